This design comes from an exercise in tuning for small area, a short achievable clock period and few clock cycles on the open sky130 flow, not from production work.
At most, simulation tests tie the RTL to the original design; equivalence was not proved.
Runs are listed by start time; runs that overlapped did not see each other's results, and the first one shown may already differ from the original design.
The series may have gaps, and a smaller design here may also do less where the tests do not look.
Function not checked in run 2: the RTL went through the layout flow alone.
Power figures rest on the tool's default switching activity, not on a simulated workload.

==> flow/design.v <==
`default_nettype none
`default_nettype wire
`default_nettype none
package mandel_pkg;
	typedef logic signed [27-1:0] fixed_t;
	typedef logic [10-1:0] iter_t;
	typedef logic [10-1:0] coord_t;
	typedef logic [19-1:0] pix_addr_t;
	typedef logic [8-1:0] color_t;
	typedef logic [8-1:0] apb_addr_t;
	typedef logic [32-1:0] word_t;
	typedef enum logic [1:0] {
		ITER_IDLE,
		ITER_CALC,
		ITER_DONE
	} iter_state_t;
	typedef enum logic [1:0] {
		WALK_IDLE,
		WALK_ISSUE,
		WALK_WAIT,
		WALK_EMIT
	} walk_state_t;
endpackage
`default_nettype wire
`timescale 1ns/1ps
`default_nettype none
module mandel_iterator (
	input  wire                 clk,
	input  wire                 rst,
	input  wire                 calc_start,
	input  mandel_pkg::fixed_t  cr,
	input  mandel_pkg::fixed_t  ci,
	input  mandel_pkg::iter_t   max_iter,
	output logic                calc_done,
	output mandel_pkg::iter_t   iter
);
	mandel_pkg::iter_state_t state;
	mandel_pkg::fixed_t zr;
	mandel_pkg::fixed_t zi;
	mandel_pkg::fixed_t zr_sq;
	mandel_pkg::fixed_t zi_sq;
	mandel_pkg::iter_t  count;
	mandel_pkg::iter_t  count_next;
	logic signed [2*27-1:0] prod_ri;
	logic signed [2*27-1:0] prod_rr;
	logic signed [2*27-1:0] prod_ii;
	logic signed [2*27-1:0] mag_sq;
	mandel_pkg::fixed_t zri;
	mandel_pkg::fixed_t zr_next;
	mandel_pkg::fixed_t zi_next;
	logic escaped;
	logic finish;
	always_comb begin
		prod_ri = zr * zi;
		zri     = mandel_pkg::fixed_t'(prod_ri >>> 23);
		zr_next = zr_sq - zi_sq + cr;
		zi_next = (zri <<< 1) + ci;
		prod_rr = zr_next * zr_next;
		prod_ii = zi_next * zi_next;
		mag_sq  = (prod_rr >>> 23) + (prod_ii >>> 23);
		escaped = mag_sq > (4 << 23);
		count_next = count + 1'b1;
		finish     = escaped || (count_next >= max_iter);
	end
	always_ff @(posedge clk or posedge rst) begin
		if (rst) begin
			state     <= mandel_pkg::ITER_IDLE;
			count     <= '0;
			calc_done <= 1'b0;
		end else begin
			calc_done <= 1'b0;
			case (state)
				mandel_pkg::ITER_IDLE: begin
					if (calc_start) begin
						count <= '0;
						state <= mandel_pkg::ITER_CALC;
					end
				end
				mandel_pkg::ITER_CALC: begin
					count <= count_next;
					if (finish)
						state <= mandel_pkg::ITER_DONE;
				end
				mandel_pkg::ITER_DONE: begin
					calc_done <= 1'b1;
					state     <= mandel_pkg::ITER_IDLE;
				end
				default: state <= mandel_pkg::ITER_IDLE;
			endcase
		end
	end
	always_ff @(posedge clk) begin
		if (state == mandel_pkg::ITER_IDLE && calc_start) begin
			zr    <= '0;
			zi    <= '0;
			zr_sq <= '0;
			zi_sq <= '0;
		end else if (state == mandel_pkg::ITER_CALC) begin
			zr    <= zr_next;
			zi    <= zi_next;
			zr_sq <= mandel_pkg::fixed_t'(prod_rr >>> 23);
			zi_sq <= mandel_pkg::fixed_t'(prod_ii >>> 23);
		end
		if (state == mandel_pkg::ITER_DONE)
			iter <= count;
	end
endmodule
`default_nettype wire
`timescale 1ns/1ps
`default_nettype none
module palette_lut (
	input  mandel_pkg::iter_t   iter,
	input  mandel_pkg::iter_t   max_iter,
	output mandel_pkg::color_t  color
);
	always_comb begin
		if (iter >= max_iter)
			color = 8'h00;   
		else if (iter >= 250)
			color = 8'h64;
		else if (iter >= 125)
			color = 8'hA9;
		else if (iter >= 62)
			color = 8'h65;
		else if (iter >= 31)
			color = 8'h25;
		else if (iter >= 15)
			color = 8'h6A;
		else
			color = 8'h92;
	end
endmodule
`default_nettype wire
`timescale 1ns/1ps
`default_nettype none
module pixel_walker (
	input  wire                    clk,
	input  wire                    rst,
	input  wire                    frame_start,
	input  mandel_pkg::fixed_t     cr_start,
	input  mandel_pkg::fixed_t     ci_start,
	input  mandel_pkg::fixed_t     dx,
	input  mandel_pkg::fixed_t     dy,
	input  mandel_pkg::coord_t     cols,
	input  mandel_pkg::coord_t     rows,
	input  wire                    calc_done,
	input  mandel_pkg::iter_t      iter,
	input  mandel_pkg::color_t     color,
	output logic                   calc_start,
	output mandel_pkg::fixed_t     cr,
	output mandel_pkg::fixed_t     ci,
	output logic                   frame_done,
	output logic                   pix_valid,
	output mandel_pkg::pix_addr_t  pix_addr,
	output mandel_pkg::iter_t      pix_iter,
	output mandel_pkg::color_t     pix_color
);
	mandel_pkg::walk_state_t state;
	mandel_pkg::coord_t x;
	mandel_pkg::coord_t y;
	logic last_col;
	logic last_row;
	assign last_col = (x == mandel_pkg::coord_t'(cols - 1'b1));
	assign last_row = (y == mandel_pkg::coord_t'(rows - 1'b1));
	assign calc_start = (state == mandel_pkg::WALK_ISSUE);
	always_ff @(posedge clk or posedge rst) begin
		if (rst) begin
			state      <= mandel_pkg::WALK_IDLE;
			x          <= '0;
			y          <= '0;
			pix_valid  <= 1'b0;
			frame_done <= 1'b0;
		end else begin
			pix_valid  <= 1'b0;
			frame_done <= 1'b0;
			case (state)
				mandel_pkg::WALK_IDLE: begin
					if (frame_start) begin
						x <= '0;
						y <= '0;
						if (cols == '0 || rows == '0)
							frame_done <= 1'b1;
						else
							state <= mandel_pkg::WALK_ISSUE;
					end
				end
				mandel_pkg::WALK_ISSUE: state <= mandel_pkg::WALK_WAIT;
				mandel_pkg::WALK_WAIT: begin
					if (calc_done) begin
						pix_valid <= 1'b1;
						state     <= mandel_pkg::WALK_EMIT;
					end
				end
				mandel_pkg::WALK_EMIT: begin
					if (!last_col) begin
						x     <= x + 1'b1;
						state <= mandel_pkg::WALK_ISSUE;
					end else if (!last_row) begin
						x     <= '0;
						y     <= y + 1'b1;
						state <= mandel_pkg::WALK_ISSUE;
					end else begin
						frame_done <= 1'b1;
						state      <= mandel_pkg::WALK_IDLE;
					end
				end
				default: state <= mandel_pkg::WALK_IDLE;
			endcase
		end
	end
	always_ff @(posedge clk) begin
		if (state == mandel_pkg::WALK_IDLE && frame_start) begin
			cr       <= cr_start;
			ci       <= ci_start;
			pix_addr <= '0;
		end
		if (state == mandel_pkg::WALK_WAIT && calc_done) begin
			pix_iter  <= iter;
			pix_color <= color;
		end
		if (state == mandel_pkg::WALK_EMIT) begin
			pix_addr <= pix_addr + 1'b1;
			if (last_col) begin
				cr <= cr_start;
				ci <= ci - dy;   
			end else begin
				cr <= cr + dx;
			end
		end
	end
endmodule
`default_nettype wire
`timescale 1ns/1ps
`default_nettype none
module apb_regs (
	input  wire                    clk,
	input  wire                    rst,
	input  wire                    psel,
	input  wire                    penable,
	input  wire                    pwrite,
	input  mandel_pkg::apb_addr_t  paddr,
	input  mandel_pkg::word_t      pwdata,
	output mandel_pkg::word_t      prdata,
	output logic                   pready,
	output logic                   pslverr,
	input  wire                    frame_done,
	output logic                   frame_start,
	output mandel_pkg::fixed_t     cr_start,
	output mandel_pkg::fixed_t     ci_start,
	output mandel_pkg::fixed_t     dx,
	output mandel_pkg::fixed_t     dy,
	output mandel_pkg::coord_t     cols,
	output mandel_pkg::coord_t     rows,
	output mandel_pkg::iter_t      max_iter
);
	logic access;
	logic wr_en;
	logic mapped;
	logic start_req;
	logic busy;
	logic done;
	mandel_pkg::word_t cycles;
	assign pready = 1'b1;
	assign access = psel & penable;
	assign wr_en  = access & pwrite;
	always_comb begin
		case (paddr)
			8'h00, 8'h04, 8'h08, 8'h0C,
			8'h10, 8'h14, 8'h18, 8'h1C, 8'h20:
				mapped = 1'b1;
			default: mapped = 1'b0;
		endcase
	end
	assign pslverr = access & (~mapped | (pwrite & busy & (paddr != 8'h00)));
	assign start_req = wr_en & (paddr == 8'h00) & pwdata[0] & ~busy;
	always_ff @(posedge clk or posedge rst) begin
		if (rst) begin
			frame_start <= 1'b0;
			busy        <= 1'b0;
			done        <= 1'b0;
			cycles      <= '0;
		end else begin
			frame_start <= start_req;
			if (start_req) begin
				busy <= 1'b1;
				done <= 1'b0;
			end else if (frame_done) begin
				busy <= 1'b0;
				done <= 1'b1;   
			end
			if (start_req)
				cycles <= '0;
			else if (busy)
				cycles <= cycles + 1'b1;
		end
	end
	always_ff @(posedge clk or posedge rst) begin
		if (rst) begin
			cr_start <= '0;
			ci_start <= '0;
			dx       <= '0;
			dy       <= '0;
			cols     <= '0;
			rows     <= '0;
			max_iter <= 999;
		end else if (wr_en & ~busy) begin
			case (paddr)
				8'h08: cr_start <= pwdata[27-1:0];
				8'h0C: ci_start <= pwdata[27-1:0];
				8'h10:       dx       <= pwdata[27-1:0];
				8'h14:       dy       <= pwdata[27-1:0];
				8'h18: begin
					cols <= pwdata[9:0];
					rows <= pwdata[25:16];
				end
				8'h1C: max_iter <= pwdata[10-1:0];
				default: ;
			endcase
		end
	end
	always_comb begin
		prdata = '0;
		if (access & ~pwrite) begin
			case (paddr)
				8'h04:   prdata[1:0] = {done, busy};
				8'h08: prdata = mandel_pkg::word_t'(cr_start);
				8'h0C: prdata = mandel_pkg::word_t'(ci_start);
				8'h10:       prdata = mandel_pkg::word_t'(dx);
				8'h14:       prdata = mandel_pkg::word_t'(dy);
				8'h18: begin
					prdata[9:0]   = cols;
					prdata[25:16] = rows;
				end
				8'h1C: prdata[10-1:0] = max_iter;
				8'h20:   prdata = cycles;
				default:       prdata = '0;
			endcase
		end
	end
endmodule
`default_nettype wire
`timescale 1ns/1ps
`default_nettype none
module mandel_top (
	input  wire                    clk,
	input  wire                    rst,
	input  wire                    psel,
	input  wire                    penable,
	input  wire                    pwrite,
	input  mandel_pkg::apb_addr_t  paddr,
	input  mandel_pkg::word_t      pwdata,
	output mandel_pkg::word_t      prdata,
	output logic                   pready,
	output logic                   pslverr,
	output logic                   pix_valid,
	output mandel_pkg::pix_addr_t  pix_addr,
	output mandel_pkg::iter_t      pix_iter,
	output mandel_pkg::color_t     pix_color
);
	logic               frame_start;
	logic               frame_done;
	mandel_pkg::fixed_t cr_start;
	mandel_pkg::fixed_t ci_start;
	mandel_pkg::fixed_t dx;
	mandel_pkg::fixed_t dy;
	mandel_pkg::coord_t cols;
	mandel_pkg::coord_t rows;
	mandel_pkg::iter_t  max_iter;
	logic               calc_start;
	logic               calc_done;
	mandel_pkg::fixed_t cr;
	mandel_pkg::fixed_t ci;
	mandel_pkg::iter_t  iter;
	mandel_pkg::color_t color;
	apb_regs i_regs (
		.clk(clk), .rst(rst),
		.psel(psel), .penable(penable), .pwrite(pwrite),
		.paddr(paddr), .pwdata(pwdata), .prdata(prdata),
		.pready(pready), .pslverr(pslverr),
		.frame_done(frame_done), .frame_start(frame_start),
		.cr_start(cr_start), .ci_start(ci_start), .dx(dx), .dy(dy),
		.cols(cols), .rows(rows), .max_iter(max_iter)
	);
	pixel_walker i_walker (
		.clk(clk), .rst(rst), .frame_start(frame_start),
		.cr_start(cr_start), .ci_start(ci_start), .dx(dx), .dy(dy),
		.cols(cols), .rows(rows),
		.calc_done(calc_done), .iter(iter), .color(color),
		.calc_start(calc_start), .cr(cr), .ci(ci), .frame_done(frame_done),
		.pix_valid(pix_valid), .pix_addr(pix_addr),
		.pix_iter(pix_iter), .pix_color(pix_color)
	);
	mandel_iterator i_iter (
		.clk(clk), .rst(rst), .calc_start(calc_start),
		.cr(cr), .ci(ci), .max_iter(max_iter),
		.calc_done(calc_done), .iter(iter)
	);
	palette_lut i_palette (
		.iter(iter), .max_iter(max_iter), .color(color)
	);
endmodule
`default_nettype wire
==> flow/run.sh <==
#!/bin/bash
# synth_recipe.tcl (not shown) runs the flow's synth.tcl, then flattens the netlist and writes it again
# the make line also repeats each setting of config.mk as NAME=value (left out here)
make -C /OpenROAD-flow-scripts/flow DESIGN_CONFIG=/design/flow/config.mk WORK_HOME=/design/flow/orfs CLKGATE_MAP_FILE= SYNTH_SCRIPT=/design/flow/synth_recipe.tcl finish
==> flow/config.mk <==
export PLATFORM = sky130hd
export DESIGN_NAME = mandel_top
export DESIGN_NICKNAME = mandel_top
export VERILOG_FILES = /design/flow/design.v
export SDC_FILE = /design/flow/constraint.sdc
export NUM_CORES = 4
export LEC_CHECK = 0
export CAP_MARGIN = 20
export CORE_MARGIN = 2
export CORE_UTILIZATION = 40
export SLEW_MARGIN = 20
==> flow/constraint.sdc <==
create_clock -name core_clock -period 22.0 [get_ports {clk}]
set_input_delay 4.4000 -clock core_clock [delete_from_list [all_inputs] [get_ports {clk}]]
set_output_delay 4.4000 -clock core_clock [all_outputs]
set_load 0.01 [all_outputs]
==> results.ini, run 1 <==
[critical_path]
crit_fanout=25
endpoint_kind=flop
r2r-end=i_iter.state[1]
crit_path_frequent_cell=fa_1
max_stage_delay_ps=570
worst_path_max_delay_cell=fa_1
startpoint_type=flop
rr_worst_depth=82
reg2reg_slack_ps=1280
required_ps=22530
crit_type=flop to flop
startpoint=i_iter.zi[9]
r2r_start=i_iter.zi[9]
critical_path.endpoint=i_iter.state[1]
arrival_ps=21250

[clock_network]
cts_max_level=2
path_clk_slew_ps=60
numCtsBuffers=52
cts_buffer_depth=3
clkLatencyLatePin_ps=670
cts_tree=built
clock-sinks=419
root_buffer=clkbuf_16

[sta]
slew_headroom_pct=25.86
report.final.slew_viol_count=0
setup_viol=0
rsz0062_at_grt=false
clock_skew_ps=33.90
max_freq_ghz=0.04827
hold_violations=0
fin_crit_ps=20720
worst_pin_slew_ps=1097
timing.final.crit_share_pct=94.18
tns_ps=0

[yosys]
syn_nets=12850
ys_warn_count=4
synth_area_mm2=0.09393
syn_area_per_cell_um2=9.371
ys_seq_area_share_pct=10.85
synthTopCellsByArea=fa_1, inv_1, ha_1
synth_top_area_share_pct=45.48
synth.largest_area_cell=fa_1
synth_flop_cell=dfrtp_1
yosysUniqueCellTypes=89
synth-seq-cells=419
synth-async-reset-ratio_pct=50.12
synth_edf_count=74
synth_cells=10020

[finish]
layout-drive-gt1-share_pct=5.066
layout.cells.most_common_list=inv_1, fa_1, nand2_1
final_common_cell=inv_1
final_nets=12810
syn_to_final_growth_pct=7.419

[floorplan]
rows=177
io_pins=117
start_util_pct=40.31
die_h_um=488.6
design.die.area_mm2=0.2387
fp.dieW_um=488.6
core_mm2=0.2330

[routing]
antenna_left=0
drc=0
via_per_inst=5.102
routedWlPerCell_um=19.57
drt_first_iter_violations=4117
vias=67140
wirelength_mm=257.6
first_pass_iters=6

[placement]
place_congestion=0.9271
io_buffers=110
place_hpwl_mm=212.8

[grt]
grt_pass1_vias=74220
antenna_found_initial=6
grt_overflow=0
grt_pass1_wl_mm=417.5
grt_max_degree=144
grt_usage_pct=22.41

[run]
maxCapViolCount=0

[min_path]
hold_class=flop to flop
hold_start=i_iter.zr[2]

[run_status]
outcome=timing/DRC/antenna clean

[registers in the layout, summed over array words and instances (netlist names), 2 cells and up]
signal,flops
i_regs.rows,10
i_iter.zi_sq,27
i_regs.dx,27
i_walker.cr,27
i_iter.zr_sq,27
i_walker.pix_iter,10
i_iter.zr,27
i_regs.dy,27
i_iter.zi,27
i_walker.pix_color,8
i_regs.cr_start,27
i_walker.state,2
i_regs.ci_start,27
i_regs.cols,10
i_iter.count,10
i_regs.cycles,32
i_walker.x,10
i_walker.pix_addr,19
i_walker.ci,27
i_walker.y,10
i_iter.iter,10
i_iter.state,2
i_regs.max_iter,10
[kinds of logic after synthesis]
group	share of synthesized area (%)
buf+inv	11.75
fa+ha+maj	54.08
simple gates	11.87
compound gates	6.374
flops	10.85
xor+xnor	2.796
mux	2.286
other cells	0.003993
[metal layers]
| metal | part of all wire [%] | GRT usage [%] | vias to the layer above |
|---|---|---|---|
| met1 | 41 | 29.09 | 34870 |
| met4 | 4.3 | 7.628 | 6 |
| met3 | 5.8 | 2.988 | 465 |
| li1 | - | - | 29900 |
| met5 | 0.018 | 0 | - |
| met2 | 49 | 38.43 | 1900 |
[per-stage QoR]
stage | hold slack, ps | cell area, um^2 | worst slack (ps) | utilization, % | instances
global placement | 437.5 | 99060 | 742.3 | 42.52 | 13060
floorplan | 425.0 | 93930 | 4182 | - | 10020
detailed placement | 445.9 | 99060 | 612.6 | 42.52 | 13060
CTS | 458.0 | 100800 | 507.8 | 43.27 | 13160
finish | 453.3 | 100900 | 1281 | 43.31 | 13160
global route | 483.0 | 100900 | 88.28 | 43.30 | 13160
[final cells by class]
type                            count  area, um^2
Antenna cell                        1       2.502
Inverter                         2549        9579
Multi-Input combinational cell   6667       72950
Sequential cell                   419       10190
Tap cell                         3132        3919
Timing Repair Buffer              295        2505
Clock buffer                       71        1454
Fill cell                       22710      132100
Clock inverter                     26       289.0
[synthesized netlist by cell type, types with 14 or more instances]
master    instances
fa_1           2134
nand4_1          47
nand2_1        1098
a22o_1           62
a21o_1           89
edfxtp_1         74
and2_1          351
a31oi_1          26
and3_1           29
xnor2_1         213
inv_1          2530
a21oi_1         211
clkinv_1         16
o21a_1           48
a21boi_0         19
o31ai_1          21
nor4_1           14
or3_1            22
mux2i_1          39
dfxtp_1         135
a222oi_1         26
mux2_2          156
a211oi_1         26
o21ai_0         256
ha_1            645
nor2b_1          27
o21bai_1         27
dfrtp_1         202
or2_2            18
nor2_1          607
nand3_1          96
nor3_1           71
clkbuf_1        369
xor2_1           85
nand2b_1         53
o211ai_1         14
[critical path: cells and delay by family (launching register included)]
family                   cells  cell delay, ps
AO/OA/AOI/OAI               24            5040
XOR/XNOR                     4             900
adder cells (fa/ha/maj)     18            8270
buffers and inverters       17            1930
flip-flops                   1             490
AND/OR/NAND/NOR             19            3890
[how the worst min path moves through the flow]
stage | cells after the start | end | slack (ps)
2_1_floorplan | 2 | i_iter.zr_sq[19] | 430
3_3_place_gp | 2 | i_iter.zr_sq[19] | 440
3_5_place_dp | 2 | i_iter.zr[2] | 450
4_1_cts | 2 | i_iter.zr[2] | 460
5_1_grt | 2 | i_iter.zi[23] | 480
6_report | 2 | i_iter.zr[2] | 450
[timing repair]
item	4_1_cts	5_1_grt
hold buffers	0	0
gates resized for setup	0	8
setup endpoints to repair	0	2
setup buffers	0	3
Testbench counts, summed over its fixed seeds: cycles 851,420.
Power of run 1 is left out: the tool's default activity adds up to more than one toggle a clock period on the data nets, which glitch-free logic cannot reach.
==> run 2: too many edits to list; what changed since run 1 <==
flow/design.v: 402 -> 6958 lines; modules unchanged: 1
  mandel_sq_tree: new, 1631 lines, not shown
  mandel_booth_tree: new, 1752 lines, not shown
  mandel_mul_tree: new, 3174 lines, shown in part
  mandel_iterator: edited, 81 -> 113 lines
  pixel_walker: edited, 96 -> 51 lines
  apb_regs: edited, 106 -> 121 lines
  mandel_top: edited, 58 -> 53 lines
  code outside the modules changed too, not shown
==> module mandel_mul_tree as of run 2, first 65 of 3174 lines <==
module mandel_mul_tree (
	input  wire [25:0] a,
	input  wire [25:0] b,
	output wire [48:0] r0,
	output wire [48:0] r1
);
	wire p_0_0 = a[0] & b[0];
	wire p_0_1 = a[0] & b[1];
	wire p_0_2 = a[0] & b[2];
	wire p_0_3 = a[0] & b[3];
	wire p_0_4 = a[0] & b[4];
	wire p_0_5 = a[0] & b[5];
	wire p_0_6 = a[0] & b[6];
	wire p_0_7 = a[0] & b[7];
	wire p_0_8 = a[0] & b[8];
	wire p_0_9 = a[0] & b[9];
	wire p_0_10 = a[0] & b[10];
	wire p_0_11 = a[0] & b[11];
	wire p_0_12 = a[0] & b[12];
	wire p_0_13 = a[0] & b[13];
	wire p_0_14 = a[0] & b[14];
	wire p_0_15 = a[0] & b[15];
	wire p_0_16 = a[0] & b[16];
	wire p_0_17 = a[0] & b[17];
	wire p_0_18 = a[0] & b[18];
	wire p_0_19 = a[0] & b[19];
	wire p_0_20 = a[0] & b[20];
	wire p_0_21 = a[0] & b[21];
	wire p_0_22 = a[0] & b[22];
	wire p_0_23 = a[0] & b[23];
	wire p_0_24 = a[0] & b[24];
	wire p_1_0 = a[1] & b[0];
	wire p_1_1 = a[1] & b[1];
	wire p_1_2 = a[1] & b[2];
	wire p_1_3 = a[1] & b[3];
	wire p_1_4 = a[1] & b[4];
	wire p_1_5 = a[1] & b[5];
	wire p_1_6 = a[1] & b[6];
	wire p_1_7 = a[1] & b[7];
	wire p_1_8 = a[1] & b[8];
	wire p_1_9 = a[1] & b[9];
	wire p_1_10 = a[1] & b[10];
	wire p_1_11 = a[1] & b[11];
	wire p_1_12 = a[1] & b[12];
	wire p_1_13 = a[1] & b[13];
	wire p_1_14 = a[1] & b[14];
	wire p_1_15 = a[1] & b[15];
	wire p_1_16 = a[1] & b[16];
	wire p_1_17 = a[1] & b[17];
	wire p_1_18 = a[1] & b[18];
	wire p_1_19 = a[1] & b[19];
	wire p_1_20 = a[1] & b[20];
	wire p_1_21 = a[1] & b[21];
	wire p_1_22 = a[1] & b[22];
	wire p_1_23 = a[1] & b[23];
	wire p_1_24 = a[1] & b[24];
	wire p_2_0 = a[2] & b[0];
	wire p_2_1 = a[2] & b[1];
	wire p_2_2 = a[2] & b[2];
	wire p_2_3 = a[2] & b[3];
	wire p_2_4 = a[2] & b[4];
	wire p_2_5 = a[2] & b[5];
	wire p_2_6 = a[2] & b[6];
	wire p_2_7 = a[2] & b[7];
	wire p_2_8 = a[2] & b[8];
==> module mandel_iterator as of run 2 <==
module mandel_iterator (
	input  wire                    clk,
	input  wire                    rst,
	input  wire                    frame_start,
	input  mandel_pkg::iter_t      max_iter,
	input  wire                    have,
	input  mandel_pkg::fixed_t     new_cr,
	input  mandel_pkg::fixed_t     new_ci,
	input  mandel_pkg::pix_addr_t  new_addr,
	output logic                   take,
	output logic                   frame_done,
	output logic                   res_valid,
	output mandel_pkg::pix_addr_t  res_addr,
	output mandel_pkg::iter_t      res_iter,
	output mandel_pkg::color_t     res_color
);
	localparam logic signed [26:0] LIM = 27'sd16777216;   
	logic                  v1;
	mandel_pkg::fixed_t    zr1, zi1, cr1, ci1;
	mandel_pkg::iter_t     n1;
	mandel_pkg::pix_addr_t a1;
	logic                  v2;
	logic                  big2;
	logic [25:0]           rr2a, rr2b, ii2a, ii2b, ri2a, ri2b;
	logic                  rr2c, ii2c, ri2c;
	mandel_pkg::fixed_t    cr2, ci2;
	mandel_pkg::iter_t     n2;
	mandel_pkg::pix_addr_t a2;
	logic        big1;
	logic [48:0] sqr0, sqr1, sqi0, sqi1, pr0, pr1;
	logic [23:0] lo_r, lo_i, lo_p;
	assign big1 = (zr1 > LIM) || (zr1 < -LIM) || (zi1 > LIM) || (zi1 < -LIM);
	mandel_sq_tree    i_sq_r (.x(zr1[25:0]), .r0(sqr0), .r1(sqr1));
	mandel_sq_tree    i_sq_i (.x(zi1[25:0]), .r0(sqi0), .r1(sqi1));
	mandel_booth_tree i_mul  (.a(zr1[25:0]), .b(zi1[25:0]), .r0(pr0), .r1(pr1));
	assign lo_r = 24'(sqr0[22:0]) + 24'(sqr1[22:0]);
	assign lo_i = 24'(sqi0[22:0]) + 24'(sqi1[22:0]);
	assign lo_p = 24'(pr0[22:0]) + 24'(pr1[22:0]);
	logic [25:0] rr, ii, ri;
	assign rr = rr2a + rr2b + 26'(rr2c);
	assign ii = ii2a + ii2b + 26'(ii2c);
	assign ri = ri2a + ri2b + 26'(ri2c);
	mandel_pkg::color_t color2;
	palette_lut i_palette (.iter(n2), .max_iter(max_iter), .color(color2));
	logic [26:0]        mag;
	logic               finish;
	mandel_pkg::fixed_t zr_next, zi_next;
	always_comb begin
		mag     = 27'(rr) + 27'(ii);
		finish  = big2 || (mag > 27'((4 << 23))) || (n2 >= max_iter);
		zr_next = mandel_pkg::fixed_t'(rr) - mandel_pkg::fixed_t'(ii) + cr2;
		zi_next = mandel_pkg::fixed_t'({ri, 1'b0}) + ci2;
		take    = have && !(v2 && !finish);
	end
	always_ff @(posedge clk or posedge rst) begin
		if (rst) begin
			v1        <= 1'b0;
			v2        <= 1'b0;
			res_valid <= 1'b0;
		end else begin
			v1        <= (v2 && !finish) || have;
			v2        <= v1;
			res_valid <= v2 && finish;
		end
	end
	always_ff @(posedge clk) begin
		big2 <= big1;
		rr2a <= sqr0[48:23];
		rr2b <= sqr1[48:23];
		rr2c <= lo_r[23];
		ii2a <= sqi0[48:23];
		ii2b <= sqi1[48:23];
		ii2c <= lo_i[23];
		ri2a <= pr0[48:23];
		ri2b <= pr1[48:23];
		ri2c <= lo_p[23];
		cr2  <= cr1;
		ci2  <= ci1;
		n2   <= n1;
		a2   <= a1;
		if (v2 && !finish) begin
			zr1 <= zr_next;
			zi1 <= zi_next;
			n1  <= n2 + 1'b1;
		end else begin
			zr1 <= new_cr;
			zi1 <= new_ci;
			n1  <= mandel_pkg::iter_t'(1);
		end
		if (!(v2 && !finish)) begin
			cr1 <= new_cr;
			ci1 <= new_ci;
			a1  <= new_addr;
		end else begin
			cr1 <= cr2;
			ci1 <= ci2;
			a1  <= a2;
		end
		res_addr <= a2;
		res_iter <= n2;
		res_color <= color2;
	end
	logic run;
	always_ff @(posedge clk or posedge rst) begin
		if (rst)
			run <= 1'b0;
		else if (frame_start)
			run <= 1'b1;
		else if (frame_done)
			run <= 1'b0;
	end
	assign frame_done = run && !have && !v1 && !v2;
endmodule
==> module pixel_walker as of run 2 <==
module pixel_walker (
	input  wire                    clk,
	input  wire                    rst,
	input  wire                    frame_start,
	input  mandel_pkg::fixed_t     cr_start,
	input  mandel_pkg::fixed_t     ci_start,
	input  mandel_pkg::fixed_t     dx,
	input  mandel_pkg::fixed_t     dy,
	input  mandel_pkg::coord_t     cols,
	input  mandel_pkg::coord_t     rows,
	input  wire                    take,
	output logic                   have,
	output mandel_pkg::fixed_t     cr,
	output mandel_pkg::fixed_t     ci,
	output mandel_pkg::pix_addr_t  addr
);
	mandel_pkg::coord_t x;
	mandel_pkg::coord_t y;
	logic last_col;
	logic last_row;
	assign last_col = (x == mandel_pkg::coord_t'(cols - 1'b1));
	assign last_row = (y == mandel_pkg::coord_t'(rows - 1'b1));
	always_ff @(posedge clk or posedge rst) begin
		if (rst)
			have <= 1'b0;
		else if (frame_start)
			have <= (cols != '0) && (rows != '0);
		else if (take && last_col && last_row)
			have <= 1'b0;
	end
	always_ff @(posedge clk) begin
		if (frame_start) begin
			x    <= '0;
			y    <= '0;
			cr   <= cr_start;
			ci   <= ci_start;
			addr <= '0;
		end else if (take) begin
			addr <= addr + 1'b1;
			if (last_col) begin
				x  <= '0;
				y  <= y + 1'b1;
				cr <= cr_start;
				ci <= ci - dy;   
			end else begin
				x  <= x + 1'b1;
				cr <= cr + dx;
			end
		end
	end
endmodule
==> module apb_regs as of run 2 <==
module apb_regs (
	input  wire                    clk,
	input  wire                    rst,
	input  wire                    psel,
	input  wire                    penable,
	input  wire                    pwrite,
	input  mandel_pkg::apb_addr_t  paddr,
	input  mandel_pkg::word_t      pwdata,
	output mandel_pkg::word_t      prdata,
	output logic                   pready,
	output logic                   pslverr,
	input  wire                    frame_done,
	output logic                   frame_start,
	output mandel_pkg::fixed_t     cr_start,
	output mandel_pkg::fixed_t     ci_start,
	output mandel_pkg::fixed_t     dx,
	output mandel_pkg::fixed_t     dy,
	output mandel_pkg::coord_t     cols,
	output mandel_pkg::coord_t     rows,
	output mandel_pkg::iter_t      max_iter
);
	logic access;
	logic wr_en;
	logic start_req;
	logic busy;
	logic done;
	logic busy_d;
	logic done_d;
	mandel_pkg::word_t cycles;
	mandel_pkg::word_t cycles_d;
	logic sel_ctrl, sel_cr, sel_ci, sel_dx, sel_dy, sel_size, sel_max;
	mandel_pkg::word_t rdata_d;
	logic              err_d;
	logic              mapped;
	assign pready = 1'b1;
	assign access = psel & penable;
	assign wr_en  = access & pwrite;
	assign start_req = wr_en & sel_ctrl & pwdata[0] & ~busy;
	always_comb begin
		busy_d = busy;
		done_d = done;
		if (start_req) begin
			busy_d = 1'b1;
			done_d = 1'b0;
		end else if (frame_done) begin
			busy_d = 1'b0;
			done_d = 1'b1;
		end
		if (start_req)
			cycles_d = '0;
		else if (busy)
			cycles_d = cycles + 1'b1;
		else
			cycles_d = cycles;
	end
	always_ff @(posedge clk or posedge rst) begin
		if (rst) begin
			frame_start <= 1'b0;
			busy        <= 1'b0;
			done        <= 1'b0;
			cycles      <= '0;
		end else begin
			frame_start <= start_req;
			busy        <= busy_d;
			done        <= done_d;
			cycles      <= cycles_d;
		end
	end
	always_ff @(posedge clk or posedge rst) begin
		if (rst) begin
			cr_start <= '0;
			ci_start <= '0;
			dx       <= '0;
			dy       <= '0;
			cols     <= '0;
			rows     <= '0;
			max_iter <= 999;
		end else if (wr_en & ~busy) begin
			if (sel_cr) cr_start <= pwdata[27-1:0];
			if (sel_ci) ci_start <= pwdata[27-1:0];
			if (sel_dx) dx       <= pwdata[27-1:0];
			if (sel_dy) dy       <= pwdata[27-1:0];
			if (sel_size) begin
				cols <= pwdata[9:0];
				rows <= pwdata[25:16];
			end
			if (sel_max) max_iter <= pwdata[10-1:0];
		end
	end
	always_comb begin
		mapped  = 1'b1;
		rdata_d = '0;
		case (paddr)
			8'h00:     ;
			8'h04:   rdata_d[1:0] = {done_d, busy_d};
			8'h08: rdata_d = mandel_pkg::word_t'(cr_start);
			8'h0C: rdata_d = mandel_pkg::word_t'(ci_start);
			8'h10:       rdata_d = mandel_pkg::word_t'(dx);
			8'h14:       rdata_d = mandel_pkg::word_t'(dy);
			8'h18: begin
				rdata_d[9:0]   = cols;
				rdata_d[25:16] = rows;
			end
			8'h1C: rdata_d[10-1:0] = max_iter;
			8'h20:   rdata_d = cycles_d;
			default:       mapped = 1'b0;
		endcase
		err_d = ~mapped | (pwrite & busy_d & (paddr != 8'h00));
	end
	always_ff @(posedge clk) begin
		prdata   <= rdata_d;
		pslverr  <= err_d;
		sel_ctrl <= (paddr == 8'h00);
		sel_cr   <= (paddr == 8'h08);
		sel_ci   <= (paddr == 8'h0C);
		sel_dx   <= (paddr == 8'h10);
		sel_dy   <= (paddr == 8'h14);
		sel_size <= (paddr == 8'h18);
		sel_max  <= (paddr == 8'h1C);
	end
endmodule
==> module mandel_top as of run 2 <==
module mandel_top (
	input  wire                    clk,
	input  wire                    rst,
	input  wire                    psel,
	input  wire                    penable,
	input  wire                    pwrite,
	input  mandel_pkg::apb_addr_t  paddr,
	input  mandel_pkg::word_t      pwdata,
	output mandel_pkg::word_t      prdata,
	output logic                   pready,
	output logic                   pslverr,
	output logic                   pix_valid,
	output mandel_pkg::pix_addr_t  pix_addr,
	output mandel_pkg::iter_t      pix_iter,
	output mandel_pkg::color_t     pix_color
);
	logic               frame_start;
	logic               frame_done;
	mandel_pkg::fixed_t cr_start;
	mandel_pkg::fixed_t ci_start;
	mandel_pkg::fixed_t dx;
	mandel_pkg::fixed_t dy;
	mandel_pkg::coord_t cols;
	mandel_pkg::coord_t rows;
	mandel_pkg::iter_t  max_iter;
	logic                  take;
	logic                  have;
	mandel_pkg::fixed_t    cr;
	mandel_pkg::fixed_t    ci;
	mandel_pkg::pix_addr_t addr;
	apb_regs i_regs (
		.clk(clk), .rst(rst),
		.psel(psel), .penable(penable), .pwrite(pwrite),
		.paddr(paddr), .pwdata(pwdata), .prdata(prdata),
		.pready(pready), .pslverr(pslverr),
		.frame_done(frame_done), .frame_start(frame_start),
		.cr_start(cr_start), .ci_start(ci_start), .dx(dx), .dy(dy),
		.cols(cols), .rows(rows), .max_iter(max_iter)
	);
	pixel_walker i_walker (
		.clk(clk), .rst(rst), .frame_start(frame_start),
		.cr_start(cr_start), .ci_start(ci_start), .dx(dx), .dy(dy),
		.cols(cols), .rows(rows),
		.take(take), .have(have), .cr(cr), .ci(ci), .addr(addr)
	);
	mandel_iterator i_iter (
		.clk(clk), .rst(rst), .frame_start(frame_start), .max_iter(max_iter),
		.have(have), .new_cr(cr), .new_ci(ci), .new_addr(addr),
		.take(take), .frame_done(frame_done),
		.res_valid(pix_valid), .res_addr(pix_addr),
		.res_iter(pix_iter), .res_color(pix_color)
	);
endmodule
==> run 2 against run 1 <==
Against the previous run: utilization up 0.80 points; critical path depth down 56; setup slack better by 12000 ps; clock skew up 20 ps; first-iteration DRC count down 3.7%; maximum frequency up 140%; design area down 27%; die area down 28%; wire length down 22%; largest cell class unchanged; sequential share of layout area up 12 points; final cell count down 28%.
==> results.ini, run 2 <==
[run_status]
outcome=timing/DRC/antenna clean

[yosys]
synth-seq-cells=727  ; +74%
syn_area_per_cell_um2=9.262  ; -1.2%
synth_area_mm2=0.06725  ; -28%
yosysUniqueCellTypes=91  ; +2.2%
synth_adder_area_share_pct=32.89  ; -21 points
ys_seq_area_share_pct=23.78  ; +13 points
synthTopCellsByArea=fa_1, dfxtp_1, ha_1
syn_nets=8590  ; -33%
synth-async-reset-ratio_pct=24.48  ; -26 points
synth_edf_count=54  ; -27%
synth_xor_area_share_pct=7.379  ; +4.6 points
synth_commonest_cells=inv_1, fa_1, nor2_1, dfxtp_1, ha_1
muxShareOfSynthArea_pct=3.589  ; +1.3 points
synthSimpleGateAreaFrac_pct=10.74  ; -1.1 points
ys_warn_count=4  ; unchanged
synth_flop_cell=dfxtp_1
synth_compound_gate_area_share_pct=11.76  ; +5.4 points
synth_comb_area_leader=adder cells
synth_cells=7261  ; -28%
synth_top_area_share_pct=23.99  ; -21 points
synth.largest_area_cell=fa_1
synth_most_common_cell=inv_1

[power]
pwr_density_cell_mw_per_mm2=64.02
ir_drop_mv=0.07046
pwr-share-seq_pct=30.6
switchingPower_mw=1.711
p_total_mw=4.717
clkPwrFrac_pct=30.9
p_leak_nw=34.81
switching_share_pct=36.27
combPwrFrac_pct=38.5
p_int_mw=3.006

[routing]
vias=51350  ; -24%
antenna_left=0  ; unchanged
wirelength_mm=201.4  ; -22%
via_per_inst=5.411  ; +6.0%
drc=0  ; unchanged
routedWlPerCell_um=21.23  ; +8.4%
drt_first_iter_violations=3964  ; -3.7%
first_pass_iters=6  ; unchanged

[critical_path]
worst_path_max_delay_cell=nand3_4
crit_fanout=34  ; +36%
endpoint_kind=flop
startpoint_type=flop
path_buf_inv=2  ; -15
startpoint=i_iter.ii2c
crit_family=compound AO/OA/AOI/OAI gates
required_ps=22370  ; -160 ps
max_stage_delay_ps=590  ; +20 ps
arrival_ps=8870  ; -12,380 ps
crit_type=flop to flop
r2r_start=i_iter.ii2c

[finish]
layout-drive-gt1-share_pct=9.364  ; +4.3 points
final_common_cell=inv_1
final_nets=8544  ; -33%
layout.cells.non_filler=9490  ; -28%
top_regs=i_regs.cycles (32), i_regs.prdata (32)
fin_util_pct=44.11  ; +0.80 points
syn_to_final_growth_pct=9.553
layout.cells.most_common_list=inv_1, fa_1, nor2_1

[sta]
timing.final.crit_share_pct=38.65  ; -56 points
hold_violations=0  ; unchanged
finalHoldWorstSlack_ps=322.1  ; -131.2 ps
fin_crit_ps=8504  ; -12,210 ps
clock_skew_ps=54.39  ; +20.49 ps
rsz0062_at_grt=false
report.final.slew_viol_count=0  ; unchanged
setup_viol=0  ; unchanged
tns_ps=0  ; unchanged
max_freq_ghz=0.1176  ; +140%
slew_headroom_pct=24.04  ; -1.8 points
worst_pin_slew_ps=1139  ; +42.71 ps

[floorplan]
design.die.area_mm2=0.1714  ; -28%
core_mm2=0.1670  ; -28%
start_util_pct=40.26  ; -0.053 points
die_h_um=414.0  ; -15%
rows=150  ; -15%
fp.dieW_um=414.0  ; -15%
io_pins=117  ; unchanged

[grt]
grt_usage_pct=23.53  ; +1.1 points
antenna_found_initial=5  ; -1
grt_pass1_wl_mm=316.3  ; -24%
grt_max_degree=164  ; +14%
grt_pass1_vias=54040  ; -27%
grt_overflow=0  ; unchanged

[clock_network]
hold_buffers=0  ; unchanged
cts_setup_buffers=0  ; unchanged
numCtsBuffers=83  ; +60%
clkLatencyLatePin_ps=680  ; about the same
cts_max_level=3  ; +1
root_buffer=clkbuf_16
cts_buffer_depth=3  ; unchanged
path_clk_slew_ps=60  ; about the same
cts_resized=0  ; unchanged
clock-sinks=727  ; +74%
cts_tree=built

[min_path]
hold_start=i_iter.cr1[18]
hold_class=flop to flop

[run]
maxCapViolCount=0  ; unchanged

[placement]
io_buffers=110  ; unchanged
place_congestion=0.8975  ; -3.2%
dp_cells=9334  ; -29%
place_hpwl_mm=143.4  ; -33%

==> run 2: cell types whose count changed after synthesis, sizes merged, moves of 49 or more <==
cell / delta
fa: -1328
inv: -1157
nand2: -759
dfxtp: +360
and2: -326
a22oi: +316
xnor2: +239
ha: -167
or2: +159
clkbuf: -60
a21oi: -55
a22o: -49
==> run 2: final cells by class <==
class | instances | area (um^2)
Clock buffer | 120 | 2460
Tap cell | 2204 | 2758
Multi-Input combinational cell | 4781 | 44710
Inverter | 1378 | 5177
Clock inverter | 33 | 446.7
Antenna cell | 3 | 7.507
Fill cell | 16200 | 93360
Sequential cell | 727 | 16000
Timing Repair Buffer | 244 | 2115
==> run 2: metal layers <==
metal	wire length, um	track usage [%]
met1	85130	31.23
met2	92360	38.12
met3	14580	3.763
met4	9362	9.915
met5	0	0
==> run 2: final timing paths <==
path                              endpoint  slack, ps  cells after the start
setup reg to reg           i_walker.cr[12]      13500                     26
hold / removal              i_iter.cr2[18]        320                      0
setup / recovery           i_walker.cr[12]      13500                     26
min in group asynchronous   i_regs.cols[3]       4330                      2
hold reg to reg             i_iter.cr2[18]        320                      0
max in group asynchronous    i_regs.dx[21]      16120                      3
==> run 2: cell families after synthesis <==
| logic type | after synthesis |
|---|---|
| flip-flops | 727 |
| AND/OR/NAND/NOR | 1545 |
| adder cells (fa/ha/maj) | 1284 |
| AO/OA/AOI/OAI | 1175 |
| other | 1 |
| multiplexers | 211 |
| buffers and inverters | 1753 |
| XOR/XNOR | 565 |
==> run 2: metrics by stage <==
| stage | setup WS, ps | cell area (um^2) |
|---|---|---|
| CTS | 13440 | 73670 |
| global placement | 13550 | 70760 |
| finish | 13500 | 73680 |
| detailed placement | 13490 | 70760 |
| global route | 12890 | 73670 |
| floorplan | 12780 | 67250 |
==> run 2: power by group through the flow <==
stage / registers, mW / logic [mW] / clock network (mW)
final: 1.44 / 1.82 / 1.46
after global routing: 1.45 / 2.04 / 1.54
after CTS: 1.44 / 1.80 / 1.48
after detailed placement: 1.47 / 1.78 / 0
after global placement: 1.47 / 1.76 / 0
after floorplan: 1.46 / 1.36 / 0
==> run 3: changes to the inputs <==
--- a/flow/design.v
+++ b/flow/design.v
@@ -6580,6 +6580,1255 @@
 	assign r0[48] = bw_w1197;
 	assign r1[48] = bw_w1196;
 endmodule
+module mandel_step_sums (
+	input  wire [25:0] rra,
+	input  wire [25:0] rrb,
+	input  wire        rrc,
+	input  wire [25:0] iia,
+	input  wire [25:0] iib,
+	input  wire        iic,
+	input  wire [25:0] ria,
+	input  wire [25:0] rib,
+	input  wire        ric,
+	input  wire [26:0] cr,
+	input  wire [26:0] ci,
+	output wire        esc,
+	output wire [26:0] zr,
+	output wire [26:0] zi
+);
+	wire [28:0] m0, m1;
+	wire [29:0] msum = {1'b0, m0} + {1'b0, m1};
+	assign esc = msum[28];
+	wire me_w1;
+	wire me_w2;
+	assign me_w1 = 1'b1 ^ iia[0];
+	assign me_w2 = 1'b1 & iia[0];
+	wire me_w3;
+	wire me_w4;
+	assign me_w3 = iib[0] ^ iic ^ rra[0];
+	assign me_w4 = (iib[0] & iic) | (iib[0] & rra[0]) | (iic & rra[0]);
+	wire me_w5;
+	wire me_w6;
+	assign me_w5 = 1'b1 ^ iia[1] ^ iib[1];
+	assign me_w6 = (1'b1 & iia[1]) | (1'b1 & iib[1]) | (iia[1] & iib[1]);
+	wire me_w7;
+	wire me_w8;
+	assign me_w7 = rra[1] ^ rrb[1];
+	assign me_w8 = rra[1] & rrb[1];
+	wire me_w9;
+	wire me_w10;
+	assign me_w9 = 1'b1 ^ iia[2] ^ iib[2];
+	assign me_w10 = (1'b1 & iia[2]) | (1'b1 & iib[2]) | (iia[2] & iib[2]);
+	wire me_w11;
+	wire me_w12;
+	assign me_w11 = rra[2] ^ rrb[2];
+	assign me_w12 = rra[2] & rrb[2];
+	wire me_w13;
+	wire me_w14;
+	assign me_w13 = 1'b1 ^ iia[3] ^ iib[3];
+	assign me_w14 = (1'b1 & iia[3]) | (1'b1 & iib[3]) | (iia[3] & iib[3]);
+	wire me_w15;
+	wire me_w16;
+	assign me_w15 = rra[3] ^ rrb[3];
+	assign me_w16 = rra[3] & rrb[3];
+	wire me_w17;
+	wire me_w18;
+	assign me_w17 = 1'b1 ^ iia[4] ^ iib[4];
+	assign me_w18 = (1'b1 & iia[4]) | (1'b1 & iib[4]) | (iia[4] & iib[4]);
+	wire me_w19;
+	wire me_w20;
+	assign me_w19 = rra[4] ^ rrb[4];
+	assign me_w20 = rra[4] & rrb[4];
+	wire me_w21;
+	wire me_w22;
+	assign me_w21 = 1'b1 ^ iia[5] ^ iib[5];
+	assign me_w22 = (1'b1 & iia[5]) | (1'b1 & iib[5]) | (iia[5] & iib[5]);
+	wire me_w23;
+	wire me_w24;
+	assign me_w23 = rra[5] ^ rrb[5];
+	assign me_w24 = rra[5] & rrb[5];
+	wire me_w25;
+	wire me_w26;
+	assign me_w25 = 1'b1 ^ iia[6] ^ iib[6];
+	assign me_w26 = (1'b1 & iia[6]) | (1'b1 & iib[6]) | (iia[6] & iib[6]);
+	wire me_w27;
+	wire me_w28;
+	assign me_w27 = rra[6] ^ rrb[6];
+	assign me_w28 = rra[6] & rrb[6];
+	wire me_w29;
+	wire me_w30;
+	assign me_w29 = 1'b1 ^ iia[7] ^ iib[7];
+	assign me_w30 = (1'b1 & iia[7]) | (1'b1 & iib[7]) | (iia[7] & iib[7]);
+	wire me_w31;
+	wire me_w32;
+	assign me_w31 = rra[7] ^ rrb[7];
+	assign me_w32 = rra[7] & rrb[7];
+	wire me_w33;
+	wire me_w34;
+	assign me_w33 = 1'b1 ^ iia[8] ^ iib[8];
+	assign me_w34 = (1'b1 & iia[8]) | (1'b1 & iib[8]) | (iia[8] & iib[8]);
+	wire me_w35;
+	wire me_w36;
+	assign me_w35 = rra[8] ^ rrb[8];
+	assign me_w36 = rra[8] & rrb[8];
+	wire me_w37;
+	wire me_w38;
+	assign me_w37 = 1'b1 ^ iia[9] ^ iib[9];
+	assign me_w38 = (1'b1 & iia[9]) | (1'b1 & iib[9]) | (iia[9] & iib[9]);
+	wire me_w39;
+	wire me_w40;
+	assign me_w39 = rra[9] ^ rrb[9];
+	assign me_w40 = rra[9] & rrb[9];
+	wire me_w41;
+	wire me_w42;
+	assign me_w41 = 1'b1 ^ iia[10] ^ iib[10];
+	assign me_w42 = (1'b1 & iia[10]) | (1'b1 & iib[10]) | (iia[10] & iib[10]);
+	wire me_w43;
+	wire me_w44;
+	assign me_w43 = rra[10] ^ rrb[10];
+	assign me_w44 = rra[10] & rrb[10];
+	wire me_w45;
+	wire me_w46;
+	assign me_w45 = 1'b1 ^ iia[11] ^ iib[11];
+	assign me_w46 = (1'b1 & iia[11]) | (1'b1 & iib[11]) | (iia[11] & iib[11]);
+	wire me_w47;
+	wire me_w48;
+	assign me_w47 = rra[11] ^ rrb[11];
+	assign me_w48 = rra[11] & rrb[11];
+	wire me_w49;
+	wire me_w50;
+	assign me_w49 = 1'b1 ^ iia[12] ^ iib[12];
+	assign me_w50 = (1'b1 & iia[12]) | (1'b1 & iib[12]) | (iia[12] & iib[12]);
+	wire me_w51;
+	wire me_w52;
+	assign me_w51 = rra[12] ^ rrb[12];
+	assign me_w52 = rra[12] & rrb[12];
+	wire me_w53;
+	wire me_w54;
+	assign me_w53 = 1'b1 ^ iia[13] ^ iib[13];
+	assign me_w54 = (1'b1 & iia[13]) | (1'b1 & iib[13]) | (iia[13] & iib[13]);
+	wire me_w55;
+	wire me_w56;
+	assign me_w55 = rra[13] ^ rrb[13];
+	assign me_w56 = rra[13] & rrb[13];
+	wire me_w57;
+	wire me_w58;
+	assign me_w57 = 1'b1 ^ iia[14] ^ iib[14];
+	assign me_w58 = (1'b1 & iia[14]) | (1'b1 & iib[14]) | (iia[14] & iib[14]);
+	wire me_w59;
+	wire me_w60;
+	assign me_w59 = rra[14] ^ rrb[14];
+	assign me_w60 = rra[14] & rrb[14];
+	wire me_w61;
+	wire me_w62;
+	assign me_w61 = 1'b1 ^ iia[15] ^ iib[15];
+	assign me_w62 = (1'b1 & iia[15]) | (1'b1 & iib[15]) | (iia[15] & iib[15]);
+	wire me_w63;
+	wire me_w64;
+	assign me_w63 = rra[15] ^ rrb[15];
+	assign me_w64 = rra[15] & rrb[15];
+	wire me_w65;
+	wire me_w66;
+	assign me_w65 = 1'b1 ^ iia[16] ^ iib[16];
+	assign me_w66 = (1'b1 & iia[16]) | (1'b1 & iib[16]) | (iia[16] & iib[16]);
+	wire me_w67;
+	wire me_w68;
+	assign me_w67 = rra[16] ^ rrb[16];
+	assign me_w68 = rra[16] & rrb[16];
+	wire me_w69;
+	wire me_w70;
+	assign me_w69 = 1'b1 ^ iia[17] ^ iib[17];
+	assign me_w70 = (1'b1 & iia[17]) | (1'b1 & iib[17]) | (iia[17] & iib[17]);
+	wire me_w71;
+	wire me_w72;
+	assign me_w71 = rra[17] ^ rrb[17];
+	assign me_w72 = rra[17] & rrb[17];
+	wire me_w73;
+	wire me_w74;
+	assign me_w73 = 1'b1 ^ iia[18] ^ iib[18];
+	assign me_w74 = (1'b1 & iia[18]) | (1'b1 & iib[18]) | (iia[18] & iib[18]);
+	wire me_w75;
+	wire me_w76;
+	assign me_w75 = rra[18] ^ rrb[18];
+	assign me_w76 = rra[18] & rrb[18];
+	wire me_w77;
+	wire me_w78;
+	assign me_w77 = 1'b1 ^ iia[19] ^ iib[19];
+	assign me_w78 = (1'b1 & iia[19]) | (1'b1 & iib[19]) | (iia[19] & iib[19]);
+	wire me_w79;
+	wire me_w80;
+	assign me_w79 = rra[19] ^ rrb[19];
+	assign me_w80 = rra[19] & rrb[19];
+	wire me_w81;
+	wire me_w82;
+	assign me_w81 = 1'b1 ^ iia[20] ^ iib[20];
+	assign me_w82 = (1'b1 & iia[20]) | (1'b1 & iib[20]) | (iia[20] & iib[20]);
+	wire me_w83;
+	wire me_w84;
+	assign me_w83 = rra[20] ^ rrb[20];
+	assign me_w84 = rra[20] & rrb[20];
+	wire me_w85;
+	wire me_w86;
+	assign me_w85 = 1'b1 ^ iia[21] ^ iib[21];
+	assign me_w86 = (1'b1 & iia[21]) | (1'b1 & iib[21]) | (iia[21] & iib[21]);
+	wire me_w87;
+	wire me_w88;
+	assign me_w87 = rra[21] ^ rrb[21];
+	assign me_w88 = rra[21] & rrb[21];
+	wire me_w89;
+	wire me_w90;
+	assign me_w89 = 1'b1 ^ iia[22] ^ iib[22];
+	assign me_w90 = (1'b1 & iia[22]) | (1'b1 & iib[22]) | (iia[22] & iib[22]);
+	wire me_w91;
+	wire me_w92;
+	assign me_w91 = rra[22] ^ rrb[22];
+	assign me_w92 = rra[22] & rrb[22];
+	wire me_w93;
+	wire me_w94;
+	assign me_w93 = 1'b1 ^ iia[23] ^ iib[23];
+	assign me_w94 = (1'b1 & iia[23]) | (1'b1 & iib[23]) | (iia[23] & iib[23]);
+	wire me_w95;
+	wire me_w96;
+	assign me_w95 = rra[23] ^ rrb[23];
+	assign me_w96 = rra[23] & rrb[23];
+	wire me_w97;
+	wire me_w98;
+	assign me_w97 = 1'b1 ^ iia[24] ^ iib[24];
+	assign me_w98 = (1'b1 & iia[24]) | (1'b1 & iib[24]) | (iia[24] & iib[24]);
+	wire me_w99;
+	wire me_w100;
+	assign me_w99 = rra[24] ^ rrb[24];
+	assign me_w100 = rra[24] & rrb[24];
+	wire me_w101;
+	wire me_w102;
+	assign me_w101 = iia[25] ^ iib[25] ^ rra[25];
+	assign me_w102 = (iia[25] & iib[25]) | (iia[25] & rra[25]) | (iib[25] & rra[25]);
+	wire me_w103;
+	wire me_w104;
+	assign me_w103 = rrb[0] ^ rrc;
+	assign me_w104 = rrb[0] & rrc;
+	wire me_w105;
+	wire me_w106;
+	assign me_w105 = me_w2 ^ me_w7 ^ me_w4;
+	assign me_w106 = (me_w2 & me_w7) | (me_w2 & me_w4) | (me_w7 & me_w4);
+	wire me_w107;
+	wire me_w108;
+	assign me_w107 = me_w8 ^ me_w11 ^ me_w6;
+	assign me_w108 = (me_w8 & me_w11) | (me_w8 & me_w6) | (me_w11 & me_w6);
+	wire me_w109;
+	wire me_w110;
+	assign me_w109 = me_w12 ^ me_w15 ^ me_w10;
+	assign me_w110 = (me_w12 & me_w15) | (me_w12 & me_w10) | (me_w15 & me_w10);
+	wire me_w111;
+	wire me_w112;
+	assign me_w111 = me_w16 ^ me_w19 ^ me_w14;
+	assign me_w112 = (me_w16 & me_w19) | (me_w16 & me_w14) | (me_w19 & me_w14);
+	wire me_w113;
+	wire me_w114;
+	assign me_w113 = me_w20 ^ me_w23 ^ me_w18;
+	assign me_w114 = (me_w20 & me_w23) | (me_w20 & me_w18) | (me_w23 & me_w18);
+	wire me_w115;
+	wire me_w116;
+	assign me_w115 = me_w24 ^ me_w27 ^ me_w22;
+	assign me_w116 = (me_w24 & me_w27) | (me_w24 & me_w22) | (me_w27 & me_w22);
+	wire me_w117;
+	wire me_w118;
+	assign me_w117 = me_w28 ^ me_w31 ^ me_w26;
+	assign me_w118 = (me_w28 & me_w31) | (me_w28 & me_w26) | (me_w31 & me_w26);
+	wire me_w119;
+	wire me_w120;
+	assign me_w119 = me_w32 ^ me_w35 ^ me_w30;
+	assign me_w120 = (me_w32 & me_w35) | (me_w32 & me_w30) | (me_w35 & me_w30);
+	wire me_w121;
+	wire me_w122;
+	assign me_w121 = me_w36 ^ me_w39 ^ me_w34;
+	assign me_w122 = (me_w36 & me_w39) | (me_w36 & me_w34) | (me_w39 & me_w34);
+	wire me_w123;
+	wire me_w124;
+	assign me_w123 = me_w40 ^ me_w43 ^ me_w38;
+	assign me_w124 = (me_w40 & me_w43) | (me_w40 & me_w38) | (me_w43 & me_w38);
+	wire me_w125;
+	wire me_w126;
+	assign me_w125 = me_w44 ^ me_w47 ^ me_w42;
+	assign me_w126 = (me_w44 & me_w47) | (me_w44 & me_w42) | (me_w47 & me_w42);
+	wire me_w127;
+	wire me_w128;
+	assign me_w127 = me_w48 ^ me_w51 ^ me_w46;
+	assign me_w128 = (me_w48 & me_w51) | (me_w48 & me_w46) | (me_w51 & me_w46);
+	wire me_w129;
+	wire me_w130;
+	assign me_w129 = me_w52 ^ me_w55 ^ me_w50;
+	assign me_w130 = (me_w52 & me_w55) | (me_w52 & me_w50) | (me_w55 & me_w50);
+	wire me_w131;
+	wire me_w132;
+	assign me_w131 = me_w56 ^ me_w59 ^ me_w54;
+	assign me_w132 = (me_w56 & me_w59) | (me_w56 & me_w54) | (me_w59 & me_w54);
+	wire me_w133;
+	wire me_w134;
+	assign me_w133 = me_w60 ^ me_w63 ^ me_w58;
+	assign me_w134 = (me_w60 & me_w63) | (me_w60 & me_w58) | (me_w63 & me_w58);
+	wire me_w135;
+	wire me_w136;
+	assign me_w135 = me_w64 ^ me_w67 ^ me_w62;
+	assign me_w136 = (me_w64 & me_w67) | (me_w64 & me_w62) | (me_w67 & me_w62);
+	wire me_w137;
+	wire me_w138;
+	assign me_w137 = me_w68 ^ me_w71 ^ me_w66;
+	assign me_w138 = (me_w68 & me_w71) | (me_w68 & me_w66) | (me_w71 & me_w66);
+	wire me_w139;
+	wire me_w140;
+	assign me_w139 = me_w72 ^ me_w75 ^ me_w70;
+	assign me_w140 = (me_w72 & me_w75) | (me_w72 & me_w70) | (me_w75 & me_w70);
+	wire me_w141;
+	wire me_w142;
+	assign me_w141 = me_w76 ^ me_w79 ^ me_w74;
+	assign me_w142 = (me_w76 & me_w79) | (me_w76 & me_w74) | (me_w79 & me_w74);
+	wire me_w143;
+	wire me_w144;
+	assign me_w143 = me_w80 ^ me_w83 ^ me_w78;
+	assign me_w144 = (me_w80 & me_w83) | (me_w80 & me_w78) | (me_w83 & me_w78);
+	wire me_w145;
+	wire me_w146;
+	assign me_w145 = me_w84 ^ me_w87 ^ me_w82;
+	assign me_w146 = (me_w84 & me_w87) | (me_w84 & me_w82) | (me_w87 & me_w82);
+	wire me_w147;
+	wire me_w148;
+	assign me_w147 = me_w88 ^ me_w91 ^ me_w86;
+	assign me_w148 = (me_w88 & me_w91) | (me_w88 & me_w86) | (me_w91 & me_w86);
+	wire me_w149;
+	wire me_w150;
+	assign me_w149 = me_w92 ^ me_w95 ^ me_w90;
+	assign me_w150 = (me_w92 & me_w95) | (me_w92 & me_w90) | (me_w95 & me_w90);
+	wire me_w151;
+	wire me_w152;
+	assign me_w151 = me_w96 ^ me_w99 ^ me_w94;
+	assign me_w152 = (me_w96 & me_w99) | (me_w96 & me_w94) | (me_w99 & me_w94);
+	wire me_w153;
+	wire me_w154;
+	assign me_w153 = rrb[25] ^ me_w100 ^ me_w98;
+	assign me_w154 = (rrb[25] & me_w100) | (rrb[25] & me_w98) | (me_w100 & me_w98);
+	wire me_w155;
+	wire me_w156;
+	assign me_w155 = me_w1 ^ me_w103;
+	assign me_w156 = me_w1 & me_w103;
+	wire me_w157;
+	wire me_w158;
+	assign me_w157 = me_w104 ^ me_w5 ^ me_w105;
+	assign me_w158 = (me_w104 & me_w5) | (me_w104 & me_w105) | (me_w5 & me_w105);
+	wire me_w159;
+	wire me_w160;
+	assign me_w159 = me_w9 ^ me_w106 ^ me_w107;
+	assign me_w160 = (me_w9 & me_w106) | (me_w9 & me_w107) | (me_w106 & me_w107);
+	wire me_w161;
+	wire me_w162;
+	assign me_w161 = me_w13 ^ me_w108 ^ me_w109;
+	assign me_w162 = (me_w13 & me_w108) | (me_w13 & me_w109) | (me_w108 & me_w109);
+	wire me_w163;
+	wire me_w164;
+	assign me_w163 = me_w17 ^ me_w110 ^ me_w111;
+	assign me_w164 = (me_w17 & me_w110) | (me_w17 & me_w111) | (me_w110 & me_w111);
+	wire me_w165;
+	wire me_w166;
+	assign me_w165 = me_w21 ^ me_w112 ^ me_w113;
+	assign me_w166 = (me_w21 & me_w112) | (me_w21 & me_w113) | (me_w112 & me_w113);
+	wire me_w167;
+	wire me_w168;
+	assign me_w167 = me_w25 ^ me_w114 ^ me_w115;
+	assign me_w168 = (me_w25 & me_w114) | (me_w25 & me_w115) | (me_w114 & me_w115);
+	wire me_w169;
+	wire me_w170;
+	assign me_w169 = me_w29 ^ me_w116 ^ me_w117;
+	assign me_w170 = (me_w29 & me_w116) | (me_w29 & me_w117) | (me_w116 & me_w117);
+	wire me_w171;
+	wire me_w172;
+	assign me_w171 = me_w33 ^ me_w118 ^ me_w119;
+	assign me_w172 = (me_w33 & me_w118) | (me_w33 & me_w119) | (me_w118 & me_w119);
+	wire me_w173;
+	wire me_w174;
+	assign me_w173 = me_w37 ^ me_w120 ^ me_w121;
+	assign me_w174 = (me_w37 & me_w120) | (me_w37 & me_w121) | (me_w120 & me_w121);
+	wire me_w175;
+	wire me_w176;
+	assign me_w175 = me_w41 ^ me_w122 ^ me_w123;
+	assign me_w176 = (me_w41 & me_w122) | (me_w41 & me_w123) | (me_w122 & me_w123);
+	wire me_w177;
+	wire me_w178;
+	assign me_w177 = me_w45 ^ me_w124 ^ me_w125;
+	assign me_w178 = (me_w45 & me_w124) | (me_w45 & me_w125) | (me_w124 & me_w125);
+	wire me_w179;
+	wire me_w180;
+	assign me_w179 = me_w49 ^ me_w126 ^ me_w127;
+	assign me_w180 = (me_w49 & me_w126) | (me_w49 & me_w127) | (me_w126 & me_w127);
+	wire me_w181;
+	wire me_w182;
+	assign me_w181 = me_w53 ^ me_w128 ^ me_w129;
+	assign me_w182 = (me_w53 & me_w128) | (me_w53 & me_w129) | (me_w128 & me_w129);
+	wire me_w183;
+	wire me_w184;
+	assign me_w183 = me_w57 ^ me_w130 ^ me_w131;
+	assign me_w184 = (me_w57 & me_w130) | (me_w57 & me_w131) | (me_w130 & me_w131);
+	wire me_w185;
+	wire me_w186;
+	assign me_w185 = me_w61 ^ me_w132 ^ me_w133;
+	assign me_w186 = (me_w61 & me_w132) | (me_w61 & me_w133) | (me_w132 & me_w133);
+	wire me_w187;
+	wire me_w188;
+	assign me_w187 = me_w65 ^ me_w134 ^ me_w135;
+	assign me_w188 = (me_w65 & me_w134) | (me_w65 & me_w135) | (me_w134 & me_w135);
+	wire me_w189;
+	wire me_w190;
+	assign me_w189 = me_w69 ^ me_w136 ^ me_w137;
+	assign me_w190 = (me_w69 & me_w136) | (me_w69 & me_w137) | (me_w136 & me_w137);
+	wire me_w191;
+	wire me_w192;
+	assign me_w191 = me_w73 ^ me_w138 ^ me_w139;
+	assign me_w192 = (me_w73 & me_w138) | (me_w73 & me_w139) | (me_w138 & me_w139);
+	wire me_w193;
+	wire me_w194;
+	assign me_w193 = me_w77 ^ me_w140 ^ me_w141;
+	assign me_w194 = (me_w77 & me_w140) | (me_w77 & me_w141) | (me_w140 & me_w141);
+	wire me_w195;
+	wire me_w196;
+	assign me_w195 = me_w81 ^ me_w142 ^ me_w143;
+	assign me_w196 = (me_w81 & me_w142) | (me_w81 & me_w143) | (me_w142 & me_w143);
+	wire me_w197;
+	wire me_w198;
+	assign me_w197 = me_w85 ^ me_w144 ^ me_w145;
+	assign me_w198 = (me_w85 & me_w144) | (me_w85 & me_w145) | (me_w144 & me_w145);
+	wire me_w199;
+	wire me_w200;
+	assign me_w199 = me_w89 ^ me_w146 ^ me_w147;
+	assign me_w200 = (me_w89 & me_w146) | (me_w89 & me_w147) | (me_w146 & me_w147);
+	wire me_w201;
+	wire me_w202;
+	assign me_w201 = me_w93 ^ me_w148 ^ me_w149;
+	assign me_w202 = (me_w93 & me_w148) | (me_w93 & me_w149) | (me_w148 & me_w149);
+	wire me_w203;
+	wire me_w204;
+	assign me_w203 = me_w97 ^ me_w150 ^ me_w151;
+	assign me_w204 = (me_w97 & me_w150) | (me_w97 & me_w151) | (me_w150 & me_w151);
+	wire me_w205;
+	wire me_w206;
+	assign me_w205 = me_w101 ^ me_w152 ^ me_w153;
+	assign me_w206 = (me_w101 & me_w152) | (me_w101 & me_w153) | (me_w152 & me_w153);
+	wire me_w207;
+	wire me_w208;
+	assign me_w207 = 1'b1 ^ me_w102 ^ me_w154;
+	assign me_w208 = (1'b1 & me_w102) | (1'b1 & me_w154) | (me_w102 & me_w154);
+	assign m0[0] = me_w3;
+	assign m1[0] = me_w155;
+	assign m0[1] = me_w156;
+	assign m1[1] = me_w157;
+	assign m0[2] = me_w158;
+	assign m1[2] = me_w159;
+	assign m0[3] = me_w160;
+	assign m1[3] = me_w161;
+	assign m0[4] = me_w162;
+	assign m1[4] = me_w163;
+	assign m0[5] = me_w164;
+	assign m1[5] = me_w165;
+	assign m0[6] = me_w166;
+	assign m1[6] = me_w167;
+	assign m0[7] = me_w168;
+	assign m1[7] = me_w169;
+	assign m0[8] = me_w170;
+	assign m1[8] = me_w171;
+	assign m0[9] = me_w172;
+	assign m1[9] = me_w173;
+	assign m0[10] = me_w174;
+	assign m1[10] = me_w175;
+	assign m0[11] = me_w176;
+	assign m1[11] = me_w177;
+	assign m0[12] = me_w178;
+	assign m1[12] = me_w179;
+	assign m0[13] = me_w180;
+	assign m1[13] = me_w181;
+	assign m0[14] = me_w182;
+	assign m1[14] = me_w183;
+	assign m0[15] = me_w184;
+	assign m1[15] = me_w185;
+	assign m0[16] = me_w186;
+	assign m1[16] = me_w187;
+	assign m0[17] = me_w188;
+	assign m1[17] = me_w189;
+	assign m0[18] = me_w190;
+	assign m1[18] = me_w191;
+	assign m0[19] = me_w192;
+	assign m1[19] = me_w193;
+	assign m0[20] = me_w194;
+	assign m1[20] = me_w195;
+	assign m0[21] = me_w196;
+	assign m1[21] = me_w197;
+	assign m0[22] = me_w198;
+	assign m1[22] = me_w199;
+	assign m0[23] = me_w200;
+	assign m1[23] = me_w201;
+	assign m0[24] = me_w202;
+	assign m1[24] = me_w203;
+	assign m0[25] = me_w204;
+	assign m1[25] = me_w205;
+	assign m0[26] = me_w206;
+	assign m1[26] = me_w207;
+	assign m0[27] = 1'b1;
+	assign m1[27] = me_w208;
+	assign m0[28] = 1'b0;
+	assign m1[28] = 1'b0;
+	wire [26:0] x0, x1;
+	assign zr = x0 + x1;
+	wire xr_w1;
+	wire xr_w2;
+	assign xr_w1 = 1'b1 ^ cr[0] ^ rra[0];
+	assign xr_w2 = (1'b1 & cr[0]) | (1'b1 & rra[0]) | (cr[0] & rra[0]);
+	wire xr_w3;
+	wire xr_w4;
+	assign xr_w3 = rrb[0] ^ rrc ^ ~iia[0];
+	assign xr_w4 = (rrb[0] & rrc) | (rrb[0] & ~iia[0]) | (rrc & ~iia[0]);
+	wire xr_w5;
+	wire xr_w6;
+	assign xr_w5 = cr[1] ^ rra[1] ^ rrb[1];
+	assign xr_w6 = (cr[1] & rra[1]) | (cr[1] & rrb[1]) | (rra[1] & rrb[1]);
+	wire xr_w7;
+	wire xr_w8;
+	assign xr_w7 = ~iia[1] ^ ~iib[1];
+	assign xr_w8 = ~iia[1] & ~iib[1];
+	wire xr_w9;
+	wire xr_w10;
+	assign xr_w9 = cr[2] ^ rra[2] ^ rrb[2];
+	assign xr_w10 = (cr[2] & rra[2]) | (cr[2] & rrb[2]) | (rra[2] & rrb[2]);
+	wire xr_w11;
+	wire xr_w12;
+	assign xr_w11 = ~iia[2] ^ ~iib[2];
+	assign xr_w12 = ~iia[2] & ~iib[2];
+	wire xr_w13;
+	wire xr_w14;
+	assign xr_w13 = cr[3] ^ rra[3] ^ rrb[3];
+	assign xr_w14 = (cr[3] & rra[3]) | (cr[3] & rrb[3]) | (rra[3] & rrb[3]);
+	wire xr_w15;
+	wire xr_w16;
+	assign xr_w15 = ~iia[3] ^ ~iib[3];
+	assign xr_w16 = ~iia[3] & ~iib[3];
+	wire xr_w17;
+	wire xr_w18;
+	assign xr_w17 = cr[4] ^ rra[4] ^ rrb[4];
+	assign xr_w18 = (cr[4] & rra[4]) | (cr[4] & rrb[4]) | (rra[4] & rrb[4]);
+	wire xr_w19;
+	wire xr_w20;
+	assign xr_w19 = ~iia[4] ^ ~iib[4];
+	assign xr_w20 = ~iia[4] & ~iib[4];
+	wire xr_w21;
+	wire xr_w22;
+	assign xr_w21 = cr[5] ^ rra[5] ^ rrb[5];
+	assign xr_w22 = (cr[5] & rra[5]) | (cr[5] & rrb[5]) | (rra[5] & rrb[5]);
+	wire xr_w23;
+	wire xr_w24;
+	assign xr_w23 = ~iia[5] ^ ~iib[5];
+	assign xr_w24 = ~iia[5] & ~iib[5];
+	wire xr_w25;
+	wire xr_w26;
+	assign xr_w25 = cr[6] ^ rra[6] ^ rrb[6];
+	assign xr_w26 = (cr[6] & rra[6]) | (cr[6] & rrb[6]) | (rra[6] & rrb[6]);
+	wire xr_w27;
+	wire xr_w28;
+	assign xr_w27 = ~iia[6] ^ ~iib[6];
+	assign xr_w28 = ~iia[6] & ~iib[6];
+	wire xr_w29;
+	wire xr_w30;
+	assign xr_w29 = cr[7] ^ rra[7] ^ rrb[7];
+	assign xr_w30 = (cr[7] & rra[7]) | (cr[7] & rrb[7]) | (rra[7] & rrb[7]);
+	wire xr_w31;
+	wire xr_w32;
+	assign xr_w31 = ~iia[7] ^ ~iib[7];
+	assign xr_w32 = ~iia[7] & ~iib[7];
+	wire xr_w33;
+	wire xr_w34;
+	assign xr_w33 = cr[8] ^ rra[8] ^ rrb[8];
+	assign xr_w34 = (cr[8] & rra[8]) | (cr[8] & rrb[8]) | (rra[8] & rrb[8]);
+	wire xr_w35;
+	wire xr_w36;
+	assign xr_w35 = ~iia[8] ^ ~iib[8];
+	assign xr_w36 = ~iia[8] & ~iib[8];
+	wire xr_w37;
+	wire xr_w38;
+	assign xr_w37 = cr[9] ^ rra[9] ^ rrb[9];
+	assign xr_w38 = (cr[9] & rra[9]) | (cr[9] & rrb[9]) | (rra[9] & rrb[9]);
+	wire xr_w39;
+	wire xr_w40;
+	assign xr_w39 = ~iia[9] ^ ~iib[9];
+	assign xr_w40 = ~iia[9] & ~iib[9];
+	wire xr_w41;
+	wire xr_w42;
+	assign xr_w41 = cr[10] ^ rra[10] ^ rrb[10];
+	assign xr_w42 = (cr[10] & rra[10]) | (cr[10] & rrb[10]) | (rra[10] & rrb[10]);
+	wire xr_w43;
+	wire xr_w44;
+	assign xr_w43 = ~iia[10] ^ ~iib[10];
+	assign xr_w44 = ~iia[10] & ~iib[10];
+	wire xr_w45;
+	wire xr_w46;
+	assign xr_w45 = cr[11] ^ rra[11] ^ rrb[11];
+	assign xr_w46 = (cr[11] & rra[11]) | (cr[11] & rrb[11]) | (rra[11] & rrb[11]);
+	wire xr_w47;
+	wire xr_w48;
+	assign xr_w47 = ~iia[11] ^ ~iib[11];
+	assign xr_w48 = ~iia[11] & ~iib[11];
+	wire xr_w49;
+	wire xr_w50;
+	assign xr_w49 = cr[12] ^ rra[12] ^ rrb[12];
+	assign xr_w50 = (cr[12] & rra[12]) | (cr[12] & rrb[12]) | (rra[12] & rrb[12]);
+	wire xr_w51;
+	wire xr_w52;
+	assign xr_w51 = ~iia[12] ^ ~iib[12];
+	assign xr_w52 = ~iia[12] & ~iib[12];
+	wire xr_w53;
+	wire xr_w54;
+	assign xr_w53 = cr[13] ^ rra[13] ^ rrb[13];
+	assign xr_w54 = (cr[13] & rra[13]) | (cr[13] & rrb[13]) | (rra[13] & rrb[13]);
+	wire xr_w55;
+	wire xr_w56;
+	assign xr_w55 = ~iia[13] ^ ~iib[13];
+	assign xr_w56 = ~iia[13] & ~iib[13];
+	wire xr_w57;
+	wire xr_w58;
+	assign xr_w57 = cr[14] ^ rra[14] ^ rrb[14];
+	assign xr_w58 = (cr[14] & rra[14]) | (cr[14] & rrb[14]) | (rra[14] & rrb[14]);
+	wire xr_w59;
+	wire xr_w60;
+	assign xr_w59 = ~iia[14] ^ ~iib[14];
+	assign xr_w60 = ~iia[14] & ~iib[14];
+	wire xr_w61;
+	wire xr_w62;
+	assign xr_w61 = cr[15] ^ rra[15] ^ rrb[15];
+	assign xr_w62 = (cr[15] & rra[15]) | (cr[15] & rrb[15]) | (rra[15] & rrb[15]);
+	wire xr_w63;
+	wire xr_w64;
+	assign xr_w63 = ~iia[15] ^ ~iib[15];
+	assign xr_w64 = ~iia[15] & ~iib[15];
+	wire xr_w65;
+	wire xr_w66;
+	assign xr_w65 = cr[16] ^ rra[16] ^ rrb[16];
+	assign xr_w66 = (cr[16] & rra[16]) | (cr[16] & rrb[16]) | (rra[16] & rrb[16]);
+	wire xr_w67;
+	wire xr_w68;
+	assign xr_w67 = ~iia[16] ^ ~iib[16];
+	assign xr_w68 = ~iia[16] & ~iib[16];
+	wire xr_w69;
+	wire xr_w70;
+	assign xr_w69 = cr[17] ^ rra[17] ^ rrb[17];
+	assign xr_w70 = (cr[17] & rra[17]) | (cr[17] & rrb[17]) | (rra[17] & rrb[17]);
+	wire xr_w71;
+	wire xr_w72;
+	assign xr_w71 = ~iia[17] ^ ~iib[17];
+	assign xr_w72 = ~iia[17] & ~iib[17];
+	wire xr_w73;
+	wire xr_w74;
+	assign xr_w73 = cr[18] ^ rra[18] ^ rrb[18];
+	assign xr_w74 = (cr[18] & rra[18]) | (cr[18] & rrb[18]) | (rra[18] & rrb[18]);
+	wire xr_w75;
+	wire xr_w76;
+	assign xr_w75 = ~iia[18] ^ ~iib[18];
+	assign xr_w76 = ~iia[18] & ~iib[18];
+	wire xr_w77;
+	wire xr_w78;
+	assign xr_w77 = cr[19] ^ rra[19] ^ rrb[19];
+	assign xr_w78 = (cr[19] & rra[19]) | (cr[19] & rrb[19]) | (rra[19] & rrb[19]);
+	wire xr_w79;
+	wire xr_w80;
+	assign xr_w79 = ~iia[19] ^ ~iib[19];
+	assign xr_w80 = ~iia[19] & ~iib[19];
+	wire xr_w81;
+	wire xr_w82;
+	assign xr_w81 = cr[20] ^ rra[20] ^ rrb[20];
+	assign xr_w82 = (cr[20] & rra[20]) | (cr[20] & rrb[20]) | (rra[20] & rrb[20]);
+	wire xr_w83;
+	wire xr_w84;
+	assign xr_w83 = ~iia[20] ^ ~iib[20];
+	assign xr_w84 = ~iia[20] & ~iib[20];
+	wire xr_w85;
+	wire xr_w86;
+	assign xr_w85 = cr[21] ^ rra[21] ^ rrb[21];
+	assign xr_w86 = (cr[21] & rra[21]) | (cr[21] & rrb[21]) | (rra[21] & rrb[21]);
+	wire xr_w87;
+	wire xr_w88;
+	assign xr_w87 = ~iia[21] ^ ~iib[21];
+	assign xr_w88 = ~iia[21] & ~iib[21];
+	wire xr_w89;
+	wire xr_w90;
+	assign xr_w89 = cr[22] ^ rra[22] ^ rrb[22];
+	assign xr_w90 = (cr[22] & rra[22]) | (cr[22] & rrb[22]) | (rra[22] & rrb[22]);
+	wire xr_w91;
+	wire xr_w92;
+	assign xr_w91 = ~iia[22] ^ ~iib[22];
+	assign xr_w92 = ~iia[22] & ~iib[22];
+	wire xr_w93;
+	wire xr_w94;
+	assign xr_w93 = cr[23] ^ rra[23] ^ rrb[23];
+	assign xr_w94 = (cr[23] & rra[23]) | (cr[23] & rrb[23]) | (rra[23] & rrb[23]);
+	wire xr_w95;
+	wire xr_w96;
+	assign xr_w95 = ~iia[23] ^ ~iib[23];
+	assign xr_w96 = ~iia[23] & ~iib[23];
+	wire xr_w97;
+	wire xr_w98;
+	assign xr_w97 = cr[24] ^ rra[24] ^ rrb[24];
+	assign xr_w98 = (cr[24] & rra[24]) | (cr[24] & rrb[24]) | (rra[24] & rrb[24]);
+	wire xr_w99;
+	wire xr_w100;
+	assign xr_w99 = ~iia[24] ^ ~iib[24];
+	assign xr_w100 = ~iia[24] & ~iib[24];
+	wire xr_w101;
+	wire xr_w102;
+	assign xr_w101 = cr[25] ^ rra[25] ^ rrb[25];
+	assign xr_w102 = (cr[25] & rra[25]) | (cr[25] & rrb[25]) | (rra[25] & rrb[25]);
+	wire xr_w103;
+	wire xr_w104;
+	assign xr_w103 = ~iia[25] ^ ~iib[25];
+	assign xr_w104 = ~iia[25] & ~iib[25];
+	wire xr_w105;
+	wire xr_w106;
+	assign xr_w105 = ~iib[0] ^ ~iic;
+	assign xr_w106 = ~iib[0] & ~iic;
+	wire xr_w107;
+	wire xr_w108;
+	assign xr_w107 = xr_w7 ^ xr_w2 ^ xr_w4;
+	assign xr_w108 = (xr_w7 & xr_w2) | (xr_w7 & xr_w4) | (xr_w2 & xr_w4);
+	wire xr_w109;
+	wire xr_w110;
+	assign xr_w109 = xr_w8 ^ xr_w11 ^ xr_w6;
+	assign xr_w110 = (xr_w8 & xr_w11) | (xr_w8 & xr_w6) | (xr_w11 & xr_w6);
+	wire xr_w111;
+	wire xr_w112;
+	assign xr_w111 = xr_w12 ^ xr_w15 ^ xr_w10;
+	assign xr_w112 = (xr_w12 & xr_w15) | (xr_w12 & xr_w10) | (xr_w15 & xr_w10);
+	wire xr_w113;
+	wire xr_w114;
+	assign xr_w113 = xr_w16 ^ xr_w19 ^ xr_w14;
+	assign xr_w114 = (xr_w16 & xr_w19) | (xr_w16 & xr_w14) | (xr_w19 & xr_w14);
+	wire xr_w115;
+	wire xr_w116;
+	assign xr_w115 = xr_w20 ^ xr_w23 ^ xr_w18;
+	assign xr_w116 = (xr_w20 & xr_w23) | (xr_w20 & xr_w18) | (xr_w23 & xr_w18);
+	wire xr_w117;
+	wire xr_w118;
+	assign xr_w117 = xr_w24 ^ xr_w27 ^ xr_w22;
+	assign xr_w118 = (xr_w24 & xr_w27) | (xr_w24 & xr_w22) | (xr_w27 & xr_w22);
+	wire xr_w119;
+	wire xr_w120;
+	assign xr_w119 = xr_w28 ^ xr_w31 ^ xr_w26;
+	assign xr_w120 = (xr_w28 & xr_w31) | (xr_w28 & xr_w26) | (xr_w31 & xr_w26);
+	wire xr_w121;
+	wire xr_w122;
+	assign xr_w121 = xr_w32 ^ xr_w35 ^ xr_w30;
+	assign xr_w122 = (xr_w32 & xr_w35) | (xr_w32 & xr_w30) | (xr_w35 & xr_w30);
+	wire xr_w123;
+	wire xr_w124;
+	assign xr_w123 = xr_w36 ^ xr_w39 ^ xr_w34;
+	assign xr_w124 = (xr_w36 & xr_w39) | (xr_w36 & xr_w34) | (xr_w39 & xr_w34);
+	wire xr_w125;
+	wire xr_w126;
+	assign xr_w125 = xr_w40 ^ xr_w43 ^ xr_w38;
+	assign xr_w126 = (xr_w40 & xr_w43) | (xr_w40 & xr_w38) | (xr_w43 & xr_w38);
+	wire xr_w127;
+	wire xr_w128;
+	assign xr_w127 = xr_w44 ^ xr_w47 ^ xr_w42;
+	assign xr_w128 = (xr_w44 & xr_w47) | (xr_w44 & xr_w42) | (xr_w47 & xr_w42);
+	wire xr_w129;
+	wire xr_w130;
+	assign xr_w129 = xr_w48 ^ xr_w51 ^ xr_w46;
+	assign xr_w130 = (xr_w48 & xr_w51) | (xr_w48 & xr_w46) | (xr_w51 & xr_w46);
+	wire xr_w131;
+	wire xr_w132;
+	assign xr_w131 = xr_w52 ^ xr_w55 ^ xr_w50;
+	assign xr_w132 = (xr_w52 & xr_w55) | (xr_w52 & xr_w50) | (xr_w55 & xr_w50);
+	wire xr_w133;
+	wire xr_w134;
+	assign xr_w133 = xr_w56 ^ xr_w59 ^ xr_w54;
+	assign xr_w134 = (xr_w56 & xr_w59) | (xr_w56 & xr_w54) | (xr_w59 & xr_w54);
+	wire xr_w135;
+	wire xr_w136;
+	assign xr_w135 = xr_w60 ^ xr_w63 ^ xr_w58;
+	assign xr_w136 = (xr_w60 & xr_w63) | (xr_w60 & xr_w58) | (xr_w63 & xr_w58);
+	wire xr_w137;
+	wire xr_w138;
+	assign xr_w137 = xr_w64 ^ xr_w67 ^ xr_w62;
+	assign xr_w138 = (xr_w64 & xr_w67) | (xr_w64 & xr_w62) | (xr_w67 & xr_w62);
+	wire xr_w139;
+	wire xr_w140;
+	assign xr_w139 = xr_w68 ^ xr_w71 ^ xr_w66;
+	assign xr_w140 = (xr_w68 & xr_w71) | (xr_w68 & xr_w66) | (xr_w71 & xr_w66);
+	wire xr_w141;
+	wire xr_w142;
+	assign xr_w141 = xr_w72 ^ xr_w75 ^ xr_w70;
+	assign xr_w142 = (xr_w72 & xr_w75) | (xr_w72 & xr_w70) | (xr_w75 & xr_w70);
+	wire xr_w143;
+	wire xr_w144;
+	assign xr_w143 = xr_w76 ^ xr_w79 ^ xr_w74;
+	assign xr_w144 = (xr_w76 & xr_w79) | (xr_w76 & xr_w74) | (xr_w79 & xr_w74);
+	wire xr_w145;
+	wire xr_w146;
+	assign xr_w145 = xr_w80 ^ xr_w83 ^ xr_w78;
+	assign xr_w146 = (xr_w80 & xr_w83) | (xr_w80 & xr_w78) | (xr_w83 & xr_w78);
+	wire xr_w147;
+	wire xr_w148;
+	assign xr_w147 = xr_w84 ^ xr_w87 ^ xr_w82;
+	assign xr_w148 = (xr_w84 & xr_w87) | (xr_w84 & xr_w82) | (xr_w87 & xr_w82);
+	wire xr_w149;
+	wire xr_w150;
+	assign xr_w149 = xr_w88 ^ xr_w91 ^ xr_w86;
+	assign xr_w150 = (xr_w88 & xr_w91) | (xr_w88 & xr_w86) | (xr_w91 & xr_w86);
+	wire xr_w151;
+	wire xr_w152;
+	assign xr_w151 = xr_w92 ^ xr_w95 ^ xr_w90;
+	assign xr_w152 = (xr_w92 & xr_w95) | (xr_w92 & xr_w90) | (xr_w95 & xr_w90);
+	wire xr_w153;
+	wire xr_w154;
+	assign xr_w153 = xr_w96 ^ xr_w99 ^ xr_w94;
+	assign xr_w154 = (xr_w96 & xr_w99) | (xr_w96 & xr_w94) | (xr_w99 & xr_w94);
+	wire xr_w155;
+	wire xr_w156;
+	assign xr_w155 = xr_w100 ^ xr_w103 ^ xr_w98;
+	assign xr_w156 = (xr_w100 & xr_w103) | (xr_w100 & xr_w98) | (xr_w103 & xr_w98);
+	wire xr_w157;
+	wire xr_w158;
+	assign xr_w157 = cr[26] ^ xr_w104;
+	assign xr_w158 = cr[26] & xr_w104;
+	wire xr_w159;
+	wire xr_w160;
+	assign xr_w159 = xr_w105 ^ xr_w1;
+	assign xr_w160 = xr_w105 & xr_w1;
+	wire xr_w161;
+	wire xr_w162;
+	assign xr_w161 = xr_w106 ^ xr_w5 ^ xr_w107;
+	assign xr_w162 = (xr_w106 & xr_w5) | (xr_w106 & xr_w107) | (xr_w5 & xr_w107);
+	wire xr_w163;
+	wire xr_w164;
+	assign xr_w163 = xr_w9 ^ xr_w108 ^ xr_w109;
+	assign xr_w164 = (xr_w9 & xr_w108) | (xr_w9 & xr_w109) | (xr_w108 & xr_w109);
+	wire xr_w165;
+	wire xr_w166;
+	assign xr_w165 = xr_w13 ^ xr_w110 ^ xr_w111;
+	assign xr_w166 = (xr_w13 & xr_w110) | (xr_w13 & xr_w111) | (xr_w110 & xr_w111);
+	wire xr_w167;
+	wire xr_w168;
+	assign xr_w167 = xr_w17 ^ xr_w112 ^ xr_w113;
+	assign xr_w168 = (xr_w17 & xr_w112) | (xr_w17 & xr_w113) | (xr_w112 & xr_w113);
+	wire xr_w169;
+	wire xr_w170;
+	assign xr_w169 = xr_w21 ^ xr_w114 ^ xr_w115;
+	assign xr_w170 = (xr_w21 & xr_w114) | (xr_w21 & xr_w115) | (xr_w114 & xr_w115);
+	wire xr_w171;
+	wire xr_w172;
+	assign xr_w171 = xr_w25 ^ xr_w116 ^ xr_w117;
+	assign xr_w172 = (xr_w25 & xr_w116) | (xr_w25 & xr_w117) | (xr_w116 & xr_w117);
+	wire xr_w173;
+	wire xr_w174;
+	assign xr_w173 = xr_w29 ^ xr_w118 ^ xr_w119;
+	assign xr_w174 = (xr_w29 & xr_w118) | (xr_w29 & xr_w119) | (xr_w118 & xr_w119);
+	wire xr_w175;
+	wire xr_w176;
+	assign xr_w175 = xr_w33 ^ xr_w120 ^ xr_w121;
+	assign xr_w176 = (xr_w33 & xr_w120) | (xr_w33 & xr_w121) | (xr_w120 & xr_w121);
+	wire xr_w177;
+	wire xr_w178;
+	assign xr_w177 = xr_w37 ^ xr_w122 ^ xr_w123;
+	assign xr_w178 = (xr_w37 & xr_w122) | (xr_w37 & xr_w123) | (xr_w122 & xr_w123);
+	wire xr_w179;
+	wire xr_w180;
+	assign xr_w179 = xr_w41 ^ xr_w124 ^ xr_w125;
+	assign xr_w180 = (xr_w41 & xr_w124) | (xr_w41 & xr_w125) | (xr_w124 & xr_w125);
+	wire xr_w181;
+	wire xr_w182;
+	assign xr_w181 = xr_w45 ^ xr_w126 ^ xr_w127;
+	assign xr_w182 = (xr_w45 & xr_w126) | (xr_w45 & xr_w127) | (xr_w126 & xr_w127);
+	wire xr_w183;
+	wire xr_w184;
+	assign xr_w183 = xr_w49 ^ xr_w128 ^ xr_w129;
+	assign xr_w184 = (xr_w49 & xr_w128) | (xr_w49 & xr_w129) | (xr_w128 & xr_w129);
+	wire xr_w185;
+	wire xr_w186;
+	assign xr_w185 = xr_w53 ^ xr_w130 ^ xr_w131;
+	assign xr_w186 = (xr_w53 & xr_w130) | (xr_w53 & xr_w131) | (xr_w130 & xr_w131);
+	wire xr_w187;
+	wire xr_w188;
+	assign xr_w187 = xr_w57 ^ xr_w132 ^ xr_w133;
+	assign xr_w188 = (xr_w57 & xr_w132) | (xr_w57 & xr_w133) | (xr_w132 & xr_w133);
+	wire xr_w189;
+	wire xr_w190;
+	assign xr_w189 = xr_w61 ^ xr_w134 ^ xr_w135;
+	assign xr_w190 = (xr_w61 & xr_w134) | (xr_w61 & xr_w135) | (xr_w134 & xr_w135);
+	wire xr_w191;
+	wire xr_w192;
+	assign xr_w191 = xr_w65 ^ xr_w136 ^ xr_w137;
+	assign xr_w192 = (xr_w65 & xr_w136) | (xr_w65 & xr_w137) | (xr_w136 & xr_w137);
+	wire xr_w193;
+	wire xr_w194;
+	assign xr_w193 = xr_w69 ^ xr_w138 ^ xr_w139;
+	assign xr_w194 = (xr_w69 & xr_w138) | (xr_w69 & xr_w139) | (xr_w138 & xr_w139);
+	wire xr_w195;
+	wire xr_w196;
+	assign xr_w195 = xr_w73 ^ xr_w140 ^ xr_w141;
+	assign xr_w196 = (xr_w73 & xr_w140) | (xr_w73 & xr_w141) | (xr_w140 & xr_w141);
+	wire xr_w197;
+	wire xr_w198;
+	assign xr_w197 = xr_w77 ^ xr_w142 ^ xr_w143;
+	assign xr_w198 = (xr_w77 & xr_w142) | (xr_w77 & xr_w143) | (xr_w142 & xr_w143);
+	wire xr_w199;
+	wire xr_w200;
+	assign xr_w199 = xr_w81 ^ xr_w144 ^ xr_w145;
+	assign xr_w200 = (xr_w81 & xr_w144) | (xr_w81 & xr_w145) | (xr_w144 & xr_w145);
+	wire xr_w201;
+	wire xr_w202;
+	assign xr_w201 = xr_w85 ^ xr_w146 ^ xr_w147;
+	assign xr_w202 = (xr_w85 & xr_w146) | (xr_w85 & xr_w147) | (xr_w146 & xr_w147);
+	wire xr_w203;
+	wire xr_w204;
+	assign xr_w203 = xr_w89 ^ xr_w148 ^ xr_w149;
+	assign xr_w204 = (xr_w89 & xr_w148) | (xr_w89 & xr_w149) | (xr_w148 & xr_w149);
+	wire xr_w205;
+	wire xr_w206;
+	assign xr_w205 = xr_w93 ^ xr_w150 ^ xr_w151;
+	assign xr_w206 = (xr_w93 & xr_w150) | (xr_w93 & xr_w151) | (xr_w150 & xr_w151);
+	wire xr_w207;
+	wire xr_w208;
+	assign xr_w207 = xr_w97 ^ xr_w152 ^ xr_w153;
+	assign xr_w208 = (xr_w97 & xr_w152) | (xr_w97 & xr_w153) | (xr_w152 & xr_w153);
+	wire xr_w209;
+	wire xr_w210;
+	assign xr_w209 = xr_w101 ^ xr_w154 ^ xr_w155;
+	assign xr_w210 = (xr_w101 & xr_w154) | (xr_w101 & xr_w155) | (xr_w154 & xr_w155);
+	wire xr_w211;
+	wire xr_w212;
+	assign xr_w211 = xr_w102 ^ xr_w157 ^ xr_w156;
+	assign xr_w212 = (xr_w102 & xr_w157) | (xr_w102 & xr_w156) | (xr_w157 & xr_w156);
+	assign x0[0] = xr_w3;
+	assign x1[0] = xr_w159;
+	assign x0[1] = xr_w160;
+	assign x1[1] = xr_w161;
+	assign x0[2] = xr_w162;
+	assign x1[2] = xr_w163;
+	assign x0[3] = xr_w164;
+	assign x1[3] = xr_w165;
+	assign x0[4] = xr_w166;
+	assign x1[4] = xr_w167;
+	assign x0[5] = xr_w168;
+	assign x1[5] = xr_w169;
+	assign x0[6] = xr_w170;
+	assign x1[6] = xr_w171;
+	assign x0[7] = xr_w172;
+	assign x1[7] = xr_w173;
+	assign x0[8] = xr_w174;
+	assign x1[8] = xr_w175;
+	assign x0[9] = xr_w176;
+	assign x1[9] = xr_w177;
+	assign x0[10] = xr_w178;
+	assign x1[10] = xr_w179;
+	assign x0[11] = xr_w180;
+	assign x1[11] = xr_w181;
+	assign x0[12] = xr_w182;
+	assign x1[12] = xr_w183;
+	assign x0[13] = xr_w184;
+	assign x1[13] = xr_w185;
+	assign x0[14] = xr_w186;
+	assign x1[14] = xr_w187;
+	assign x0[15] = xr_w188;
+	assign x1[15] = xr_w189;
+	assign x0[16] = xr_w190;
+	assign x1[16] = xr_w191;
+	assign x0[17] = xr_w192;
+	assign x1[17] = xr_w193;
+	assign x0[18] = xr_w194;
+	assign x1[18] = xr_w195;
+	assign x0[19] = xr_w196;
+	assign x1[19] = xr_w197;
+	assign x0[20] = xr_w198;
+	assign x1[20] = xr_w199;
+	assign x0[21] = xr_w200;
+	assign x1[21] = xr_w201;
+	assign x0[22] = xr_w202;
+	assign x1[22] = xr_w203;
+	assign x0[23] = xr_w204;
+	assign x1[23] = xr_w205;
+	assign x0[24] = xr_w206;
+	assign x1[24] = xr_w207;
+	assign x0[25] = xr_w208;
+	assign x1[25] = xr_w209;
+	assign x0[26] = xr_w210;
+	assign x1[26] = xr_w211;
+	wire [26:0] ria2 = {ria, 1'b0};
+	wire [26:0] rib2 = {rib, 1'b0};
+	wire [1:0]  ric2 = {ric, 1'b0};
+	wire [26:0] y0, y1;
+	assign zi = y0 + y1;
+	wire yi_w1;
+	wire yi_w2;
+	assign yi_w1 = ci[0] ^ ria2[0];
+	assign yi_w2 = ci[0] & ria2[0];
+	wire yi_w3;
+	wire yi_w4;
+	assign yi_w3 = ci[1] ^ ria2[1] ^ rib2[1];
+	assign yi_w4 = (ci[1] & ria2[1]) | (ci[1] & rib2[1]) | (ria2[1] & rib2[1]);
+	wire yi_w5;
+	wire yi_w6;
+	assign yi_w5 = ci[2] ^ ria2[2];
+	assign yi_w6 = ci[2] & ria2[2];
+	wire yi_w7;
+	wire yi_w8;
+	assign yi_w7 = ci[3] ^ ria2[3];
+	assign yi_w8 = ci[3] & ria2[3];
+	wire yi_w9;
+	wire yi_w10;
+	assign yi_w9 = ci[4] ^ ria2[4];
+	assign yi_w10 = ci[4] & ria2[4];
+	wire yi_w11;
+	wire yi_w12;
+	assign yi_w11 = ci[5] ^ ria2[5];
+	assign yi_w12 = ci[5] & ria2[5];
+	wire yi_w13;
+	wire yi_w14;
+	assign yi_w13 = ci[6] ^ ria2[6];
+	assign yi_w14 = ci[6] & ria2[6];
+	wire yi_w15;
+	wire yi_w16;
+	assign yi_w15 = ci[7] ^ ria2[7];
+	assign yi_w16 = ci[7] & ria2[7];
+	wire yi_w17;
+	wire yi_w18;
+	assign yi_w17 = ci[8] ^ ria2[8];
+	assign yi_w18 = ci[8] & ria2[8];
+	wire yi_w19;
+	wire yi_w20;
+	assign yi_w19 = ci[9] ^ ria2[9];
+	assign yi_w20 = ci[9] & ria2[9];
+	wire yi_w21;
+	wire yi_w22;
+	assign yi_w21 = ci[10] ^ ria2[10];
+	assign yi_w22 = ci[10] & ria2[10];
+	wire yi_w23;
+	wire yi_w24;
+	assign yi_w23 = ci[11] ^ ria2[11];
+	assign yi_w24 = ci[11] & ria2[11];
+	wire yi_w25;
+	wire yi_w26;
+	assign yi_w25 = ci[12] ^ ria2[12];
+	assign yi_w26 = ci[12] & ria2[12];
+	wire yi_w27;
+	wire yi_w28;
+	assign yi_w27 = ci[13] ^ ria2[13];
+	assign yi_w28 = ci[13] & ria2[13];
+	wire yi_w29;
+	wire yi_w30;
+	assign yi_w29 = ci[14] ^ ria2[14];
+	assign yi_w30 = ci[14] & ria2[14];
+	wire yi_w31;
+	wire yi_w32;
+	assign yi_w31 = ci[15] ^ ria2[15];
+	assign yi_w32 = ci[15] & ria2[15];
+	wire yi_w33;
+	wire yi_w34;
+	assign yi_w33 = ci[16] ^ ria2[16];
+	assign yi_w34 = ci[16] & ria2[16];
+	wire yi_w35;
+	wire yi_w36;
+	assign yi_w35 = ci[17] ^ ria2[17];
+	assign yi_w36 = ci[17] & ria2[17];
+	wire yi_w37;
+	wire yi_w38;
+	assign yi_w37 = ci[18] ^ ria2[18];
+	assign yi_w38 = ci[18] & ria2[18];
+	wire yi_w39;
+	wire yi_w40;
+	assign yi_w39 = ci[19] ^ ria2[19];
+	assign yi_w40 = ci[19] & ria2[19];
+	wire yi_w41;
+	wire yi_w42;
+	assign yi_w41 = ci[20] ^ ria2[20];
+	assign yi_w42 = ci[20] & ria2[20];
+	wire yi_w43;
+	wire yi_w44;
+	assign yi_w43 = ci[21] ^ ria2[21];
+	assign yi_w44 = ci[21] & ria2[21];
+	wire yi_w45;
+	wire yi_w46;
+	assign yi_w45 = ci[22] ^ ria2[22];
+	assign yi_w46 = ci[22] & ria2[22];
+	wire yi_w47;
+	wire yi_w48;
+	assign yi_w47 = ci[23] ^ ria2[23];
+	assign yi_w48 = ci[23] & ria2[23];
+	wire yi_w49;
+	wire yi_w50;
+	assign yi_w49 = ci[24] ^ ria2[24];
+	assign yi_w50 = ci[24] & ria2[24];
+	wire yi_w51;
+	wire yi_w52;
+	assign yi_w51 = ci[25] ^ ria2[25];
+	assign yi_w52 = ci[25] & ria2[25];
+	wire yi_w53;
+	wire yi_w54;
+	assign yi_w53 = ci[26] ^ ria2[26];
+	assign yi_w54 = ci[26] & ria2[26];
+	wire yi_w55;
+	wire yi_w56;
+	assign yi_w55 = rib2[0] ^ ric2[0];
+	assign yi_w56 = rib2[0] & ric2[0];
+	wire yi_w57;
+	wire yi_w58;
+	assign yi_w57 = ric2[1] ^ yi_w2 ^ yi_w3;
+	assign yi_w58 = (ric2[1] & yi_w2) | (ric2[1] & yi_w3) | (yi_w2 & yi_w3);
+	wire yi_w59;
+	wire yi_w60;
+	assign yi_w59 = rib2[2] ^ yi_w5 ^ yi_w4;
+	assign yi_w60 = (rib2[2] & yi_w5) | (rib2[2] & yi_w4) | (yi_w5 & yi_w4);
+	wire yi_w61;
+	wire yi_w62;
+	assign yi_w61 = rib2[3] ^ yi_w6 ^ yi_w7;
+	assign yi_w62 = (rib2[3] & yi_w6) | (rib2[3] & yi_w7) | (yi_w6 & yi_w7);
+	wire yi_w63;
+	wire yi_w64;
+	assign yi_w63 = rib2[4] ^ yi_w8 ^ yi_w9;
+	assign yi_w64 = (rib2[4] & yi_w8) | (rib2[4] & yi_w9) | (yi_w8 & yi_w9);
+	wire yi_w65;
+	wire yi_w66;
+	assign yi_w65 = rib2[5] ^ yi_w10 ^ yi_w11;
+	assign yi_w66 = (rib2[5] & yi_w10) | (rib2[5] & yi_w11) | (yi_w10 & yi_w11);
+	wire yi_w67;
+	wire yi_w68;
+	assign yi_w67 = rib2[6] ^ yi_w12 ^ yi_w13;
+	assign yi_w68 = (rib2[6] & yi_w12) | (rib2[6] & yi_w13) | (yi_w12 & yi_w13);
+	wire yi_w69;
+	wire yi_w70;
+	assign yi_w69 = rib2[7] ^ yi_w14 ^ yi_w15;
+	assign yi_w70 = (rib2[7] & yi_w14) | (rib2[7] & yi_w15) | (yi_w14 & yi_w15);
+	wire yi_w71;
+	wire yi_w72;
+	assign yi_w71 = rib2[8] ^ yi_w16 ^ yi_w17;
+	assign yi_w72 = (rib2[8] & yi_w16) | (rib2[8] & yi_w17) | (yi_w16 & yi_w17);
+	wire yi_w73;
+	wire yi_w74;
+	assign yi_w73 = rib2[9] ^ yi_w18 ^ yi_w19;
+	assign yi_w74 = (rib2[9] & yi_w18) | (rib2[9] & yi_w19) | (yi_w18 & yi_w19);
+	wire yi_w75;
+	wire yi_w76;
+	assign yi_w75 = rib2[10] ^ yi_w20 ^ yi_w21;
+	assign yi_w76 = (rib2[10] & yi_w20) | (rib2[10] & yi_w21) | (yi_w20 & yi_w21);
+	wire yi_w77;
+	wire yi_w78;
+	assign yi_w77 = rib2[11] ^ yi_w22 ^ yi_w23;
+	assign yi_w78 = (rib2[11] & yi_w22) | (rib2[11] & yi_w23) | (yi_w22 & yi_w23);
+	wire yi_w79;
+	wire yi_w80;
+	assign yi_w79 = rib2[12] ^ yi_w24 ^ yi_w25;
+	assign yi_w80 = (rib2[12] & yi_w24) | (rib2[12] & yi_w25) | (yi_w24 & yi_w25);
+	wire yi_w81;
+	wire yi_w82;
+	assign yi_w81 = rib2[13] ^ yi_w26 ^ yi_w27;
+	assign yi_w82 = (rib2[13] & yi_w26) | (rib2[13] & yi_w27) | (yi_w26 & yi_w27);
+	wire yi_w83;
+	wire yi_w84;
+	assign yi_w83 = rib2[14] ^ yi_w28 ^ yi_w29;
+	assign yi_w84 = (rib2[14] & yi_w28) | (rib2[14] & yi_w29) | (yi_w28 & yi_w29);
+	wire yi_w85;
+	wire yi_w86;
+	assign yi_w85 = rib2[15] ^ yi_w30 ^ yi_w31;
+	assign yi_w86 = (rib2[15] & yi_w30) | (rib2[15] & yi_w31) | (yi_w30 & yi_w31);
+	wire yi_w87;
+	wire yi_w88;
+	assign yi_w87 = rib2[16] ^ yi_w32 ^ yi_w33;
+	assign yi_w88 = (rib2[16] & yi_w32) | (rib2[16] & yi_w33) | (yi_w32 & yi_w33);
+	wire yi_w89;
+	wire yi_w90;
+	assign yi_w89 = rib2[17] ^ yi_w34 ^ yi_w35;
+	assign yi_w90 = (rib2[17] & yi_w34) | (rib2[17] & yi_w35) | (yi_w34 & yi_w35);
+	wire yi_w91;
+	wire yi_w92;
+	assign yi_w91 = rib2[18] ^ yi_w36 ^ yi_w37;
+	assign yi_w92 = (rib2[18] & yi_w36) | (rib2[18] & yi_w37) | (yi_w36 & yi_w37);
+	wire yi_w93;
+	wire yi_w94;
+	assign yi_w93 = rib2[19] ^ yi_w38 ^ yi_w39;
+	assign yi_w94 = (rib2[19] & yi_w38) | (rib2[19] & yi_w39) | (yi_w38 & yi_w39);
+	wire yi_w95;
+	wire yi_w96;
+	assign yi_w95 = rib2[20] ^ yi_w40 ^ yi_w41;
+	assign yi_w96 = (rib2[20] & yi_w40) | (rib2[20] & yi_w41) | (yi_w40 & yi_w41);
+	wire yi_w97;
+	wire yi_w98;
+	assign yi_w97 = rib2[21] ^ yi_w42 ^ yi_w43;
+	assign yi_w98 = (rib2[21] & yi_w42) | (rib2[21] & yi_w43) | (yi_w42 & yi_w43);
+	wire yi_w99;
+	wire yi_w100;
+	assign yi_w99 = rib2[22] ^ yi_w44 ^ yi_w45;
+	assign yi_w100 = (rib2[22] & yi_w44) | (rib2[22] & yi_w45) | (yi_w44 & yi_w45);
+	wire yi_w101;
+	wire yi_w102;
+	assign yi_w101 = rib2[23] ^ yi_w46 ^ yi_w47;
+	assign yi_w102 = (rib2[23] & yi_w46) | (rib2[23] & yi_w47) | (yi_w46 & yi_w47);
+	wire yi_w103;
+	wire yi_w104;
+	assign yi_w103 = rib2[24] ^ yi_w48 ^ yi_w49;
+	assign yi_w104 = (rib2[24] & yi_w48) | (rib2[24] & yi_w49) | (yi_w48 & yi_w49);
+	wire yi_w105;
+	wire yi_w106;
+	assign yi_w105 = rib2[25] ^ yi_w50 ^ yi_w51;
+	assign yi_w106 = (rib2[25] & yi_w50) | (rib2[25] & yi_w51) | (yi_w50 & yi_w51);
+	wire yi_w107;
+	wire yi_w108;
+	assign yi_w107 = rib2[26] ^ yi_w52 ^ yi_w53;
+	assign yi_w108 = (rib2[26] & yi_w52) | (rib2[26] & yi_w53) | (yi_w52 & yi_w53);
+	assign y0[0] = yi_w1;
+	assign y1[0] = yi_w55;
+	assign y0[1] = yi_w56;
+	assign y1[1] = yi_w57;
+	assign y0[2] = yi_w58;
+	assign y1[2] = yi_w59;
+	assign y0[3] = yi_w60;
+	assign y1[3] = yi_w61;
+	assign y0[4] = yi_w62;
+	assign y1[4] = yi_w63;
+	assign y0[5] = yi_w64;
+	assign y1[5] = yi_w65;
+	assign y0[6] = yi_w66;
+	assign y1[6] = yi_w67;
+	assign y0[7] = yi_w68;
+	assign y1[7] = yi_w69;
+	assign y0[8] = yi_w70;
+	assign y1[8] = yi_w71;
+	assign y0[9] = yi_w72;
+	assign y1[9] = yi_w73;
+	assign y0[10] = yi_w74;
+	assign y1[10] = yi_w75;
+	assign y0[11] = yi_w76;
+	assign y1[11] = yi_w77;
+	assign y0[12] = yi_w78;
+	assign y1[12] = yi_w79;
+	assign y0[13] = yi_w80;
+	assign y1[13] = yi_w81;
+	assign y0[14] = yi_w82;
+	assign y1[14] = yi_w83;
+	assign y0[15] = yi_w84;
+	assign y1[15] = yi_w85;
+	assign y0[16] = yi_w86;
+	assign y1[16] = yi_w87;
+	assign y0[17] = yi_w88;
+	assign y1[17] = yi_w89;
+	assign y0[18] = yi_w90;
+	assign y1[18] = yi_w91;
+	assign y0[19] = yi_w92;
+	assign y1[19] = yi_w93;
+	assign y0[20] = yi_w94;
+	assign y1[20] = yi_w95;
+	assign y0[21] = yi_w96;
+	assign y1[21] = yi_w97;
+	assign y0[22] = yi_w98;
+	assign y1[22] = yi_w99;
+	assign y0[23] = yi_w100;
+	assign y1[23] = yi_w101;
+	assign y0[24] = yi_w102;
+	assign y1[24] = yi_w103;
+	assign y0[25] = yi_w104;
+	assign y1[25] = yi_w105;
+	assign y0[26] = yi_w106;
+	assign y1[26] = yi_w107;
+endmodule
 `default_nettype wire
 `timescale 1ns/1ps
 `default_nettype none
@@ -6601,89 +7850,96 @@
 );
 	localparam logic signed [26:0] LIM = 27'sd16777216;   
 	logic                  v1;
-	mandel_pkg::fixed_t    zr1, zi1, cr1, ci1;
+	mandel_pkg::fixed_t    zr1, zi1, cr1, ci1, sr1, si1;
 	mandel_pkg::iter_t     n1;
 	mandel_pkg::pix_addr_t a1;
 	logic                  v2;
-	logic                  big2;
+	logic                  stop2;    
+	logic                  loop2;    
 	logic [25:0]           rr2a, rr2b, ii2a, ii2b, ri2a, ri2b;
 	logic                  rr2c, ii2c, ri2c;
-	mandel_pkg::fixed_t    cr2, ci2;
+	mandel_pkg::fixed_t    cr2, ci2, sr2, si2;
 	mandel_pkg::iter_t     n2;
 	mandel_pkg::pix_addr_t a2;
-	logic        big1;
+	logic        big1, lim1, loop1, save1;
 	logic [48:0] sqr0, sqr1, sqi0, sqi1, pr0, pr1;
 	logic [23:0] lo_r, lo_i, lo_p;
-	assign big1 = (zr1 > LIM) || (zr1 < -LIM) || (zi1 > LIM) || (zi1 < -LIM);
+	assign big1  = (zr1 > LIM) || (zr1 < -LIM) || (zi1 > LIM) || (zi1 < -LIM);
+	assign lim1  = (n1 >= max_iter);
+	assign loop1 = (n1 > mandel_pkg::iter_t'(8)) && (zr1 == sr1) && (zi1 == si1);
+	assign save1 = (n1[2:0] == 3'd0);
 	mandel_sq_tree    i_sq_r (.x(zr1[25:0]), .r0(sqr0), .r1(sqr1));
 	mandel_sq_tree    i_sq_i (.x(zi1[25:0]), .r0(sqi0), .r1(sqi1));
 	mandel_booth_tree i_mul  (.a(zr1[25:0]), .b(zi1[25:0]), .r0(pr0), .r1(pr1));
 	assign lo_r = 24'(sqr0[22:0]) + 24'(sqr1[22:0]);
 	assign lo_i = 24'(sqi0[22:0]) + 24'(sqi1[22:0]);
 	assign lo_p = 24'(pr0[22:0]) + 24'(pr1[22:0]);
-	logic [25:0] rr, ii, ri;
-	assign rr = rr2a + rr2b + 26'(rr2c);
-	assign ii = ii2a + ii2b + 26'(ii2c);
-	assign ri = ri2a + ri2b + 26'(ri2c);
 	mandel_pkg::color_t color2;
+	mandel_pkg::color_t color_lim;
 	palette_lut i_palette (.iter(n2), .max_iter(max_iter), .color(color2));
-	logic [26:0]        mag;
+	logic               esc;
 	logic               finish;
+	logic               cont;
 	mandel_pkg::fixed_t zr_next, zi_next;
-	always_comb begin
-		mag     = 27'(rr) + 27'(ii);
-		finish  = big2 || (mag > 27'((4 << 23))) || (n2 >= max_iter);
-		zr_next = mandel_pkg::fixed_t'(rr) - mandel_pkg::fixed_t'(ii) + cr2;
-		zi_next = mandel_pkg::fixed_t'({ri, 1'b0}) + ci2;
-		take    = have && !(v2 && !finish);
-	end
+	mandel_step_sums i_sums (
+		.rra(rr2a), .rrb(rr2b), .rrc(rr2c),
+		.iia(ii2a), .iib(ii2b), .iic(ii2c),
+		.ria(ri2a), .rib(ri2b), .ric(ri2c),
+		.cr(cr2), .ci(ci2),
+		.esc(esc), .zr(zr_next), .zi(zi_next)
+	);
+	assign finish = stop2 || loop2 || esc;
+	assign cont   = v2 && !finish;
+	assign take   = have && !cont;
 	always_ff @(posedge clk or posedge rst) begin
 		if (rst) begin
 			v1        <= 1'b0;
 			v2        <= 1'b0;
 			res_valid <= 1'b0;
 		end else begin
-			v1        <= (v2 && !finish) || have;
+			v1        <= cont || have;
 			v2        <= v1;
 			res_valid <= v2 && finish;
 		end
 	end
 	always_ff @(posedge clk) begin
-		big2 <= big1;
-		rr2a <= sqr0[48:23];
-		rr2b <= sqr1[48:23];
-		rr2c <= lo_r[23];
-		ii2a <= sqi0[48:23];
-		ii2b <= sqi1[48:23];
-		ii2c <= lo_i[23];
-		ri2a <= pr0[48:23];
-		ri2b <= pr1[48:23];
-		ri2c <= lo_p[23];
-		cr2  <= cr1;
-		ci2  <= ci1;
-		n2   <= n1;
-		a2   <= a1;
-		if (v2 && !finish) begin
+		stop2 <= big1 || lim1;
+		loop2 <= loop1;
+		rr2a  <= sqr0[48:23];
+		rr2b  <= sqr1[48:23];
+		rr2c  <= lo_r[23];
+		ii2a  <= sqi0[48:23];
+		ii2b  <= sqi1[48:23];
+		ii2c  <= lo_i[23];
+		ri2a  <= pr0[48:23];
+		ri2b  <= pr1[48:23];
+		ri2c  <= lo_p[23];
+		cr2   <= cr1;
+		ci2   <= ci1;
+		n2    <= n1;
+		a2    <= a1;
+		sr2   <= save1 ? zr1 : sr1;
+		si2   <= save1 ? zi1 : si1;
+		if (cont) begin
 			zr1 <= zr_next;
 			zi1 <= zi_next;
 			n1  <= n2 + 1'b1;
+			cr1 <= cr2;
+			ci1 <= ci2;
+			a1  <= a2;
 		end else begin
 			zr1 <= new_cr;
 			zi1 <= new_ci;
 			n1  <= mandel_pkg::iter_t'(1);
-		end
-		if (!(v2 && !finish)) begin
 			cr1 <= new_cr;
 			ci1 <= new_ci;
 			a1  <= new_addr;
-		end else begin
-			cr1 <= cr2;
-			ci1 <= ci2;
-			a1  <= a2;
 		end
-		res_addr <= a2;
-		res_iter <= n2;
-		res_color <= color2;
+		sr1 <= sr2;
+		si1 <= si2;
+		res_addr  <= a2;
+		res_iter  <= loop2 ? max_iter : n2;
+		res_color <= loop2 ? 8'h00 : color2;
 	end
 	logic run;
 	always_ff @(posedge clk or posedge rst) begin
==> run 3 against run 2 <==
Against the previous run: flip-flop and latch count is 109 higher; still clean on timing, DRC and antenna; die area is 5.3% higher; sequential power is 15% higher; largest cell class unchanged.
==> results.ini, run 3 <==
[grt]
grt_usage_pct=22.49  ; -1.0 points
grt_max_degree=99  ; -40%
grt_pass1_wl_mm=315.6  ; -0.24%
antenna_found_initial=5  ; unchanged
grt_pass1_vias=54760  ; +1.3%
grt_overflow=0  ; unchanged

[placement]
place_hpwl_mm=146.4  ; +2.1%
dp_slack_ps=14750  ; +1269 ps
io_buffers=110  ; unchanged
place_congestion=0.8827  ; -1.6%

[sta]
rsz0062_at_grt=false
fin_ws_ps=15450  ; +1950 ps
clock_skew_ps=53.62  ; -0.7693 ps
setup_viol=0  ; unchanged
slew_headroom_pct=23.82  ; -0.23 points
timing.final.crit_share_pct=29.79  ; -8.9 points
fin_crit_ps=6554  ; -1950 ps
hold_violations=0  ; unchanged
report.final.slew_viol_count=0  ; unchanged
max_freq_ghz=0.1526  ; +30%
tns_ps=0  ; unchanged
worst_pin_slew_ps=1143  ; +3.385 ps
finalHoldWorstSlack_ps=312.0  ; -10.06 ps

[yosys]
synth-seq-cells=836  ; +15%
synth_top_area_share_pct=26.22  ; +2.2 points
ys_seq_area_share_pct=25.65  ; +1.9 points
synth_most_common_cell=inv_1
syn_area_per_cell_um2=9.564  ; +3.3%
synth_cells=7409  ; +2.0%
ys_warn_count=4  ; unchanged
synth-async-reset-ratio_pct=21.29  ; -3.2 points
synth_flop_cell=dfxtp_1
synth_commonest_cells=inv_1, fa_1, dfxtp_1, nor2_1, ha_1
synth_area_mm2=0.07086  ; +5.4%
syn_nets=8874  ; +3.3%
synth_edf_count=54  ; unchanged
yosysUniqueCellTypes=75  ; -18%
synthTopCellsByArea=fa_1, dfxtp_1, ha_1
synth.largest_area_cell=fa_1

[clock_network]
clkLatencyLatePin_ps=700  ; +20 ps
root_buffer=clkbuf_16
numCtsBuffers=85  ; +2.4%
cts_resized=0  ; unchanged
cts_tree=built
path_clk_slew_ps=60  ; about the same
clock-sinks=836  ; +15%
hold_buffers=0  ; unchanged
cts_setup_buffers=0  ; unchanged
cts_max_level=3  ; unchanged
cts_buffer_depth=3  ; unchanged

[finish]
syn_to_final_growth_pct=9.271
final_nets=8811  ; +3.1%
multi_input_area_mm2=0.04549  ; +1.7%
fill_cells=16940  ; +4.5%
seqCellArea_mm2=0.01818  ; +14%
layout-drive-gt1-share_pct=8.887  ; -0.48 points
num_antenna_cells=0  ; -3
layout.cells.most_common_list=inv_1, fa_1, dfxtp_1
final_common_cell=inv_1
top_regs=i_regs.cycles (32), i_regs.prdata (32)

[routing]
wirelength_mm=200.3  ; -0.57%
via_per_inst=5.266  ; -2.7%
vias=51370  ; +0.037%
routedWlPerCell_um=20.53  ; -3.3%
drc=0  ; unchanged
first_pass_iters=7  ; +1
drt_first_iter_violations=4217  ; +6.4%
antenna_left=0  ; unchanged

[min_path]
hold_class=flop to flop
hold_start=i_iter.a1[3]

[power]
ir_drop_mv=0.06888  ; -2.2%
pwr_density_cell_mw_per_mm2=58.40  ; -8.8%
p_leak_nw=36.73  ; +5.5%

[floorplan]
core_mm2=0.1761  ; +5.4%
start_util_pct=40.24  ; about the same
design.die.area_mm2=0.1805  ; +5.3%
rows=154  ; +2.7%
io_pins=117  ; unchanged
fp.dieW_um=424.9  ; +2.6%
die_h_um=424.9  ; +2.6%

[critical_path]
crit_type=input port to flop
crit_fanout=28  ; -18%
startpoint_type=input port
endpoint_kind=flop
required_ps=22510  ; +140 ps
arrival_ps=7060  ; -1810 ps
startpoint=paddr[3]
r2r_start=i_iter.zi1[11]

[run_status]
outcome=timing/DRC/antenna clean

[run]
maxCapViolCount=0  ; unchanged

run 3: final timing paths:
check | cells past startpoint | slack, ps | end
max | 9 | 15450 | i_regs.prdata[30]
max reg2reg | 17 | 15510 | i_iter.ii2c
min reg2reg | 0 | 310 | i_iter.a2[3]
max in group asynchronous | 3 | 16380 | i_regs.dy[0]
min in group asynchronous | 2 | 4270 | i_regs.cycles[29]
min | 0 | 310 | i_iter.a2[3]
run 3: report_power, final:
part / switching [mW] / internal, mW
clock network: 0.649 / 0.884
logic: 0.760 / 0.575
registers: 0.0559 / 1.60
total: 1.46 / 3.06
run 3: kinds of logic (layout without fill, tap and decap cells):
kind of cell / after synthesis / in the layout / synth area share, %
buf+inv: 1929 / 1935 / 10.27
simple gates: 1492 / 1492 / 9.625
fa+ha+maj: 1420 / 1420 / 34.90
compound gates: 925 / 925 / 8.800
flops: 836 / 836 / 25.65
xor+xnor: 563 / 563 / 6.958
mux: 243 / 243 / 3.787
other cells: 1 / 1 / 0.005292
run 3: critical path: stages:
cell and delay, ps:
clkdlybuf4s50_1 450, buf_4 300, nor2_1 90, nand2_1 150
nor2_2 50, buf_4 260, a222oi_1 400, a21boi_0 670
o21ai_0 250
run 3: area by class of cell:
| class | count | area share (%) |
|---|---|---|
| clock inverter | 34 | 0.6286 |
| multi-input combinational | 4644 | 58.75 |
| sequential | 836 | 23.48 |
| timing repair buffer | 232 | 2.624 |
| tap | 2340 | 3.781 |
| clock buffer | 122 | 3.230 |
| inverter | 1547 | 7.506 |
run 3: metal layers:
layer | global-route usage, % | vias up | wire [um] | share of wire, %
met5 | 0 | - | 10 | 0.0050
met4 | 9.043 | 2 | 9010 | 4.5
met3 | 3.633 | 464 | 15190 | 7.6
met2 | 36.06 | 2007 | 91480 | 46
met1 | 30.29 | 25850 | 84580 | 42
li1 | - | 23050 | - | -
run 3: through the flow:
step / instance area (um^2) / utilization (%) / power, mW / cells
floorplan: 70860 / - / 2.672 / 7409
global placement: 74400 / 42.25 / 2.981 / 9597
detailed placement: 74440 / 42.27 / 3.011 / 9599
CTS: 77420 / 43.96 / 4.554 / 9755
global route: 77430 / 43.97 / 4.830 / 9755
finish: 77430 / 43.97 / 4.522 / 9755
Testbench counts for the RTL of run 3, summed over its fixed seeds: cycles 673,532.
==> run 4: too many edits to list; what changed since run 3 <==
flow/design.v: 8214 -> 5014 lines; modules unchanged: 3
  mandel_sq_tree: edited, 1631 -> 1534 lines, shown in part
  mandel_booth_tree: edited, 1752 -> 1754 lines
  mandel_step_sums: edited, 1249 -> 1261 lines, not shown
  mandel_iterator: edited, 120 -> 139 lines
  apb_regs: edited, 121 -> 159 lines
  removed: mandel_mul_tree
==> module mandel_sq_tree as of run 4, first 65 of 1534 lines <==
module mandel_sq_tree (
	input  wire [25:0] x,
	output wire [49:0] r0,
	output wire [49:0] r1
);
	wire p_0_1 = x[0] & x[1];
	wire p_0_2 = x[0] & x[2];
	wire p_0_3 = x[0] & x[3];
	wire p_0_4 = x[0] & x[4];
	wire p_0_5 = x[0] & x[5];
	wire p_0_6 = x[0] & x[6];
	wire p_0_7 = x[0] & x[7];
	wire p_0_8 = x[0] & x[8];
	wire p_0_9 = x[0] & x[9];
	wire p_0_10 = x[0] & x[10];
	wire p_0_11 = x[0] & x[11];
	wire p_0_12 = x[0] & x[12];
	wire p_0_13 = x[0] & x[13];
	wire p_0_14 = x[0] & x[14];
	wire p_0_15 = x[0] & x[15];
	wire p_0_16 = x[0] & x[16];
	wire p_0_17 = x[0] & x[17];
	wire p_0_18 = x[0] & x[18];
	wire p_0_19 = x[0] & x[19];
	wire p_0_20 = x[0] & x[20];
	wire p_0_21 = x[0] & x[21];
	wire p_0_22 = x[0] & x[22];
	wire p_0_23 = x[0] & x[23];
	wire p_0_24 = x[0] & x[24];
	wire p_1_2 = x[1] & x[2];
	wire p_1_3 = x[1] & x[3];
	wire p_1_4 = x[1] & x[4];
	wire p_1_5 = x[1] & x[5];
	wire p_1_6 = x[1] & x[6];
	wire p_1_7 = x[1] & x[7];
	wire p_1_8 = x[1] & x[8];
	wire p_1_9 = x[1] & x[9];
	wire p_1_10 = x[1] & x[10];
	wire p_1_11 = x[1] & x[11];
	wire p_1_12 = x[1] & x[12];
	wire p_1_13 = x[1] & x[13];
	wire p_1_14 = x[1] & x[14];
	wire p_1_15 = x[1] & x[15];
	wire p_1_16 = x[1] & x[16];
	wire p_1_17 = x[1] & x[17];
	wire p_1_18 = x[1] & x[18];
	wire p_1_19 = x[1] & x[19];
	wire p_1_20 = x[1] & x[20];
	wire p_1_21 = x[1] & x[21];
	wire p_1_22 = x[1] & x[22];
	wire p_1_23 = x[1] & x[23];
	wire p_1_24 = x[1] & x[24];
	wire p_2_3 = x[2] & x[3];
	wire p_2_4 = x[2] & x[4];
	wire p_2_5 = x[2] & x[5];
	wire p_2_6 = x[2] & x[6];
	wire p_2_7 = x[2] & x[7];
	wire p_2_8 = x[2] & x[8];
	wire p_2_9 = x[2] & x[9];
	wire p_2_10 = x[2] & x[10];
	wire p_2_11 = x[2] & x[11];
	wire p_2_12 = x[2] & x[12];
	wire p_2_13 = x[2] & x[13];
	wire p_2_14 = x[2] & x[14];
	wire p_2_15 = x[2] & x[15];
==> module mandel_booth_tree, changes in run 4 <==
@@ -1,12 +1,14 @@
 module mandel_booth_tree (
 	input  wire [25:0] a,
-	input  wire [25:0] b,
+	input  wire [12:0] one,
+	input  wire [12:0] two,
+	input  wire [12:0] neg,
 	output wire [48:0] r0,
 	output wire [48:0] r1
 );
-	wire one_0 = b[0] ^ 1'b0;
-	wire two_0 = (b[1] & ~b[0] & ~1'b0) | (~b[1] & b[0] & 1'b0);
-	wire neg_0 = b[1];
+	wire one_0 = one[0];
+	wire two_0 = two[0];
+	wire neg_0 = neg[0];
 	wire e_0_0 = ((one_0 & a[0]) | (two_0 & 1'b0)) ^ neg_0;
 	wire e_0_1 = ((one_0 & a[1]) | (two_0 & a[0])) ^ neg_0;
 	wire e_0_2 = ((one_0 & a[2]) | (two_0 & a[1])) ^ neg_0;
@@ -35,9 +37,9 @@
 	wire e_0_25 = ((one_0 & a[25]) | (two_0 & a[24])) ^ neg_0;
 	wire e_0_26 = ((one_0 & a[25]) | (two_0 & a[25])) ^ neg_0;
 	wire es_0 = ~e_0_26;
-	wire one_1 = b[2] ^ b[1];
-	wire two_1 = (b[3] & ~b[2] & ~b[1]) | (~b[3] & b[2] & b[1]);
-	wire neg_1 = b[3];
+	wire one_1 = one[1];
+	wire two_1 = two[1];
+	wire neg_1 = neg[1];
 	wire e_1_0 = ((one_1 & a[0]) | (two_1 & 1'b0)) ^ neg_1;
 	wire e_1_1 = ((one_1 & a[1]) | (two_1 & a[0])) ^ neg_1;
 	wire e_1_2 = ((one_1 & a[2]) | (two_1 & a[1])) ^ neg_1;
@@ -66,9 +68,9 @@
 	wire e_1_25 = ((one_1 & a[25]) | (two_1 & a[24])) ^ neg_1;
 	wire e_1_26 = ((one_1 & a[25]) | (two_1 & a[25])) ^ neg_1;
 	wire es_1 = ~e_1_26;
-	wire one_2 = b[4] ^ b[3];
-	wire two_2 = (b[5] & ~b[4] & ~b[3]) | (~b[5] & b[4] & b[3]);
-	wire neg_2 = b[5];
+	wire one_2 = one[2];
+	wire two_2 = two[2];
+	wire neg_2 = neg[2];
 	wire e_2_0 = ((one_2 & a[0]) | (two_2 & 1'b0)) ^ neg_2;
 	wire e_2_1 = ((one_2 & a[1]) | (two_2 & a[0])) ^ neg_2;
 	wire e_2_2 = ((one_2 & a[2]) | (two_2 & a[1])) ^ neg_2;
@@ -97,9 +99,9 @@
 	wire e_2_25 = ((one_2 & a[25]) | (two_2 & a[24])) ^ neg_2;
 	wire e_2_26 = ((one_2 & a[25]) | (two_2 & a[25])) ^ neg_2;
 	wire es_2 = ~e_2_26;
-	wire one_3 = b[6] ^ b[5];
-	wire two_3 = (b[7] & ~b[6] & ~b[5]) | (~b[7] & b[6] & b[5]);
-	wire neg_3 = b[7];
+	wire one_3 = one[3];
+	wire two_3 = two[3];
+	wire neg_3 = neg[3];
 	wire e_3_0 = ((one_3 & a[0]) | (two_3 & 1'b0)) ^ neg_3;
 	wire e_3_1 = ((one_3 & a[1]) | (two_3 & a[0])) ^ neg_3;
 	wire e_3_2 = ((one_3 & a[2]) | (two_3 & a[1])) ^ neg_3;
@@ -128,9 +130,9 @@
 	wire e_3_25 = ((one_3 & a[25]) | (two_3 & a[24])) ^ neg_3;
 	wire e_3_26 = ((one_3 & a[25]) | (two_3 & a[25])) ^ neg_3;
 	wire es_3 = ~e_3_26;
-	wire one_4 = b[8] ^ b[7];
-	wire two_4 = (b[9] & ~b[8] & ~b[7]) | (~b[9] & b[8] & b[7]);
-	wire neg_4 = b[9];
+	wire one_4 = one[4];
+	wire two_4 = two[4];
+	wire neg_4 = neg[4];
 	wire e_4_0 = ((one_4 & a[0]) | (two_4 & 1'b0)) ^ neg_4;
 	wire e_4_1 = ((one_4 & a[1]) | (two_4 & a[0])) ^ neg_4;
 	wire e_4_2 = ((one_4 & a[2]) | (two_4 & a[1])) ^ neg_4;
@@ -159,9 +161,9 @@
 	wire e_4_25 = ((one_4 & a[25]) | (two_4 & a[24])) ^ neg_4;
 	wire e_4_26 = ((one_4 & a[25]) | (two_4 & a[25])) ^ neg_4;
 	wire es_4 = ~e_4_26;
-	wire one_5 = b[10] ^ b[9];
-	wire two_5 = (b[11] & ~b[10] & ~b[9]) | (~b[11] & b[10] & b[9]);
-	wire neg_5 = b[11];
+	wire one_5 = one[5];
+	wire two_5 = two[5];
+	wire neg_5 = neg[5];
 	wire e_5_0 = ((one_5 & a[0]) | (two_5 & 1'b0)) ^ neg_5;
 	wire e_5_1 = ((one_5 & a[1]) | (two_5 & a[0])) ^ neg_5;
 	wire e_5_2 = ((one_5 & a[2]) | (two_5 & a[1])) ^ neg_5;
@@ -190,9 +192,9 @@
 	wire e_5_25 = ((one_5 & a[25]) | (two_5 & a[24])) ^ neg_5;
 	wire e_5_26 = ((one_5 & a[25]) | (two_5 & a[25])) ^ neg_5;
 	wire es_5 = ~e_5_26;
-	wire one_6 = b[12] ^ b[11];
-	wire two_6 = (b[13] & ~b[12] & ~b[11]) | (~b[13] & b[12] & b[11]);
-	wire neg_6 = b[13];
+	wire one_6 = one[6];
+	wire two_6 = two[6];
+	wire neg_6 = neg[6];
 	wire e_6_0 = ((one_6 & a[0]) | (two_6 & 1'b0)) ^ neg_6;
 	wire e_6_1 = ((one_6 & a[1]) | (two_6 & a[0])) ^ neg_6;
 	wire e_6_2 = ((one_6 & a[2]) | (two_6 & a[1])) ^ neg_6;
@@ -221,9 +223,9 @@
 	wire e_6_25 = ((one_6 & a[25]) | (two_6 & a[24])) ^ neg_6;
 	wire e_6_26 = ((one_6 & a[25]) | (two_6 & a[25])) ^ neg_6;
 	wire es_6 = ~e_6_26;
-	wire one_7 = b[14] ^ b[13];
-	wire two_7 = (b[15] & ~b[14] & ~b[13]) | (~b[15] & b[14] & b[13]);
-	wire neg_7 = b[15];
+	wire one_7 = one[7];
+	wire two_7 = two[7];
+	wire neg_7 = neg[7];
 	wire e_7_0 = ((one_7 & a[0]) | (two_7 & 1'b0)) ^ neg_7;
 	wire e_7_1 = ((one_7 & a[1]) | (two_7 & a[0])) ^ neg_7;
 	wire e_7_2 = ((one_7 & a[2]) | (two_7 & a[1])) ^ neg_7;
@@ -252,9 +254,9 @@
 	wire e_7_25 = ((one_7 & a[25]) | (two_7 & a[24])) ^ neg_7;
 	wire e_7_26 = ((one_7 & a[25]) | (two_7 & a[25])) ^ neg_7;
 	wire es_7 = ~e_7_26;
-	wire one_8 = b[16] ^ b[15];
-	wire two_8 = (b[17] & ~b[16] & ~b[15]) | (~b[17] & b[16] & b[15]);
-	wire neg_8 = b[17];
+	wire one_8 = one[8];
+	wire two_8 = two[8];
+	wire neg_8 = neg[8];
 	wire e_8_0 = ((one_8 & a[0]) | (two_8 & 1'b0)) ^ neg_8;
 	wire e_8_1 = ((one_8 & a[1]) | (two_8 & a[0])) ^ neg_8;
 	wire e_8_2 = ((one_8 & a[2]) | (two_8 & a[1])) ^ neg_8;
@@ -283,9 +285,9 @@
 	wire e_8_25 = ((one_8 & a[25]) | (two_8 & a[24])) ^ neg_8;
 	wire e_8_26 = ((one_8 & a[25]) | (two_8 & a[25])) ^ neg_8;
 	wire es_8 = ~e_8_26;
-	wire one_9 = b[18] ^ b[17];
-	wire two_9 = (b[19] & ~b[18] & ~b[17]) | (~b[19] & b[18] & b[17]);
-	wire neg_9 = b[19];
+	wire one_9 = one[9];
+	wire two_9 = two[9];
+	wire neg_9 = neg[9];
 	wire e_9_0 = ((one_9 & a[0]) | (two_9 & 1'b0)) ^ neg_9;
 	wire e_9_1 = ((one_9 & a[1]) | (two_9 & a[0])) ^ neg_9;
 	wire e_9_2 = ((one_9 & a[2]) | (two_9 & a[1])) ^ neg_9;
@@ -314,9 +316,9 @@
 	wire e_9_25 = ((one_9 & a[25]) | (two_9 & a[24])) ^ neg_9;
 	wire e_9_26 = ((one_9 & a[25]) | (two_9 & a[25])) ^ neg_9;
 	wire es_9 = ~e_9_26;
-	wire one_10 = b[20] ^ b[19];
-	wire two_10 = (b[21] & ~b[20] & ~b[19]) | (~b[21] & b[20] & b[19]);
-	wire neg_10 = b[21];
+	wire one_10 = one[10];
+	wire two_10 = two[10];
+	wire neg_10 = neg[10];
 	wire e_10_0 = ((one_10 & a[0]) | (two_10 & 1'b0)) ^ neg_10;
 	wire e_10_1 = ((one_10 & a[1]) | (two_10 & a[0])) ^ neg_10;
 	wire e_10_2 = ((one_10 & a[2]) | (two_10 & a[1])) ^ neg_10;
@@ -345,9 +347,9 @@
 	wire e_10_25 = ((one_10 & a[25]) | (two_10 & a[24])) ^ neg_10;
 	wire e_10_26 = ((one_10 & a[25]) | (two_10 & a[25])) ^ neg_10;
 	wire es_10 = ~e_10_26;
-	wire one_11 = b[22] ^ b[21];
-	wire two_11 = (b[23] & ~b[22] & ~b[21]) | (~b[23] & b[22] & b[21]);
-	wire neg_11 = b[23];
+	wire one_11 = one[11];
+	wire two_11 = two[11];
+	wire neg_11 = neg[11];
 	wire e_11_0 = ((one_11 & a[0]) | (two_11 & 1'b0)) ^ neg_11;
 	wire e_11_1 = ((one_11 & a[1]) | (two_11 & a[0])) ^ neg_11;
 	wire e_11_2 = ((one_11 & a[2]) | (two_11 & a[1])) ^ neg_11;
@@ -376,9 +378,9 @@
 	wire e_11_25 = ((one_11 & a[25]) | (two_11 & a[24])) ^ neg_11;
 	wire e_11_26 = ((one_11 & a[25]) | (two_11 & a[25])) ^ neg_11;
 	wire es_11 = ~e_11_26;
-	wire one_12 = b[24] ^ b[23];
-	wire two_12 = (b[25] & ~b[24] & ~b[23]) | (~b[25] & b[24] & b[23]);
-	wire neg_12 = b[25];
+	wire one_12 = one[12];
+	wire two_12 = two[12];
+	wire neg_12 = neg[12];
 	wire e_12_0 = ((one_12 & a[0]) | (two_12 & 1'b0)) ^ neg_12;
 	wire e_12_1 = ((one_12 & a[1]) | (two_12 & a[0])) ^ neg_12;
 	wire e_12_2 = ((one_12 & a[2]) | (two_12 & a[1])) ^ neg_12;
==> module mandel_iterator, changes in run 4 <==
@@ -19,16 +19,20 @@
 	mandel_pkg::fixed_t    zr1, zi1, cr1, ci1, sr1, si1;
 	mandel_pkg::iter_t     n1;
 	mandel_pkg::pix_addr_t a1;
+	logic [12:0]           one1, two1;   
 	logic                  v2;
 	logic                  stop2;    
 	logic                  loop2;    
-	logic [25:0]           rr2a, rr2b, ii2a, ii2b, ri2a, ri2b;
+	logic [26:0]           rr2a, rr2b, ii2a, ii2b;
+	logic [25:0]           ri2a, ri2b;
 	logic                  rr2c, ii2c, ri2c;
 	mandel_pkg::fixed_t    cr2, ci2, sr2, si2;
 	mandel_pkg::iter_t     n2;
 	mandel_pkg::pix_addr_t a2;
 	logic        big1, lim1, loop1, save1;
-	logic [48:0] sqr0, sqr1, sqi0, sqi1, pr0, pr1;
+	logic [49:0] sqr0, sqr1, sqi0, sqi1;
+	logic [48:0] pr0, pr1;
+	logic [12:0] neg1;
 	logic [23:0] lo_r, lo_i, lo_p;
 	assign big1  = (zr1 > LIM) || (zr1 < -LIM) || (zi1 > LIM) || (zi1 < -LIM);
 	assign lim1  = (n1 >= max_iter);
@@ -36,7 +40,10 @@
 	assign save1 = (n1[2:0] == 3'd0);
 	mandel_sq_tree    i_sq_r (.x(zr1[25:0]), .r0(sqr0), .r1(sqr1));
 	mandel_sq_tree    i_sq_i (.x(zi1[25:0]), .r0(sqi0), .r1(sqi1));
-	mandel_booth_tree i_mul  (.a(zr1[25:0]), .b(zi1[25:0]), .r0(pr0), .r1(pr1));
+	always_comb
+		for (int j = 0; j < 13; j++)
+			neg1[j] = zi1[2 * j + 1];
+	mandel_booth_tree i_mul  (.a(zr1[25:0]), .one(one1), .two(two1), .neg(neg1), .r0(pr0), .r1(pr1));
 	assign lo_r = 24'(sqr0[22:0]) + 24'(sqr1[22:0]);
 	assign lo_i = 24'(sqi0[22:0]) + 24'(sqi1[22:0]);
 	assign lo_p = 24'(pr0[22:0]) + 24'(pr1[22:0]);
@@ -57,6 +64,17 @@
 	assign finish = stop2 || loop2 || esc;
 	assign cont   = v2 && !finish;
 	assign take   = have && !cont;
+	mandel_pkg::fixed_t zi_in;
+	logic [12:0]        one_in, two_in;
+	logic [2:0]         grp;
+	always_comb begin
+		zi_in = cont ? zi_next : new_ci;
+		for (int j = 0; j < 13; j++) begin
+			grp       = {zi_in[2 * j + 1], zi_in[2 * j], (j == 0) ? 1'b0 : zi_in[2 * j - 1]};
+			one_in[j] = grp[0] ^ grp[1];
+			two_in[j] = (grp == 3'b100) || (grp == 3'b011);
+		end
+	end
 	always_ff @(posedge clk or posedge rst) begin
 		if (rst) begin
 			v1        <= 1'b0;
@@ -71,11 +89,11 @@
 	always_ff @(posedge clk) begin
 		stop2 <= big1 || lim1;
 		loop2 <= loop1;
-		rr2a  <= sqr0[48:23];
-		rr2b  <= sqr1[48:23];
+		rr2a  <= sqr0[49:23];
+		rr2b  <= sqr1[49:23];
 		rr2c  <= lo_r[23];
-		ii2a  <= sqi0[48:23];
-		ii2b  <= sqi1[48:23];
+		ii2a  <= sqi0[49:23];
+		ii2b  <= sqi1[49:23];
 		ii2c  <= lo_i[23];
 		ri2a  <= pr0[48:23];
 		ri2b  <= pr1[48:23];
@@ -86,16 +104,17 @@
 		a2    <= a1;
 		sr2   <= save1 ? zr1 : sr1;
 		si2   <= save1 ? zi1 : si1;
+		zi1  <= zi_in;
+		one1 <= one_in;
+		two1 <= two_in;
 		if (cont) begin
 			zr1 <= zr_next;
-			zi1 <= zi_next;
 			n1  <= n2 + 1'b1;
 			cr1 <= cr2;
 			ci1 <= ci2;
 			a1  <= a2;
 		end else begin
 			zr1 <= new_cr;
-			zi1 <= new_ci;
 			n1  <= mandel_pkg::iter_t'(1);
 			cr1 <= new_cr;
 			ci1 <= new_ci;
==> module apb_regs as of run 4 <==
module apb_regs (
	input  wire                    clk,
	input  wire                    rst,
	input  wire                    psel,
	input  wire                    penable,
	input  wire                    pwrite,
	input  mandel_pkg::apb_addr_t  paddr,
	input  mandel_pkg::word_t      pwdata,
	output mandel_pkg::word_t      prdata,
	output logic                   pready,
	output logic                   pslverr,
	input  wire                    frame_done,
	output logic                   frame_start,
	output mandel_pkg::fixed_t     cr_start,
	output mandel_pkg::fixed_t     ci_start,
	output mandel_pkg::fixed_t     dx,
	output mandel_pkg::fixed_t     dy,
	output mandel_pkg::coord_t     cols,
	output mandel_pkg::coord_t     rows,
	output mandel_pkg::iter_t      max_iter
);
	logic access;
	logic wr_en;
	logic start_req;
	logic busy;
	logic done;
	logic busy_d;
	logic done_d;
	mandel_pkg::word_t cycles;
	mandel_pkg::word_t cycles_d;
	logic sel_ctrl, sel_cr, sel_ci, sel_dx, sel_dy, sel_size, sel_max;
	mandel_pkg::word_t rdata_d;
	logic              err_d;
	logic              mapped;
	assign pready = 1'b1;
	assign access = psel & penable;
	assign wr_en  = access & pwrite;
	assign start_req = access & sel_ctrl & pwdata[0];
	always_comb begin
		busy_d = busy;
		done_d = done;
		if (start_req) begin
			busy_d = 1'b1;
			done_d = 1'b0;
		end else if (frame_done) begin
			busy_d = 1'b0;
			done_d = 1'b1;
		end
		if (start_req)
			cycles_d = '0;
		else if (busy)
			cycles_d = cycles + 1'b1;
		else
			cycles_d = cycles;
	end
	logic cyc_ok;
	logic              busy_s;
	logic              done_s;
	mandel_pkg::word_t cycles_s;
	assign busy_s   = busy & ~frame_done;
	assign done_s   = done | frame_done;
	assign cycles_s = cyc_ok ? (busy ? cycles + 1'b1 : cycles) : '0;
	always_ff @(posedge clk or posedge rst) begin
		if (rst) begin
			frame_start <= 1'b0;
			busy        <= 1'b0;
			done        <= 1'b0;
			cyc_ok      <= 1'b0;
		end else begin
			frame_start <= start_req;
			busy        <= busy_d;
			done        <= done_d;
			if (start_req)
				cyc_ok <= 1'b1;
		end
	end
	always_ff @(posedge clk)
		cycles <= cycles_d;
	mandel_pkg::fixed_t cr_q, ci_q, dx_q, dy_q;
	mandel_pkg::coord_t cols_q, rows_q;
	mandel_pkg::iter_t  max_q;
	logic w_cr, w_ci, w_dx, w_dy, w_size, w_max;
	always_ff @(posedge clk or posedge rst) begin
		if (rst) begin
			w_cr   <= 1'b0;
			w_ci   <= 1'b0;
			w_dx   <= 1'b0;
			w_dy   <= 1'b0;
			w_size <= 1'b0;
			w_max  <= 1'b0;
		end else if (access) begin
			if (sel_cr)   w_cr   <= 1'b1;
			if (sel_ci)   w_ci   <= 1'b1;
			if (sel_dx)   w_dx   <= 1'b1;
			if (sel_dy)   w_dy   <= 1'b1;
			if (sel_size) w_size <= 1'b1;
			if (sel_max)  w_max  <= 1'b1;
		end
	end
	always_ff @(posedge clk) begin
		if (access) begin
			if (sel_cr) cr_q <= pwdata[27-1:0];
			if (sel_ci) ci_q <= pwdata[27-1:0];
			if (sel_dx) dx_q <= pwdata[27-1:0];
			if (sel_dy) dy_q <= pwdata[27-1:0];
			if (sel_size) begin
				cols_q <= pwdata[9:0];
				rows_q <= pwdata[25:16];
			end
			if (sel_max) max_q <= pwdata[10-1:0];
		end
	end
	assign cr_start = w_cr   ? cr_q   : '0;
	assign ci_start = w_ci   ? ci_q   : '0;
	assign dx       = w_dx   ? dx_q   : '0;
	assign dy       = w_dy   ? dy_q   : '0;
	assign cols     = w_size ? cols_q : '0;
	assign rows     = w_size ? rows_q : '0;
	assign max_iter = w_max  ? max_q  : mandel_pkg::iter_t'(999);
	always_comb begin
		rdata_d = '0;
		case (paddr[5:2])
			4'h1: rdata_d[1:0] = {done_s, busy_s};
			4'h2: rdata_d = mandel_pkg::word_t'(cr_start);
			4'h3: rdata_d = mandel_pkg::word_t'(ci_start);
			4'h4: rdata_d = mandel_pkg::word_t'(dx);
			4'h5: rdata_d = mandel_pkg::word_t'(dy);
			4'h6: begin
				rdata_d[9:0]   = cols;
				rdata_d[25:16] = rows;
			end
			4'h7: rdata_d[10-1:0] = max_iter;
			4'h8: rdata_d = cycles_s;
			default: ;
		endcase
	end
	always_comb begin
		case (paddr)
			8'h00, 8'h04, 8'h08, 8'h0C,
			8'h10, 8'h14, 8'h18, 8'h1C, 8'h20:
				mapped = 1'b1;
			default: mapped = 1'b0;
		endcase
		err_d = ~mapped | (pwrite & busy_s & (paddr != 8'h00));
	end
	logic wr_idle;
	assign wr_idle = pwrite & ~busy_s;
	always_ff @(posedge clk) begin
		prdata   <= rdata_d;
		pslverr  <= err_d;
		sel_ctrl <= (paddr == 8'h00) & wr_idle;
		sel_cr   <= (paddr == 8'h08) & wr_idle;
		sel_ci   <= (paddr == 8'h0C) & wr_idle;
		sel_dx   <= (paddr == 8'h10) & wr_idle;
		sel_dy   <= (paddr == 8'h14) & wr_idle;
		sel_size <= (paddr == 8'h18) & wr_idle;
		sel_max  <= (paddr == 8'h1C) & wr_idle;
	end
endmodule
==> run 4 against run 3 <==
Against the previous run: design area hardly changed; sequential share of layout area is 1.7 points higher; maximum frequency is 3.8% higher; clock skew is 9.0 ps lower; register-to-register slack better by 210 ps; wire length is 0.11% higher; global-route usage is 0.059 points lower; utilization is 0.077 points higher; first-iteration DRC count is 4.5% lower; clock-buffer cell count is 4 lower; still clean; setup slack better by 240 ps; hold slack worse by 13 ps; critical endpoint is now i_regs.prdata[6].
==> results.ini, run 4 <==
[run_status]
outcome=timing/DRC/antenna clean

[min_path]
hold_class=flop to flop

[routing]
vias=50570  ; -1.6%
antenna_left=0  ; unchanged
wirelength_mm=200.5  ; +0.11%
drt_first_iter_violations=4026  ; -4.5%
routedWlPerCell_um=20.76  ; +1.1%
drc=0  ; unchanged
via_per_inst=5.236  ; -0.57%
first_pass_iters=6  ; -1

[floorplan]
design.die.area_mm2=0.1802  ; -0.19%
core_mm2=0.1759  ; -0.11%
fp.dieW_um=424.5  ; about the same
die_h_um=424.5  ; about the same
start_util_pct=40.20  ; about the same
rows=154  ; unchanged
io_pins=117  ; unchanged

[sta]
fin_crit_ps=6316  ; -238.0 ps
tns_ps=0  ; unchanged
clock_skew_ps=44.57  ; -9.046 ps
slew_headroom_pct=23.57  ; -0.24 points
setup_viol=0  ; unchanged
rsz0062_at_grt=false
timing.final.crit_share_pct=28.71  ; -1.1 points
max_freq_ghz=0.1583  ; +3.8%
worst_pin_slew_ps=1146  ; +3.624 ps
report.final.slew_viol_count=0  ; unchanged
hold_violations=0  ; unchanged

[clock_network]
path_clk_slew_ps=60  ; about the same
cts_max_level=3  ; unchanged
clock-sinks=872  ; +4.3%
cts_buffer_depth=3  ; unchanged
numCtsBuffers=98  ; +15%
root_buffer=clkbuf_16
cts_tree=built
cts_resized=0  ; unchanged
cts_setup_buffers=0  ; unchanged
hold_buffers=0  ; unchanged
clkLatencyLatePin_ps=740  ; +40 ps

[grt]
busiest_layer=met2
antenna_found_initial=5  ; unchanged
grtUsageMet1_pct=29.25  ; -1.0 points
met2_usage_pct=36.75  ; +0.70 points
grt_pass1_vias=53320  ; -2.6%
grt_util_met3_pct=4.084  ; +0.45 points
grt_overflow=0  ; unchanged
grt_pass1_wl_mm=313.0  ; -0.82%
grt_max_degree=145  ; +46%
grt_usage_pct=22.43  ; -0.059 points

[finish]
seqCellArea_mm2=0.01951  ; +7.3%
syn_to_final_growth_pct=9.555
layout-drive-gt1-share_pct=5.755  ; -3.1 points
top_regs=i_regs.cycles (32), i_regs.prdata (32)
final_nets=8588  ; -2.5%
multi_input_area_mm2=0.04424  ; -2.7%
final_common_cell=inv_1
layout.cells.most_common_list=inv_1, fa_1, dfxtp_1
fill_cells=16800  ; -0.80%
fin_util_pct=44.04  ; +0.077 points

[placement]
io_buffers=110  ; unchanged
place_congestion=0.8868  ; +0.46%
place_hpwl_mm=140.0  ; -4.4%

[critical_path]
endpoint_kind=flop
required_ps=22580  ; +70 ps
crit_fanout=20  ; -29%
critical_path.endpoint=i_regs.prdata[6]
reg2reg_slack_ps=15720  ; +210 ps
rr_worst_depth=15  ; -2
crit_type=input port to flop
startpoint_type=input port
r2r-end=i_walker.ci[6]
arrival_ps=6900  ; -160 ps
r2r_start=i_iter.rr2a[0]
startpoint=paddr[5]

[yosys]
synth_cells=7364  ; -0.61%
muxShareOfSynthArea_pct=1.012  ; -2.8 points
synth-seq-cells=872  ; +4.3%
synth_most_common_cell=inv_1
ys_seq_area_share_pct=27.51  ; +1.9 points
synth-async-reset-ratio_pct=1.720  ; -20 points
synth_commonest_cells=inv_1, fa_1, dfxtp_1, nand2_1, and2_1
synth_flop_cell=dfxtp_1
ys_warn_count=4  ; unchanged
synth_area_mm2=0.07073  ; -0.19%
synthTopCellsByArea=fa_1, dfxtp_1, edfxtp_1
syn_area_per_cell_um2=9.604  ; +0.42%
synthSimpleGateAreaFrac_pct=11.65  ; +2.0 points
synth_comb_area_leader=adder cells
synth_top_area_share_pct=26.15  ; -0.063 points
synth_compound_gate_area_share_pct=9.279  ; +0.48 points
yosysUniqueCellTypes=89  ; +19%
syn_nets=8717  ; -1.8%
synth_edf_count=192  ; +260%
synth_adder_area_share_pct=32.96  ; -1.9 points
synth_xor_area_share_pct=7.598  ; +0.64 points
synth.largest_area_cell=fa_1

[run]
maxCapViolCount=0  ; unchanged

run 4: changes by cell type after synthesis, moves of 114 or more:
cell      change
and2_1      +437
nor2_1      -349
xor2_1      +162
dfrtp_1     -155
mux2_2      -144
edfxtp_1    +138
or2_2       -137
nand2_1     +136
inv_1       -116
xnor2_1     -114
run 4: cell type report:
| class | count | share of cell area, % |
|---|---|---|
| Antenna cell | 2 | 0.006459 |
| Clock buffer | 118 | 3.404 |
| Clock inverter | 63 | 1.108 |
| Inverter | 1422 | 6.889 |
| Multi-Input combinational cell | 4619 | 57.10 |
| Sequential cell | 872 | 25.18 |
| Tap cell | 2340 | 3.779 |
| Timing Repair Buffer | 222 | 2.538 |
run 4: worst min-delay path by stage:
stage	from	endpoint	slack (ps)	cells past startpoint
after global routing	i_iter.si2[24]	i_iter.si1[24]	320	0
after detailed placement	i_iter.si2[2]	i_iter.si1[2]	310	0
after global placement	i_iter.cr1[2]	i_iter.cr2[2]	310	0
final	i_iter.si2[24]	i_iter.si1[24]	300	0
after floorplan	i_iter.a1[0]	i_iter.a2[0]	310	0
after CTS	i_iter.si2[24]	i_iter.si1[24]	310	0
run 4: metal layers:
layer / up-vias / wire, um / share of wire (%)
met5: - / 12 / 0.0060
met4: 2 / 8801 / 4.4
met3: 500 / 15720 / 7.8
met2: 1977 / 93240 / 47
met1: 25310 / 82730 / 41
li1: 22770 / - / -
run 4: critical path: stages:
cell             delay [ps]
clkdlybuf4s50_1         500
nor2_1                  350
and3_1                  990
nand3_1                 140
o21ai_0                 170
a21oi_1                  90
o211ai_1                250
run 4: logic make-up after synthesis:
group / after synthesis
compound gates: 980
buf+inv: 1873
xor+xnor: 612
fa+ha+maj: 1309
simple gates: 1653
mux: 64
other cells: 1
flops: 872
run 4: metrics by stage:
stage	hold slack (ps)	instance area [um^2]	setup slack (ps)	std cells
5_1_grt	320.5	77480	15390	9658
2_1_floorplan	309.6	70730	16160	7364
3_3_place_gp	310.0	73980	14970	9475
6_report	299.0	77480	15680	9658
3_5_place_dp	312.1	73980	14970	9475
4_1_cts	305.2	77480	15620	9656
Testbench counts for the RTL of run 4, summed over its fixed seeds: cycles 673,532.
Power of run 4 is not shown: the default activity estimate is doubtful for this run.
==> run 5: changes to the inputs <==
==> flow/flow/run.sh (new file) <==
#!/bin/bash
# The standard layout (standard.sh: its synthesis, floorplan, power
# grid, placement, clock tree and routing, unchanged), except that the port
# buffers that global placement adds use buf_4 cells rather than the default
# delay-buffer cell, which is slow on every input and output path.
set -euo pipefail
export BUFFER_PORTS_ARGS="-buffer_cell sky130_fd_sc_hd__buf_4"
bash standard.sh finish > layout.log 2>&1
==> flow/standard.sh (new file) <==
#!/bin/bash
# synth_recipe.tcl (not shown) runs the flow's synth.tcl, then flattens the netlist and writes it again
# the make line also repeats each setting of config.mk as NAME=value (left out here)
make -C /OpenROAD-flow-scripts/flow DESIGN_CONFIG=/design/flow/config.mk WORK_HOME=/design/flow/orfs CLKGATE_MAP_FILE= SYNTH_SCRIPT=/design/flow/synth_recipe.tcl "${@:-finish}"
removed: flow/run.sh
==> run 5 against run 4 <==
Against the previous run: still clean; die area did not move; area after synthesis unchanged; final cell count hardly changed; utilization down 0.16 points; synthesized cell count unchanged; sequential share of layout area rose by 0.087 points; via count grew 0.29%; global-route usage about the same; critical path type is now flop to flop.
==> results.ini, run 5 <==
[run_status]
outcome=timing/DRC/antenna clean

[sta]
worst_pin_slew_ps=1117  ; -29.30 ps
clock_skew_ps=66.98  ; +22.41 ps
hold_violations=0  ; unchanged
rsz0062_at_grt=false
report.final.slew_viol_count=0  ; unchanged
fin_crit_ps=6265  ; -50.30 ps
timing.final.crit_share_pct=28.48  ; -0.23 points
setup_viol=0  ; unchanged
tns_ps=0  ; unchanged
slew_headroom_pct=25.53  ; +2.0 points
max_freq_ghz=0.1596  ; +0.80%

[critical_path]
crit_type=flop to flop
arrival_ps=6590  ; -310 ps
crit_family=simple AND/OR/NAND/NOR gates
r2r_start=i_iter.rr2a[0]
path_buf_inv=2  ; +1
crit_path_frequent_cell=fa_1
startpoint_type=flop
cp_cell_sequence=fa_1, fa_1, inv_1, fa_1, inv_1, ha_1, nand4b_1, a21oi_1, o311ai_0, nand3_1, a21oi_2, mux2_4, nor3_2, or2_2
worst_path_max_delay_cell=or2_2
crit_fanout=35  ; +75%
startpoint=i_iter.rr2a[0]
max_stage_delay_ps=930  ; -60 ps
required_ps=22330  ; -250 ps
endpoint_kind=flop

[clock_network]
root_buffer=clkbuf_16
path_clk_slew_ps=60  ; about the same
cts_setup_buffers=0  ; unchanged
cts_buffer_depth=3  ; unchanged
clock-sinks=872  ; unchanged
clkLatencyLatePin_ps=740  ; about the same
numCtsBuffers=96  ; -2.0%
cts_resized=0  ; unchanged
cts_tree=built
hold_buffers=0  ; unchanged
cts_max_level=3  ; unchanged

[placement]
io_buffers=110  ; unchanged
place_hpwl_mm=140.7  ; +0.49%
place_congestion=0.8934  ; +0.74%

[grt]
grt_usage_pct=22.42  ; about the same
busiest_layer=met2
grt_util_met3_pct=4.489  ; +0.40 points
grt_pass1_wl_mm=313.2  ; about the same
grt_pass1_vias=53550  ; +0.44%
grtUsageMet1_pct=28.71  ; -0.54 points
grt_overflow=0  ; unchanged
met2_usage_pct=37.46  ; +0.71 points
antenna_found_initial=8  ; +3
grt_max_degree=145  ; unchanged

[yosys]
synth_edf_count=192  ; unchanged
syn_area_per_cell_um2=9.604  ; unchanged
synthTopCellsByArea=fa_1, dfxtp_1, edfxtp_1
ys_seq_area_share_pct=27.51  ; unchanged
synth_cells=7364  ; unchanged
synth-async-reset-ratio_pct=1.720  ; unchanged
synth_commonest_cells=inv_1, fa_1, dfxtp_1, nand2_1, and2_1
syn_nets=8717  ; unchanged
synth_top_area_share_pct=26.15  ; unchanged
yosysUniqueCellTypes=89  ; unchanged
synth_area_mm2=0.07073  ; unchanged
ys_warn_count=4  ; unchanged
synth.largest_area_cell=fa_1
synth-seq-cells=872  ; unchanged
synth_flop_cell=dfxtp_1
synth_most_common_cell=inv_1

[run]
maxCapViolCount=0  ; unchanged

[finish]
syn_to_final_growth_pct=9.165
layout-drive-gt1-share_pct=7.167  ; +1.4 points
final_nets=8581  ; -0.082%
final_common_cell=inv_1
top_regs=i_regs.cycles (32), i_regs.prdata (32)
layout.cells.most_common_list=inv_1, fa_1, dfxtp_1

[routing]
wirelength_mm=200.1  ; -0.19%
drt_first_iter_violations=3920  ; -2.6%
via_per_inst=5.253  ; +0.33%
antenna_left=0  ; unchanged
vias=50710  ; +0.29%
routedWlPerCell_um=20.73  ; -0.15%
drc=0  ; unchanged
first_pass_iters=6  ; unchanged

[floorplan]
die_h_um=424.5  ; unchanged
fp.dieW_um=424.5  ; unchanged
start_util_pct=40.20  ; unchanged
design.die.area_mm2=0.1802  ; unchanged
core_mm2=0.1759  ; unchanged
io_pins=117  ; unchanged
rows=154  ; unchanged

[min_path]
hold_class=flop to flop
hold_start=i_iter.sr2[9]

==> run 5: cell counts after synthesis <==
No cell type changed its count.
==> run 5: layout make-up <==
| class | instances | area [um^2] |
|---|---|---|
| timing repair buffer | 217 | 1642 |
| multi-input combinational | 4619 | 44240 |
| antenna | 4 | 10.01 |
| clock buffer | 132 | 2836 |
| fill | 16810 | 98710 |
| clock inverter | 49 | 705.7 |
| sequential | 872 | 19510 |
| inverter | 1422 | 5338 |
| tap | 2340 | 2928 |
==> run 5: layer usage <==
layer	part of all wire, %	vias to the layer above
met3	8.0	452
met4	3.8	4
met2	47	1986
li1	-	22750
met1	41	25530
met5	0.013	-
==> run 5: logic make-up (layout without fill, tap and decap cells) <==
kind of cell,count (synthesis),in the layout,synth area share (%)
buffers and inverters,1873,1820,9.985
AND/OR/NAND/NOR,1653,1653,11.65
adder cells (fa/ha/maj),1309,1309,32.96
AO/OA/AOI/OAI,980,980,9.279
flip-flops,872,872,27.51
XOR/XNOR,612,612,7.598
multiplexers,64,64,1.012
other,1,5,0.005302
==> run 5: worst register-to-register path: cells and delay by family, from the launching register on <==
kind / cells / cell delay (ps)
adders and majority gates: 4 / 1730
muxes: 1 / 580
DFF: 1 / 330
buffers and inverters: 2 / 90
and+or+nand+nor: 4 / 1980
AOI/OAI and AO/OA: 3 / 1140
==> run 5: path summary, 6_finish.rpt <==
check / end / slack, ps / depth (start not counted)
max in group asynchronous: i_regs.frame_start / 17640 / 2
worst max-delay path: i_walker.ci[6] / 15730 / 14
worst max register to register: i_walker.ci[6] / 15730 / 14
worst min-delay path: i_iter.sr1[9] / 270 / 0
worst min register to register: i_iter.sr1[9] / 270 / 0
min in group asynchronous: i_regs.cyc_ok / 3810 / 2
==> run 5: stage by stage <==
stage | cell area (um^2) | hold WS, ps | setup WS (ps) | cells | utilization [%]
after global placement | 73660 | 309.7 | 15470 | 9470 | 41.87
after CTS | 77200 | 280.3 | 15660 | 9651 | 43.88
after global routing | 77200 | 299.3 | 15420 | 9652 | 43.88
after floorplan | 70730 | 309.6 | 16160 | 7364 | -
after detailed placement | 73660 | 312.1 | 15500 | 9470 | 41.87
final | 77210 | 271.7 | 15730 | 9655 | 43.89
Power of run 5 is not shown: the default activity estimate is doubtful for this run.
==> run 6: changes to the inputs <==
==> flow/run.sh (new file) <==
#!/bin/bash
# synth_recipe.tcl (not shown) runs the flow's synth.tcl, then flattens the netlist and writes it again
# the make line also repeats each setting of config.mk as NAME=value (left out here)
make -C /OpenROAD-flow-scripts/flow DESIGN_CONFIG=/design/flow/config.mk WORK_HOME=/design/flow/orfs CLKGATE_MAP_FILE= SYNTH_SCRIPT=/design/flow/synth_recipe.tcl finish
--- a/flow/config.mk
+++ b/flow/config.mk
@@ -5,7 +5,7 @@
 export SDC_FILE = /design/flow/constraint.sdc
 export NUM_CORES = 4
 export LEC_CHECK = 0
-export CAP_MARGIN = 20
+export CAP_MARGIN = 60
 export CORE_MARGIN = 2
 export CORE_UTILIZATION = 40
-export SLEW_MARGIN = 20
+export SLEW_MARGIN = 60
removed: flow/flow/run.sh
removed: flow/standard.sh
==> run 6 against run 5 <==
Against the previous run: maximum frequency rose by 0.65%; clock skew fell by 14 ps; wire length rose by 0.40%; design area rose by 1.2%; utilization rose by 0.53 points; clock-buffer cell count rose by 2; die area did not move; final cell count rose by 0.26%; flip-flop and latch count did not move; non-clock buffer count rose by 17.
==> results.ini, run 6 <==
[grt]
grt_usage_pct=22.45  ; +0.038 points
grt_pass1_vias=53200  ; -0.66%
grt_max_degree=93  ; -36%
grt_pass1_wl_mm=313.1  ; about the same
antenna_found_initial=6  ; -2
grt_overflow=0  ; unchanged

[critical_path]
required_ps=17600  ; -4730 ps
cp_cell_sequence=clkdlybuf4s50_1
max_stage_delay_ps=600  ; -330 ps
crit_family=buffers and inverters
endpoint_kind=output port
path_buf_inv=1  ; -1
crit_type=flop to output port
crit_fanout=1  ; -97%
startpoint_type=flop
worst_path_max_delay_cell=clkdlybuf4s50_1
arrival_ps=1830  ; -4760 ps

[floorplan]
core_mm2=0.1759  ; unchanged
io_pins=117  ; unchanged
die_h_um=424.5  ; unchanged
fp.dieW_um=424.5  ; unchanged
start_util_pct=40.20  ; unchanged
rows=154  ; unchanged
design.die.area_mm2=0.1802  ; unchanged

[yosys]
synthTopCellsByArea=fa_1, dfxtp_1, edfxtp_1
synth_commonest_cells=inv_1, fa_1, dfxtp_1, nand2_1, and2_1
synth_most_common_cell=inv_1
syn_area_per_cell_um2=9.604  ; unchanged
synth_flop_cell=dfxtp_1
yosysUniqueCellTypes=89  ; unchanged
syn_nets=8717  ; unchanged
ys_warn_count=4  ; unchanged
ys_seq_area_share_pct=27.51  ; unchanged
synth-async-reset-ratio_pct=1.720  ; unchanged
synth-seq-cells=872  ; unchanged
synth.largest_area_cell=fa_1
synth_cells=7364  ; unchanged
synth_top_area_share_pct=26.15  ; unchanged
synth_edf_count=192  ; unchanged
synth_area_mm2=0.07073  ; unchanged

[placement]
place_hpwl_mm=141.1  ; +0.26%
io_buffers=110  ; unchanged
place_congestion=0.8868  ; -0.74%
dpl-instance-area_mm2=0.07435  ; +0.95%

[sta]
max_freq_ghz=0.1606  ; +0.65%
tns_ps=0  ; unchanged
finalHoldWorstSlack_ps=306.1  ; +34.44 ps
slew_headroom_pct=59.13  ; +34 points
fin_crit_ps=6225  ; -40.10 ps
hold_violations=0  ; unchanged
report.final.slew_viol_count=0  ; unchanged
clock_skew_ps=52.89  ; -14.10 ps
rsz0062_at_grt=false
timing.final.crit_share_pct=28.30  ; -0.18 points
worst_pin_slew_ps=613.1  ; -504.0 ps
setup_viol=0  ; unchanged

[clock_network]
cts_max_level=3  ; unchanged
cts_setup_buffers=0  ; unchanged
cts_resized=0  ; unchanged
path_clk_slew_ps=70  ; about the same
cts_buffer_depth=3  ; unchanged
clkLatencyLatePin_ps=760  ; +20 ps
cts_tree=built
hold_buffers=0  ; unchanged
numCtsBuffers=100  ; +4.2%
root_buffer=clkbuf_16
clock-sinks=872  ; unchanged

[finish]
layout.cells.most_common_list=inv_1, fa_1, dfxtp_1
fill_cells=16660  ; -0.87%
seqCellArea_mm2=0.01955  ; +0.22%
fin_util_pct=44.42  ; +0.53 points
layout-drive-gt1-share_pct=6.379  ; -0.79 points
multi_input_area_mm2=0.04438  ; +0.30%
final_common_cell=inv_1
top_regs=i_regs.cycles (32), i_regs.prdata (32)
final_area_mm2=0.07814  ; +1.2%
final_nets=8602  ; +0.24%
syn_to_final_growth_pct=10.49

[routing]
first_pass_iters=6  ; unchanged
routedWlPerCell_um=20.76  ; +0.14%
vias=50570  ; -0.28%
drc=0  ; unchanged
antenna_left=0  ; unchanged
wirelength_mm=200.9  ; +0.40%
via_per_inst=5.225  ; -0.53%
drt_first_iter_violations=3924  ; +0.10%

[run]
maxCapViolCount=0  ; unchanged

[run_status]
outcome=timing/DRC/antenna clean

[min_path]
hold_class=flop to flop

run 6: cell count changes in the layout (fill, tap and decap cells not counted), moves of 5 or more:
cell	previous run	this run
dfxtp_4	1	15
buf_6	0	17
buf_4	216	88
dfxtp_2	39	30
buf_12	1	9
nor2b_2	0	5
clkinvlp_4	2	7
a2111oi_0	10	5
buf_16	0	5
dfxtp_1	625	620
nor2b_1	40	34
clkdlybuf4s50_1	0	108
run 6: metal layers:
layer	part of all wire [%]	global-route usage [%]	vias up
li1	-	-	22820
met1	41	29.24	25250
met2	47	36.72	2029
met3	7.8	4.052	470
met4	4.3	9.442	2
met5	0.0035	0	-
run 6: per-stage QoR:
stage,cells,setup WS [ps]
floorplan,7364,16160
finish,9680,15770
global route,9679,15600
detailed placement,9481,15200
global placement,9475,14970
CTS,9671,15740
run 6: layout make-up:
type,count,share of cell area [%]
well taps,2340,3.747
clock inverters,56,0.9639
inverters,1422,6.834
clock buffers,134,3.651
diodes,3,0.009607
repair buffers,234,2.988
flip-flops and latches,872,25.02
multi-input cells,4619,56.79
run 6: final timing paths:
kind	cells past startpoint	startpoint	to	slack [ps]
max in group asynchronous	2	rst	i_regs.frame_start	17600
worst min register to register	0	i_iter.ci1[17]	i_iter.ci2[17]	310
worst max-delay path	1	i_regs.prdata[5]	prdata[5]	15770
worst max register to register	17	i_iter.rr2a[0]	i_walker.cr[5]	15900
worst min-delay path	0	i_iter.ci1[17]	i_iter.ci2[17]	310
min in group asynchronous	2	rst	i_regs.w_size	4030
run 6: logic make-up (layout without fill, tap and decap cells):
family,after synthesis,in the layout,share of synthesized area [%]
compound gates,980,980,9.279
xor+xnor,612,612,7.598
fa+ha+maj,1309,1309,32.96
buf+inv,1873,1846,9.985
flops,872,872,27.51
mux,64,64,1.012
other cells,1,4,0.005302
simple gates,1653,1653,11.65
Power of run 6 is not shown: the default activity estimate is doubtful for this run.
==> run 7: changes to the inputs <==
==> flow/flow/run.sh (new file) <==
#!/bin/bash
# The standard layout (standard.sh: its synthesis, floorplan, power
# grid, placement, clock tree and routing), with two changes in how it is
# optimised; the clock period and the constraints stay the design's:
# - the port buffers that global placement adds are buf_4 cells rather than
#   the default delay-buffer cell, which is slow on every input and output
# - timing repair after clock-tree synthesis and global routing works the
#   worst paths down towards 5.5 ns instead of stopping once the 22 ns clock
#   is met (a setup margin of 16.5 ns)
set -euo pipefail
export BUFFER_PORTS_ARGS="-buffer_cell sky130_fd_sc_hd__buf_4"
export SETUP_SLACK_MARGIN=16.5
bash standard.sh finish > layout.log 2>&1
==> flow/standard.sh (new file) <==
#!/bin/bash
# synth_recipe.tcl (not shown) runs the flow's synth.tcl, then flattens the netlist and writes it again
# the make line also repeats each setting of config.mk as NAME=value (left out here)
make -C /OpenROAD-flow-scripts/flow DESIGN_CONFIG=/design/flow/config.mk WORK_HOME=/design/flow/orfs CLKGATE_MAP_FILE= SYNTH_SCRIPT=/design/flow/synth_recipe.tcl "${@:-finish}"
--- a/flow/config.mk
+++ b/flow/config.mk
@@ -5,7 +5,7 @@
 export SDC_FILE = /design/flow/constraint.sdc
 export NUM_CORES = 4
 export LEC_CHECK = 0
-export CAP_MARGIN = 60
+export CAP_MARGIN = 20
 export CORE_MARGIN = 2
 export CORE_UTILIZATION = 40
-export SLEW_MARGIN = 60
+export SLEW_MARGIN = 20
removed: flow/run.sh
==> run 7 against run 6 <==
Against the previous run: highest routed layer unchanged; sequential share of layout area up 0.23 points; still clean; hold slack worse by 17 ps; critical path depth unchanged.
==> results.ini, run 7 <==
[run_status]
outcome=timing/DRC/antenna clean

[routing]
antenna_left=0  ; unchanged
via_per_inst=5.242  ; +0.34%
drc=0  ; unchanged
routedWlPerCell_um=20.86  ; +0.49%
vias=50610  ; +0.061%
first_pass_iters=7  ; +1
wirelength_mm=201.3  ; +0.21%
drt_first_iter_violations=3969  ; +1.1%

[finish]
final_common_cell=inv_1
fill_cells=16750  ; +0.54%
top_regs=i_regs.cycles (32), i_regs.prdata (32)
final_nets=8586  ; -0.19%
layout.cells.most_common_list=inv_1, fa_1, nand2_1
layout-drive-gt1-share_pct=8.398  ; +2.0 points
syn_to_final_growth_pct=9.806

[yosys]
synth.largest_area_cell=fa_1
synth-seq-cells=872  ; unchanged
synth_area_mm2=0.07073  ; unchanged
synthTopCellsByArea=fa_1, dfxtp_1, edfxtp_1
synth_cells=7364  ; unchanged
ys_warn_count=4  ; unchanged
synth-async-reset-ratio_pct=1.720  ; unchanged
synth_most_common_cell=inv_1
synth_edf_count=192  ; unchanged
ys_seq_area_share_pct=27.51  ; unchanged
syn_area_per_cell_um2=9.604  ; unchanged
yosysUniqueCellTypes=89  ; unchanged
synth_top_area_share_pct=26.15  ; unchanged
synth_commonest_cells=inv_1, fa_1, dfxtp_1, nand2_1, and2_1
synth_flop_cell=dfxtp_1
syn_nets=8717  ; unchanged

[critical_path]
max_stage_delay_ps=450  ; -150 ps
endpoint_kind=output port
crit_type=flop to output port
worst_path_max_delay_cell=dfrtp_2
crit_fanout=1  ; unchanged
path_buf_inv=1  ; unchanged
startpoint_type=flop
crit_family=flip-flops
cp_cell_sequence=buf_6
required_ps=17600  ; about the same
arrival_ps=1320  ; -510 ps

[sta]
fin_crit_ps=5720  ; -505.7 ps
rsz0062_at_grt=true
max_freq_ghz=0.1748  ; +8.8%
worst_pin_slew_ps=1069  ; +455.5 ps
report.final.slew_viol_count=0  ; unchanged
timing.final.crit_share_pct=26.00  ; -2.3 points
tns_ps=0  ; unchanged
hold_violations=0  ; unchanged
clock_skew_ps=57.29  ; +4.401 ps
setup_viol=0  ; unchanged
slew_headroom_pct=28.77  ; -30 points

[run]
maxCapViolCount=0  ; unchanged

[floorplan]
rows=154  ; unchanged
start_util_pct=40.20  ; unchanged
fp.dieW_um=424.5  ; unchanged
die_h_um=424.5  ; unchanged
design.die.area_mm2=0.1802  ; unchanged
core_mm2=0.1759  ; unchanged
io_pins=117  ; unchanged

[placement]
io_buffers=110  ; unchanged
place_congestion=0.8887  ; +0.21%
place_hpwl_mm=140.8  ; -0.22%

[min_path]
hold_class=flop to flop

[grt]
grt_max_degree=57  ; -39%
grt_overflow=0  ; unchanged
grt_usage_pct=22.55  ; +0.095 points
grt_pass1_vias=53740  ; +1.0%
grt_pass1_wl_mm=314.6  ; +0.48%
antenna_found_initial=4  ; -2

[clock_network]
clkLatencyLatePin_ps=740  ; -20 ps
path_clk_slew_ps=80  ; about the same
cts_max_level=3  ; unchanged
cts_tree=built
clock-sinks=872  ; unchanged
cts_buffer_depth=3  ; unchanged
hold_buffers=0  ; unchanged
numCtsBuffers=96  ; -4.0%
root_buffer=clkbuf_16

## run 7: cell counts after synthesis
Identical to the previous run, type by type.
## run 7: routing by layer
metal | track usage [%] | wire [um] | up-vias
met2 | 37.89 | 95890 | 1930
met1 | 28.63 | 81570 | 25470
li1 | - | - | 22760
met3 | 4.353 | 15690 | 447
met4 | 8.660 | 8180 | 2
met5 | 0 | 9 | -
## run 7: layout make-up
type / count / area, um^2 / area share (%)
Timing Repair Buffer: 221 / 1986 / 2.557
Tap cell: 2340 / 2928 / 3.770
Inverter: 1422 / 5338 / 6.873
Clock inverter: 50 / 716.9 / 0.9232
Sequential cell: 872 / 19610 / 25.25
Multi-Input combinational cell: 4620 / 44400 / 57.17
Antenna cell: 2 / 5.005 / 0.006444
Clock buffer: 126 / 2680 / 3.451
## run 7: timing repair
item	4_1_cts	5_1_grt
setup buffers	1	1
gates resized for setup	157	22
pin swaps	1	2
hold endpoints to repair	0	0
gates cloned	1	0
endpoints found under the setup margin	208	137
## run 7: stage by stage
| step | hold slack, ps | cell area (um^2) | std cells | utilization (%) | setup slack [ps] |
|---|---|---|---|---|---|
| final | 289.0 | 77660 | 9653 | 44.15 | 16280 |
| after floorplan | 309.6 | 70870 | 7364 | - | 16460 |
| after CTS | 285.0 | 77570 | 9650 | 44.09 | 16220 |
| after global routing | 290.7 | 77660 | 9652 | 44.14 | 16240 |
| after detailed placement | 312.1 | 73730 | 9472 | 41.91 | 15400 |
| after global placement | 309.7 | 73730 | 9472 | 41.91 | 15430 |
## run 7: worst paths after layout
kind                                   from               end  slack, ps  cells past startpoint
hold reg to reg              i_iter.sr2[10]    i_iter.sr1[10]        290                      0
max in group asynchronous               rst  i_iter.res_valid      17570                      2
hold / removal               i_iter.sr2[10]    i_iter.sr1[10]        290                      0
min in group asynchronous               rst     i_walker.have       3840                      2
setup / recovery           i_iter.res_valid         pix_valid      16280                      1
setup reg to reg             i_iter.zr1[14]       i_iter.ri2c      16570                     21
## run 7: cells by family after synthesis
group | synth area share, %
other | 0.005302
buffers and inverters | 9.985
XOR/XNOR | 7.598
adder cells (fa/ha/maj) | 32.96
multiplexers | 1.012
flip-flops | 27.51
AO/OA/AOI/OAI | 9.279
AND/OR/NAND/NOR | 11.65
Power of run 7 is not shown: the default activity estimate is doubtful for this run.
==> run 8: changes to the inputs <==
--- a/flow/design.v
+++ b/flow/design.v
@@ -4575,24 +4575,25 @@
 `default_nettype wire
 `timescale 1ns/1ps
 `default_nettype none
-module mandel_iterator (
+module mandel_ring (
 	input  wire                    clk,
 	input  wire                    rst,
-	input  wire                    frame_start,
 	input  mandel_pkg::iter_t      max_iter,
-	input  wire                    have,
+	input  wire                    give,
 	input  mandel_pkg::fixed_t     new_cr,
 	input  mandel_pkg::fixed_t     new_ci,
 	input  mandel_pkg::pix_addr_t  new_addr,
-	output logic                   take,
-	output logic                   frame_done,
-	output logic                   res_valid,
-	output mandel_pkg::pix_addr_t  res_addr,
-	output mandel_pkg::iter_t      res_iter,
-	output mandel_pkg::color_t     res_color
+	input  wire                    grant,
+	output logic                   want,
+	output logic                   done_now,
+	output mandel_pkg::pix_addr_t  done_addr,
+	output mandel_pkg::iter_t      done_iter,
+	output mandel_pkg::color_t     done_color,
+	output logic                   active
 );
 	localparam logic signed [26:0] LIM = 27'sd16777216;   
 	logic                  v1;
+	logic                  pend1;
 	mandel_pkg::fixed_t    zr1, zi1, cr1, ci1, sr1, si1;
 	mandel_pkg::iter_t     n1;
 	mandel_pkg::pix_addr_t a1;
@@ -4600,6 +4601,7 @@
 	logic                  v2;
 	logic                  stop2;    
 	logic                  loop2;    
+	logic                  pend2;    
 	logic [26:0]           rr2a, rr2b, ii2a, ii2b;
 	logic [25:0]           ri2a, ri2b;
 	logic                  rr2c, ii2c, ri2c;
@@ -4638,14 +4640,21 @@
 		.cr(cr2), .ci(ci2),
 		.esc(esc), .zr(zr_next), .zi(zi_next)
 	);
-	assign finish = stop2 || loop2 || esc;
-	assign cont   = v2 && !finish;
-	assign take   = have && !cont;
+	logic hold;
+	assign finish    = pend2 || stop2 || loop2 || esc;
+	assign cont      = v2 && !finish;
+	assign hold      = v2 && finish && !grant;
+	assign want      = !(cont || hold);
+	assign done_now  = v2 && finish && grant;
+	assign done_addr = a2;
+	assign done_iter  = (loop2 && !pend2) ? max_iter : n2;
+	assign done_color = (loop2 && !pend2) ? 8'h00 : color2;
+	assign active     = v1 || v2;
 	mandel_pkg::fixed_t zi_in;
 	logic [12:0]        one_in, two_in;
 	logic [2:0]         grp;
 	always_comb begin
-		zi_in = cont ? zi_next : new_ci;
+		zi_in = cont ? zi_next : new_ci;   
 		for (int j = 0; j < 13; j++) begin
 			grp       = {zi_in[2 * j + 1], zi_in[2 * j], (j == 0) ? 1'b0 : zi_in[2 * j - 1]};
 			one_in[j] = grp[0] ^ grp[1];
@@ -4654,18 +4663,17 @@
 	end
 	always_ff @(posedge clk or posedge rst) begin
 		if (rst) begin
-			v1        <= 1'b0;
-			v2        <= 1'b0;
-			res_valid <= 1'b0;
+			v1 <= 1'b0;
+			v2 <= 1'b0;
 		end else begin
-			v1        <= cont || have;
-			v2        <= v1;
-			res_valid <= v2 && finish;
+			v1 <= cont || hold || give;
+			v2 <= v1;
 		end
 	end
 	always_ff @(posedge clk) begin
 		stop2 <= big1 || lim1;
 		loop2 <= loop1;
+		pend2 <= pend1;
 		rr2a  <= sqr0[49:23];
 		rr2b  <= sqr1[49:23];
 		rr2c  <= lo_r[23];
@@ -4684,24 +4692,78 @@
 		zi1  <= zi_in;
 		one1 <= one_in;
 		two1 <= two_in;
+		pend1 <= hold;
 		if (cont) begin
 			zr1 <= zr_next;
 			n1  <= n2 + 1'b1;
+		end else if (hold) begin
+			zr1 <= new_cr;
+			n1  <= done_iter;
+		end else begin
+			zr1 <= new_cr;
+			n1  <= mandel_pkg::iter_t'(1);
+		end
+		if (cont || hold) begin
 			cr1 <= cr2;
 			ci1 <= ci2;
 			a1  <= a2;
 		end else begin
-			zr1 <= new_cr;
-			n1  <= mandel_pkg::iter_t'(1);
 			cr1 <= new_cr;
 			ci1 <= new_ci;
 			a1  <= new_addr;
 		end
 		sr1 <= sr2;
 		si1 <= si2;
-		res_addr  <= a2;
-		res_iter  <= loop2 ? max_iter : n2;
-		res_color <= loop2 ? 8'h00 : color2;
+	end
+endmodule
+module mandel_iterator (
+	input  wire                    clk,
+	input  wire                    rst,
+	input  wire                    frame_start,
+	input  mandel_pkg::iter_t      max_iter,
+	input  wire                    have,
+	input  mandel_pkg::fixed_t     new_cr,
+	input  mandel_pkg::fixed_t     new_ci,
+	input  mandel_pkg::pix_addr_t  new_addr,
+	output logic                   take,
+	output logic                   frame_done,
+	output logic                   res_valid,
+	output mandel_pkg::pix_addr_t  res_addr,
+	output mandel_pkg::iter_t      res_iter,
+	output mandel_pkg::color_t     res_color
+);
+	logic                  want0, want1, give0, give1;
+	logic                  done0, done1, act0, act1;
+	mandel_pkg::pix_addr_t addr0, addr1;
+	mandel_pkg::iter_t     iter0, iter1;
+	mandel_pkg::color_t    color0, color1;
+	assign give0 = have && want0;
+	assign give1 = have && want1 && !want0;
+	assign take  = give0 || give1;
+	mandel_ring i_ring0 (
+		.clk(clk), .rst(rst), .max_iter(max_iter),
+		.give(give0), .new_cr(new_cr), .new_ci(new_ci), .new_addr(new_addr),
+		.grant(1'b1), .want(want0),
+		.done_now(done0), .done_addr(addr0), .done_iter(iter0), .done_color(color0),
+		.active(act0)
+	);
+	mandel_ring i_ring1 (
+		.clk(clk), .rst(rst), .max_iter(max_iter),
+		.give(give1), .new_cr(new_cr), .new_ci(new_ci), .new_addr(new_addr),
+		.grant(!done0), .want(want1),
+		.done_now(done1), .done_addr(addr1), .done_iter(iter1), .done_color(color1),
+		.active(act1)
+	);
+	always_ff @(posedge clk or posedge rst) begin
+		if (rst)
+			res_valid <= 1'b0;
+		else
+			res_valid <= done0 || done1;
+	end
+	always_ff @(posedge clk) begin
+		res_addr  <= done0 ? addr0 : addr1;
+		res_iter  <= done0 ? iter0 : iter1;
+		res_color <= done0 ? color0 : color1;
 	end
 	logic run;
 	always_ff @(posedge clk or posedge rst) begin
@@ -4712,7 +4774,7 @@
 		else if (frame_done)
 			run <= 1'b0;
 	end
-	assign frame_done = run && !have && !v1 && !v2;
+	assign frame_done = run && !have && !act0 && !act1;
 endmodule
 `default_nettype wire
 `timescale 1ns/1ps
==> run 8 against run 7 <==
Against the previous run: still clean on timing, DRC and antenna; highest routed layer unchanged; global-route usage rose by 1.0 points; utilization fell by 0.37 points; sequential share of layout area fell by 3.3 points; first-iteration DRC count rose by 85%; design area rose by 77%; die area rose by 78%; via count rose by 76%; clock skew fell by 5.4 ps; maximum frequency fell by 1.7%.
==> results.ini, run 8 <==
[floorplan]
io_pins=117  ; unchanged
start_util_pct=40.16  ; -0.048 points
core_mm2=0.3145  ; +79%
design.die.area_mm2=0.3202  ; +78%
die_h_um=565.9  ; +33%
fp.dieW_um=565.9  ; +33%
rows=206  ; +34%

[clock_network]
root_buffer=clkbuf_16
hold_buffers=0  ; unchanged
clock-sinks=1394  ; +60%
path_clk_slew_ps=70  ; about the same
numCtsBuffers=158  ; +65%
cts_max_level=4  ; +1
clkLatencyLatePin_ps=860  ; +120 ps
cts_tree=built
cts_buffer_depth=3  ; unchanged

[sta]
fin_ws_ps=16180  ; -96.50 ps
fin_crit_ps=5816  ; +96.50 ps
report.final.slew_viol_count=0  ; unchanged
timing.final.crit_share_pct=26.44  ; +0.44 points
slew_headroom_pct=18.57  ; -10 points
worst_pin_slew_ps=1216  ; +147.5 ps
clock_skew_ps=51.93  ; -5.355 ps
max_freq_ghz=0.1719  ; -1.7%
tns_ps=0  ; unchanged
rsz0062_at_grt=true
hold_violations=0  ; unchanged
setup_viol=0  ; unchanged

[finish]
seqCellArea_mm2=0.03015  ; +54%
fill_cells=30320  ; +81%
final_nets=15520  ; +81%
top_regs=i_regs.cycles (32), i_regs.prdata (32)
layout-drive-gt1-share_pct=8.334  ; -0.064 points
syn_to_final_growth_pct=9.020
layout.cells.non_filler=17170  ; +78%
multi_input_area_mm2=0.08301  ; +87%
fin_util_pct=43.78  ; -0.37 points
final_common_cell=inv_1
layout.cells.most_common_list=inv_1, fa_1, dfxtp_1

[min_path]
worstHoldEndpoint=i_iter.i_ring1.sr1[23]
hold_depth=0  ; unchanged
hold_class=flop to flop
hold_start=i_iter.i_ring1.sr2[23]

[critical_path]
endpoint_kind=output port
cp_cell_sequence=buf_6
crit_fanout=1  ; unchanged
required_ps=17600  ; about the same
arrival_ps=1420  ; +100 ps
r2r_start=i_iter.i_ring0.zr1[2]
cp.depth=1  ; unchanged
crit_type=flop to output port
rr_worst_depth=15  ; -29%
worst_path_max_delay_cell=dfrtp_2
crit_family=flip-flops
max_stage_delay_ps=440  ; about the same
path_buf_inv=1  ; unchanged
reg2reg_slack_ps=16620  ; +50 ps
r2r-end=i_iter.i_ring0.ri2c
startpoint_type=flop

[placement]
place_hpwl_mm=262.9  ; +87%
dp_cells=16860  ; +78%
dp_slack_ps=15480  ; +71.70 ps
place_congestion=0.8826  ; -0.69%
io_buffers=110  ; unchanged

[run]
maxCapViolCount=0  ; unchanged

[yosys]
synth_most_common_cell=inv_1
synthTopCellsByArea=fa_1, dfxtp_1, inv_1
synth_top_area_share_pct=29.27  ; +3.1 points
synth-seq-cells=1394  ; +60%
synth_edf_count=192  ; unchanged
synth_flop_cell=dfxtp_1
synth_commonest_cells=inv_1, fa_1, dfxtp_1, nand2_1, and2_1
synth.largest_area_cell=fa_1
ys_warn_count=5  ; +1
synth-async-reset-ratio_pct=1.220  ; -0.50 points
yosysUniqueCellTypes=81  ; -9.0%
syn_area_per_cell_um2=9.566  ; -0.40%
ys_seq_area_share_pct=23.69  ; -3.8 points
synth_cells=13200  ; +79%
syn_nets=15850  ; +82%
synth_area_mm2=0.1263  ; +79%

[routing]
vias=89030  ; +76%
drt_first_iter_violations=7344  ; +85%
routedWlPerCell_um=21.91  ; +5.1%
first_pass_iters=6  ; -1
drc=0  ; unchanged
via_per_inst=5.184  ; -1.1%
antenna_left=0  ; unchanged
wirelength_mm=376.3  ; +87%

[grt]
antenna_found_initial=18  ; +14
grt_overflow=0  ; unchanged
grt_max_degree=58  ; +1.8%
grt_pass1_vias=93440  ; +74%
grt_usage_pct=23.55  ; +1.0 points
grt_pass1_wl_mm=578.1  ; +84%

[run_status]
outcome=timing/DRC/antenna clean

## run 8: timing repair
action,CTS,global route
gates resized for setup,187,64
pin swaps,1,6
setup buffers,1,9
setup endpoints to repair,344,218
gates cloned,2,2
## run 8: cells by family (layout without fill, tap and decap cells)
kind of cell / count (synthesis) / in the layout / share of synthesized area, %
compound gates: 1646 / 1646 / 8.796
xor+xnor: 1065 / 1065 / 7.398
fa+ha+maj: 2603 / 2603 / 36.77
buf+inv: 3635 / 3438 / 10.81
flops: 1394 / 1394 / 23.69
mux: 256 / 258 / 2.264
other cells: 1 / 8 / 0.002970
simple gates: 2600 / 2602 / 10.27
## run 8: how the worst max path moves through the flow
stage,to,slack [ps],start
global placement,i_iter.i_ring1.ci1[19],15490,i_iter.i_ring0.rr2b[21]
detailed placement,i_iter.i_ring1.ci1[3],15480,i_iter.i_ring0.rr2b[24]
global route,pix_valid,16140,i_iter.res_valid
floorplan,i_regs.prdata[1],16500,paddr[3]
finish,pix_valid,16180,i_iter.res_valid
CTS,pix_valid,16110,i_iter.res_valid
## run 8: per-stage QoR
stage / area (um^2) / hold WS (ps)
2_1_floorplan: 126300 / 309.6
6_report: 137700 / 290.4
3_5_place_dp: 131100 / 312.1
4_1_cts: 137300 / 287.5
5_1_grt: 137700 / 294.5
3_3_place_gp: 131100 / 309.5
## run 8: worst register-to-register path, cell delays in order, from the launching register on
cell	delay, ps
dfxtp_2	600
buf_6	440
a22oi_1	200
xor2_1	190
fa_1	520
inv_1	50
fa_1	540
inv_1	100
fa_1	530
inv_1	80
fa_1	500
ha_1	360
a21oi_1	180
o21ai_0	320
nor4b_2	500
nor2_1	150
## run 8: metal layers
metal / vias to the layer above / wire length [um] / global-route usage (%) / share of wire, %
met4: 6 / 13640 / 8.043 / 3.6
met2: 3510 / 168100 / 37.00 / 45
met3: 675 / 33950 / 5.443 / 9.0
met5: - / 454 / 0.6693 / 0.12
li1: 40050 / - / - / -
met1: 44790 / 160200 / 31.79 / 43
## run 8: layout make-up
cell class / count / area share, %
Antenna cell: 7 / 0.01272
Clock buffer: 206 / 3.203
Clock inverter: 84 / 0.8898
Inverter: 2798 / 7.634
Multi-Input combinational cell: 8175 / 60.30
Sequential cell: 1394 / 21.90
Tap cell: 4160 / 3.781
Timing Repair Buffer: 350 / 2.276
Testbench counts for the RTL of run 8, summed over its fixed seeds: cycles 339,082.
Power of run 8 is not shown: the default activity estimate is doubtful for this run.
==> run 9: changes to the inputs <==
==> flow/design.v: back to that of run 4 <==
--- a/flow/config.mk
+++ b/flow/config.mk
@@ -7,5 +7,6 @@
 export LEC_CHECK = 0
 export CAP_MARGIN = 20
 export CORE_MARGIN = 2
-export CORE_UTILIZATION = 40
+export CORE_UTILIZATION = 60
+export PLACE_DENSITY = 0.7
 export SLEW_MARGIN = 20
==> run 9 against run 8 <==
Against the previous run: flip-flop and latch count down 522; via count down 43%; largest cell class unchanged; design area shrank 44%; highest routed layer unchanged; hold slack gained 4.6 ps.
==> results.ini, run 9 <==
[routing]
wirelength_mm=191.3  ; -49%
first_pass_iters=7  ; +1
vias=50910  ; -43%
routedWlPerCell_um=21.65  ; -1.2%
antenna_left=0  ; unchanged
drt_first_iter_violations=4289  ; -42%
drc=0  ; unchanged
via_per_inst=5.761  ; +11%

[yosys]
synth_most_common_cell=inv_1
ys_seq_area_share_pct=27.51  ; +3.8 points
synth-async-reset-ratio_pct=1.720  ; +0.50 points
synth-seq-cells=872  ; -37%
synth_flop_cell=dfxtp_1
syn_area_per_cell_um2=9.604  ; +0.40%
synth_top_area_share_pct=26.15  ; -3.1 points
synth_edf_count=192  ; unchanged
syn_nets=8717  ; -45%
synth_area_mm2=0.07073  ; -44%
synth_commonest_cells=inv_1, fa_1, dfxtp_1, nand2_1, and2_1
synthTopCellsByArea=fa_1, dfxtp_1, edfxtp_1
ys_warn_count=4  ; -1
synth.largest_area_cell=fa_1
yosysUniqueCellTypes=89  ; +9.9%
synth_cells=7364  ; -44%

[clock_network]
root_buffer=clkbuf_16
cts_max_level=3  ; -1
cts_tree=built
path_clk_slew_ps=60  ; about the same
numCtsBuffers=92  ; -42%
cts_buffer_depth=3  ; unchanged
clock-sinks=872  ; -37%
clkLatencyLatePin_ps=730  ; -130 ps

[sta]
tns_ps=0  ; unchanged
clock_skew_ps=81.45  ; +29.52 ps
setup_viol=0  ; unchanged
slew_headroom_pct=32.44  ; +14 points
worst_pin_slew_ps=1013  ; -202.5 ps
rsz0062_at_grt=true
max_freq_ghz=0.1754  ; +2.0%
hold_violations=0  ; unchanged
timing.final.crit_share_pct=25.92  ; -0.52 points
fin_crit_ps=5702  ; -113.9 ps
report.final.slew_viol_count=0  ; unchanged

[finish]
final_nets=8587  ; -45%
top_regs=i_regs.cycles (32), i_regs.prdata (32)
layout.cells.most_common_list=inv_1, fa_1, nand2_1
fill_cells=9307  ; -69%
final_common_cell=inv_1
syn_to_final_growth_pct=8.196
layout-drive-gt1-share_pct=8.332  ; about the same

[critical_path]
rr_worst_depth=19  ; +4
path_buf_inv=1  ; unchanged
cp_cell_sequence=buf_6
crit_family=flip-flops
max_stage_delay_ps=440  ; about the same
worst_path_max_delay_cell=dfrtp_1
endpoint_kind=output port
crit_type=flop to output port
crit_fanout=1  ; unchanged
cp.depth=1  ; unchanged
arrival_ps=1300  ; -120 ps
startpoint_type=flop
required_ps=17600  ; about the same

[grt]
antenna_found_initial=5  ; -13
grt_pass1_wl_mm=303.1  ; -48%
grt_overflow=0  ; unchanged
grt_max_degree=75  ; +29%
grt_pass1_vias=54000  ; -42%
grt_usage_pct=32.32  ; +8.8 points

[run]
maxCapViolCount=0  ; unchanged

[placement]
io_buffers=110  ; unchanged
place_hpwl_mm=133.7  ; -49%
place_congestion=0.9022  ; +2.2%

[floorplan]
fp.dieW_um=347.3  ; -39%
rows=125  ; -39%
core_mm2=0.1165  ; -63%
io_pins=117  ; unchanged
design.die.area_mm2=0.1206  ; -62%
die_h_um=347.3  ; -39%
start_util_pct=60.70  ; +21 points

[run_status]
outcome=timing/DRC/antenna clean

[min_path]
hold_depth=0  ; unchanged
hold_class=flop to flop

==> run 9: changes by cell type after synthesis, sizes merged, moves of 180 or more <==
| cell | delta |
|---|---|
| dfxtp | -520 |
| xnor2 | -288 |
| and2 | -400 |
| clkbuf | -341 |
| ha | -372 |
| nand2 | -441 |
| fa | -922 |
| mux2 | -180 |
| a22oi | -326 |
| inv | -1374 |
==> run 9: final timing paths <==
kind / endpoint / startpoint / slack, ps
worst min-delay path: i_iter.cr2[10] / i_iter.cr1[10] / 300
worst max register to register: i_iter.ri2c / i_iter.zi1[9] / 16550
min in group asynchronous: i_iter.run / rst / 3870
worst min register to register: i_iter.cr2[10] / i_iter.cr1[10] / 300
worst max-delay path: pix_valid / i_iter.res_valid / 16300
max in group asynchronous: i_regs.frame_start / rst / 17530
==> run 9: per-stage QoR <==
stage                     instances  setup WS, ps  area, um^2  util [%]  hold slack (ps)
after floorplan                7364         16460       70870         -            309.6
final                          8838         16300       76520     65.68            295.0
after detailed placement       8653         15430       72670     62.37            312.1
after global placement         8653         15470       72670     62.37            309.8
after global routing           8836         16280       76520     65.67            313.2
after CTS                      8827         16270       76360     65.54            299.3
==> run 9: worst register-to-register path, stage by stage (launching register included) <==
cell and delay [ps]:
dfxtp_2 770, buf_4 680, xor2_1 200, fa_1 530
inv_1 50, fa_1 380, fa_1 510, inv_1 50
fa_1 470, inv_1 40, ha_1 320, a21oi_1 170
nor2b_1 60, o21ai_0 140, nand2b_1 70, a21oi_1 140
nor2b_1 50, o21ai_0 160, nand2b_1 80, a221o_1 410
==> run 9: cells by family after synthesis <==
family,after synthesis,share of synthesized area [%]
XOR/XNOR,612,7.598
adder cells (fa/ha/maj),1309,32.96
other,1,0.005302
AO/OA/AOI/OAI,980,9.279
buffers and inverters,1873,9.985
AND/OR/NAND/NOR,1653,11.65
multiplexers,64,1.012
flip-flops,872,27.51
==> run 9: per-layer routing <==
layer,GRT usage (%),vias to the layer above,share of wire [%]
met4,15.42,6,5.2
met1,41.56,25300,39
met5,0.9204,-,0.097
li1,-,22770,-
met2,52.25,2287,46
met3,6.781,552,9.1
==> run 9: timing repair <==
item,CTS,global route
pin swaps,1,4
endpoints found under the hold margin,0,0
cloned,1,2
setup endpoints to repair,187,147
setup buffers,4,4
hold buffers,0,0
resized for setup,150,28
==> run 9: cell type report <==
type	instances	area (um^2)	area share [%]
multi-input cells	4622	44400	58.02
flip-flops and latches	872	19620	25.64
inverters	1422	5338	6.975
clock buffers	134	2748	3.591
repair buffers	224	2013	2.631
well taps	1524	1907	2.492
clock inverters	35	484.2	0.6328
diodes	5	12.51	0.01635
Testbench counts for the RTL of run 9, summed over its fixed seeds: cycles 673,532.
Power of run 9 is not shown: the default activity estimate is doubtful for this run.
==> run 10: changes to the inputs <==
==> flow/design.v: back to that of run 8 <==
==> run 10 against run 9 <==
Against the previous run: register-to-register slack improved by 40 ps; area after synthesis rose by 79%; utilization fell by 0.90 points; die area rose by 77%; clock skew fell by 24 ps; highest routed layer unchanged; sequential share of layout area fell by 3.4 points; maximum frequency fell by 1.8%; critical path type unchanged; hold slack got worse by 10 ps; first-iteration DRC count rose by 100%; critical endpoint unchanged.
==> results.ini, run 10 <==
[routing]
routedWlPerCell_um=22.67  ; +4.7%
antenna_left=0  ; unchanged
vias=91840  ; +80%
wirelength_mm=358.2  ; +87%
drt_first_iter_violations=8661  ; +100%
drc=0  ; unchanged
first_pass_iters=7  ; unchanged
via_per_inst=5.812  ; +0.89%

[critical_path]
cp.depth=1  ; unchanged
crit_family=flip-flops
arrival_ps=1410  ; +110 ps
rr_worst_depth=17  ; -2
r2r_start=i_iter.i_ring1.zr1[10]
startpoint=i_iter.res_valid
endpoint_kind=output port
worst_path_max_delay_cell=dfrtp_2
crit_type=flop to output port
critical_path.endpoint=pix_valid
reg2reg_slack_ps=16590  ; +40 ps
max_stage_delay_ps=440  ; about the same
crit_fanout=1  ; unchanged
path_buf_inv=1  ; unchanged
cp_cell_sequence=buf_6
r2r-end=i_iter.i_ring1.ri2c
required_ps=17600  ; about the same
startpoint_type=flop

[yosys]
synth_cells=13200  ; +79%
synth_edf_count=192  ; unchanged
synth_most_common_cell=inv_1
ys_warn_count=5  ; +1
synth.largest_area_cell=fa_1
synth_flop_cell=dfxtp_1
synth-async-reset-ratio_pct=1.220  ; -0.50 points
synth_top_area_share_pct=29.27  ; +3.1 points
synth_area_mm2=0.1263  ; +79%
syn_area_per_cell_um2=9.566  ; -0.40%
synth_commonest_cells=inv_1, fa_1, dfxtp_1, nand2_1, and2_1
synthTopCellsByArea=fa_1, dfxtp_1, inv_1
syn_nets=15850  ; +82%
ys_seq_area_share_pct=23.69  ; -3.8 points
yosysUniqueCellTypes=81  ; -9.0%
synth-seq-cells=1394  ; +60%

[floorplan]
core_mm2=0.2094  ; +80%
die_h_um=462.8  ; +33%
design.die.area_mm2=0.2141  ; +77%
start_util_pct=60.31  ; -0.39 points
fp.dieW_um=462.8  ; +33%
rows=168  ; +34%
io_pins=117  ; unchanged

[sta]
setup_viol=0  ; unchanged
tns_ps=0  ; unchanged
report.final.slew_viol_count=0  ; unchanged
rsz0062_at_grt=true
timing.final.crit_share_pct=26.39  ; +0.47 points
clock_skew_ps=57.42  ; -24.03 ps
max_freq_ghz=0.1722  ; -1.8%
slew_headroom_pct=26.47  ; -6.0 points
fin_crit_ps=5807  ; +104.4 ps
worst_pin_slew_ps=1103  ; +89.46 ps
hold_violations=0  ; unchanged

[grt]
antenna_found_initial=18  ; +13
grt_usage_pct=33.81  ; +1.5 points
grt_pass1_wl_mm=563.3  ; +86%
grt_max_degree=82  ; +9.3%
grt_pass1_vias=99270  ; +84%
grt_overflow=0  ; unchanged

[clock_network]
clock-sinks=1394  ; +60%
path_clk_slew_ps=60  ; about the same
root_buffer=clkbuf_16
numCtsBuffers=152  ; +65%
cts_tree=built
cts_max_level=4  ; +1
clkLatencyLatePin_ps=840  ; +110 ps
hold_buffers=0  ; unchanged
cts_buffer_depth=3  ; unchanged

[placement]
place_congestion=0.9562  ; +6.0%
place_hpwl_mm=247.8  ; +85%
io_buffers=110  ; unchanged

[finish]
layout-drive-gt1-share_pct=8.092  ; -0.24 points
layout.cells.most_common_list=inv_1, fa_1, dfxtp_1
syn_to_final_growth_pct=7.400
top_regs=i_regs.cycles (32), i_regs.prdata (32)
final_common_cell=inv_1
final_nets=15510  ; +81%

[run_status]
outcome=timing/DRC/antenna clean

[run]
maxCapViolCount=0  ; unchanged

[min_path]
hold_class=flop to flop

run 10: cell families after synthesis:
logic type / share of synthesized area (%)
DFF: 23.69
muxes: 2.264
buffers and inverters: 10.81
AOI/OAI and AO/OA: 8.796
other: 0.002970
xor gates and xnor gates: 7.398
and+or+nand+nor: 10.27
adders and majority gates: 36.77
run 10: how the worst min path moves through the flow:
stage	startpoint	to	cells after the start
final	i_iter.i_ring0.si2[24]	i_iter.i_ring0.si1[24]	0
after floorplan	i_iter.i_ring0.a1[0]	i_iter.i_ring0.a2[0]	0
after global routing	i_iter.i_ring0.sr2[15]	i_iter.i_ring0.sr1[15]	0
after global placement	i_iter.i_ring1.pend1	i_iter.i_ring1.pend2	0
after CTS	i_iter.i_ring0.si2[24]	i_iter.i_ring0.si1[24]	0
after detailed placement	i_iter.i_ring0.cr1[19]	i_iter.i_ring0.cr2[19]	0
run 10: repair_timing:
| item | 4_1_cts | 5_1_grt |
|---|---|---|
| setup endpoints to repair | 395 | 243 |
| setup buffers | 4 | 2 |
| pin swaps | 1 | 0 |
| gates resized for setup | 168 | 60 |
| cloned | 0 | 3 |
run 10: final cells by class:
class	instances	area (um^2)
Sequential cell	1394	30120
Timing Repair Buffer	345	3110
Inverter	2798	10510
Clock buffer	218	4493
Tap cell	2805	3510
Clock inverter	62	917.1
Antenna cell	10	25.02
Multi-Input combinational cell	8171	82930
Fill cell	16830	73750
run 10: metrics by stage:
stage          area [um^2]  cells  utilization [%]  hold WS, ps  setup WS (ps)
6_report            135600  15800            64.78        284.8          16190
5_1_grt             135600  15790            64.76        293.4          16160
2_1_floorplan       126300  13200                -        309.6          16500
4_1_cts             135300  15790            64.63        282.2          16140
3_3_place_gp        129400  15500            61.79        309.9          15700
3_5_place_dp        129400  15500            61.79        312.1          15590
run 10: per-layer routing:
metal / track usage, % / wire length, um / share of wire (%)
met1: 44.16 / 139600 / 39
met2: 53.07 / 160700 / 45
met5: 0.6462 / 261 / 0.073
met4: 15.82 / 18900 / 5.3
met3: 8.234 / 38820 / 11
Testbench counts for the RTL of run 10, summed over its fixed seeds: cycles 339,082.
Power of run 10 is not shown: the default activity estimate is doubtful for this run.
==> run 11: changes to the inputs <==
--- a/flow/config.mk
+++ b/flow/config.mk
@@ -7,6 +7,6 @@
 export LEC_CHECK = 0
 export CAP_MARGIN = 20
 export CORE_MARGIN = 2
-export CORE_UTILIZATION = 60
-export PLACE_DENSITY = 0.7
+export CORE_UTILIZATION = 70
+export PLACE_DENSITY = 0.8
 export SLEW_MARGIN = 20
==> run 11 against run 10 <==
Against the previous run: critical endpoint unchanged; register-to-register slack got worse by 140 ps; utilization increased by 11 points; sequential share of layout area increased by 0.13 points; largest cell class unchanged; still clean; via count increased by 1.8%.
==> results.ini, run 11 <==
[sta]
worst_pin_slew_ps=1151  ; +48.09 ps
setup_viol=0  ; unchanged
fin_crit_ps=5745  ; -61.50 ps
rsz0062_at_grt=true
fin_ws_ps=16250  ; +61.50 ps
clock_skew_ps=58.93  ; +1.513 ps
max_freq_ghz=0.1741  ; +1.1%
report.final.slew_viol_count=0  ; unchanged
tns_ps=0  ; unchanged
hold_violations=0  ; unchanged
slew_headroom_pct=23.11  ; -3.4 points
timing.final.crit_share_pct=26.11  ; -0.28 points

[routing]
wirelength_mm=355.5  ; -0.75%
drt_first_iter_violations=9513  ; +9.8%
antenna_left=0  ; unchanged
vias=93490  ; +1.8%
drc=0  ; unchanged
via_per_inst=6.100  ; +5.0%
first_pass_iters=12  ; +5
routedWlPerCell_um=23.20  ; +2.3%

[run_status]
outcome=timing/DRC/antenna clean

[run]
maxCapViolCount=0  ; unchanged

[floorplan]
core_mm2=0.1788  ; -15%
fp.dieW_um=428.7  ; -7.4%
start_util_pct=70.62  ; +10 points
design.die.area_mm2=0.1838  ; -14%
rows=155  ; -7.7%
io_pins=117  ; unchanged
die_h_um=428.7  ; -7.4%

[placement]
place_congestion=0.9588  ; +0.27%
place_hpwl_mm=243.9  ; -1.6%
dp_cells=15050  ; -2.9%
dp_slack_ps=15360  ; -230.1 ps
io_buffers=110  ; unchanged

[yosys]
synth_adder_area_share_pct=36.77  ; unchanged
synth_commonest_cells=inv_1, fa_1, dfxtp_1, nand2_1, and2_1
synthSimpleGateAreaFrac_pct=10.27  ; unchanged
yosysUniqueCellTypes=81  ; unchanged
synth_top_area_share_pct=29.27  ; unchanged
synth_xor_area_share_pct=7.398  ; unchanged
syn_area_per_cell_um2=9.566  ; unchanged
muxShareOfSynthArea_pct=2.264  ; unchanged
synth_compound_gate_area_share_pct=8.796  ; unchanged
synth_edf_count=192  ; unchanged
synth-seq-cells=1394  ; unchanged
ys_warn_count=5  ; unchanged
ys_seq_area_share_pct=23.69  ; unchanged
synth.largest_area_cell=fa_1
syn_nets=15850  ; unchanged
synth_comb_area_leader=adder cells
synth-async-reset-ratio_pct=1.220  ; unchanged
synthTopCellsByArea=fa_1, dfxtp_1, inv_1
synth_most_common_cell=inv_1
synth_area_mm2=0.1263  ; unchanged
synth_flop_cell=dfxtp_1
synth_cells=13200  ; unchanged

[critical_path]
rr_worst_depth=17  ; unchanged
crit_type=flop to output port
worst_path_max_delay_cell=dfrtp_1
endpoint_kind=output port
cp_cell_sequence=buf_6
startpoint_type=flop
reg2reg_slack_ps=16450  ; -140 ps
required_ps=17600  ; about the same
max_stage_delay_ps=390  ; -50 ps
path_buf_inv=1  ; unchanged
r2r_start=i_iter.i_ring0.zr1[14]
arrival_ps=1350  ; -60 ps
crit_family=flip-flops
cp.depth=1  ; unchanged
crit_fanout=1  ; unchanged
r2r-end=i_iter.i_ring0.ri2c

[min_path]
hold_depth=0  ; unchanged
worstHoldEndpoint=i_iter.i_ring0.cr2[19]
hold_class=flop to flop
hold_start=i_iter.i_ring0.cr1[19]

[grt]
antenna_found_initial=5  ; -13
grt_usage_pct=39.25  ; +5.4 points
grt_pass1_wl_mm=560.9  ; -0.42%
grt_pass1_vias=101200  ; +2.0%
grt_overflow=0  ; unchanged
grt_max_degree=92  ; +12%

[clock_network]
clkLatencyLatePin_ps=840  ; about the same
cts_max_level=4  ; unchanged
path_clk_slew_ps=60  ; about the same
root_buffer=clkbuf_16
cts_tree=built
clock-sinks=1394  ; unchanged
numCtsBuffers=144  ; -5.3%
cts_buffer_depth=3  ; unchanged

[finish]
multi_input_area_mm2=0.08299  ; about the same
layout.cells.most_common_list=inv_1, fa_1, dfxtp_1
fill_cells=11960  ; -29%
layout.cells.non_filler=15330  ; -3.0%
final_nets=15500  ; -0.090%
syn_to_final_growth_pct=6.746
seqCellArea_mm2=0.03012  ; about the same
layout-drive-gt1-share_pct=7.957  ; -0.13 points
top_regs=i_regs.cycles (32), i_regs.prdata (32)
final_common_cell=inv_1

run 11: cell types whose count changed in the layout (fill, tap and decap cells not counted), moves of 6 or more:
cell	delta
bufinv_16	+8
buf_6	-7
clkbuf_8	-12
buf_4	+6
clkbuf_1	-6
diode_2	-8
clkbuf_16	-13
run 11: worst register-to-register path: cells and delay by family, from the launching register on:
family | cells | cell delay [ps]
and+or+nand+nor | 3 | 540
adders and majority gates | 6 | 2550
AOI/OAI and AO/OA | 2 | 710
DFF | 1 | 310
xor gates and xnor gates | 1 | 190
buffers and inverters | 5 | 1070
run 11: worst max path at each step:
stage	startpoint	endpoint
finish	i_iter.res_valid	pix_valid
global route	i_iter.res_valid	pix_valid
CTS	i_iter.res_valid	pix_valid
detailed placement	i_iter.i_ring0.rr2b[23]	i_iter.i_ring0.two1[5]
global placement	i_iter.i_ring0.rr2b[23]	i_iter.i_ring0.two1[5]
floorplan	paddr[3]	i_regs.prdata[1]
run 11: cell type report:
class	count	share of cell area (%)
multi-input combinational	8173	61.57
sequential	1394	22.35
inverter	2798	7.792
clock buffer	190	3.007
tap	2355	2.186
timing repair buffer	337	2.155
clock inverter	77	0.9422
antenna	2	0.003713
run 11: logic make-up (layout without fill, tap and decap cells):
family | after synthesis | in the layout
buffers and inverters | 3635 | 3402
flip-flops | 1394 | 1394
other | 1 | 3
AND/OR/NAND/NOR | 2600 | 2600
adder cells (fa/ha/maj) | 2603 | 2603
AO/OA/AOI/OAI | 1646 | 1646
XOR/XNOR | 1065 | 1065
multiplexers | 256 | 258
run 11: through the flow:
stage                     hold slack (ps)  util, %  area [um^2]
after floorplan                     309.6        -       126300
after CTS                           293.8    75.27       134600
after global placement              310.1    72.00       128700
after global routing                296.1    75.38       134800
after detailed placement            312.1    72.00       128700
final                               298.3    75.38       134800
run 11: routing by layer:
layer / track usage [%] / wire length (um) / up-vias
met2: 62.12 / 160000 / 5856
met3: 10.55 / 43980 / 1588
li1: - / - / 39940
met1: 49.00 / 127600 / 46110
met5: 0.2862 / 116 / -
met4: 21.88 / 23820 / 6
run 11: timing repair:
item                                    4_1_cts  5_1_grt
pin swaps                                     2        1
resized for setup                           159       46
endpoints found under the setup margin      432      234
hold buffers                                  0        0
setup buffers                                 3        3
gates cloned                                  2        0
Power of run 11 is not shown: the default activity estimate is doubtful for this run.
==> run 12: changes to the inputs <==
--- a/flow/config.mk
+++ b/flow/config.mk
@@ -7,6 +7,8 @@
 export LEC_CHECK = 0
 export CAP_MARGIN = 20
 export CORE_MARGIN = 2
-export CORE_UTILIZATION = 70
-export PLACE_DENSITY = 0.8
+export CORE_UTILIZATION = 60
+export CTS_CLUSTER_DIAMETER = 100
+export CTS_CLUSTER_SIZE = 30
+export PLACE_DENSITY = 0.7
 export SLEW_MARGIN = 20
==> run 12 against run 11 <==
Against the previous run: wire length decreased by 0.45%; global-route usage decreased by 5.9 points; sequential share of layout area increased by 0.47 points; critical path depth unchanged; design area decreased by 2.0%; critical path type unchanged; largest cell class unchanged; highest routed layer unchanged.
==> results.ini, run 12 <==
[yosys]
synth_cells=13200  ; unchanged
synth_top_area_share_pct=29.27  ; unchanged
synth-async-reset-ratio_pct=1.220  ; unchanged
synth_most_common_cell=inv_1
synth.largest_area_cell=fa_1
synth_commonest_cells=inv_1, fa_1, dfxtp_1, nand2_1, and2_1
synth_edf_count=192  ; unchanged
synth-seq-cells=1394  ; unchanged
yosysUniqueCellTypes=81  ; unchanged
synthTopCellsByArea=fa_1, dfxtp_1, inv_1
syn_area_per_cell_um2=9.566  ; unchanged
syn_nets=15850  ; unchanged
ys_warn_count=5  ; unchanged
synth_area_mm2=0.1263  ; unchanged
synth_flop_cell=dfxtp_1
ys_seq_area_share_pct=23.69  ; unchanged

[run]
maxCapViolCount=0  ; unchanged

[sta]
max_freq_ghz=0.1723  ; -1.0%
rsz0062_at_grt=true
report.final.slew_viol_count=0  ; unchanged
tns_ps=0  ; unchanged
setup_viol=0  ; unchanged
fin_ws_ps=16200  ; -58.20 ps
hold_violations=0  ; unchanged
timing.final.crit_share_pct=26.38  ; +0.26 points
fin_crit_ps=5803  ; +58.20 ps
clock_skew_ps=93.92  ; +34.99 ps
worst_pin_slew_ps=1193  ; +42.19 ps
slew_headroom_pct=20.45  ; -2.7 points

[clock_network]
clock-sinks=1394  ; unchanged
root_buffer=clkbuf_16
cts_max_level=2  ; -2
cts_buffer_depth=3  ; unchanged
clkLatencyLatePin_ps=800  ; -40 ps
cts_tree=built
path_clk_slew_ps=110  ; +50 ps
hold_buffers=0  ; unchanged
numCtsBuffers=58  ; -60%

[routing]
first_pass_iters=7  ; -5
wirelength_mm=354.0  ; -0.45%
drc=0  ; unchanged
drt_first_iter_violations=8365  ; -12%
vias=90900  ; -2.8%
routedWlPerCell_um=22.67  ; -2.3%
antenna_left=0  ; unchanged
via_per_inst=5.821  ; -4.6%

[finish]
syn_to_final_growth_pct=4.586
fin_util_pct=63.08  ; -12 points
layout.cells.most_common_list=inv_1, fa_1, dfxtp_1
final_nets=15420  ; -0.49%
final_common_cell=inv_1
top_regs=i_regs.cycles (32), i_regs.prdata (32)
final_area_mm2=0.1321  ; -2.0%
layout-drive-gt1-share_pct=6.902  ; -1.1 points

[grt]
grt_pass1_wl_mm=557.4  ; -0.62%
grt_pass1_vias=97840  ; -3.3%
grt_usage_pct=33.33  ; -5.9 points
grt_max_degree=82  ; -11%
grt_overflow=0  ; unchanged
antenna_found_initial=16  ; +11

[floorplan]
start_util_pct=60.31  ; -10 points
io_pins=117  ; unchanged
die_h_um=462.8  ; +7.9%
core_mm2=0.2094  ; +17%
rows=168  ; +8.4%
fp.dieW_um=462.8  ; +7.9%
design.die.area_mm2=0.2141  ; +17%

[run_status]
outcome=timing/DRC/antenna clean

[critical_path]
endpoint_kind=output port
startpoint_type=flop
crit_type=flop to output port
worst_path_max_delay_cell=dfrtp_2
required_ps=17600  ; about the same
crit_family=flip-flops
cp_cell_sequence=buf_6
arrival_ps=1400  ; +50 ps
path_buf_inv=1  ; unchanged
crit_fanout=1  ; unchanged
max_stage_delay_ps=460  ; +70 ps

[placement]
dpl-instance-area_mm2=0.1294  ; +0.49%
place_hpwl_mm=247.8  ; +1.6%
dp_slack_ps=15590  ; +230.1 ps
io_buffers=110  ; unchanged
place_congestion=0.9562  ; -0.27%

[min_path]
hold_class=flop to flop

-- run 12: cell types whose count changed in the layout (fill, tap and decap cells not counted), sizes merged --
cell      before   now
clkbuf       190    75
clkinv        44    10
bufinv        21     1
buf          337   346
clkinvlp       6     4
diode          2     4
inv         2804  2805
mux2         238   237
mux2i         20    19
nand2       1019  1020
-- run 12: layout make-up --
type | instances | area [um^2]
multi-input cells | 8172 | 82930
fillers | 17260 | 77300
flip-flops and latches | 1394 | 30120
inverters | 2798 | 10510
well taps | 2805 | 3510
repair buffers | 348 | 3118
clock buffers | 73 | 1508
clock inverters | 22 | 354.1
diodes | 4 | 10.01
-- run 12: per-layer routing --
metal | GRT usage (%) | share of wire (%)
met4 | 14.12 | 5.0
met3 | 7.183 | 11
met5 | 0 | 0.021
met1 | 44.33 | 39
met2 | 52.87 | 45
-- run 12: timing repair --
item | in CTS | in global routing
setup buffers | 6 | 4
cloned | 1 | 2
pin swaps | 1 | 1
gates resized for setup | 177 | 52
endpoints found under the setup margin | 392 | 238
-- run 12: path summary, 6_finish.rpt --
path                                   startpoint                     to  slack (ps)  cells past startpoint
max                              i_iter.res_valid              pix_valid       16200                      1
min                         i_iter.i_ring0.ci1[8]  i_iter.i_ring0.ci2[8]         300                      0
max reg2reg                i_iter.i_ring1.zi1[23]    i_iter.i_ring1.ri2c       16590                     14
min reg2reg                 i_iter.i_ring0.ci1[8]  i_iter.i_ring0.ci2[8]         300                      0
max in group asynchronous                     rst       i_iter.res_valid       17650                      2
min in group asynchronous                     rst          i_regs.cyc_ok        3760                      2
-- run 12: metrics by stage --
stage / hold slack [ps] / cells
2_1_floorplan: 309.6 / 13200
3_3_place_gp: 309.9 / 15500
3_5_place_dp: 312.1 / 15500
4_1_cts: 295.6 / 15610
5_1_grt: 316.9 / 15610
6_report: 298.6 / 15620
-- run 12: cells by family after synthesis --
group | after synthesis | synth area share, %
AO/OA/AOI/OAI | 1646 | 8.796
XOR/XNOR | 1065 | 7.398
adder cells (fa/ha/maj) | 2603 | 36.77
buffers and inverters | 3635 | 10.81
flip-flops | 1394 | 23.69
multiplexers | 256 | 2.264
other | 1 | 0.002970
AND/OR/NAND/NOR | 2600 | 10.27
Power of run 12 is not shown: the default activity estimate is doubtful for this run.
==> run 13: changes to the inputs <==
--- a/flow/config.mk
+++ b/flow/config.mk
@@ -7,8 +7,8 @@
 export LEC_CHECK = 0
 export CAP_MARGIN = 20
 export CORE_MARGIN = 2
-export CORE_UTILIZATION = 60
+export CORE_UTILIZATION = 70
 export CTS_CLUSTER_DIAMETER = 100
 export CTS_CLUSTER_SIZE = 30
-export PLACE_DENSITY = 0.7
+export PLACE_DENSITY = 0.8
 export SLEW_MARGIN = 20
==> run 13 against run 12 <==
Against the previous run: final cell count fell by 3.0%; die area fell by 14%; wire length fell by 1.8%; hold slack got worse by 11 ps; register-to-register slack got worse by 80 ps; area after synthesis did not move; clock-buffer cell count rose by 1; highest routed layer unchanged; critical path type unchanged; maximum frequency rose by 1.5%; first-iteration DRC count rose by 10%.
==> results.ini, run 13 <==
[run_status]
outcome=timing/DRC/antenna clean

[critical_path]
path_buf_inv=1  ; unchanged
crit_family=flip-flops
max_stage_delay_ps=410  ; -50 ps
rr_worst_depth=17  ; +3
crit_type=flop to output port
required_ps=17600  ; about the same
startpoint_type=flop
worst_path_max_delay_cell=dfrtp_1
arrival_ps=1320  ; -80 ps
crit_fanout=1  ; unchanged
r2r_start=i_iter.i_ring0.zr1[14]
r2r-end=i_iter.i_ring0.ri2c
endpoint_kind=output port
cp_cell_sequence=buf_6
reg2reg_slack_ps=16510  ; -80 ps

[yosys]
synth_flop_cell=dfxtp_1
synth_most_common_cell=inv_1
ys_warn_count=5  ; unchanged
yosysUniqueCellTypes=81  ; unchanged
synthTopCellsByArea=fa_1, dfxtp_1, inv_1
ys_seq_area_share_pct=23.69  ; unchanged
syn_nets=15850  ; unchanged
synth_top_area_share_pct=29.27  ; unchanged
syn_area_per_cell_um2=9.566  ; unchanged
synth-seq-cells=1394  ; unchanged
synth_area_mm2=0.1263  ; unchanged
synth_commonest_cells=inv_1, fa_1, dfxtp_1, nand2_1, and2_1
synth.largest_area_cell=fa_1
synth_edf_count=192  ; unchanged
synth-async-reset-ratio_pct=1.220  ; unchanged
synth_cells=13200  ; unchanged

[finish]
seqCellArea_mm2=0.03012  ; about the same
syn_to_final_growth_pct=3.933
fin_util_pct=73.40  ; +10 points
layout-drive-gt1-share_pct=6.731  ; -0.17 points
multi_input_area_mm2=0.08298  ; about the same
final_area_mm2=0.1312  ; -0.62%
fill_cells=12620  ; -27%
top_regs=i_regs.cycles (32), i_regs.prdata (32)
layout.cells.most_common_list=inv_1, fa_1, dfxtp_1
final_nets=15410  ; -0.071%
final_common_cell=inv_1

[placement]
dpl-instance-area_mm2=0.1287  ; -0.49%
dp_slack_ps=15360  ; -230.1 ps
io_buffers=110  ; unchanged
place_congestion=0.9588  ; +0.27%
place_hpwl_mm=243.9  ; -1.6%

[grt]
grt_pass1_wl_mm=548.8  ; -1.6%
grt_overflow=0  ; unchanged
grt_usage_pct=38.21  ; +4.9 points
antenna_found_initial=12  ; -4
grt_pass1_vias=99210  ; +1.4%
grt_max_degree=92  ; +12%

[min_path]
hold_depth=0  ; unchanged
hold_start=i_iter.i_ring1.ci1[21]
worstHoldEndpoint=i_iter.i_ring1.ci2[21]
hold_class=flop to flop

[sta]
setup_viol=0  ; unchanged
max_freq_ghz=0.1748  ; +1.5%
clock_skew_ps=83.84  ; -10.09 ps
rsz0062_at_grt=true
hold_violations=0  ; unchanged
tns_ps=0  ; unchanged
fin_ws_ps=16280  ; +83.30 ps
fin_crit_ps=5720  ; -83.30 ps
slew_headroom_pct=21.30  ; +0.84 points
report.final.slew_viol_count=0  ; unchanged
timing.final.crit_share_pct=26.00  ; -0.38 points
worst_pin_slew_ps=1181  ; -12.64 ps

[run]
maxCapViolCount=0  ; unchanged

[floorplan]
design.die.area_mm2=0.1838  ; -14%
start_util_pct=70.62  ; +10 points
core_mm2=0.1788  ; -15%
rows=155  ; -7.7%
fp.dieW_um=428.7  ; -7.4%
io_pins=117  ; unchanged
die_h_um=428.7  ; -7.4%

[clock_network]
clock-sinks=1394  ; unchanged
cts_tree=built
clkLatencyLatePin_ps=790  ; about the same
path_clk_slew_ps=120  ; about the same
cts_max_level=2  ; unchanged
numCtsBuffers=56  ; -3.4%
root_buffer=clkbuf_16
hold_buffers=0  ; unchanged
cts_buffer_depth=3  ; unchanged

[routing]
wirelength_mm=347.5  ; -1.8%
antenna_left=0  ; unchanged
vias=92020  ; +1.2%
drc=0  ; unchanged
routedWlPerCell_um=22.93  ; +1.2%
via_per_inst=6.072  ; +4.3%
drt_first_iter_violations=9214  ; +10%
first_pass_iters=12  ; +5

[run 13: cell counts after synthesis]
Identical to the previous run, type by type.
[run 13: worst max-delay path by stage]
stage | start | to | slack [ps] | cells past startpoint
after floorplan | paddr[3] | i_regs.prdata[1] | 16500 | 6
after global placement | i_iter.i_ring0.rr2b[23] | i_iter.i_ring0.two1[5] | 15380 | 16
after detailed placement | i_iter.i_ring0.rr2b[23] | i_iter.i_ring0.two1[5] | 15360 | 16
after CTS | i_iter.res_valid | pix_valid | 16240 | 1
after global routing | i_iter.res_valid | pix_valid | 16250 | 1
final | i_iter.res_valid | pix_valid | 16280 | 1
[run 13: cell families (layout without fill, tap and decap cells)]
| group | after synthesis | in the layout | synth area share (%) |
|---|---|---|---|
| other | 1 | 9 | 0.002970 |
| AO/OA/AOI/OAI | 1646 | 1646 | 8.796 |
| flip-flops | 1394 | 1394 | 23.69 |
| adder cells (fa/ha/maj) | 2603 | 2603 | 36.77 |
| XOR/XNOR | 1065 | 1065 | 7.398 |
| multiplexers | 256 | 258 | 2.264 |
| buffers and inverters | 3635 | 3225 | 10.81 |
| AND/OR/NAND/NOR | 2600 | 2600 | 10.27 |
[run 13: final cells by class]
cell class / instances / area share (%)
Tap cell: 2355 / 2.245
Timing Repair Buffer: 338 / 2.228
Clock buffer: 74 / 1.127
Sequential cell: 1394 / 22.95
Inverter: 2798 / 8.003
Multi-Input combinational cell: 8173 / 63.23
Clock inverter: 15 / 0.2002
Antenna cell: 8 / 0.01525
[run 13: stage by stage]
step	cells	hold slack, ps
floorplan	13200	309.6
global placement	15050	310.1
detailed placement	15050	312.1
CTS	15150	282.2
global route	15150	291.8
finish	15160	287.4
[run 13: per-layer routing]
| layer | global-route usage [%] | vias to the layer above | share of wire (%) |
|---|---|---|---|
| met2 | 61.32 | 5498 | 45 |
| met4 | 18.04 | 8 | 5.9 |
| met1 | 49.05 | 45480 | 37 |
| met3 | 9.141 | 1374 | 12 |
| li1 | - | 39660 | - |
| met5 | 0.07806 | - | 0.016 |
[run 13: timing repair]
item,in CTS,in global routing
pin swaps,3,0
setup endpoints to repair,437,216
cloned,2,1
setup buffers,6,0
hold endpoints to repair,0,0
resized for setup,157,45
Power of run 13 is not shown: the default activity estimate is doubtful for this run.

separate check: timing with driven ports:
The flow's constraints put no driver on any port. The routed layouts listed below were extracted and timed again, unchanged, in two steps. Step 1 assumes that a clkbuf_16 drives the clock port and a buf_2 every other input. Step 2 moves the port delays by t, midway between the first and last clock arrival at a register: inputs arrive t later, outputs are due t later. That takes back most of the time a late clock gives input paths. Slacks: ideal ports / drivers / drivers and shift; pairs: ideal ports / drivers.
run | shift t [ns] | slack for setup (ns) | worst setup path after step 2 | worst data-port slew with drivers (ns)
run 1 | 0.712 | 1.281 / 1.281 / 1.281 | register to register | 0.03
run 2 | 0.732 | 13.496 / 13.496 / 13.496 | register to register | 0.29
run 3 | 0.752 | 15.446 / 15.493 / 14.741 | input to register | 0.06
run 4 | 0.794 | 15.684 / 15.694 / 14.943 | input to register | 0.15
run 5 | 0.780 | 15.735 / 15.735 / 15.402 | input to register | 0.15
run 6 | 0.808 | 15.775 / 15.695 / 14.996 | input to register | 0.17
run 7 | 0.793 | 16.280 / 16.203 / 15.762 | input to register | 0.15
run 8 | 0.941 | 16.184 / 16.076 / 15.810 | input to register | 0.11
run 9 | 0.757 | 16.298 / 16.228 / 15.815 | input to register | 0.13
run 10 | 0.898 | 16.193 / 16.102 / 15.774 | input to register | 0.12
run 11 | 0.901 | 16.255 / 16.169 / 15.622 | input to register | 0.08
run 12 | 0.845 | 16.197 / 16.105 / 15.840 | input to register | 0.10
run 13 | 0.846 | 16.280 / 16.186 / 15.694 | input to register | 0.09
After both steps every run listed still meets setup and hold. For run 6, which loses most, drivers alone change the setup slack by -0.080 ns; drivers and shift together by -0.779 ns.
